What follows belongs to an exercise in optimizing a design on an open flow for small area and a short achievable clock period; a production flow would make more cautious choices.
RTL that was checked went through simulation tests only; none was proved equivalent to the original.
The runs stand in the order in which they began. Some may have run side by side, so a run need not build on the results above it, and the first need not be the original design.
Not every run is shown, and edits may drop behaviour that the tests do not exercise.
For runs 2 to 7 and 15 to 17, only the layout was checked, not whether the RTL still works.
Power figures rest on the tool's default switching activity, not on a simulated workload.

===== flow/config.mk =====
export PLATFORM = sky130hd
export DESIGN_NAME = gshare_predictor
export DESIGN_NICKNAME = gshare_predictor
export VERILOG_FILES = /design/flow/design.v
export SDC_FILE = /design/flow/constraint.sdc
export NUM_CORES = 4
export LEC_CHECK = 0
export CAP_MARGIN = 20
export CORE_MARGIN = 2
export CORE_UTILIZATION = 40
export SLEW_MARGIN = 20

===== flow/constraint.sdc =====
create_clock -name core_clock -period 7.5 [get_ports {clk}]
set_input_delay 1.5000 -clock core_clock [delete_from_list [all_inputs] [get_ports {clk}]]
set_output_delay 1.5000 -clock core_clock [all_outputs]
set_load 0.01 [all_outputs]

===== flow/design.v =====
package bp_pkg;
    localparam int unsigned HIST_W_DEF = 8;
    localparam int unsigned CNT_W_DEF  = 2;
    localparam int unsigned PC_W_DEF   = 32;
    localparam int unsigned MODE_GLOBAL = 0;
    localparam int unsigned MODE_GSHARE = 1;
    localparam logic [CNT_W_DEF-1:0] WEAK_NT = 2'b01;
    function automatic integer weak_nt(input integer cnt_w);
        weak_nt = (1 << (cnt_w - 1)) - 1;
    endfunction
endpackage
module sat_counter #(
    parameter int unsigned          CNT_W   = 2,
    parameter logic [CNT_W-1:0]     RST_VAL = '0
) (
    input  logic             clk,
    input  logic             rst_n,
    input  logic             en,
    input  logic             inc,
    output logic [CNT_W-1:0] cnt
);
    localparam logic [CNT_W-1:0] CNT_MAX = '1;
    always_ff @(posedge clk or negedge rst_n) begin
        if (!rst_n) begin
            cnt <= RST_VAL;
        end else if (en) begin
            if (inc && (cnt != CNT_MAX)) begin
                cnt <= cnt + CNT_W'(1);
            end else if (!inc && (cnt != '0)) begin
                cnt <= cnt - CNT_W'(1);
            end
        end
    end
endmodule
module gshare_predictor #(
    parameter int unsigned HIST_W = bp_pkg::HIST_W_DEF,
    parameter int unsigned CNT_W  = bp_pkg::CNT_W_DEF,
    parameter int unsigned PC_W   = bp_pkg::PC_W_DEF,
    parameter int unsigned MODE   = bp_pkg::MODE_GSHARE
) (
    input  logic              clk,
    input  logic              rst_n,
    input  logic              Pred_Valid,
    input  logic [PC_W-1:0]   Pred_PC,
    output logic              Pred_Taken,
    output logic [HIST_W-1:0] Pred_Index,
    input  logic              Upd_Valid,
    input  logic [HIST_W-1:0] Upd_Index,
    input  logic              Upd_Taken,
    input  logic              Upd_Mispredict,
    output logic [15:0]       Mispred_Count
);
    localparam int unsigned      DEPTH   = 2 ** HIST_W;
    localparam logic [CNT_W-1:0] RST_CNT = CNT_W'(bp_pkg::weak_nt(CNT_W));
    logic [HIST_W-1:0] spec_hist;
    logic [HIST_W-1:0] arch_hist;
    logic [CNT_W-1:0]  cnt [DEPTH];
    logic              flush;
    logic              unused_pc;
    assign unused_pc = ^Pred_PC;
    if (MODE == bp_pkg::MODE_GSHARE) begin : g_gshare
        assign Pred_Index = Pred_PC[HIST_W+1:2] ^ spec_hist;
    end else begin : g_global
        assign Pred_Index = spec_hist;
    end
    assign Pred_Taken = cnt[Pred_Index][CNT_W-1];
    for (genvar i = 0; i < DEPTH; i++) begin : g_pht
        sat_counter #(
            .CNT_W   (CNT_W),
            .RST_VAL (RST_CNT)
        ) u_cnt (
            .clk   (clk),
            .rst_n (rst_n),
            .en    (Upd_Valid && (Upd_Index == HIST_W'(i))),
            .inc   (Upd_Taken),
            .cnt   (cnt[i])
        );
    end
    assign flush = Upd_Valid && Upd_Mispredict;
    always_ff @(posedge clk or negedge rst_n) begin
        if (!rst_n) begin
            spec_hist <= '0;
            arch_hist <= '0;
        end else begin
            if (Upd_Valid) begin
                arch_hist <= {arch_hist[HIST_W-2:0], Upd_Taken};
            end
            if (flush) begin
                spec_hist <= {arch_hist[HIST_W-2:0], Upd_Taken};
            end else if (Pred_Valid) begin
                spec_hist <= {spec_hist[HIST_W-2:0], Pred_Taken};
            end
        end
    end
    always_ff @(posedge clk or negedge rst_n) begin
        if (!rst_n) begin
            Mispred_Count <= '0;
        end else if (flush && (Mispred_Count != 16'hFFFF)) begin
            Mispred_Count <= Mispred_Count + 16'd1;
        end
    end
endmodule

===== flow/run.sh =====
#!/bin/bash
# synth_recipe.tcl (not shown) runs the flow's synth.tcl, then flattens the netlist and writes it again
# the make line also repeats each setting of config.mk as NAME=value (left out here)
make -C /OpenROAD-flow-scripts/flow DESIGN_CONFIG=/design/flow/config.mk WORK_HOME=/design/flow/orfs CLKGATE_MAP_FILE= SYNTH_SCRIPT=/design/flow/synth_recipe.tcl finish

==> flow_summary.json, run 1 <==
{
  "num_vias": 27600,
  "reg2reg_depth": 10,
  "post-route-period-util_pct": 93.3,
  "cts_setup_buffers": 0,
  "grt_antenna_before_repair": 1,
  "final-max-slew-violation-count": 0,
  "num_io_pins": 71,
  "cp_max_fo": 15,
  "synth.area.mux_share_pct": 1.97,
  "die_h_um": 281,
  "drv_cap": 0,
  "areaGrowthSynthToFinish_pct": 12.2,
  "synth-simple-area-share_pct": 26.9,
  "dieArea_mm2": 0.0792,
  "cts_tree": "built",
  "min_from": "Mispred_Count[8]$_DFFE_PN0P_",
  "grt_first_pass_wirelength_um": 144000,
  "path_cells": "clkdlybuf4s50_1 -> xnor2_4 -> inv_2 -> buf_4 -> o21ai_0 -> a221oi_1 -> o31ai_1 -> nor3_1 -> buf_4 -> a2111oi_0 -> nor4_2 -> nor2_1 -> clkdlybuf4s50_1",
  "drive_gt1_share_pct": 13.3,
  "track_usage_pct": 23.1,
  "start_util_pct": 40.5,
  "hold_viol_final": 0,
  "end_kind": "output port",
  "die_x_um": 281,
  "hold_class": "flop to flop",
  "r2r_end": "spec_hist[0]$_DFFE_PN0P_",
  "grt_max_degree": 243,
  "syn_area_mm2": 0.0308,
  "vdd_drop_max_mv": 0.190,
  "synthAdderAreaFrac_pct": 0.0406,
  "synth_common_cells": "696 x nand2_1, 606 x o21ai_0, 315 x a21oi_1",
  "ys_warn_count": 3,
  "fin_setup_tns_ns": 0,
  "ys_ff_latch": 543,
  "rsz0062_at_grt": "no",
  "post_cts_resized": 0,
  "netlist_instances": 3875,
  "setup_viol": 0,
  "synth.distinct_cells": 67,
  "clockBufferDepth": 3,
  "overflow": 0,
  "syn_area_per_cell_um2": 7.94,
  "drt-pass1-iter-count": 8,
  "critical_path.startpoint_type": "primary input",
  "final_nets": 3872,
  "synth_edf_count": 0,
  "synth_compound_area_share_pct": 20.5,
  "leakage_uw": 0.0129,
  "yosysMostFrequentCell": "nand2_1",
  "p_total_uw": 7940,
  "ys_seq_area_share_pct": 45.2,
  "holdBufCountCts": 0,
  "rrSetupSlack_ns": 3.90,
  "synth_top_flop_cell": "dfrtp_1",
  "cts.htree.levels": 2,
  "holdPathEnd": "Mispred_Count[8]$_DFFE_PN0P_",
  "path_clk_slew_ns": 0.06,
  "clk_latency_ns": 0.66,
  "status": "complete, no violations",
  "ys_top_cells_by_area": "dfrtp_1 23%, dfstp_2 22%, o21ai_0 9.9%",
  "drt_iter0_markers": 2456,
  "cts_root_buffer": "clkbuf_16",
  "crit_path_top_delay_cell": "a2111oi_0",
  "fin_skew_ns": 0.0410,
  "power_density_mw_per_mm2": 230,
  "crit_path_max_incr_delay_ns": 0.58,
  "relSlewSlack_pct": 26.9,
  "rows": 101,
  "ant_nets": 0,
  "io_buffers": 46,
  "r2r-start": "spec_hist[1]$_DFFE_PN0P_",
  "fmaxAchievable_mhz": 143,
  "fin_crit_ns": 7.00,
  "synth_top_area_cell": "dfrtp_1",
  "wl_per_cell_um": 18.6,
  "tightest_slew_ns": 1.09,
  "core-area_mm2": 0.0761,
  "gp_congestion": 0.848,
  "synth_comb_area_leader": "simple AND/OR/NAND/NOR gates",
  "dp_hpwl_um": 57700,
  "synthArstFlopShare_pct": 100,
  "crit_arrival_ns": 5.50,
  "routed_wl_um": 91300,
  "cts_buffers": 61,
  "first_global_vias": 24900,
  "worstPathRequired_ns": 6.00,
  "synth_top_cell_area_share_pct": 23.3,
  "crit_type": "primary input to output port",
  "clkSinkCount": 543,
  "routed_via_density": 5.62,
  "whs_path_depth": 1,
  "syn-num-nets": 3922,
  "drc_errors": 0,
  "synthXorXnorAreaFrac_pct": 0.764
}
==> cells by family after synthesis <==
| kind of cell | Yosys count |
|---|---|
| adder cells (fa/ha/maj) | 1 |
| buffers and inverters | 355 |
| AND/OR/NAND/NOR | 1759 |
| XOR/XNOR | 23 |
| flip-flops | 543 |
| multiplexers | 54 |
| AO/OA/AOI/OAI | 1140 |
==> per-layer routing <==
| metal | vias up | global-route usage, % | wire length, um | share of wire, % |
|---|---|---|---|---|
| li1 | 13500 | - | - | - |
| met1 | 13200 | 32.9 | 42300 | 46 |
| met2 | 739 | 36.0 | 40500 | 44 |
| met3 | 167 | 3.08 | 5380 | 5.9 |
| met4 | 0 | 7.87 | 3040 | 3.3 |
| met5 | - | 0 | 0 | 0 |
==> metrics by stage <==
step	setup WS (ns)	cell area (um2)	std cells	util [%]	hold WS, ns
detailed placement	0.583	32500	4792	42.7	0.483
global route	0.301	34500	4908	45.4	0.512
finish	0.500	34600	4911	45.4	0.493
CTS	0.560	34500	4908	45.4	0.494
global placement	0.532	32500	4792	42.7	0.478
floorplan	2.57	30800	3875	-	0.446
==> final cells by class <==
cell class | count | area (um2)
Clock inverter | 15 | 198
Sequential cell | 543 | 13900
Multi-Input combinational cell | 2977 | 15700
Fill cell | 7389 | 41500
Timing Repair Buffer | 137 | 1220
Antenna cell | 3 | 7.51
Inverter | 105 | 399
Tap cell | 1030 | 1290
Clock buffer | 101 | 1870
==> how the worst max path moves through the flow <==
stage | startpoint | endpoint | slack, ns
2_1_floorplan | Pred_PC[2] | Pred_Taken | 2.57
3_3_place_gp | Pred_PC[2] | Pred_Taken | 0.53
3_5_place_dp | Pred_PC[2] | Pred_Taken | 0.58
4_1_cts | Pred_PC[2] | Pred_Taken | 0.56
5_1_grt | Pred_PC[3] | Pred_Taken | 0.30
6_report | Pred_PC[3] | Pred_Taken | 0.50
==> power by group <==
part           internal, uW  switching, uW
logic                   617           1200
registers              2980           53.6
clock network          1800           1290
total                  5400           2540
==> critical path: cells and delay by family <==
kind | cells | cell delay [ns]
AOI/OAI and AO/OA | 4 | 1.23
xor gates and xnor gates | 1 | 0.45
buffers and inverters | 5 | 1.85
and+or+nand+nor | 3 | 0.44
==> state kept, by name (all words and copies together), names as in the netlist <==
name	count
Mispred_Count	16
g_pht.u_cnt.cnt	512
arch_hist	7
spec_hist	8
==> layout by cell type (no fill, tap or decap), drive strengths merged, types with 9 or more instances in the layout <==
cell,count
a211oi,98
a21oi,315
a221oi,12
a22oi,30
a311oi,9
a31oi,9
a32oi,9
and2,162
and3,165
buf,93
clkbuf,101
clkdlybuf4s50,44
clkinv,12
dfrtp,287
dfstp,256
inv,105
mux2,19
mux2i,32
nand2,696
nand3,280
nand3b,96
nor2,308
nor3,26
o21ai,607
o22ai,11
xnor2,19
==> inputs of run 2 (changes only) <==
--- a/flow/design.v
+++ b/flow/design.v
@@ -11,22 +11,17 @@
 endpackage
-module sat_counter #(
-    parameter int unsigned          CNT_W   = 2,
-    parameter logic [CNT_W-1:0]     RST_VAL = '0
-) (
-    input  logic             clk,
-    input  logic             rst_n,
-    input  logic             en,
-    input  logic             inc,
-    output logic [CNT_W-1:0] cnt
+module sat_counter (
+    input  logic clk,
+    input  logic rst_n,
+    input  logic en,
+    input  logic inc,
+    output logic dir,
+    output logic sat
 );
-    localparam logic [CNT_W-1:0] CNT_MAX = '1;
     always_ff @(posedge clk or negedge rst_n) begin
         if (!rst_n) begin
-            cnt <= RST_VAL;
+            dir    <= 1'b0;
+            sat <= 1'b0;
         end else if (en) begin
-            if (inc && (cnt != CNT_MAX)) begin
-                cnt <= cnt + CNT_W'(1);
-            end else if (!inc && (cnt != '0)) begin
-                cnt <= cnt - CNT_W'(1);
-            end
+            if (!sat) dir <= inc;
+            sat <= (dir == inc);
         end
@@ -36,5 +31,3 @@
     parameter int unsigned HIST_W = bp_pkg::HIST_W_DEF,
-    parameter int unsigned CNT_W  = bp_pkg::CNT_W_DEF,
-    parameter int unsigned PC_W   = bp_pkg::PC_W_DEF,
-    parameter int unsigned MODE   = bp_pkg::MODE_GSHARE
+    parameter int unsigned PC_W   = bp_pkg::PC_W_DEF
 ) (
@@ -52,26 +45,18 @@
 );
-    localparam int unsigned      DEPTH   = 2 ** HIST_W;
-    localparam logic [CNT_W-1:0] RST_CNT = CNT_W'(bp_pkg::weak_nt(CNT_W));
+    localparam int unsigned DEPTH = 2 ** HIST_W;
     logic [HIST_W-1:0] spec_hist;
     logic [HIST_W-1:0] arch_hist;
-    logic [CNT_W-1:0]  cnt [DEPTH];
+    logic [DEPTH-1:0]  dir;
+    logic [DEPTH-1:0]  sat;
     logic              flush;
-    logic              unused_pc;
-    assign unused_pc = ^Pred_PC;
-    if (MODE == bp_pkg::MODE_GSHARE) begin : g_gshare
-        assign Pred_Index = Pred_PC[HIST_W+1:2] ^ spec_hist;
-    end else begin : g_global
-        assign Pred_Index = spec_hist;
-    end
-    assign Pred_Taken = cnt[Pred_Index][CNT_W-1];
+    assign Pred_Index = Pred_PC[HIST_W+1:2] ^ spec_hist;
+    assign Pred_Taken = dir[Pred_Index];
     for (genvar i = 0; i < DEPTH; i++) begin : g_pht
-        sat_counter #(
-            .CNT_W   (CNT_W),
-            .RST_VAL (RST_CNT)
-        ) u_cnt (
-            .clk   (clk),
-            .rst_n (rst_n),
-            .en    (Upd_Valid && (Upd_Index == HIST_W'(i))),
-            .inc   (Upd_Taken),
-            .cnt   (cnt[i])
+        sat_counter u_cnt (
+            .clk    (clk),
+            .rst_n  (rst_n),
+            .en     (Upd_Valid && (Upd_Index == HIST_W'(i))),
+            .inc    (Upd_Taken),
+            .dir    (dir[i]),
+            .sat (sat[i])
         );
--- a/flow/config.mk
+++ b/flow/config.mk
@@ -10,2 +10,3 @@
 export CORE_UTILIZATION = 40
+export SETUP_SLACK_MARGIN = 3.0
 export SLEW_MARGIN = 20
==> run 2 against run 1 <==
  * Still clean on timing, DRC and antenna
  * Maximum frequency is 31% higher
  * Die area down 12%
  * Final cell count fell by 34%
  * First-iteration DRC count decreased by 37%
  * Combinational power fell by 13%
  * Wire length shrank 26%
  * Via count fell by 33%
  * Critical endpoint unchanged
  * Largest power group is now registers
==> flow_summary.json, run 2 <==
{
  "cts_root_buffer": "clkbuf_16",
  "clk_latency_ns": 0.62,
  "whs_path_depth": 2,
  "io_buffers": 46,
  "r2r_end": "spec_hist[0]$_DFFE_PN0P_",
  "groute.layer.met1.usage_pct": 25.9,
  "clkSinkCount": 543,
  "worstPathRequired_ns": 6.00,
  "r2r-start": "spec_hist[3]$_DFFE_PN0P_",
  "synth.distinct_cells": 51,
  "status": "complete, no violations",
  "hold_class": "flop to flop",
  "clockBufferDepth": 3,
  "holdBufCountCts": 0,
  "power_density_mw_per_mm2": 253,
  "path_clk_slew_ns": 0.06,
  "die_x_um": 264,
  "crit_type": "primary input to output port",
  "crit_path_max_incr_delay_ns": 0.45,
  "syn_area_mm2": 0.0271,
  "crit_path_top_delay_cell": "clkdlybuf4s50_1",
  "num_io_pins": 71,
  "min_from": "arch_hist[6]$_DFFE_PN0P_",
  "grt_first_pass_wirelength_um": 107000,
  "synth_top_cell_area_share_pct": 50.2,
  "netlist_instances": 2363,
  "hold_viol_final": 0,
  "cts_tree": "built",
  "areaGrowthSynthToFinish_pct": 15.0,
  "fin_setup_tns_ns": 0,
  "setup_slack_ns": 2.14,
  "track_usage_pct": 19.5,
  "place_ws_ns": 0.939,
  "tightest_slew_ns": 1.04,
  "multi_input_area_mm2": 0.0128,
  "rows": 95,
  "leakage_uw": 0.0137,
  "routed_via_density": 5.69,
  "seq_area_mm2": 0.0136,
  "crit_arrival_ns": 3.86,
  "fmaxAchievable_mhz": 187,
  "fin_skew_ns": 0.0207,
  "cts_buffers": 59,
  "final_common_cell": "dfrtp_1",
  "ys_top_cells_by_area": "dfrtp_1 50%, mux2_2 11%, xor2_1 8.5%",
  "drt-pass1-iter-count": 5,
  "ys_warn_count": 2,
  "setup_viol": 0,
  "startpoint": "Pred_PC[6]",
  "grtUsageMet3_pct": 2.71,
  "ant_nets": 0,
  "cp_max_fo": 4,
  "rrSetupSlack_ns": 4.41,
  "holdPathEnd": "spec_hist[7]$_DFFE_PN0P_",
  "path_cells": "clkdlybuf4s50_1 -> xnor2_2 -> buf_6 -> buf_4 -> nor3_2 -> o21ai_0 -> o211ai_1 -> a31oi_4 -> nand3_1 -> and4_4 -> buf_6",
  "final_nets": 2386,
  "synth_common_cells": "543 x dfrtp_1, 269 x o21ai_0, 268 x mux2_2",
  "n_fill_cell": 6037,
  "fin_crit_ns": 5.36,
  "synth_top_area_cell": "dfrtp_1",
  "diodes": 0,
  "synthArstFlopShare_pct": 100,
  "busiest_layer": "met2",
  "routed_wl_um": 67600,
  "relSlewSlack_pct": 30.7,
  "synth_edf_count": 0,
  "cts.htree.levels": 2,
  "reg2reg_depth": 13,
  "drt_iter0_markers": 1537,
  "dp_hpwl_um": 39300,
  "gp_congestion": 0.784,
  "ys_seq_area_share_pct": 50.2,
  "drc_errors": 0,
  "drive_gt1_share_pct": 24.9,
  "num_vias": 18600,
  "first_global_vias": 18600,
  "die_h_um": 264,
  "grt_antenna_before_repair": 0,
  "end_kind": "output port",
  "vdd_drop_max_mv": 0.198,
  "dieArea_mm2": 0.0697,
  "path_buf_inv": 4,
  "critical_path.startpoint_type": "primary input",
  "ys_ff_latch": 543,
  "synth_top_flop_cell": "dfrtp_1",
  "crit_family": "buffers and inverters",
  "top_regs": "g_pht.u_cnt.dir x256, g_pht.u_cnt.sat x256, Mispred_Count x16",
  "yosysMostFrequentCell": "dfrtp_1",
  "final-max-slew-violation-count": 0,
  "drv_cap": 0,
  "start_util_pct": 40.4,
  "use_met2_pct": 32.7,
  "core-area_mm2": 0.0670,
  "rsz0062_at_grt": "yes",
  "wl_per_cell_um": 20.7,
  "syn-num-nets": 2410,
  "post-route-period-util_pct": 71.5,
  "syn_area_per_cell_um2": 11.5,
  "overflow": 0,
  "path_common_cell": "buf_6",
  "final_cell_mix": "543 x dfrtp_1, 268 x mux2_2, 267 x o21ai_0, 263 x xor2_1, 258 x nor3_1",
  "grt_max_degree": 175
}
## run 2: cell count changes after synthesis, sizes merged, moves of 161 or more
cell   delta
o21ai   -338
and3    -162
nor3    +234
dfstp   -256
dfrtp   +256
nor2    -284
a21oi   -313
nand3   -250
xor2    +261
mux2    +249
nand2   -645
and2    -161
o31ai   +255
## run 2: what timing repair did
item	4_1_cts	5_1_grt
endpoints found under the setup margin	9	4
gates cloned	4	0
pin swaps	18	11
setup buffers	30	15
gates resized for setup	92	18
## run 2: layout make-up
| type | count | share of cell area, % |
|---|---|---|
| repair buffers | 151 | 4.91 |
| clock inverters | 24 | 0.925 |
| repair inverters | 2 | 0.0643 |
| flip-flops and latches | 543 | 43.7 |
| clock buffers | 84 | 5.66 |
| well taps | 873 | 3.51 |
| inverters | 8 | 0.217 |
| multi-input cells | 1574 | 41.1 |
## run 2: tightest hold or removal path, stage by stage, from the launching register on
cell and delay [ns]:
dfrtp_1 0.35, nand2_1 0.05, o21ai_0 0.06
## run 2: how the worst max path moves through the flow
stage / to / slack (ns) / depth (start not counted)
6_report: Pred_Taken / 2.14 / 11
5_1_grt: Pred_Taken / 2.09 / 12
3_3_place_gp: Pred_Taken / 0.94 / 10
4_1_cts: Pred_Taken / 2.15 / 11
3_5_place_dp: Pred_Taken / 0.94 / 10
2_1_floorplan: Pred_Taken / 2.78 / 10
## run 2: power breakdown
part / internal (uW) / total, uW / leakage (uW) / switching [uW]
combinational: 707 / 1570 / 0.00522 / 864
sequential: 3100 / 3240 / 0.00745 / 143
clock: 1830 / 3050 / 0.00101 / 1210
## run 2: metal layers
metal / wire, um / vias up
met4: 1920 / 0
li1: - / 8629
met2: 32900 / 367
met5: 0 / -
met3: 2760 / 106
met1: 30000 / 9456
## run 2: logic make-up after synthesis
family	count (synthesis)	share of synthesized area, %
buffers and inverters	246	3.60
adder cells (fa/ha/maj)	1	0.0462
XOR/XNOR	279	9.18
multiplexers	344	16.9
flip-flops	543	50.2
AND/OR/NAND/NOR	394	7.15
AO/OA/AOI/OAI	556	13.0
## run 2: metrics by stage
stage               cell area [um2]  std cells  util [%]  hold slack [ns]  power [uW]
finish                        31100       3259      46.4            0.499        7860
global route                  31100       3259      46.4            0.516        8160
global placement              28200       3101      42.1            0.460        4490
floorplan                     27100       2363         -            0.446        4030
detailed placement            28200       3101      42.1            0.487        4520
CTS                           30900       3243      46.1            0.498        7850
==> inputs of run 3 (changes only) <==
--- a/flow/design.v
+++ b/flow/design.v
@@ -52,3 +52,15 @@
     assign Pred_Index = Pred_PC[HIST_W+1:2] ^ spec_hist;
-    assign Pred_Taken = dir[Pred_Index];
+    logic [15:0] sel_lo;
+    logic [15:0] sel_hi;
+    logic [15:0] grp;
+    always_comb begin
+        for (int j = 0; j < 16; j++) begin
+            sel_lo[j] = (Pred_Index[3:0] == 4'(j));
+            sel_hi[j] = (Pred_Index[7:4] == 4'(j));
+        end
+    end
+    for (genvar g = 0; g < 16; g++) begin : g_grp
+        assign grp[g] = |(dir[16*g +: 16] & sel_lo);
+    end
+    assign Pred_Taken = |(grp & sel_hi);
     for (genvar i = 0; i < DEPTH; i++) begin : g_pht
==> run 3 against run 2 <==
  * Still clean on timing, DRC and antenna
  * Non-clock buffer count is 23 higher
  * Clock skew is 0.0014 ns lower
  * Worst setup slack worse by 0.30 ns
  * Via count is 5.2% higher
  * Clock power hardly changed
  * Clock-buffer cell count is 3 lower
  * Sequential power hardly changed
  * Register-to-register slack worse by 0.43 ns
  * Hold slack worse by 0.019 ns
  * Largest cell class unchanged
==> flow_summary.json, run 3 <==
{
  "status": "complete, no violations",
  "path_clk_slew_ns": 0.06,
  "top_regs": "g_pht.u_cnt.dir x256, g_pht.u_cnt.sat x256, Mispred_Count x16",
  "dp_hpwl_um": 41300,
  "wl_per_cell_um": 20.4,
  "stdcell_area_mm2": 0.0315,
  "final_common_cell": "dfrtp_1",
  "clockBufferDepth": 3,
  "num_io_pins": 71,
  "track_usage_pct": 19.7,
  "die_x_um": 263,
  "ys_warn_count": 2,
  "critical_path.startpoint_type": "primary input",
  "cts_tree": "built",
  "ys_seq_area_share_pct": 50.5,
  "rrSetupSlack_ns": 3.98,
  "vdd_drop_max_mv": 0.171,
  "synth_edf_count": 0,
  "cts_buffers": 56,
  "fin_util_pct": 47.1,
  "final-max-slew-violation-count": 0,
  "holdPathEnd": "spec_hist[7]$_DFFE_PN0P_",
  "setup_viol": 0,
  "power_density_mw_per_mm2": 260,
  "areaGrowthSynthToFinish_pct": 17.1,
  "syn-num-nets": 2523,
  "yosysMostFrequentCell": "dfrtp_1",
  "drive_gt1_share_pct": 24.1,
  "drv_cap": 0,
  "final_cell_mix": "543 x dfrtp_1, 265 x nor3_1, 264 x mux2_2, 263 x o21ai_0, 262 x xor2_1",
  "place_area_mm2": 0.0282,
  "rsz0062_at_grt": "yes",
  "holdBufCountCts": 0,
  "dieArea_mm2": 0.0694,
  "die_h_um": 263,
  "synth.distinct_cells": 55,
  "syn_area_per_cell_um2": 10.9,
  "r2r_end": "spec_hist[0]$_DFFE_PN0P_",
  "hold_viol_final": 0,
  "gp_congestion": 0.827,
  "overflow": 0,
  "synthXorXnorAreaFrac_pct": 9.20,
  "synthArstFlopShare_pct": 100,
  "first_global_vias": 19400,
  "r2r-start": "spec_hist[0]$_DFFE_PN0P_",
  "fmaxAchievable_mhz": 177,
  "io_buffers": 46,
  "drc_errors": 0,
  "synth.area.mux_share_pct": 12.0,
  "synth-simple-area-share_pct": 7.83,
  "diodes": 0,
  "worstPathRequired_ns": 6.00,
  "rows": 95,
  "synth_top_area_cell": "dfrtp_1",
  "post-route-period-util_pct": 75.5,
  "leakage_uw": 0.0139,
  "netlist_instances": 2476,
  "routed_via_density": 5.78,
  "grt_first_pass_wirelength_um": 110000,
  "synth_top_flop_cell": "dfrtp_1",
  "synthAdderAreaFrac_pct": 0.0465,
  "num_vias": 19500,
  "core-area_mm2": 0.0669,
  "whs_path_depth": 2,
  "relSlewSlack_pct": 28.0,
  "cts.htree.levels": 2,
  "drt-pass1-iter-count": 6,
  "crit_arrival_ns": 4.16,
  "holdWs_ns": 0.480,
  "ant_nets": 0,
  "fin_setup_tns_ns": 0,
  "routed_wl_um": 68800,
  "fin_skew_ns": 0.0193,
  "end_kind": "output port",
  "tightest_slew_ns": 1.08,
  "n_fill_cell": 5941,
  "final_nets": 2507,
  "cp_max_fo": 9,
  "min_from": "arch_hist[6]$_DFFE_PN0P_",
  "start_util_pct": 40.2,
  "grt_antenna_before_repair": 1,
  "drt_iter0_markers": 1500,
  "fin_crit_ns": 5.66,
  "grt_max_degree": 185,
  "cts_root_buffer": "clkbuf_16",
  "crit_type": "primary input to output port",
  "clkSinkCount": 543,
  "syn_area_mm2": 0.0269,
  "reg2reg_depth": 14,
  "synth_top_cell_area_share_pct": 50.5,
  "synth_compound_area_share_pct": 16.7,
  "synth_common_cells": "543 x dfrtp_1, 273 x nor3_1, 265 x o21ai_0",
  "clk_latency_ns": 0.63,
  "hold_class": "flop to flop",
  "ys_top_cells_by_area": "dfrtp_1 50%, mux2_2 11%, xor2_1 8.5%",
  "synth_comb_area_leader": "compound AO/OA/AOI/OAI gates",
  "ys_ff_latch": 543
}
run 3: kinds of logic after synthesis:
| logic type | count (synthesis) |
|---|---|
| and+or+nand+nor | 431 |
| buffers and inverters | 258 |
| muxes | 289 |
| DFF | 543 |
| xor gates and xnor gates | 279 |
| adders and majority gates | 1 |
| AOI/OAI and AO/OA | 675 |
run 3: critical path, cell delays in order:
cell and delay [ns]:
buf_6 0.10, xnor2_4 0.14, buf_12 0.15, inv_12 0.09, buf_12 0.17, mux2i_2 0.26, o22a_1 0.22, o221ai_1 0.17
a32oi_2 0.28, o31ai_1 0.12, o31a_1 0.37, or3b_4 0.43, buf_6 0.14
run 3: repair_timing:
item                       in CTS  in global routing
gates cloned                    4                  0
setup endpoints to repair      10                  1
pin swaps                      54                  6
setup buffers                  53                  2
gates resized for setup       167                  3
hold endpoints to repair        0                  0
run 3: per-layer routing:
layer	up-vias	part of all wire (%)	track usage (%)
met5	-	0.019	0
met4	2	3.1	6.80
met3	139	4.8	2.97
met2	436	48	32.9
met1	9840	44	26.3
li1	9105	-	-
run 3: worst max path at each step:
stage                 endpoint  startpoint  slack, ns
CTS                 Pred_Taken  Pred_PC[2]       1.91
finish              Pred_Taken  Pred_PC[5]       1.84
detailed placement  Pred_Taken  Pred_PC[5]       0.43
floorplan           Pred_Taken  Pred_PC[4]       2.48
global route        Pred_Taken  Pred_PC[2]       1.79
global placement    Pred_Taken  Pred_PC[5]       0.46
run 3: layout make-up:
class | count | area [um2] | area share (%)
Clock inverter | 21 | 344 | 1.09
Timing Repair Buffer | 174 | 1790 | 5.68
Tap cell | 873 | 1090 | 3.47
Timing Repair inverter | 1 | 3.75 | 0.0119
Clock buffer | 81 | 1690 | 5.35
Multi-Input combinational cell | 1675 | 12900 | 41.0
Sequential cell | 543 | 13600 | 43.1
Inverter | 9 | 77.6 | 0.246
run 3: power breakdown:
group          internal [uW]  switching [uW]
clock                   1860            1200
sequential              3100             146
combinational            785            1110
total                   5750            2450
run 3: stage by stage:
| step | total power (uW) | worst slack [ns] | instances |
|---|---|---|---|
| floorplan | 4050 | 2.48 | 2476 |
| global placement | 4680 | 0.461 | 3213 |
| detailed placement | 4720 | 0.433 | 3213 |
| CTS | 8240 | 1.91 | 3372 |
| global route | 8510 | 1.79 | 3377 |
| finish | 8200 | 1.84 | 3377 |
==> inputs of run 4 (changes only) <==
--- a/flow/design.v
+++ b/flow/design.v
@@ -52,15 +52,3 @@
     assign Pred_Index = Pred_PC[HIST_W+1:2] ^ spec_hist;
-    logic [15:0] sel_lo;
-    logic [15:0] sel_hi;
-    logic [15:0] grp;
-    always_comb begin
-        for (int j = 0; j < 16; j++) begin
-            sel_lo[j] = (Pred_Index[3:0] == 4'(j));
-            sel_hi[j] = (Pred_Index[7:4] == 4'(j));
-        end
-    end
-    for (genvar g = 0; g < 16; g++) begin : g_grp
-        assign grp[g] = |(dir[16*g +: 16] & sel_lo);
-    end
-    assign Pred_Taken = |(grp & sel_hi);
+    assign Pred_Taken = dir[Pred_Index];
     for (genvar i = 0; i < DEPTH; i++) begin : g_pht
==> flow/flow/run.sh (new file) <==
#!/bin/bash
# Standard layout, except that the port buffers are buf_4 cells instead of
# the default choice, which is a slow delay buffer on this platform.
set -euo pipefail
export BUFFER_PORTS_ARGS="-buffer_cell sky130_fd_sc_hd__buf_4"
bash standard.sh > standard.log 2>&1
==> flow/standard.sh (new file) <==
#!/bin/bash
# synth_recipe.tcl (not shown) runs the flow's synth.tcl, then flattens the netlist and writes it again
# the make line also repeats each setting of config.mk as NAME=value (left out here)
make -C /OpenROAD-flow-scripts/flow DESIGN_CONFIG=/design/flow/config.mk WORK_HOME=/design/flow/orfs CLKGATE_MAP_FILE= SYNTH_SCRIPT=/design/flow/synth_recipe.tcl "${@:-finish}"
--- a/flow/config.mk
+++ b/flow/config.mk
@@ -9,3 +9,5 @@
 export CORE_MARGIN = 2
-export CORE_UTILIZATION = 40
+export CORE_UTILIZATION = 60
+export CTS_BUF_LIST = sky130_fd_sc_hd__clkbuf_8
+export CTS_CLUSTER_SIZE = 20
 export SETUP_SLACK_MARGIN = 3.0
removed: flow/run.sh
==> run 4 against run 3 <==
  * Clock power fell by 17%
  * Critical endpoint unchanged
  * Final cell count shrank 11%
  * Global-route usage grew 9.4 points
  * Combinational power fell by about 20%
  * Highest routed layer is now met4
  * Clock skew decreased by 0.0044 ns
  * Design area down 4.1%
  * Critical path type unchanged
  * Sequential cell count is the same
  * Die area shrank 33%
==> flow_summary.json, run 4 <==
{
  "ys_warn_count": 2,
  "n_fill_cell": 3365,
  "dp_hpwl_um": 37700,
  "io_buffers": 46,
  "clk_latency_ns": 0.66,
  "ant_nets": 0,
  "ys_top_cells_by_area": "dfrtp_1 50%, mux2_2 11%, xor2_1 8.5%",
  "r2r-start": "spec_hist[1]$_DFFE_PN0P_",
  "rows": 77,
  "tightest_slew_ns": 1.12,
  "synth_top_cell_area_share_pct": 50.2,
  "relSlewSlack_pct": 25.2,
  "stdcell_area_mm2": 0.0302,
  "num_vias": 18700,
  "drive_gt1_share_pct": 26.3,
  "reg2reg_depth": 10,
  "holdPathEnd": "spec_hist[7]$_DFFE_PN0P_",
  "overflow": 0,
  "rrSetupSlack_ns": 4.53,
  "synth.area.mux_share_pct": 16.9,
  "post-route-period-util_pct": 72.3,
  "die_x_um": 216,
  "drc_errors": 0,
  "vdd_drop_max_mv": 0.216,
  "synthXorXnorAreaFrac_pct": 9.18,
  "final_nets": 2409,
  "drv_cap": 0,
  "top_regs": "g_pht.u_cnt.dir x256, g_pht.u_cnt.sat x256, Mispred_Count x16",
  "min_from": "arch_hist[6]$_DFFE_PN0P_",
  "start_util_pct": 60.9,
  "worstPathRequired_ns": 6.00,
  "netlist_instances": 2363,
  "fin_crit_ns": 5.42,
  "cp_max_fo": 5,
  "fin_util_pct": 68.1,
  "syn-num-nets": 2410,
  "synth_compound_area_share_pct": 13.0,
  "leakage_uw": 0.0137,
  "core-area_mm2": 0.0444,
  "synth_common_cells": "543 x dfrtp_1, 269 x o21ai_0, 268 x mux2_2",
  "wl_per_cell_um": 22.0,
  "grt_antenna_before_repair": 0,
  "gp_congestion": 0.817,
  "fin_skew_ns": 0.0149,
  "ys_seq_area_share_pct": 50.2,
  "drt-pass1-iter-count": 5,
  "cts.htree.levels": 3,
  "end_kind": "output port",
  "synth_top_flop_cell": "dfrtp_1",
  "power_density_mw_per_mm2": 241,
  "cts_root_buffer": "clkbuf_8",
  "synthAdderAreaFrac_pct": 0.0462,
  "yosysMostFrequentCell": "dfrtp_1",
  "place_area_mm2": 0.0278,
  "grt_max_degree": 195,
  "ys_ff_latch": 543,
  "clkSinkCount": 543,
  "setup_viol": 0,
  "dieArea_mm2": 0.0468,
  "r2r_end": "spec_hist[0]$_DFFE_PN0P_",
  "p_total_uw": 7300,
  "synth_top_area_cell": "dfrtp_1",
  "cts_tree": "built",
  "num_io_pins": 71,
  "final_common_cell": "dfrtp_1",
  "grt_first_pass_wirelength_um": 105000,
  "final-max-slew-violation-count": 0,
  "synth_comb_area_leader": "multiplexers",
  "synth_edf_count": 0,
  "hold_class": "flop to flop",
  "track_usage_pct": 29.1,
  "syn_area_per_cell_um2": 11.5,
  "hold_viol_final": 0,
  "cts_buffers": 92,
  "diodes": 0,
  "routed_via_density": 6.21,
  "crit_type": "primary input to output port",
  "crit_arrival_ns": 3.92,
  "fin_setup_tns_ns": 0,
  "rsz0062_at_grt": "yes",
  "synth-simple-area-share_pct": 7.15,
  "whs_path_depth": 2,
  "routed_wl_um": 66500,
  "syn_area_mm2": 0.0271,
  "final_cell_mix": "543 x dfrtp_1, 268 x mux2_2, 267 x o21ai_0, 264 x xor2_1, 259 x nor3_1",
  "path_clk_slew_ns": 0.05,
  "critical_path.startpoint_type": "primary input",
  "first_global_vias": 18400,
  "synthArstFlopShare_pct": 100,
  "fmaxAchievable_mhz": 184,
  "areaGrowthSynthToFinish_pct": 11.7,
  "holdWs_ns": 0.479,
  "clockBufferDepth": 3,
  "drt_iter0_markers": 1501,
  "status": "complete, no violations",
  "synth.distinct_cells": 51,
  "die_h_um": 216
}
==> run 4: critical path: stages <==
cell,delay (ns)
buf_8,0.10
xnor2_4,0.15
buf_6,0.15
clkinvlp_4,0.11
buf_4,0.15
buf_12,0.12
buf_4,0.14
mux4_2,0.30
o211ai_1,0.25
nand3_2,0.13
nor4_4,0.37
nand2_1,0.09
and4_4,0.22
buf_6,0.13
==> run 4: per-layer routing <==
layer,GRT usage (%),vias to the layer above,wire [um]
met1,41.5,9610,30300
met3,4.22,105,3080
met4,8.65,0,1570
li1,-,8642,-
met5,0,-,0
met2,46.8,388,31600
==> run 4: timing repair <==
action                                 4_1_cts  5_1_grt
cloned                                       2        0
setup endpoints to repair                    2        1
gates resized for setup                     41       18
pin swaps                                    6       10
hold buffers                                 0        0
setup buffers                               19       22
endpoints found under the hold margin        0        0
==> run 4: report_power, final <==
part           total [uW]  internal, uW  switching [uW]
sequential           3240          3100             139
combinational        1510           678             832
clock                2540          1370            1170
==> run 4: worst max path at each step <==
stage | from | end | cells after the start
2_1_floorplan | Pred_PC[3] | Pred_Taken | 10
5_1_grt | Pred_PC[4] | Pred_Taken | 11
3_5_place_dp | Pred_PC[2] | Pred_Taken | 10
3_3_place_gp | Pred_PC[2] | Pred_Taken | 10
4_1_cts | Pred_PC[2] | Pred_Taken | 11
6_report | Pred_PC[5] | Pred_Taken | 14
==> run 4: cell type report <==
| class | count | area, um2 | area share, % |
|---|---|---|---|
| multi-input cells | 1574 | 12700 | 42.1 |
| repair inverters | 1 | 8.76 | 0.0290 |
| well taps | 592 | 741 | 2.45 |
| repair buffers | 142 | 1360 | 4.49 |
| clock buffers | 116 | 1600 | 5.28 |
| inverters | 8 | 60.1 | 0.199 |
| clock inverters | 41 | 161 | 0.534 |
| flip-flops and latches | 543 | 13600 | 44.9 |
==> run 4: per-stage QoR <==
step	setup slack [ns]	instances
floorplan	2.78	2363
global placement	1.40	2817
detailed placement	1.38	2817
CTS	2.15	2995
global route	2.07	3017
finish	2.08	3017
==> run 4: logic make-up (layout without fill, tap and decap cells) <==
family / after synthesis / in the layout
flops: 543 / 543
fa+ha+maj: 1 / 1
xor+xnor: 279 / 279
buf+inv: 246 / 308
simple gates: 394 / 394
compound gates: 556 / 556
mux: 344 / 344
==> inputs of run 5 (changes only) <==
==> flow/run.sh (new file) <==
#!/bin/bash
# synth_recipe.tcl (not shown) runs the flow's synth.tcl, then flattens the netlist and writes it again
# the make line also repeats each setting of config.mk as NAME=value (left out here)
make -C /OpenROAD-flow-scripts/flow DESIGN_CONFIG=/design/flow/config.mk WORK_HOME=/design/flow/orfs CLKGATE_MAP_FILE= SYNTH_SCRIPT=/design/flow/synth_recipe.tcl finish
removed: flow/flow/run.sh
removed: flow/standard.sh
==> run 5 against run 4 <==
  * Hold slack gained 0.010 ns
  * Design area grew 0.80%
  * First-iteration DRC count grew 13%
  * Register-to-register slack lost 0.12 ns
  * Clock skew grew 0.0027 ns
  * Sequential cell count is the same
  * Core utilization grew 0.55 points
  * Critical path type unchanged
  * Critical endpoint unchanged
==> flow_summary.json, run 5 <==
{
  "dp_hpwl_um": 38000,
  "p_total_uw": 7420,
  "clkSinkCount": 543,
  "power_density_mw_per_mm2": 243,
  "cts_tree": "built",
  "place_ws_ns": 0.684,
  "stdcell_area_mm2": 0.0305,
  "path_clk_slew_ns": 0.06,
  "core-area_mm2": 0.0444,
  "synth_top_cell_area_share_pct": 50.2,
  "holdBufCountCts": 0,
  "final_cell_mix": "543 x dfrtp_1, 268 x mux2_2, 266 x o21ai_0, 263 x xor2_1",
  "status": "complete, no violations",
  "final_common_cell": "dfrtp_1",
  "die_h_um": 216,
  "clockBufferDepth": 3,
  "worstPathRequired_ns": 6.00,
  "drc_errors": 0,
  "areaGrowthSynthToFinish_pct": 12.6,
  "dieArea_mm2": 0.0468,
  "drive_gt1_share_pct": 25.4,
  "cp_max_fo": 6,
  "final_nets": 2406,
  "synth_top_area_cell": "dfrtp_1",
  "routed_via_density": 6.24,
  "start_util_pct": 60.9,
  "relSlewSlack_pct": 12.4,
  "final-max-slew-violation-count": 0,
  "overflow": 0,
  "setup_slack_ns": 2.15,
  "ys_seq_area_share_pct": 50.2,
  "gp_congestion": 0.796,
  "n_fill_cell": 3274,
  "die_x_um": 216,
  "crit_path_top_delay_cell": "mux4_2",
  "ys_ff_latch": 543,
  "num_io_pins": 71,
  "syn_area_mm2": 0.0271,
  "ys_top_cells_by_area": "dfrtp_1 50%, mux2_2 11%, xor2_1 8.5%",
  "io_buffers": 46,
  "crit_arrival_ns": 3.85,
  "synth_common_cells": "543 x dfrtp_1, 269 x o21ai_0, 268 x mux2_2",
  "synth_edf_count": 0,
  "setup_viol": 0,
  "netlist_instances": 2363,
  "fmaxAchievable_mhz": 187,
  "tightest_slew_ns": 1.31,
  "cts.htree.levels": 3,
  "crit_path_max_incr_delay_ns": 0.57,
  "fin_crit_ns": 5.35,
  "yosysMostFrequentCell": "dfrtp_1",
  "place_area_mm2": 0.0279,
  "synth.distinct_cells": 51,
  "dp.cells": 2819,
  "drt-pass1-iter-count": 5,
  "clk_latency_ns": 0.67,
  "syn-num-nets": 2410,
  "cts_root_buffer": "clkbuf_8",
  "fin_cells": 3017,
  "hold_class": "flop to flop",
  "path_cells": "buf_8 -> xor2_4 -> buf_6 -> buf_12 -> mux4_2 -> mux4_2 -> a31oi_4 -> nand3_1 -> and4_4 -> buf_6",
  "cts_buffers": 92,
  "ant_nets": 0,
  "synthArstFlopShare_pct": 100,
  "rows": 77,
  "wl_per_cell_um": 22.1,
  "hold_viol_final": 0,
  "num_vias": 18800,
  "routed_wl_um": 66700,
  "end_kind": "output port",
  "drv_cap": 0,
  "diodes": 0,
  "track_usage_pct": 29.3,
  "grt_antenna_before_repair": 0,
  "fin_setup_tns_ns": 0,
  "post-route-period-util_pct": 71.4,
  "leakage_uw": 0.0137,
  "grt_max_degree": 213,
  "vdd_drop_max_mv": 0.194,
  "first_global_vias": 18600,
  "top_regs": "g_pht.u_cnt.dir x256, g_pht.u_cnt.sat x256, Mispred_Count x16",
  "rsz0062_at_grt": "yes",
  "fin_skew_ns": 0.0175,
  "drt_iter0_markers": 1692,
  "ys_warn_count": 2,
  "syn_area_per_cell_um2": 11.5,
  "crit_type": "primary input to output port",
  "critical_path.startpoint_type": "primary input",
  "grt_first_pass_wirelength_um": 106000,
  "synth_top_flop_cell": "dfrtp_1"
}
[run 5: layer usage]
metal / part of all wire (%) / vias up / global-route usage, %
met2: 47 / 444 / 47.0
met3: 4.8 / 124 / 5.15
met5: 0 / - / 0
met4: 3.0 / 0 / 9.29
li1: - / 8646 / -
met1: 45 / 9624 / 41.1
[run 5: cell families after synthesis]
group	count (synthesis)	synth area share, %
xor gates and xnor gates	279	9.18
and+or+nand+nor	394	7.15
adders and majority gates	1	0.0462
AOI/OAI and AO/OA	556	13.0
buffers and inverters	246	3.60
muxes	344	16.9
DFF	543	50.2
[run 5: worst paths after layout]
| kind | from | endpoint | slack [ns] | depth (start not counted) |
|---|---|---|---|---|
| max | Pred_PC[3] | Pred_Taken | 2.15 | 10 |
| min | arch_hist[6]$_DFFE_PN0P_ | spec_hist[7]$_DFFE_PN0P_ | 0.49 | 2 |
| max reg2reg | spec_hist[1]$_DFFE_PN0P_ | spec_hist[0]$_DFFE_PN0P_ | 4.41 | 10 |
| min reg2reg | arch_hist[6]$_DFFE_PN0P_ | spec_hist[7]$_DFFE_PN0P_ | 0.49 | 2 |
| max in group asynchronous | rst_n | g_pht[196].u_cnt.dir$_DFFE_PN0P_ | 5.25 | 2 |
| min in group asynchronous | rst_n | g_pht[122].u_cnt.sat$_DFFE_PN0P_ | 0.87 | 1 |
[run 5: timing repair]
item                       in CTS  in global routing
gates resized for setup       101                  4
cloned                          3                  0
setup endpoints to repair       9                  4
setup buffers                  34                  1
pin swaps                      22                  2
[run 5: worst max-delay path, delay by kind of cell]
kind	cells	cell delay, ns
mux	2	1.10
buf+inv	4	0.51
simple gates	2	0.34
compound gates	1	0.22
xor+xnor	1	0.17
[run 5: final cells by class]
type / instances / area (um2) / share of cell area (%)
multi-input combinational: 1574 / 12800 / 42.0
clock buffer: 123 / 1690 / 5.55
clock inverter: 37 / 148 / 0.484
tap: 592 / 741 / 2.43
inverter: 8 / 48.8 / 0.160
timing repair buffer: 140 / 1470 / 4.83
sequential: 543 / 13600 / 44.6
[run 5: power breakdown]
part           total (uW)  internal, uW  switching, uW
combinational        1530           694            834
sequential           3250          3100            144
clock                2640          1450           1200
total                7420          5240           2170
[run 5: per-stage QoR]
stage          utilization (%)  hold WS [ns]
2_1_floorplan                -         0.446
5_1_grt                   68.6         0.532
3_5_place_dp              62.8         0.492
6_report                  68.6         0.489
4_1_cts                   68.6         0.503
3_3_place_gp              62.8         0.474
==> inputs of run 6 (changes only) <==
==> flow/flow/run.sh (new file) <==
#!/bin/bash
# Standard layout, except that the port buffers are buf_4 cells instead of
# the default choice, which is a slow delay buffer on this platform.
set -euo pipefail
export BUFFER_PORTS_ARGS="-buffer_cell sky130_fd_sc_hd__buf_4"
bash standard.sh > standard.log 2>&1
==> flow/standard.sh (new file) <==
#!/bin/bash
# synth_recipe.tcl (not shown) runs the flow's synth.tcl, then flattens the netlist and writes it again
# the make line also repeats each setting of config.mk as NAME=value (left out here)
make -C /OpenROAD-flow-scripts/flow DESIGN_CONFIG=/design/flow/config.mk WORK_HOME=/design/flow/orfs CLKGATE_MAP_FILE= SYNTH_SCRIPT=/design/flow/synth_recipe.tcl "${@:-finish}"
--- a/flow/config.mk
+++ b/flow/config.mk
@@ -10,4 +10,5 @@
 export CORE_UTILIZATION = 60
-export CTS_BUF_LIST = sky130_fd_sc_hd__clkbuf_8
-export CTS_CLUSTER_SIZE = 20
+export CTS_BUF_LIST = sky130_fd_sc_hd__clkbuf_16
+export CTS_CLUSTER_DIAMETER = 60
+export CTS_CLUSTER_SIZE = 30
 export SETUP_SLACK_MARGIN = 3.0
removed: flow/run.sh
==> run 6 against run 5 <==
  * Global-route usage fell by 0.40 points
  * Synthesized cell count did not move
  * Non-clock buffer count shrank 1
  * Highest routed layer unchanged
  * Critical path depth increased by 3
  * Sequential power hardly changed
  * Worst setup slack got worse by 0.078 ns
  * Register-to-register slack gained 0.11 ns
==> flow_summary.json, run 6 <==
{
  "place_area_mm2": 0.0278,
  "rsz0062_at_grt": "yes",
  "first_global_vias": 18000,
  "fin_skew_ns": 0.0246,
  "reg2reg_depth": 9,
  "min_from": "arch_hist[6]$_DFFE_PN0P_",
  "path_clk_slew_ns": 0.07,
  "top_regs": "g_pht.u_cnt.dir x256, g_pht.u_cnt.sat x256, Mispred_Count x16",
  "wl_per_cell_um": 22.5,
  "routed_via_density": 6.28,
  "grt_first_pass_wirelength_um": 105000,
  "num_io_pins": 71,
  "fin_crit_ns": 5.43,
  "ys_warn_count": 2,
  "synth_edf_count": 0,
  "yosysMostFrequentCell": "dfrtp_1",
  "netlist_instances": 2363,
  "ys_seq_area_share_pct": 50.2,
  "post-route-period-util_pct": 72.4,
  "synth_comb_area_leader": "multiplexers",
  "final-max-slew-violation-count": 0,
  "dp_hpwl_um": 37700,
  "tightest_slew_ns": 1.07,
  "ys_top_cells_by_area": "dfrtp_1 50%, mux2_2 11%, xor2_1 8.5%",
  "hold_viol_final": 0,
  "grt_max_degree": 195,
  "final_common_cell": "dfrtp_1",
  "synth-simple-area-share_pct": 7.15,
  "r2r-start": "spec_hist[1]$_DFFE_PN0P_",
  "drive_gt1_share_pct": 24.9,
  "io_buffers": 46,
  "drt-pass1-iter-count": 5,
  "vdd_drop_max_mv": 0.236,
  "status": "complete, no violations",
  "holdPathEnd": "spec_hist[7]$_DFFE_PN0P_",
  "die_x_um": 216,
  "synth.distinct_cells": 51,
  "crit_path_top_delay_cell": "mux4_2",
  "p_total_uw": 7110,
  "r2r_end": "spec_hist[0]$_DFFE_PN0P_",
  "grt_antenna_before_repair": 0,
  "setup_viol": 0,
  "clkSinkCount": 543,
  "crit_type": "primary input to output port",
  "stdcell_area_mm2": 0.0299,
  "routed_wl_um": 66000,
  "fin_setup_tns_ns": 0,
  "whs_path_depth": 2,
  "cts_tree": "built",
  "worstPathRequired_ns": 6.00,
  "diodes": 0,
  "final_nets": 2356,
  "syn_area_per_cell_um2": 11.5,
  "num_vias": 18400,
  "path_cells": "buf_8 -> xnor2_4 -> buf_6 -> clkinvlp_4 -> buf_12 -> buf_8 -> buf_12 -> mux4_2 -> mux4_2 -> a31oi_4 -> nand3_2 -> and4_4 -> buf_6",
  "synth_top_area_cell": "dfrtp_1",
  "rows": 77,
  "place_ws_ns": 1.38,
  "holdBufCountCts": 0,
  "relSlewSlack_pct": 28.4,
  "leakage_uw": 0.0134,
  "cts_buffers": 42,
  "path_buf_inv": 7,
  "rrSetupSlack_ns": 4.52,
  "ys_ff_latch": 543,
  "setup_slack_ns": 2.07,
  "fmaxAchievable_mhz": 184,
  "crit_arrival_ns": 3.93,
  "gp_congestion": 0.817,
  "drt_iter0_markers": 1834,
  "clockBufferDepth": 3,
  "hold_class": "flop to flop",
  "clk_latency_ns": 0.59,
  "dieArea_mm2": 0.0468,
  "drv_cap": 0,
  "ant_nets": 0,
  "power_density_mw_per_mm2": 238,
  "synth_compound_area_share_pct": 13.0,
  "syn_area_mm2": 0.0271,
  "crit_family": "buffers and inverters",
  "startpoint": "Pred_PC[5]",
  "synthAdderAreaFrac_pct": 0.0462,
  "synth_top_cell_area_share_pct": 50.2,
  "areaGrowthSynthToFinish_pct": 10.6,
  "synth_top_flop_cell": "dfrtp_1",
  "cts.htree.levels": 2,
  "drc_errors": 0,
  "synth_common_cells": "543 x dfrtp_1, 269 x o21ai_0, 268 x mux2_2",
  "critical_path.startpoint_type": "primary input",
  "crit_path_max_incr_delay_ns": 0.53,
  "die_h_um": 216,
  "end_kind": "output port",
  "cts_root_buffer": "clkbuf_16",
  "syn-num-nets": 2410,
  "synthXorXnorAreaFrac_pct": 9.18,
  "synth.area.mux_share_pct": 16.9,
  "final_cell_mix": "543 x dfrtp_1, 268 x mux2_2, 267 x o21ai_0, 264 x xor2_1, 259 x nor3_1",
  "track_usage_pct": 28.9,
  "start_util_pct": 60.9,
  "overflow": 0,
  "synthArstFlopShare_pct": 100,
  "core-area_mm2": 0.0444,
  "cp_max_fo": 7
}
## run 6: changes by cell type in the layout (fill, tap and decap cells not counted), moves of 5 or more
cell             delta
clkinv_4            +6
inv_6               +5
clkdlybuf4s50_1    -36
buf_4              +44
clkbuf_8          -123
inv_1              -27
clkbuf_16          +45
## run 6: worst max path at each step
stage / end / cells after the start
after floorplan: Pred_Taken / 10
after global placement: Pred_Taken / 10
after detailed placement: Pred_Taken / 10
after CTS: Pred_Taken / 11
after global routing: Pred_Taken / 13
final: Pred_Taken / 13
## run 6: final cells by class
class | instances | area, um2
clock buffer | 45 | 1130
clock inverter | 33 | 320
timing repair buffer | 139 | 1360
timing repair inverter | 1 | 8.76
tap | 592 | 741
sequential | 543 | 13600
multi-input combinational | 1574 | 12700
fill | 3341 | 14500
inverter | 8 | 60.1
## run 6: logic make-up after synthesis
group | after synthesis
fa+ha+maj | 1
simple gates | 394
compound gates | 556
flops | 543
xor+xnor | 279
mux | 344
buf+inv | 246
## run 6: repair_timing
item	4_1_cts	5_1_grt
cloned	2	0
setup endpoints to repair	2	1
pin swaps	6	10
endpoints found under the hold margin	0	0
setup buffers	19	19
gates resized for setup	41	20
## run 6: metrics by stage
step	hold slack (ns)	instances	util [%]
finish	0.480	2935	67.4
global route	0.512	2935	67.4
CTS	0.482	2916	66.7
detailed placement	0.464	2817	62.5
global placement	0.460	2817	62.5
floorplan	0.446	2363	-
## run 6: metal layers
metal	wire length, um	share of wire, %	GRT usage, %	vias to the layer above
li1	-	-	-	8535
met5	0	0	0	-
met4	1690	2.6	8.38	0
met1	29700	45	41.1	9439
met2	31300	47	46.6	368
met3	3360	5.1	4.31	88
## run 6: worst min-delay path, stage by stage, from the launching register on
cell and delay, ns:
dfrtp_1 0.34, nand2_1 0.05, o21ai_0 0.06
## run 6: where the power goes
group / switching [uW] / leakage (uW) / total [uW] / internal [uW]
combinational: 832 / 0.00523 / 1510 / 681
clock: 1190 / 0.000698 / 2360 / 1180
sequential: 140 / 0.00745 / 3240 / 3100
==> inputs of run 7 (changes only) <==
--- a/flow/config.mk
+++ b/flow/config.mk
@@ -11,4 +11,4 @@
 export CTS_BUF_LIST = sky130_fd_sc_hd__clkbuf_16
-export CTS_CLUSTER_DIAMETER = 60
-export CTS_CLUSTER_SIZE = 30
+export CTS_CLUSTER_DIAMETER = 80
+export CTS_CLUSTER_SIZE = 24
 export SETUP_SLACK_MARGIN = 3.0
==> run 7 against run 6 <==
  * First-iteration DRC count rose by 0.44%
  * Sequential share of layout area increased by 0.59 points
  * Via count shrank 0.78%
  * Clock-buffer cell count is 14 lower
  * Worst setup slack worse by 0.011 ns
  * Core utilization shrank 0.86 points
  * Still clean on timing, DRC and antenna
  * Final cell count shrank 0.72%
  * Sequential power hardly changed
  * Total power is 5.4% lower
==> flow_summary.json, run 7 <==
{
  "synth_top_flop_cell": "dfrtp_1",
  "gp_congestion": 0.817,
  "syn_area_mm2": 0.0271,
  "final_cell_mix": "543 x dfrtp_1, 268 x mux2_2, 267 x o21ai_0, 264 x xor2_1, 259 x nor3_1",
  "relSlewSlack_pct": 26.0,
  "setup_slack_ns": 2.06,
  "die_x_um": 216,
  "core-area_mm2": 0.0444,
  "seq_area_mm2": 0.0136,
  "num_io_pins": 71,
  "dp_hpwl_um": 37700,
  "switchingPower_uw": 2020,
  "p_comb_share_pct": 22.7,
  "status": "complete, no violations",
  "endpoint": "Pred_Taken",
  "wl_per_cell_um": 22.5,
  "ant_nets": 0,
  "synth_edf_count": 0,
  "critical_path.startpoint_type": "primary input",
  "crit_path_max_incr_delay_ns": 0.54,
  "worstPathRequired_ns": 6.00,
  "busiest_layer": "met2",
  "path_buf_inv": 7,
  "overflow": 0,
  "fin_skew_ns": 0.0203,
  "crit_arrival_ns": 3.94,
  "switching_share_pct": 30.0,
  "cp_max_fo": 8,
  "p_clk_share_pct": 29.2,
  "synth.distinct_cells": 51,
  "drive_gt1_share_pct": 24.4,
  "r2r_end": "spec_hist[0]$_DFFE_PN0P_",
  "drt-pass1-iter-count": 5,
  "final_nets": 2349,
  "ys_top_cells_by_area": "dfrtp_1 50%, mux2_2 11%, xor2_1 8.5%",
  "syn_area_per_cell_um2": 11.5,
  "die_h_um": 216,
  "final_common_cell": "dfrtp_1",
  "routed_via_density": 6.28,
  "r2r-start": "spec_hist[0]$_DFFE_PN0P_",
  "first_global_vias": 17900,
  "clkSinkCount": 543,
  "crit_type": "primary input to output port",
  "p_seq_share_pct": 48.1,
  "internal_power_uw": 4710,
  "rrSetupSlack_ns": 4.49,
  "hold_viol_final": 0,
  "syn-num-nets": 2410,
  "reg2reg_depth": 9,
  "ys_seq_area_share_pct": 50.2,
  "top_regs": "g_pht.u_cnt.dir x256, g_pht.u_cnt.sat x256, Mispred_Count x16",
  "grt_max_degree": 195,
  "crit_family": "buffers and inverters",
  "vdd_drop_max_mv": 0.247,
  "clockBufferDepth": 3,
  "io_buffers": 46,
  "holdBufCountCts": 0,
  "path_common_cell": "buf_6",
  "ys_ff_latch": 543,
  "place_ws_ns": 1.38,
  "cts.htree.levels": 1,
  "fin_setup_tns_ns": 0,
  "num_vias": 18300,
  "synth_common_cells": "543 x dfrtp_1, 269 x o21ai_0, 268 x mux2_2",
  "synth_top_cell_area_share_pct": 50.2,
  "fmaxAchievable_mhz": 184,
  "fin_crit_ns": 5.44,
  "grtUsageMet3_pct": 3.79,
  "path_cells": "buf_6 -> xnor2_4 -> buf_6 -> clkinvlp_4 -> buf_12 -> buf_8 -> buf_12 -> mux4_2 -> mux4_2 -> a31oi_4 -> nand3_2 -> and4_4 -> buf_6",
  "leakage_uw": 0.0132,
  "cts_buffers": 31,
  "grt_first_pass_wirelength_um": 104000,
  "drv_cap": 0,
  "setup_viol": 0,
  "clk_latency_ns": 0.63,
  "cts_root_buffer": "clkbuf_16",
  "start_util_pct": 60.9,
  "holdWs_ns": 0.487,
  "track_usage_pct": 28.5,
  "dieArea_mm2": 0.0468,
  "end_kind": "output port",
  "stdcell_area_mm2": 0.0295,
  "use_met2_pct": 46.0,
  "synthArstFlopShare_pct": 100,
  "hold_class": "flop to flop",
  "n_fill_cell": 3405,
  "diodes": 0,
  "tightest_slew_ns": 1.11,
  "multi_input_area_mm2": 0.0127,
  "yosysMostFrequentCell": "dfrtp_1",
  "path_clk_slew_ns": 0.09,
  "grt_antenna_before_repair": 0,
  "cts_tree": "built",
  "netlist_instances": 2363,
  "crit_path_top_delay_cell": "mux4_2",
  "place_area_mm2": 0.0278,
  "areaGrowthSynthToFinish_pct": 9.18,
  "drc_errors": 0,
  "power_density_mw_per_mm2": 228,
  "routed_wl_um": 65500,
  "rsz0062_at_grt": "yes",
  "post-route-period-util_pct": 72.5,
  "final-max-slew-violation-count": 0,
  "cp.depth": 13,
  "synth_top_area_cell": "dfrtp_1",
  "ys_warn_count": 2,
  "drt_iter0_markers": 1842,
  "rows": 77,
  "startpoint": "Pred_PC[5]",
  "groute.layer.met1.usage_pct": 40.8
}
[run 7: cell counts after synthesis]
Identical to the previous run, type by type.
[run 7: final cells by class]
cell class / count / area share (%)
repair buffers: 143 / 4.72
repair inverters: 1 / 0.0296
inverters: 8 / 0.203
clock buffers: 31 / 2.63
flip-flops and latches: 543 / 46.0
multi-input cells: 1574 / 43.0
clock inverters: 22 / 0.902
well taps: 592 / 2.51
[run 7: stage by stage]
stage,total power (uW),util (%),std cells
CTS,6640,65.8,2891
detailed placement,4500,62.5,2817
floorplan,4030,-,2363
global route,7000,66.5,2914
global placement,4460,62.5,2817
finish,6730,66.5,2914
[run 7: worst min-delay path by stage]
stage / from / depth (start not counted) / slack [ns] / end
after CTS: arch_hist[6]$_DFFE_PN0P_ / 2 / 0.49 / spec_hist[7]$_DFFE_PN0P_
after global routing: arch_hist[6]$_DFFE_PN0P_ / 2 / 0.52 / spec_hist[7]$_DFFE_PN0P_
after detailed placement: arch_hist[6]$_DFFE_PN0P_ / 2 / 0.46 / spec_hist[7]$_DFFE_PN0P_
final: arch_hist[6]$_DFFE_PN0P_ / 2 / 0.49 / spec_hist[7]$_DFFE_PN0P_
after floorplan: arch_hist[6]$_DFFE_PN0P_ / 2 / 0.45 / spec_hist[7]$_DFFE_PN0P_
after global placement: arch_hist[6]$_DFFE_PN0P_ / 2 / 0.46 / spec_hist[7]$_DFFE_PN0P_
[run 7: what timing repair did]
action / 4_1_cts / 5_1_grt
gates resized for setup: 41 / 17
pin swaps: 6 / 9
gates cloned: 2 / 0
setup endpoints to repair: 2 / 1
setup buffers: 19 / 23
[run 7: kinds of logic after synthesis]
group / Yosys count / share of synthesized area [%]
flip-flops: 543 / 50.2
multiplexers: 344 / 16.9
AO/OA/AOI/OAI: 556 / 13.0
buffers and inverters: 246 / 3.60
XOR/XNOR: 279 / 9.18
AND/OR/NAND/NOR: 394 / 7.15
adder cells (fa/ha/maj): 1 / 0.0462
[run 7: layer usage]
metal / routed length [um] / vias up
met4: 2160 / 0
met1: 29200 / 9286
li1: - / 8503
met5: 0 / -
met2: 31000 / 386
met3: 3200 / 111
[run 7: power groups by stage]
stage	Sequential, uW	Clock (uW)	Combinational [uW]
after CTS	3240	2010	1400
after detailed placement	3290	0	1210
final	3230	1970	1530
after floorplan	3260	0	763
after global routing	3260	2100	1630
after global placement	3280	0	1180
[run 7: worst reg2reg max path: cells and delay by family (launching register included)]
| family | cells | cell delay, ns |
|---|---|---|
| AOI/OAI and AO/OA | 2 | 0.60 |
| and+or+nand+nor | 4 | 0.83 |
| buffers and inverters | 1 | 0.23 |
| DFF | 1 | 0.46 |
| xor gates and xnor gates | 1 | 0.18 |
| muxes | 1 | 0.61 |
==> inputs of run 8 (changes only) <==
--- a/flow/design.v
+++ b/flow/design.v
@@ -51,4 +51,9 @@
     logic              flush;
-    assign Pred_Index = Pred_PC[HIST_W+1:2] ^ spec_hist;
-    assign Pred_Taken = dir[Pred_Index];
+    pht_read u_read (
+        .pc    (Pred_PC[HIST_W+1:2]),
+        .h     (spec_hist),
+        .dir   (dir),
+        .idx   (Pred_Index),
+        .taken (Pred_Taken)
+    );
     for (genvar i = 0; i < DEPTH; i++) begin : g_pht
@@ -87 +92,11 @@
 endmodule
+module pht_read (
+    input  logic [7:0]   pc,
+    input  logic [7:0]   h,
+    input  logic [255:0] dir,
+    output logic [7:0]   idx,
+    output logic         taken
+);
+    assign idx   = pc ^ h;
+    assign taken = dir[idx];
+endmodule
==> flow/flow/run.sh (replaced) <==
#!/bin/bash
# Layout with a hand-mapped PHT read path:
#  1. the standard synthesis, with module pht_read left as a black box;
#  2. the black box filled with flow/pht_read.v (sky130 cells, generated by
#     gen/gen_read.py) and the netlist flattened as the standard synthesis does;
#  3. the standard layout of that netlist, with buf_2 port buffers.
set -euo pipefail
W=$PWD
LIB=$FLOW_HOME/platforms/$FLOW_PLATFORM/lib/sky130_fd_sc_hd__tt_025C_1v80.lib
YOSYS=$FLOW_HOME/../tools/install/yosys/bin/yosys
[[ -x $YOSYS ]] || YOSYS=$(command -v yosys)

SYNTH_BLACKBOXES=pht_read bash standard.sh "$W/orfs/results/$FLOW_PLATFORM/gshare_predictor/base/1_2_yosys.v" > synth.log 2>&1
cp orfs/results/$FLOW_PLATFORM/gshare_predictor/base/1_2_yosys.v synth_bb.v

cat > link.ys <<EOT
read_liberty -lib $LIB
read_verilog $W/synth_bb.v
read_verilog $W/flow/pht_read.v
hierarchy -check -top $FLOW_TOP
flatten
opt_clean -purge
check -assert
stat
write_verilog -noattr -nohex -nodec $W/linked.v
EOT
$YOSYS -s link.ys > link.log 2>&1

rm -rf orfs
export BUFFER_PORTS_ARGS="-buffer_cell sky130_fd_sc_hd__buf_2"
SYNTH_NETLIST_FILES=$W/linked.v bash standard.sh > standard.log 2>&1
==> flow/flow/pht_read.v (new file) <==
// Generated by gen/gen_read.py: the PHT read path of gshare_predictor mapped
// by hand to sky130_fd_sc_hd cells (same function as rtl pht_read).
module pht_read (
  input  [7:0]   pc,
  input  [7:0]   h,
  input  [255:0] dir,
  output [7:0]   idx,
  output         taken
);
  wire [7:0] x;
  wire [7:0] xn;
  wire [15:0] qn;
  wire [15:0] lo;
  wire [15:0] hi;
  wire [127:0] t;
  wire [31:0] u;
  wire [15:0] w;
  wire [3:0] v;
  wire [1:0] y;
  sky130_fd_sc_hd__xor2_2 r1 (.A(pc[0]), .B(h[0]), .X(x[0]));
  sky130_fd_sc_hd__xnor2_2 r2 (.A(pc[0]), .B(h[0]), .Y(xn[0]));
  assign idx[0] = x[0];
  sky130_fd_sc_hd__xor2_2 r3 (.A(pc[1]), .B(h[1]), .X(x[1]));
  sky130_fd_sc_hd__xnor2_2 r4 (.A(pc[1]), .B(h[1]), .Y(xn[1]));
  assign idx[1] = x[1];
  sky130_fd_sc_hd__xor2_2 r5 (.A(pc[2]), .B(h[2]), .X(x[2]));
  sky130_fd_sc_hd__xnor2_2 r6 (.A(pc[2]), .B(h[2]), .Y(xn[2]));
  assign idx[2] = x[2];
  sky130_fd_sc_hd__xor2_2 r7 (.A(pc[3]), .B(h[3]), .X(x[3]));
  sky130_fd_sc_hd__xnor2_2 r8 (.A(pc[3]), .B(h[3]), .Y(xn[3]));
  assign idx[3] = x[3];
  sky130_fd_sc_hd__xor2_2 r9 (.A(pc[4]), .B(h[4]), .X(x[4]));
  sky130_fd_sc_hd__xnor2_2 r10 (.A(pc[4]), .B(h[4]), .Y(xn[4]));
  assign idx[4] = x[4];
  sky130_fd_sc_hd__xor2_2 r11 (.A(pc[5]), .B(h[5]), .X(x[5]));
  sky130_fd_sc_hd__xnor2_2 r12 (.A(pc[5]), .B(h[5]), .Y(xn[5]));
  assign idx[5] = x[5];
  sky130_fd_sc_hd__xor2_2 r13 (.A(pc[6]), .B(h[6]), .X(x[6]));
  sky130_fd_sc_hd__xnor2_2 r14 (.A(pc[6]), .B(h[6]), .Y(xn[6]));
  assign idx[6] = x[6];
  sky130_fd_sc_hd__xor2_2 r15 (.A(pc[7]), .B(h[7]), .X(x[7]));
  sky130_fd_sc_hd__xnor2_2 r16 (.A(pc[7]), .B(h[7]), .Y(xn[7]));
  assign idx[7] = x[7];
  sky130_fd_sc_hd__nand2_2 r17 (.A(xn[0]), .B(xn[1]), .Y(qn[0]));
  sky130_fd_sc_hd__nand2_2 r18 (.A(x[0]), .B(xn[1]), .Y(qn[1]));
  sky130_fd_sc_hd__nand2_2 r19 (.A(xn[0]), .B(x[1]), .Y(qn[2]));
  sky130_fd_sc_hd__nand2_2 r20 (.A(x[0]), .B(x[1]), .Y(qn[3]));
  sky130_fd_sc_hd__nand2_2 r21 (.A(xn[2]), .B(xn[3]), .Y(qn[4]));
  sky130_fd_sc_hd__nand2_2 r22 (.A(x[2]), .B(xn[3]), .Y(qn[5]));
  sky130_fd_sc_hd__nand2_2 r23 (.A(xn[2]), .B(x[3]), .Y(qn[6]));
  sky130_fd_sc_hd__nand2_2 r24 (.A(x[2]), .B(x[3]), .Y(qn[7]));
  sky130_fd_sc_hd__nand2_2 r25 (.A(xn[4]), .B(xn[5]), .Y(qn[8]));
  sky130_fd_sc_hd__nand2_2 r26 (.A(x[4]), .B(xn[5]), .Y(qn[9]));
  sky130_fd_sc_hd__nand2_2 r27 (.A(xn[4]), .B(x[5]), .Y(qn[10]));
  sky130_fd_sc_hd__nand2_2 r28 (.A(x[4]), .B(x[5]), .Y(qn[11]));
  sky130_fd_sc_hd__nand2_2 r29 (.A(xn[6]), .B(xn[7]), .Y(qn[12]));
  sky130_fd_sc_hd__nand2_2 r30 (.A(x[6]), .B(xn[7]), .Y(qn[13]));
  sky130_fd_sc_hd__nand2_2 r31 (.A(xn[6]), .B(x[7]), .Y(qn[14]));
  sky130_fd_sc_hd__nand2_2 r32 (.A(x[6]), .B(x[7]), .Y(qn[15]));
  sky130_fd_sc_hd__nor2_4 r33 (.A(qn[0]), .B(qn[4]), .Y(lo[0]));
  sky130_fd_sc_hd__nor2_1 r34 (.A(qn[8]), .B(qn[12]), .Y(hi[0]));
  sky130_fd_sc_hd__nor2_4 r35 (.A(qn[1]), .B(qn[4]), .Y(lo[1]));
  sky130_fd_sc_hd__nor2_1 r36 (.A(qn[9]), .B(qn[12]), .Y(hi[1]));
  sky130_fd_sc_hd__nor2_4 r37 (.A(qn[2]), .B(qn[4]), .Y(lo[2]));
  sky130_fd_sc_hd__nor2_1 r38 (.A(qn[10]), .B(qn[12]), .Y(hi[2]));
  sky130_fd_sc_hd__nor2_4 r39 (.A(qn[3]), .B(qn[4]), .Y(lo[3]));
  sky130_fd_sc_hd__nor2_1 r40 (.A(qn[11]), .B(qn[12]), .Y(hi[3]));
  sky130_fd_sc_hd__nor2_4 r41 (.A(qn[0]), .B(qn[5]), .Y(lo[4]));
  sky130_fd_sc_hd__nor2_1 r42 (.A(qn[8]), .B(qn[13]), .Y(hi[4]));
  sky130_fd_sc_hd__nor2_4 r43 (.A(qn[1]), .B(qn[5]), .Y(lo[5]));
  sky130_fd_sc_hd__nor2_1 r44 (.A(qn[9]), .B(qn[13]), .Y(hi[5]));
  sky130_fd_sc_hd__nor2_4 r45 (.A(qn[2]), .B(qn[5]), .Y(lo[6]));
  sky130_fd_sc_hd__nor2_1 r46 (.A(qn[10]), .B(qn[13]), .Y(hi[6]));
  sky130_fd_sc_hd__nor2_4 r47 (.A(qn[3]), .B(qn[5]), .Y(lo[7]));
  sky130_fd_sc_hd__nor2_1 r48 (.A(qn[11]), .B(qn[13]), .Y(hi[7]));
  sky130_fd_sc_hd__nor2_4 r49 (.A(qn[0]), .B(qn[6]), .Y(lo[8]));
  sky130_fd_sc_hd__nor2_1 r50 (.A(qn[8]), .B(qn[14]), .Y(hi[8]));
  sky130_fd_sc_hd__nor2_4 r51 (.A(qn[1]), .B(qn[6]), .Y(lo[9]));
  sky130_fd_sc_hd__nor2_1 r52 (.A(qn[9]), .B(qn[14]), .Y(hi[9]));
  sky130_fd_sc_hd__nor2_4 r53 (.A(qn[2]), .B(qn[6]), .Y(lo[10]));
  sky130_fd_sc_hd__nor2_1 r54 (.A(qn[10]), .B(qn[14]), .Y(hi[10]));
  sky130_fd_sc_hd__nor2_4 r55 (.A(qn[3]), .B(qn[6]), .Y(lo[11]));
  sky130_fd_sc_hd__nor2_1 r56 (.A(qn[11]), .B(qn[14]), .Y(hi[11]));
  sky130_fd_sc_hd__nor2_4 r57 (.A(qn[0]), .B(qn[7]), .Y(lo[12]));
  sky130_fd_sc_hd__nor2_1 r58 (.A(qn[8]), .B(qn[15]), .Y(hi[12]));
  sky130_fd_sc_hd__nor2_4 r59 (.A(qn[1]), .B(qn[7]), .Y(lo[13]));
  sky130_fd_sc_hd__nor2_1 r60 (.A(qn[9]), .B(qn[15]), .Y(hi[13]));
  sky130_fd_sc_hd__nor2_4 r61 (.A(qn[2]), .B(qn[7]), .Y(lo[14]));
  sky130_fd_sc_hd__nor2_1 r62 (.A(qn[10]), .B(qn[15]), .Y(hi[14]));
  sky130_fd_sc_hd__nor2_4 r63 (.A(qn[3]), .B(qn[7]), .Y(lo[15]));
  sky130_fd_sc_hd__nor2_1 r64 (.A(qn[11]), .B(qn[15]), .Y(hi[15]));
  sky130_fd_sc_hd__a22oi_1 r65 (.A1(dir[0]), .A2(lo[0]), .B1(dir[1]), .B2(lo[1]), .Y(t[0]));
  sky130_fd_sc_hd__a22oi_1 r66 (.A1(dir[2]), .A2(lo[2]), .B1(dir[3]), .B2(lo[3]), .Y(t[1]));
  sky130_fd_sc_hd__a22oi_1 r67 (.A1(dir[4]), .A2(lo[4]), .B1(dir[5]), .B2(lo[5]), .Y(t[2]));
  sky130_fd_sc_hd__a22oi_1 r68 (.A1(dir[6]), .A2(lo[6]), .B1(dir[7]), .B2(lo[7]), .Y(t[3]));
  sky130_fd_sc_hd__a22oi_1 r69 (.A1(dir[8]), .A2(lo[8]), .B1(dir[9]), .B2(lo[9]), .Y(t[4]));
  sky130_fd_sc_hd__a22oi_1 r70 (.A1(dir[10]), .A2(lo[10]), .B1(dir[11]), .B2(lo[11]), .Y(t[5]));
  sky130_fd_sc_hd__a22oi_1 r71 (.A1(dir[12]), .A2(lo[12]), .B1(dir[13]), .B2(lo[13]), .Y(t[6]));
  sky130_fd_sc_hd__a22oi_1 r72 (.A1(dir[14]), .A2(lo[14]), .B1(dir[15]), .B2(lo[15]), .Y(t[7]));
  sky130_fd_sc_hd__nand4_2 r73 (.A(t[0]), .B(t[1]), .C(t[2]), .D(t[3]), .Y(u[0]));
  sky130_fd_sc_hd__nand4_2 r74 (.A(t[4]), .B(t[5]), .C(t[6]), .D(t[7]), .Y(u[1]));
  sky130_fd_sc_hd__o21ai_2 r75 (.A1(u[0]), .A2(u[1]), .B1(hi[0]), .Y(w[0]));
  sky130_fd_sc_hd__a22oi_1 r76 (.A1(dir[16]), .A2(lo[0]), .B1(dir[17]), .B2(lo[1]), .Y(t[8]));
  sky130_fd_sc_hd__a22oi_1 r77 (.A1(dir[18]), .A2(lo[2]), .B1(dir[19]), .B2(lo[3]), .Y(t[9]));
  sky130_fd_sc_hd__a22oi_1 r78 (.A1(dir[20]), .A2(lo[4]), .B1(dir[21]), .B2(lo[5]), .Y(t[10]));
  sky130_fd_sc_hd__a22oi_1 r79 (.A1(dir[22]), .A2(lo[6]), .B1(dir[23]), .B2(lo[7]), .Y(t[11]));
  sky130_fd_sc_hd__a22oi_1 r80 (.A1(dir[24]), .A2(lo[8]), .B1(dir[25]), .B2(lo[9]), .Y(t[12]));
  sky130_fd_sc_hd__a22oi_1 r81 (.A1(dir[26]), .A2(lo[10]), .B1(dir[27]), .B2(lo[11]), .Y(t[13]));
  sky130_fd_sc_hd__a22oi_1 r82 (.A1(dir[28]), .A2(lo[12]), .B1(dir[29]), .B2(lo[13]), .Y(t[14]));
  sky130_fd_sc_hd__a22oi_1 r83 (.A1(dir[30]), .A2(lo[14]), .B1(dir[31]), .B2(lo[15]), .Y(t[15]));
  sky130_fd_sc_hd__nand4_2 r84 (.A(t[8]), .B(t[9]), .C(t[10]), .D(t[11]), .Y(u[2]));
  sky130_fd_sc_hd__nand4_2 r85 (.A(t[12]), .B(t[13]), .C(t[14]), .D(t[15]), .Y(u[3]));
  sky130_fd_sc_hd__o21ai_2 r86 (.A1(u[2]), .A2(u[3]), .B1(hi[1]), .Y(w[1]));
  sky130_fd_sc_hd__a22oi_1 r87 (.A1(dir[32]), .A2(lo[0]), .B1(dir[33]), .B2(lo[1]), .Y(t[16]));
  sky130_fd_sc_hd__a22oi_1 r88 (.A1(dir[34]), .A2(lo[2]), .B1(dir[35]), .B2(lo[3]), .Y(t[17]));
  sky130_fd_sc_hd__a22oi_1 r89 (.A1(dir[36]), .A2(lo[4]), .B1(dir[37]), .B2(lo[5]), .Y(t[18]));
  sky130_fd_sc_hd__a22oi_1 r90 (.A1(dir[38]), .A2(lo[6]), .B1(dir[39]), .B2(lo[7]), .Y(t[19]));
  sky130_fd_sc_hd__a22oi_1 r91 (.A1(dir[40]), .A2(lo[8]), .B1(dir[41]), .B2(lo[9]), .Y(t[20]));
  sky130_fd_sc_hd__a22oi_1 r92 (.A1(dir[42]), .A2(lo[10]), .B1(dir[43]), .B2(lo[11]), .Y(t[21]));
  sky130_fd_sc_hd__a22oi_1 r93 (.A1(dir[44]), .A2(lo[12]), .B1(dir[45]), .B2(lo[13]), .Y(t[22]));
  sky130_fd_sc_hd__a22oi_1 r94 (.A1(dir[46]), .A2(lo[14]), .B1(dir[47]), .B2(lo[15]), .Y(t[23]));
  sky130_fd_sc_hd__nand4_2 r95 (.A(t[16]), .B(t[17]), .C(t[18]), .D(t[19]), .Y(u[4]));
  sky130_fd_sc_hd__nand4_2 r96 (.A(t[20]), .B(t[21]), .C(t[22]), .D(t[23]), .Y(u[5]));
  sky130_fd_sc_hd__o21ai_2 r97 (.A1(u[4]), .A2(u[5]), .B1(hi[2]), .Y(w[2]));
  sky130_fd_sc_hd__a22oi_1 r98 (.A1(dir[48]), .A2(lo[0]), .B1(dir[49]), .B2(lo[1]), .Y(t[24]));
  sky130_fd_sc_hd__a22oi_1 r99 (.A1(dir[50]), .A2(lo[2]), .B1(dir[51]), .B2(lo[3]), .Y(t[25]));
  sky130_fd_sc_hd__a22oi_1 r100 (.A1(dir[52]), .A2(lo[4]), .B1(dir[53]), .B2(lo[5]), .Y(t[26]));
  sky130_fd_sc_hd__a22oi_1 r101 (.A1(dir[54]), .A2(lo[6]), .B1(dir[55]), .B2(lo[7]), .Y(t[27]));
  sky130_fd_sc_hd__a22oi_1 r102 (.A1(dir[56]), .A2(lo[8]), .B1(dir[57]), .B2(lo[9]), .Y(t[28]));
  sky130_fd_sc_hd__a22oi_1 r103 (.A1(dir[58]), .A2(lo[10]), .B1(dir[59]), .B2(lo[11]), .Y(t[29]));
  sky130_fd_sc_hd__a22oi_1 r104 (.A1(dir[60]), .A2(lo[12]), .B1(dir[61]), .B2(lo[13]), .Y(t[30]));
  sky130_fd_sc_hd__a22oi_1 r105 (.A1(dir[62]), .A2(lo[14]), .B1(dir[63]), .B2(lo[15]), .Y(t[31]));
  sky130_fd_sc_hd__nand4_2 r106 (.A(t[24]), .B(t[25]), .C(t[26]), .D(t[27]), .Y(u[6]));
  sky130_fd_sc_hd__nand4_2 r107 (.A(t[28]), .B(t[29]), .C(t[30]), .D(t[31]), .Y(u[7]));
  sky130_fd_sc_hd__o21ai_2 r108 (.A1(u[6]), .A2(u[7]), .B1(hi[3]), .Y(w[3]));
  sky130_fd_sc_hd__a22oi_1 r109 (.A1(dir[64]), .A2(lo[0]), .B1(dir[65]), .B2(lo[1]), .Y(t[32]));
  sky130_fd_sc_hd__a22oi_1 r110 (.A1(dir[66]), .A2(lo[2]), .B1(dir[67]), .B2(lo[3]), .Y(t[33]));
  sky130_fd_sc_hd__a22oi_1 r111 (.A1(dir[68]), .A2(lo[4]), .B1(dir[69]), .B2(lo[5]), .Y(t[34]));
  sky130_fd_sc_hd__a22oi_1 r112 (.A1(dir[70]), .A2(lo[6]), .B1(dir[71]), .B2(lo[7]), .Y(t[35]));
  sky130_fd_sc_hd__a22oi_1 r113 (.A1(dir[72]), .A2(lo[8]), .B1(dir[73]), .B2(lo[9]), .Y(t[36]));
  sky130_fd_sc_hd__a22oi_1 r114 (.A1(dir[74]), .A2(lo[10]), .B1(dir[75]), .B2(lo[11]), .Y(t[37]));
  sky130_fd_sc_hd__a22oi_1 r115 (.A1(dir[76]), .A2(lo[12]), .B1(dir[77]), .B2(lo[13]), .Y(t[38]));
  sky130_fd_sc_hd__a22oi_1 r116 (.A1(dir[78]), .A2(lo[14]), .B1(dir[79]), .B2(lo[15]), .Y(t[39]));
  sky130_fd_sc_hd__nand4_2 r117 (.A(t[32]), .B(t[33]), .C(t[34]), .D(t[35]), .Y(u[8]));
  sky130_fd_sc_hd__nand4_2 r118 (.A(t[36]), .B(t[37]), .C(t[38]), .D(t[39]), .Y(u[9]));
  sky130_fd_sc_hd__o21ai_2 r119 (.A1(u[8]), .A2(u[9]), .B1(hi[4]), .Y(w[4]));
  sky130_fd_sc_hd__a22oi_1 r120 (.A1(dir[80]), .A2(lo[0]), .B1(dir[81]), .B2(lo[1]), .Y(t[40]));
  sky130_fd_sc_hd__a22oi_1 r121 (.A1(dir[82]), .A2(lo[2]), .B1(dir[83]), .B2(lo[3]), .Y(t[41]));
  sky130_fd_sc_hd__a22oi_1 r122 (.A1(dir[84]), .A2(lo[4]), .B1(dir[85]), .B2(lo[5]), .Y(t[42]));
  sky130_fd_sc_hd__a22oi_1 r123 (.A1(dir[86]), .A2(lo[6]), .B1(dir[87]), .B2(lo[7]), .Y(t[43]));
  sky130_fd_sc_hd__a22oi_1 r124 (.A1(dir[88]), .A2(lo[8]), .B1(dir[89]), .B2(lo[9]), .Y(t[44]));
  sky130_fd_sc_hd__a22oi_1 r125 (.A1(dir[90]), .A2(lo[10]), .B1(dir[91]), .B2(lo[11]), .Y(t[45]));
  sky130_fd_sc_hd__a22oi_1 r126 (.A1(dir[92]), .A2(lo[12]), .B1(dir[93]), .B2(lo[13]), .Y(t[46]));
  sky130_fd_sc_hd__a22oi_1 r127 (.A1(dir[94]), .A2(lo[14]), .B1(dir[95]), .B2(lo[15]), .Y(t[47]));
  sky130_fd_sc_hd__nand4_2 r128 (.A(t[40]), .B(t[41]), .C(t[42]), .D(t[43]), .Y(u[10]));
  sky130_fd_sc_hd__nand4_2 r129 (.A(t[44]), .B(t[45]), .C(t[46]), .D(t[47]), .Y(u[11]));
  sky130_fd_sc_hd__o21ai_2 r130 (.A1(u[10]), .A2(u[11]), .B1(hi[5]), .Y(w[5]));
  sky130_fd_sc_hd__a22oi_1 r131 (.A1(dir[96]), .A2(lo[0]), .B1(dir[97]), .B2(lo[1]), .Y(t[48]));
  sky130_fd_sc_hd__a22oi_1 r132 (.A1(dir[98]), .A2(lo[2]), .B1(dir[99]), .B2(lo[3]), .Y(t[49]));
  sky130_fd_sc_hd__a22oi_1 r133 (.A1(dir[100]), .A2(lo[4]), .B1(dir[101]), .B2(lo[5]), .Y(t[50]));
  sky130_fd_sc_hd__a22oi_1 r134 (.A1(dir[102]), .A2(lo[6]), .B1(dir[103]), .B2(lo[7]), .Y(t[51]));
  sky130_fd_sc_hd__a22oi_1 r135 (.A1(dir[104]), .A2(lo[8]), .B1(dir[105]), .B2(lo[9]), .Y(t[52]));
  sky130_fd_sc_hd__a22oi_1 r136 (.A1(dir[106]), .A2(lo[10]), .B1(dir[107]), .B2(lo[11]), .Y(t[53]));
  sky130_fd_sc_hd__a22oi_1 r137 (.A1(dir[108]), .A2(lo[12]), .B1(dir[109]), .B2(lo[13]), .Y(t[54]));
  sky130_fd_sc_hd__a22oi_1 r138 (.A1(dir[110]), .A2(lo[14]), .B1(dir[111]), .B2(lo[15]), .Y(t[55]));
  sky130_fd_sc_hd__nand4_2 r139 (.A(t[48]), .B(t[49]), .C(t[50]), .D(t[51]), .Y(u[12]));
  sky130_fd_sc_hd__nand4_2 r140 (.A(t[52]), .B(t[53]), .C(t[54]), .D(t[55]), .Y(u[13]));
  sky130_fd_sc_hd__o21ai_2 r141 (.A1(u[12]), .A2(u[13]), .B1(hi[6]), .Y(w[6]));
  sky130_fd_sc_hd__a22oi_1 r142 (.A1(dir[112]), .A2(lo[0]), .B1(dir[113]), .B2(lo[1]), .Y(t[56]));
  sky130_fd_sc_hd__a22oi_1 r143 (.A1(dir[114]), .A2(lo[2]), .B1(dir[115]), .B2(lo[3]), .Y(t[57]));
  sky130_fd_sc_hd__a22oi_1 r144 (.A1(dir[116]), .A2(lo[4]), .B1(dir[117]), .B2(lo[5]), .Y(t[58]));
  sky130_fd_sc_hd__a22oi_1 r145 (.A1(dir[118]), .A2(lo[6]), .B1(dir[119]), .B2(lo[7]), .Y(t[59]));
  sky130_fd_sc_hd__a22oi_1 r146 (.A1(dir[120]), .A2(lo[8]), .B1(dir[121]), .B2(lo[9]), .Y(t[60]));
  sky130_fd_sc_hd__a22oi_1 r147 (.A1(dir[122]), .A2(lo[10]), .B1(dir[123]), .B2(lo[11]), .Y(t[61]));
  sky130_fd_sc_hd__a22oi_1 r148 (.A1(dir[124]), .A2(lo[12]), .B1(dir[125]), .B2(lo[13]), .Y(t[62]));
  sky130_fd_sc_hd__a22oi_1 r149 (.A1(dir[126]), .A2(lo[14]), .B1(dir[127]), .B2(lo[15]), .Y(t[63]));
  sky130_fd_sc_hd__nand4_2 r150 (.A(t[56]), .B(t[57]), .C(t[58]), .D(t[59]), .Y(u[14]));
  sky130_fd_sc_hd__nand4_2 r151 (.A(t[60]), .B(t[61]), .C(t[62]), .D(t[63]), .Y(u[15]));
  sky130_fd_sc_hd__o21ai_2 r152 (.A1(u[14]), .A2(u[15]), .B1(hi[7]), .Y(w[7]));
  sky130_fd_sc_hd__a22oi_1 r153 (.A1(dir[128]), .A2(lo[0]), .B1(dir[129]), .B2(lo[1]), .Y(t[64]));
  sky130_fd_sc_hd__a22oi_1 r154 (.A1(dir[130]), .A2(lo[2]), .B1(dir[131]), .B2(lo[3]), .Y(t[65]));
  sky130_fd_sc_hd__a22oi_1 r155 (.A1(dir[132]), .A2(lo[4]), .B1(dir[133]), .B2(lo[5]), .Y(t[66]));
  sky130_fd_sc_hd__a22oi_1 r156 (.A1(dir[134]), .A2(lo[6]), .B1(dir[135]), .B2(lo[7]), .Y(t[67]));
  sky130_fd_sc_hd__a22oi_1 r157 (.A1(dir[136]), .A2(lo[8]), .B1(dir[137]), .B2(lo[9]), .Y(t[68]));
  sky130_fd_sc_hd__a22oi_1 r158 (.A1(dir[138]), .A2(lo[10]), .B1(dir[139]), .B2(lo[11]), .Y(t[69]));
  sky130_fd_sc_hd__a22oi_1 r159 (.A1(dir[140]), .A2(lo[12]), .B1(dir[141]), .B2(lo[13]), .Y(t[70]));
  sky130_fd_sc_hd__a22oi_1 r160 (.A1(dir[142]), .A2(lo[14]), .B1(dir[143]), .B2(lo[15]), .Y(t[71]));
  sky130_fd_sc_hd__nand4_2 r161 (.A(t[64]), .B(t[65]), .C(t[66]), .D(t[67]), .Y(u[16]));
  sky130_fd_sc_hd__nand4_2 r162 (.A(t[68]), .B(t[69]), .C(t[70]), .D(t[71]), .Y(u[17]));
  sky130_fd_sc_hd__o21ai_2 r163 (.A1(u[16]), .A2(u[17]), .B1(hi[8]), .Y(w[8]));
  sky130_fd_sc_hd__a22oi_1 r164 (.A1(dir[144]), .A2(lo[0]), .B1(dir[145]), .B2(lo[1]), .Y(t[72]));
  sky130_fd_sc_hd__a22oi_1 r165 (.A1(dir[146]), .A2(lo[2]), .B1(dir[147]), .B2(lo[3]), .Y(t[73]));
  sky130_fd_sc_hd__a22oi_1 r166 (.A1(dir[148]), .A2(lo[4]), .B1(dir[149]), .B2(lo[5]), .Y(t[74]));
  sky130_fd_sc_hd__a22oi_1 r167 (.A1(dir[150]), .A2(lo[6]), .B1(dir[151]), .B2(lo[7]), .Y(t[75]));
  sky130_fd_sc_hd__a22oi_1 r168 (.A1(dir[152]), .A2(lo[8]), .B1(dir[153]), .B2(lo[9]), .Y(t[76]));
  sky130_fd_sc_hd__a22oi_1 r169 (.A1(dir[154]), .A2(lo[10]), .B1(dir[155]), .B2(lo[11]), .Y(t[77]));
  sky130_fd_sc_hd__a22oi_1 r170 (.A1(dir[156]), .A2(lo[12]), .B1(dir[157]), .B2(lo[13]), .Y(t[78]));
  sky130_fd_sc_hd__a22oi_1 r171 (.A1(dir[158]), .A2(lo[14]), .B1(dir[159]), .B2(lo[15]), .Y(t[79]));
  sky130_fd_sc_hd__nand4_2 r172 (.A(t[72]), .B(t[73]), .C(t[74]), .D(t[75]), .Y(u[18]));
  sky130_fd_sc_hd__nand4_2 r173 (.A(t[76]), .B(t[77]), .C(t[78]), .D(t[79]), .Y(u[19]));
  sky130_fd_sc_hd__o21ai_2 r174 (.A1(u[18]), .A2(u[19]), .B1(hi[9]), .Y(w[9]));
  sky130_fd_sc_hd__a22oi_1 r175 (.A1(dir[160]), .A2(lo[0]), .B1(dir[161]), .B2(lo[1]), .Y(t[80]));
  sky130_fd_sc_hd__a22oi_1 r176 (.A1(dir[162]), .A2(lo[2]), .B1(dir[163]), .B2(lo[3]), .Y(t[81]));
  sky130_fd_sc_hd__a22oi_1 r177 (.A1(dir[164]), .A2(lo[4]), .B1(dir[165]), .B2(lo[5]), .Y(t[82]));
  sky130_fd_sc_hd__a22oi_1 r178 (.A1(dir[166]), .A2(lo[6]), .B1(dir[167]), .B2(lo[7]), .Y(t[83]));
  sky130_fd_sc_hd__a22oi_1 r179 (.A1(dir[168]), .A2(lo[8]), .B1(dir[169]), .B2(lo[9]), .Y(t[84]));
  sky130_fd_sc_hd__a22oi_1 r180 (.A1(dir[170]), .A2(lo[10]), .B1(dir[171]), .B2(lo[11]), .Y(t[85]));
  sky130_fd_sc_hd__a22oi_1 r181 (.A1(dir[172]), .A2(lo[12]), .B1(dir[173]), .B2(lo[13]), .Y(t[86]));
  sky130_fd_sc_hd__a22oi_1 r182 (.A1(dir[174]), .A2(lo[14]), .B1(dir[175]), .B2(lo[15]), .Y(t[87]));
  sky130_fd_sc_hd__nand4_2 r183 (.A(t[80]), .B(t[81]), .C(t[82]), .D(t[83]), .Y(u[20]));
  sky130_fd_sc_hd__nand4_2 r184 (.A(t[84]), .B(t[85]), .C(t[86]), .D(t[87]), .Y(u[21]));
  sky130_fd_sc_hd__o21ai_2 r185 (.A1(u[20]), .A2(u[21]), .B1(hi[10]), .Y(w[10]));
  sky130_fd_sc_hd__a22oi_1 r186 (.A1(dir[176]), .A2(lo[0]), .B1(dir[177]), .B2(lo[1]), .Y(t[88]));
  sky130_fd_sc_hd__a22oi_1 r187 (.A1(dir[178]), .A2(lo[2]), .B1(dir[179]), .B2(lo[3]), .Y(t[89]));
  sky130_fd_sc_hd__a22oi_1 r188 (.A1(dir[180]), .A2(lo[4]), .B1(dir[181]), .B2(lo[5]), .Y(t[90]));
  sky130_fd_sc_hd__a22oi_1 r189 (.A1(dir[182]), .A2(lo[6]), .B1(dir[183]), .B2(lo[7]), .Y(t[91]));
  sky130_fd_sc_hd__a22oi_1 r190 (.A1(dir[184]), .A2(lo[8]), .B1(dir[185]), .B2(lo[9]), .Y(t[92]));
  sky130_fd_sc_hd__a22oi_1 r191 (.A1(dir[186]), .A2(lo[10]), .B1(dir[187]), .B2(lo[11]), .Y(t[93]));
  sky130_fd_sc_hd__a22oi_1 r192 (.A1(dir[188]), .A2(lo[12]), .B1(dir[189]), .B2(lo[13]), .Y(t[94]));
  sky130_fd_sc_hd__a22oi_1 r193 (.A1(dir[190]), .A2(lo[14]), .B1(dir[191]), .B2(lo[15]), .Y(t[95]));
  sky130_fd_sc_hd__nand4_2 r194 (.A(t[88]), .B(t[89]), .C(t[90]), .D(t[91]), .Y(u[22]));
  sky130_fd_sc_hd__nand4_2 r195 (.A(t[92]), .B(t[93]), .C(t[94]), .D(t[95]), .Y(u[23]));
  sky130_fd_sc_hd__o21ai_2 r196 (.A1(u[22]), .A2(u[23]), .B1(hi[11]), .Y(w[11]));
  sky130_fd_sc_hd__a22oi_1 r197 (.A1(dir[192]), .A2(lo[0]), .B1(dir[193]), .B2(lo[1]), .Y(t[96]));
  sky130_fd_sc_hd__a22oi_1 r198 (.A1(dir[194]), .A2(lo[2]), .B1(dir[195]), .B2(lo[3]), .Y(t[97]));
  sky130_fd_sc_hd__a22oi_1 r199 (.A1(dir[196]), .A2(lo[4]), .B1(dir[197]), .B2(lo[5]), .Y(t[98]));
  sky130_fd_sc_hd__a22oi_1 r200 (.A1(dir[198]), .A2(lo[6]), .B1(dir[199]), .B2(lo[7]), .Y(t[99]));
  sky130_fd_sc_hd__a22oi_1 r201 (.A1(dir[200]), .A2(lo[8]), .B1(dir[201]), .B2(lo[9]), .Y(t[100]));
  sky130_fd_sc_hd__a22oi_1 r202 (.A1(dir[202]), .A2(lo[10]), .B1(dir[203]), .B2(lo[11]), .Y(t[101]));
  sky130_fd_sc_hd__a22oi_1 r203 (.A1(dir[204]), .A2(lo[12]), .B1(dir[205]), .B2(lo[13]), .Y(t[102]));
  sky130_fd_sc_hd__a22oi_1 r204 (.A1(dir[206]), .A2(lo[14]), .B1(dir[207]), .B2(lo[15]), .Y(t[103]));
  sky130_fd_sc_hd__nand4_2 r205 (.A(t[96]), .B(t[97]), .C(t[98]), .D(t[99]), .Y(u[24]));
  sky130_fd_sc_hd__nand4_2 r206 (.A(t[100]), .B(t[101]), .C(t[102]), .D(t[103]), .Y(u[25]));
  sky130_fd_sc_hd__o21ai_2 r207 (.A1(u[24]), .A2(u[25]), .B1(hi[12]), .Y(w[12]));
  sky130_fd_sc_hd__a22oi_1 r208 (.A1(dir[208]), .A2(lo[0]), .B1(dir[209]), .B2(lo[1]), .Y(t[104]));
  sky130_fd_sc_hd__a22oi_1 r209 (.A1(dir[210]), .A2(lo[2]), .B1(dir[211]), .B2(lo[3]), .Y(t[105]));
  sky130_fd_sc_hd__a22oi_1 r210 (.A1(dir[212]), .A2(lo[4]), .B1(dir[213]), .B2(lo[5]), .Y(t[106]));
  sky130_fd_sc_hd__a22oi_1 r211 (.A1(dir[214]), .A2(lo[6]), .B1(dir[215]), .B2(lo[7]), .Y(t[107]));
  sky130_fd_sc_hd__a22oi_1 r212 (.A1(dir[216]), .A2(lo[8]), .B1(dir[217]), .B2(lo[9]), .Y(t[108]));
  sky130_fd_sc_hd__a22oi_1 r213 (.A1(dir[218]), .A2(lo[10]), .B1(dir[219]), .B2(lo[11]), .Y(t[109]));
  sky130_fd_sc_hd__a22oi_1 r214 (.A1(dir[220]), .A2(lo[12]), .B1(dir[221]), .B2(lo[13]), .Y(t[110]));
  sky130_fd_sc_hd__a22oi_1 r215 (.A1(dir[222]), .A2(lo[14]), .B1(dir[223]), .B2(lo[15]), .Y(t[111]));
  sky130_fd_sc_hd__nand4_2 r216 (.A(t[104]), .B(t[105]), .C(t[106]), .D(t[107]), .Y(u[26]));
  sky130_fd_sc_hd__nand4_2 r217 (.A(t[108]), .B(t[109]), .C(t[110]), .D(t[111]), .Y(u[27]));
  sky130_fd_sc_hd__o21ai_2 r218 (.A1(u[26]), .A2(u[27]), .B1(hi[13]), .Y(w[13]));
  sky130_fd_sc_hd__a22oi_1 r219 (.A1(dir[224]), .A2(lo[0]), .B1(dir[225]), .B2(lo[1]), .Y(t[112]));
  sky130_fd_sc_hd__a22oi_1 r220 (.A1(dir[226]), .A2(lo[2]), .B1(dir[227]), .B2(lo[3]), .Y(t[113]));
  sky130_fd_sc_hd__a22oi_1 r221 (.A1(dir[228]), .A2(lo[4]), .B1(dir[229]), .B2(lo[5]), .Y(t[114]));
  sky130_fd_sc_hd__a22oi_1 r222 (.A1(dir[230]), .A2(lo[6]), .B1(dir[231]), .B2(lo[7]), .Y(t[115]));
  sky130_fd_sc_hd__a22oi_1 r223 (.A1(dir[232]), .A2(lo[8]), .B1(dir[233]), .B2(lo[9]), .Y(t[116]));
  sky130_fd_sc_hd__a22oi_1 r224 (.A1(dir[234]), .A2(lo[10]), .B1(dir[235]), .B2(lo[11]), .Y(t[117]));
  sky130_fd_sc_hd__a22oi_1 r225 (.A1(dir[236]), .A2(lo[12]), .B1(dir[237]), .B2(lo[13]), .Y(t[118]));
  sky130_fd_sc_hd__a22oi_1 r226 (.A1(dir[238]), .A2(lo[14]), .B1(dir[239]), .B2(lo[15]), .Y(t[119]));
  sky130_fd_sc_hd__nand4_2 r227 (.A(t[112]), .B(t[113]), .C(t[114]), .D(t[115]), .Y(u[28]));
  sky130_fd_sc_hd__nand4_2 r228 (.A(t[116]), .B(t[117]), .C(t[118]), .D(t[119]), .Y(u[29]));
  sky130_fd_sc_hd__o21ai_2 r229 (.A1(u[28]), .A2(u[29]), .B1(hi[14]), .Y(w[14]));
  sky130_fd_sc_hd__a22oi_1 r230 (.A1(dir[240]), .A2(lo[0]), .B1(dir[241]), .B2(lo[1]), .Y(t[120]));
  sky130_fd_sc_hd__a22oi_1 r231 (.A1(dir[242]), .A2(lo[2]), .B1(dir[243]), .B2(lo[3]), .Y(t[121]));
  sky130_fd_sc_hd__a22oi_1 r232 (.A1(dir[244]), .A2(lo[4]), .B1(dir[245]), .B2(lo[5]), .Y(t[122]));
  sky130_fd_sc_hd__a22oi_1 r233 (.A1(dir[246]), .A2(lo[6]), .B1(dir[247]), .B2(lo[7]), .Y(t[123]));
  sky130_fd_sc_hd__a22oi_1 r234 (.A1(dir[248]), .A2(lo[8]), .B1(dir[249]), .B2(lo[9]), .Y(t[124]));
  sky130_fd_sc_hd__a22oi_1 r235 (.A1(dir[250]), .A2(lo[10]), .B1(dir[251]), .B2(lo[11]), .Y(t[125]));
  sky130_fd_sc_hd__a22oi_1 r236 (.A1(dir[252]), .A2(lo[12]), .B1(dir[253]), .B2(lo[13]), .Y(t[126]));
  sky130_fd_sc_hd__a22oi_1 r237 (.A1(dir[254]), .A2(lo[14]), .B1(dir[255]), .B2(lo[15]), .Y(t[127]));
  sky130_fd_sc_hd__nand4_2 r238 (.A(t[120]), .B(t[121]), .C(t[122]), .D(t[123]), .Y(u[30]));
  sky130_fd_sc_hd__nand4_2 r239 (.A(t[124]), .B(t[125]), .C(t[126]), .D(t[127]), .Y(u[31]));
  sky130_fd_sc_hd__o21ai_2 r240 (.A1(u[30]), .A2(u[31]), .B1(hi[15]), .Y(w[15]));
  sky130_fd_sc_hd__nand4_2 r241 (.A(w[0]), .B(w[1]), .C(w[2]), .D(w[3]), .Y(v[0]));
  sky130_fd_sc_hd__nand4_2 r242 (.A(w[4]), .B(w[5]), .C(w[6]), .D(w[7]), .Y(v[1]));
  sky130_fd_sc_hd__nand4_2 r243 (.A(w[8]), .B(w[9]), .C(w[10]), .D(w[11]), .Y(v[2]));
  sky130_fd_sc_hd__nand4_2 r244 (.A(w[12]), .B(w[13]), .C(w[14]), .D(w[15]), .Y(v[3]));
  sky130_fd_sc_hd__nor2_2 r245 (.A(v[0]), .B(v[1]), .Y(y[0]));
  sky130_fd_sc_hd__nor2_2 r246 (.A(v[2]), .B(v[3]), .Y(y[1]));
  sky130_fd_sc_hd__nand2_2 r247 (.A(y[0]), .B(y[1]), .Y(taken));
endmodule
==> run 8 against run 7 <==
  * Worst setup slack better by 0.48 ns
  * Maximum frequency is 9.7% higher
  * Global-route usage is 0.47 points lower
  * Clock power is 6% higher
  * Non-clock buffer count is 29 lower
  * Largest cell class unchanged
==> flow_summary.json, run 8 <==
{
  "status": "complete, no violations",
  "crit_arrival_ns": 3.46,
  "setup_viol": 0,
  "final_cell_mix": "543 x dfrtp_1, 267 x mux2_2, 264 x xor2_1, 257 x o21ai_0, 251 x nor3_1",
  "syn-num-nets": 2487,
  "gp_congestion": 0.833,
  "stdcell_area_mm2": 0.0301,
  "rows": 78,
  "syn_area_mm2": 0.0273,
  "cts.htree.levels": 2,
  "fmaxAchievable_mhz": 202,
  "dp_hpwl_um": 37900,
  "holdBufCountCts": 0,
  "holdWs_ns": 0.496,
  "num_io_pins": 71,
  "wl_per_cell_um": 21.7,
  "cts_buffers": 34,
  "ant_nets": 0,
  "clockBufferDepth": 3,
  "power_density_mw_per_mm2": 208,
  "grt_max_degree": 197,
  "end_kind": "output port",
  "crit_type": "primary input to output port",
  "worstPathRequired_ns": 6.00,
  "final_nets": 2421,
  "fin_skew_ns": 0.0279,
  "drive_gt1_share_pct": 26.7,
  "drv_cap": 0,
  "core-area_mm2": 0.0452,
  "num_vias": 18900,
  "path_clk_slew_ns": 0.09,
  "seq_area_mm2": 0.0136,
  "grt_first_pass_wirelength_um": 104000,
  "path_cells": "buf_12 -> xor2_4 -> nand2_4 -> nor2_4 -> buf_12 -> a22oi_2 -> nand4_2 -> o21ai_4 -> nand4_2 -> nor2_4 -> nand2_4 -> buf_6",
  "netlist_instances": 2440,
  "track_usage_pct": 28.0,
  "rsz0062_at_grt": "yes",
  "final_common_cell": "dfrtp_1",
  "clk_latency_ns": 0.58,
  "drt_iter0_markers": 1678,
  "hold_class": "flop to flop",
  "crit_family": "simple AND/OR/NAND/NOR gates",
  "die_h_um": 217,
  "final-max-slew-violation-count": 0,
  "syn_area_per_cell_um2": 11.2,
  "path_buf_inv": 3,
  "n_fill_cell": 3406,
  "drt-pass1-iter-count": 5,
  "hold_viol_final": 0,
  "critical_path.startpoint_type": "primary input",
  "first_global_vias": 18300,
  "place_area_mm2": 0.0277,
  "start_util_pct": 60.5,
  "fin_setup_tns_ns": 0,
  "relSlewSlack_pct": 20.8,
  "cts_root_buffer": "clkbuf_16",
  "top_regs": "g_pht.u_cnt.dir x256, g_pht.u_cnt.sat x256, Mispred_Count x16",
  "dieArea_mm2": 0.0473,
  "cts_tree": "built",
  "cp_max_fo": 7,
  "tightest_slew_ns": 1.19,
  "crit_path_max_incr_delay_ns": 0.25,
  "die_x_um": 217,
  "routed_via_density": 6.29,
  "clkSinkCount": 543,
  "overflow": 0,
  "fin_crit_ns": 4.96,
  "grt_antenna_before_repair": 0,
  "routed_wl_um": 65000,
  "multi_input_area_mm2": 0.0134,
  "leakage_uw": 0.0130,
  "post-route-period-util_pct": 66.1,
  "vdd_drop_max_mv": 0.200,
  "drc_errors": 0,
  "ys_warn_count": 0,
  "areaGrowthSynthToFinish_pct": 10.2,
  "io_buffers": 46,
  "crit_path_top_delay_cell": "o21ai_4"
}
==> run 8: cell count changes in the layout (fill, tap and decap cells not counted), moves of 12 or more <==
cell and change:
nand4_2 +34, buf_12 +12, buf_2 +39, nor2_4 +18, buf_4 -75, a22oi_2 +75
mux4_2 -61, a22oi_1 +47
==> run 8: power breakdown <==
group	switching, uW	total [uW]	leakage [uW]	internal, uW
logic	578	922	0.00497	344
clock network	1090	2090	0.000566	999
registers	158	3250	0.00746	3090
total	1830	6260	0.0130	4440
==> run 8: stage by stage <==
stage	cells	util, %	setup slack, ns	total power (uW)
floorplan	2440	-	3.20	3790
CTS	2996	66.1	2.57	6290
global placement	2903	61.4	2.25	4060
detailed placement	2903	61.4	2.24	4090
finish	2999	66.6	2.54	6260
global route	2998	66.6	2.50	6540
==> run 8: what timing repair did <==
action                                  4_1_cts  5_1_grt
gates resized for setup                      78       38
pin swaps                                    61       35
gates cloned                                  1        1
endpoints found under the setup margin        1        1
setup buffers                                32        0
==> run 8: area by class of cell <==
type | instances | share of cell area, %
inverters | 1 | 0.0125
clock inverters | 25 | 0.914
multi-input cells | 1680 | 44.5
clock buffers | 35 | 2.91
well taps | 600 | 2.49
flip-flops and latches | 543 | 45.1
repair buffers | 114 | 3.99
diodes | 1 | 0.00831
==> run 8: worst reg2reg max path: stages (launching register included) <==
cell and delay (ns):
dfrtp_1 0.51, xor2_4 0.23, nand2_4 0.20, nor2_4 0.11, buf_12 0.17, a22oi_2 0.19, nand4_2 0.20, o21ai_4 0.25
nand4_2 0.15, nor2_4 0.16, nand2_4 0.09, buf_4 0.14, mux2i_1 0.12, o21ai_0 0.08
==> run 8: path summary, 6_finish.rpt <==
kind,cells past startpoint,slack (ns),start,endpoint
setup / recovery,12,2.54,Pred_PC[3],Pred_Taken
hold / removal,1,0.50,Mispred_Count[15]$_DFFE_PN0P_,Mispred_Count[15]$_DFFE_PN0P_
setup reg to reg,13,4.77,spec_hist[1]$_DFFE_PN0P_,spec_hist[0]$_DFFE_PN0P_
hold reg to reg,1,0.50,Mispred_Count[15]$_DFFE_PN0P_,Mispred_Count[15]$_DFFE_PN0P_
max in group asynchronous,2,5.24,rst_n,g_pht[48].u_cnt.dir$_DFFE_PN0P_
min in group asynchronous,1,0.89,rst_n,g_pht[128].u_cnt.sat$_DFFE_PN0P_
==> run 8: layer usage <==
layer  vias to the layer above  wire [um]  GRT usage, %
met2                       409      30700          45.3
met4                         0       1530          7.74
li1                       8833          -             -
met1                      9543      29200          39.4
met3                        93       3510          4.63
met5                         -          0             0
==> inputs of run 9 (changes only) <==
--- a/flow/flow/run.sh
+++ b/flow/flow/run.sh
@@ -5,3 +5,4 @@
 #     gen/gen_read.py) and the netlist flattened as the standard synthesis does;
-#  3. the standard layout of that netlist, with buf_2 port buffers.
+#  3. the standard layout of that netlist, with buf_2 port buffers
+#     and no CTS dummy loads.
 set -euo pipefail
@@ -30,2 +31,3 @@
 export BUFFER_PORTS_ARGS="-buffer_cell sky130_fd_sc_hd__buf_2"
+export CTS_ARGS="-sink_clustering_enable -repair_clock_nets -sink_clustering_size 24 -sink_clustering_max_diameter 80 -buf_list sky130_fd_sc_hd__clkbuf_16 -dont_use_dummy_load"
 SYNTH_NETLIST_FILES=$W/linked.v bash standard.sh > standard.log 2>&1
==> run 9 against run 8 <==
  * Still clean
  * Die area unchanged
  * Core utilization down 0.71 points
  * Wire length down 0.31%
  * Non-clock buffer count unchanged
  * Maximum frequency down 0.48%
  * Hold slack worse by 0.0011 ns
  * Sequential power about the same
  * Critical endpoint unchanged
  * Largest cell class unchanged
==> flow_summary.json, run 9 <==
{
  "routed_wl_um": 64800,
  "post-route-period-util_pct": 66.5,
  "hold_viol_final": 0,
  "status": "complete, no violations",
  "wl_per_cell_um": 21.8,
  "cts_root_buffer": "clkbuf_16",
  "crit_arrival_ns": 3.48,
  "clockBufferDepth": 3,
  "holdBufCountCts": 0,
  "min_from": "Mispred_Count[15]$_DFFE_PN0P_",
  "clk_latency_ns": 0.58,
  "die_h_um": 217,
  "path_cells": "buf_12 -> xor2_4 -> nand2_4 -> nor2_4 -> buf_12 -> a22oi_2 -> nand4_2 -> o21ai_2 -> nand4_2 -> nor2_4 -> nand2_4 -> buf_6",
  "final_nets": 2421,
  "worstPathRequired_ns": 6.00,
  "fin_cells": 2973,
  "cts_buffers": 34,
  "final_cell_mix": "543 x dfrtp_1, 267 x mux2_2, 264 x xor2_1, 257 x o21ai_0, 251 x nor3_1",
  "grt_antenna_before_repair": 0,
  "switchingPower_uw": 1690,
  "fin_crit_ns": 4.98,
  "ys_warn_count": 0,
  "relSlewSlack_pct": 26.0,
  "rows": 78,
  "netlist_instances": 2440,
  "overflow": 0,
  "path_buf_inv": 3,
  "drv_cap": 0,
  "io_buffers": 46,
  "gp_congestion": 0.833,
  "leakage_uw": 0.0128,
  "crit_path_top_delay_cell": "o21ai_2",
  "clkSinkCount": 543,
  "core-area_mm2": 0.0452,
  "startpoint": "Pred_PC[3]",
  "end_kind": "output port",
  "drt_iter0_markers": 1766,
  "switching_share_pct": 28.5,
  "r2r-start": "spec_hist[1]$_DFFE_PN0P_",
  "whs_path_depth": 1,
  "fin_setup_tns_ns": 0,
  "holdWs_ns": 0.495,
  "holdPathEnd": "Mispred_Count[15]$_DFFE_PN0P_",
  "p_clk_share_pct": 29.8,
  "final_common_cell": "dfrtp_1",
  "crit_type": "primary input to output port",
  "setup_viol": 0,
  "crit_family": "simple AND/OR/NAND/NOR gates",
  "die_x_um": 217,
  "setup_slack_ns": 2.52,
  "p_comb_share_pct": 15.5,
  "dp_hpwl_um": 37900,
  "syn_area_mm2": 0.0273,
  "drive_gt1_share_pct": 25.9,
  "syn-num-nets": 2487,
  "fin_skew_ns": 0.0519,
  "areaGrowthSynthToFinish_pct": 9.02,
  "fmaxAchievable_mhz": 201,
  "rrSetupSlack_ns": 4.74,
  "track_usage_pct": 28.0,
  "power_density_mw_per_mm2": 199,
  "num_io_pins": 71,
  "rsz0062_at_grt": "yes",
  "top_regs": "g_pht.u_cnt.dir x256, g_pht.u_cnt.sat x256, Mispred_Count x16",
  "final-max-slew-violation-count": 0,
  "reg2reg_depth": 13,
  "cp_max_fo": 7,
  "fin_util_pct": 65.9,
  "start_util_pct": 60.5,
  "dieArea_mm2": 0.0473,
  "cts.htree.levels": 2,
  "vdd_drop_max_mv": 0.197,
  "cts_tree": "built",
  "tightest_slew_ns": 1.11,
  "grt_first_pass_wirelength_um": 103000,
  "path_clk_slew_ns": 0.08,
  "routed_via_density": 6.33,
  "first_global_vias": 18200,
  "place_ws_ns": 2.24,
  "num_vias": 18800,
  "critical_path.startpoint_type": "primary input",
  "hold_class": "flop to flop",
  "crit_path_max_incr_delay_ns": 0.25,
  "internal_power_uw": 4250,
  "drc_errors": 0,
  "drt-pass1-iter-count": 5,
  "r2r_end": "spec_hist[0]$_DFFE_PN0P_",
  "grt_max_degree": 197,
  "ant_nets": 0,
  "syn_area_per_cell_um2": 11.2,
  "cp.depth": 12,
  "dp.cells": 2903,
  "p_seq_share_pct": 54.7
}
## run 9: layer usage
| metal | wire length [um] | global-route usage (%) | vias to the layer above | share of wire [%] |
|---|---|---|---|---|
| met5 | 0 | 0 | - | 0 |
| met3 | 3260 | 4.54 | 92 | 5.0 |
| met4 | 1530 | 8.31 | 0 | 2.4 |
| met2 | 30700 | 44.9 | 410 | 47 |
| met1 | 29300 | 39.3 | 9509 | 45 |
| li1 | - | - | 8812 | - |
## run 9: timing repair
action | in CTS | in global routing
pin swaps | 61 | 31
setup endpoints to repair | 1 | 1
gates cloned | 1 | 1
gates resized for setup | 76 | 36
setup buffers | 32 | 0
## run 9: per-stage QoR
step | instance area (um2) | power [uW]
after global routing | 29800 | 6200
after detailed placement | 27700 | 4090
final | 29800 | 5940
after global placement | 27700 | 4060
after CTS | 29500 | 5970
after floorplan | 27300 | 3790
## run 9: worst reg2reg max path: cells and delay by family (launching register included)
family          cells  cell delay [ns]
simple gates        6             0.92
compound gates      3             0.54
flops               1             0.51
buf+inv             2             0.31
xor+xnor            1             0.23
mux                 1             0.12
## run 9: layout make-up
| class | instances | area, um2 |
|---|---|---|
| Fill cell | 3441 | 15400 |
| Multi-Input combinational cell | 1680 | 13400 |
| Timing Repair Buffer | 114 | 1200 |
| Antenna cell | 1 | 2.50 |
| Sequential cell | 543 | 13600 |
| Inverter | 1 | 3.75 |
| Clock buffer | 34 | 851 |
| Tap cell | 600 | 751 |
## run 9: worst max-delay path by stage
stage / end / slack (ns)
floorplan: Pred_Taken / 3.20
global placement: Pred_Taken / 2.25
detailed placement: Pred_Taken / 2.24
CTS: Pred_Taken / 2.57
global route: Pred_Taken / 2.50
finish: Pred_Taken / 2.52
## run 9: power groups by stage
stage               clock network, uW  registers, uW  logic (uW)
floorplan                           0           3270         515
detailed placement                  0           3300         794
CTS                              1820           3250         900
global route                     1930           3280         997
global placement                    0           3290         770
finish                           1770           3250         922
==> inputs of run 10 (changes only) <==
==> flow/flow/pht_read.v (replaced) <==
// Generated by gen/gen_read.py: the PHT read path of gshare_predictor mapped
// by hand to sky130_fd_sc_hd cells (same function as rtl pht_read).
module pht_read (
  input  [7:0]   pc,
  input  [7:0]   h,
  input  [255:0] dir,
  output [7:0]   idx,
  output         taken
);
  wire [7:0] x;
  wire [7:0] xn;
  wire [15:0] qn;
  wire [15:0] lo;
  wire [15:0] lo2;
  wire [15:0] hi;
  wire [127:0] t;
  wire [31:0] u;
  wire [15:0] w;
  wire [3:0] v;
  wire [1:0] y;
  sky130_fd_sc_hd__xor2_2 r1 (.A(pc[0]), .B(h[0]), .X(x[0]));
  sky130_fd_sc_hd__xnor2_2 r2 (.A(pc[0]), .B(h[0]), .Y(xn[0]));
  assign idx[0] = x[0];
  sky130_fd_sc_hd__xor2_2 r3 (.A(pc[1]), .B(h[1]), .X(x[1]));
  sky130_fd_sc_hd__xnor2_2 r4 (.A(pc[1]), .B(h[1]), .Y(xn[1]));
  assign idx[1] = x[1];
  sky130_fd_sc_hd__xor2_2 r5 (.A(pc[2]), .B(h[2]), .X(x[2]));
  sky130_fd_sc_hd__xnor2_2 r6 (.A(pc[2]), .B(h[2]), .Y(xn[2]));
  assign idx[2] = x[2];
  sky130_fd_sc_hd__xor2_2 r7 (.A(pc[3]), .B(h[3]), .X(x[3]));
  sky130_fd_sc_hd__xnor2_2 r8 (.A(pc[3]), .B(h[3]), .Y(xn[3]));
  assign idx[3] = x[3];
  sky130_fd_sc_hd__xor2_2 r9 (.A(pc[4]), .B(h[4]), .X(x[4]));
  sky130_fd_sc_hd__xnor2_2 r10 (.A(pc[4]), .B(h[4]), .Y(xn[4]));
  assign idx[4] = x[4];
  sky130_fd_sc_hd__xor2_2 r11 (.A(pc[5]), .B(h[5]), .X(x[5]));
  sky130_fd_sc_hd__xnor2_2 r12 (.A(pc[5]), .B(h[5]), .Y(xn[5]));
  assign idx[5] = x[5];
  sky130_fd_sc_hd__xor2_2 r13 (.A(pc[6]), .B(h[6]), .X(x[6]));
  sky130_fd_sc_hd__xnor2_2 r14 (.A(pc[6]), .B(h[6]), .Y(xn[6]));
  assign idx[6] = x[6];
  sky130_fd_sc_hd__xor2_2 r15 (.A(pc[7]), .B(h[7]), .X(x[7]));
  sky130_fd_sc_hd__xnor2_2 r16 (.A(pc[7]), .B(h[7]), .Y(xn[7]));
  assign idx[7] = x[7];
  sky130_fd_sc_hd__nand2_4 r17 (.A(xn[0]), .B(xn[1]), .Y(qn[0]));
  sky130_fd_sc_hd__nand2_4 r18 (.A(x[0]), .B(xn[1]), .Y(qn[1]));
  sky130_fd_sc_hd__nand2_4 r19 (.A(xn[0]), .B(x[1]), .Y(qn[2]));
  sky130_fd_sc_hd__nand2_4 r20 (.A(x[0]), .B(x[1]), .Y(qn[3]));
  sky130_fd_sc_hd__nand2_4 r21 (.A(xn[2]), .B(xn[3]), .Y(qn[4]));
  sky130_fd_sc_hd__nand2_4 r22 (.A(x[2]), .B(xn[3]), .Y(qn[5]));
  sky130_fd_sc_hd__nand2_4 r23 (.A(xn[2]), .B(x[3]), .Y(qn[6]));
  sky130_fd_sc_hd__nand2_4 r24 (.A(x[2]), .B(x[3]), .Y(qn[7]));
  sky130_fd_sc_hd__nand2_4 r25 (.A(xn[4]), .B(xn[5]), .Y(qn[8]));
  sky130_fd_sc_hd__nand2_4 r26 (.A(x[4]), .B(xn[5]), .Y(qn[9]));
  sky130_fd_sc_hd__nand2_4 r27 (.A(xn[4]), .B(x[5]), .Y(qn[10]));
  sky130_fd_sc_hd__nand2_4 r28 (.A(x[4]), .B(x[5]), .Y(qn[11]));
  sky130_fd_sc_hd__nand2_4 r29 (.A(xn[6]), .B(xn[7]), .Y(qn[12]));
  sky130_fd_sc_hd__nand2_4 r30 (.A(x[6]), .B(xn[7]), .Y(qn[13]));
  sky130_fd_sc_hd__nand2_4 r31 (.A(xn[6]), .B(x[7]), .Y(qn[14]));
  sky130_fd_sc_hd__nand2_4 r32 (.A(x[6]), .B(x[7]), .Y(qn[15]));
  sky130_fd_sc_hd__nor2_2 r33 (.A(qn[0]), .B(qn[4]), .Y(lo[0]));
  sky130_fd_sc_hd__nor2_2 r34 (.A(qn[0]), .B(qn[4]), .Y(lo2[0]));
  sky130_fd_sc_hd__nor2_1 r35 (.A(qn[8]), .B(qn[12]), .Y(hi[0]));
  sky130_fd_sc_hd__nor2_2 r36 (.A(qn[1]), .B(qn[4]), .Y(lo[1]));
  sky130_fd_sc_hd__nor2_2 r37 (.A(qn[1]), .B(qn[4]), .Y(lo2[1]));
  sky130_fd_sc_hd__nor2_1 r38 (.A(qn[9]), .B(qn[12]), .Y(hi[1]));
  sky130_fd_sc_hd__nor2_2 r39 (.A(qn[2]), .B(qn[4]), .Y(lo[2]));
  sky130_fd_sc_hd__nor2_2 r40 (.A(qn[2]), .B(qn[4]), .Y(lo2[2]));
  sky130_fd_sc_hd__nor2_1 r41 (.A(qn[10]), .B(qn[12]), .Y(hi[2]));
  sky130_fd_sc_hd__nor2_2 r42 (.A(qn[3]), .B(qn[4]), .Y(lo[3]));
  sky130_fd_sc_hd__nor2_2 r43 (.A(qn[3]), .B(qn[4]), .Y(lo2[3]));
  sky130_fd_sc_hd__nor2_1 r44 (.A(qn[11]), .B(qn[12]), .Y(hi[3]));
  sky130_fd_sc_hd__nor2_2 r45 (.A(qn[0]), .B(qn[5]), .Y(lo[4]));
  sky130_fd_sc_hd__nor2_2 r46 (.A(qn[0]), .B(qn[5]), .Y(lo2[4]));
  sky130_fd_sc_hd__nor2_1 r47 (.A(qn[8]), .B(qn[13]), .Y(hi[4]));
  sky130_fd_sc_hd__nor2_2 r48 (.A(qn[1]), .B(qn[5]), .Y(lo[5]));
  sky130_fd_sc_hd__nor2_2 r49 (.A(qn[1]), .B(qn[5]), .Y(lo2[5]));
  sky130_fd_sc_hd__nor2_1 r50 (.A(qn[9]), .B(qn[13]), .Y(hi[5]));
  sky130_fd_sc_hd__nor2_2 r51 (.A(qn[2]), .B(qn[5]), .Y(lo[6]));
  sky130_fd_sc_hd__nor2_2 r52 (.A(qn[2]), .B(qn[5]), .Y(lo2[6]));
  sky130_fd_sc_hd__nor2_1 r53 (.A(qn[10]), .B(qn[13]), .Y(hi[6]));
  sky130_fd_sc_hd__nor2_2 r54 (.A(qn[3]), .B(qn[5]), .Y(lo[7]));
  sky130_fd_sc_hd__nor2_2 r55 (.A(qn[3]), .B(qn[5]), .Y(lo2[7]));
  sky130_fd_sc_hd__nor2_1 r56 (.A(qn[11]), .B(qn[13]), .Y(hi[7]));
  sky130_fd_sc_hd__nor2_2 r57 (.A(qn[0]), .B(qn[6]), .Y(lo[8]));
  sky130_fd_sc_hd__nor2_2 r58 (.A(qn[0]), .B(qn[6]), .Y(lo2[8]));
  sky130_fd_sc_hd__nor2_1 r59 (.A(qn[8]), .B(qn[14]), .Y(hi[8]));
  sky130_fd_sc_hd__nor2_2 r60 (.A(qn[1]), .B(qn[6]), .Y(lo[9]));
  sky130_fd_sc_hd__nor2_2 r61 (.A(qn[1]), .B(qn[6]), .Y(lo2[9]));
  sky130_fd_sc_hd__nor2_1 r62 (.A(qn[9]), .B(qn[14]), .Y(hi[9]));
  sky130_fd_sc_hd__nor2_2 r63 (.A(qn[2]), .B(qn[6]), .Y(lo[10]));
  sky130_fd_sc_hd__nor2_2 r64 (.A(qn[2]), .B(qn[6]), .Y(lo2[10]));
  sky130_fd_sc_hd__nor2_1 r65 (.A(qn[10]), .B(qn[14]), .Y(hi[10]));
  sky130_fd_sc_hd__nor2_2 r66 (.A(qn[3]), .B(qn[6]), .Y(lo[11]));
  sky130_fd_sc_hd__nor2_2 r67 (.A(qn[3]), .B(qn[6]), .Y(lo2[11]));
  sky130_fd_sc_hd__nor2_1 r68 (.A(qn[11]), .B(qn[14]), .Y(hi[11]));
  sky130_fd_sc_hd__nor2_2 r69 (.A(qn[0]), .B(qn[7]), .Y(lo[12]));
  sky130_fd_sc_hd__nor2_2 r70 (.A(qn[0]), .B(qn[7]), .Y(lo2[12]));
  sky130_fd_sc_hd__nor2_1 r71 (.A(qn[8]), .B(qn[15]), .Y(hi[12]));
  sky130_fd_sc_hd__nor2_2 r72 (.A(qn[1]), .B(qn[7]), .Y(lo[13]));
  sky130_fd_sc_hd__nor2_2 r73 (.A(qn[1]), .B(qn[7]), .Y(lo2[13]));
  sky130_fd_sc_hd__nor2_1 r74 (.A(qn[9]), .B(qn[15]), .Y(hi[13]));
  sky130_fd_sc_hd__nor2_2 r75 (.A(qn[2]), .B(qn[7]), .Y(lo[14]));
  sky130_fd_sc_hd__nor2_2 r76 (.A(qn[2]), .B(qn[7]), .Y(lo2[14]));
  sky130_fd_sc_hd__nor2_1 r77 (.A(qn[10]), .B(qn[15]), .Y(hi[14]));
  sky130_fd_sc_hd__nor2_2 r78 (.A(qn[3]), .B(qn[7]), .Y(lo[15]));
  sky130_fd_sc_hd__nor2_2 r79 (.A(qn[3]), .B(qn[7]), .Y(lo2[15]));
  sky130_fd_sc_hd__nor2_1 r80 (.A(qn[11]), .B(qn[15]), .Y(hi[15]));
  sky130_fd_sc_hd__a22oi_1 r81 (.A1(dir[0]), .A2(lo[0]), .B1(dir[1]), .B2(lo[1]), .Y(t[0]));
  sky130_fd_sc_hd__a22oi_1 r82 (.A1(dir[2]), .A2(lo[2]), .B1(dir[3]), .B2(lo[3]), .Y(t[1]));
  sky130_fd_sc_hd__a22oi_1 r83 (.A1(dir[4]), .A2(lo[4]), .B1(dir[5]), .B2(lo[5]), .Y(t[2]));
  sky130_fd_sc_hd__a22oi_1 r84 (.A1(dir[6]), .A2(lo[6]), .B1(dir[7]), .B2(lo[7]), .Y(t[3]));
  sky130_fd_sc_hd__a22oi_1 r85 (.A1(dir[8]), .A2(lo[8]), .B1(dir[9]), .B2(lo[9]), .Y(t[4]));
  sky130_fd_sc_hd__a22oi_1 r86 (.A1(dir[10]), .A2(lo[10]), .B1(dir[11]), .B2(lo[11]), .Y(t[5]));
  sky130_fd_sc_hd__a22oi_1 r87 (.A1(dir[12]), .A2(lo[12]), .B1(dir[13]), .B2(lo[13]), .Y(t[6]));
  sky130_fd_sc_hd__a22oi_1 r88 (.A1(dir[14]), .A2(lo[14]), .B1(dir[15]), .B2(lo[15]), .Y(t[7]));
  sky130_fd_sc_hd__nand4_1 r89 (.A(t[0]), .B(t[1]), .C(t[2]), .D(t[3]), .Y(u[0]));
  sky130_fd_sc_hd__nand4_1 r90 (.A(t[4]), .B(t[5]), .C(t[6]), .D(t[7]), .Y(u[1]));
  sky130_fd_sc_hd__o21ai_1 r91 (.A1(u[0]), .A2(u[1]), .B1(hi[0]), .Y(w[0]));
  sky130_fd_sc_hd__a22oi_1 r92 (.A1(dir[16]), .A2(lo[0]), .B1(dir[17]), .B2(lo[1]), .Y(t[8]));
  sky130_fd_sc_hd__a22oi_1 r93 (.A1(dir[18]), .A2(lo[2]), .B1(dir[19]), .B2(lo[3]), .Y(t[9]));
  sky130_fd_sc_hd__a22oi_1 r94 (.A1(dir[20]), .A2(lo[4]), .B1(dir[21]), .B2(lo[5]), .Y(t[10]));
  sky130_fd_sc_hd__a22oi_1 r95 (.A1(dir[22]), .A2(lo[6]), .B1(dir[23]), .B2(lo[7]), .Y(t[11]));
  sky130_fd_sc_hd__a22oi_1 r96 (.A1(dir[24]), .A2(lo[8]), .B1(dir[25]), .B2(lo[9]), .Y(t[12]));
  sky130_fd_sc_hd__a22oi_1 r97 (.A1(dir[26]), .A2(lo[10]), .B1(dir[27]), .B2(lo[11]), .Y(t[13]));
  sky130_fd_sc_hd__a22oi_1 r98 (.A1(dir[28]), .A2(lo[12]), .B1(dir[29]), .B2(lo[13]), .Y(t[14]));
  sky130_fd_sc_hd__a22oi_1 r99 (.A1(dir[30]), .A2(lo[14]), .B1(dir[31]), .B2(lo[15]), .Y(t[15]));
  sky130_fd_sc_hd__nand4_1 r100 (.A(t[8]), .B(t[9]), .C(t[10]), .D(t[11]), .Y(u[2]));
  sky130_fd_sc_hd__nand4_1 r101 (.A(t[12]), .B(t[13]), .C(t[14]), .D(t[15]), .Y(u[3]));
  sky130_fd_sc_hd__o21ai_1 r102 (.A1(u[2]), .A2(u[3]), .B1(hi[1]), .Y(w[1]));
  sky130_fd_sc_hd__a22oi_1 r103 (.A1(dir[32]), .A2(lo[0]), .B1(dir[33]), .B2(lo[1]), .Y(t[16]));
  sky130_fd_sc_hd__a22oi_1 r104 (.A1(dir[34]), .A2(lo[2]), .B1(dir[35]), .B2(lo[3]), .Y(t[17]));
  sky130_fd_sc_hd__a22oi_1 r105 (.A1(dir[36]), .A2(lo[4]), .B1(dir[37]), .B2(lo[5]), .Y(t[18]));
  sky130_fd_sc_hd__a22oi_1 r106 (.A1(dir[38]), .A2(lo[6]), .B1(dir[39]), .B2(lo[7]), .Y(t[19]));
  sky130_fd_sc_hd__a22oi_1 r107 (.A1(dir[40]), .A2(lo[8]), .B1(dir[41]), .B2(lo[9]), .Y(t[20]));
  sky130_fd_sc_hd__a22oi_1 r108 (.A1(dir[42]), .A2(lo[10]), .B1(dir[43]), .B2(lo[11]), .Y(t[21]));
  sky130_fd_sc_hd__a22oi_1 r109 (.A1(dir[44]), .A2(lo[12]), .B1(dir[45]), .B2(lo[13]), .Y(t[22]));
  sky130_fd_sc_hd__a22oi_1 r110 (.A1(dir[46]), .A2(lo[14]), .B1(dir[47]), .B2(lo[15]), .Y(t[23]));
  sky130_fd_sc_hd__nand4_1 r111 (.A(t[16]), .B(t[17]), .C(t[18]), .D(t[19]), .Y(u[4]));
  sky130_fd_sc_hd__nand4_1 r112 (.A(t[20]), .B(t[21]), .C(t[22]), .D(t[23]), .Y(u[5]));
  sky130_fd_sc_hd__o21ai_1 r113 (.A1(u[4]), .A2(u[5]), .B1(hi[2]), .Y(w[2]));
  sky130_fd_sc_hd__a22oi_1 r114 (.A1(dir[48]), .A2(lo[0]), .B1(dir[49]), .B2(lo[1]), .Y(t[24]));
  sky130_fd_sc_hd__a22oi_1 r115 (.A1(dir[50]), .A2(lo[2]), .B1(dir[51]), .B2(lo[3]), .Y(t[25]));
  sky130_fd_sc_hd__a22oi_1 r116 (.A1(dir[52]), .A2(lo[4]), .B1(dir[53]), .B2(lo[5]), .Y(t[26]));
  sky130_fd_sc_hd__a22oi_1 r117 (.A1(dir[54]), .A2(lo[6]), .B1(dir[55]), .B2(lo[7]), .Y(t[27]));
  sky130_fd_sc_hd__a22oi_1 r118 (.A1(dir[56]), .A2(lo[8]), .B1(dir[57]), .B2(lo[9]), .Y(t[28]));
  sky130_fd_sc_hd__a22oi_1 r119 (.A1(dir[58]), .A2(lo[10]), .B1(dir[59]), .B2(lo[11]), .Y(t[29]));
  sky130_fd_sc_hd__a22oi_1 r120 (.A1(dir[60]), .A2(lo[12]), .B1(dir[61]), .B2(lo[13]), .Y(t[30]));
  sky130_fd_sc_hd__a22oi_1 r121 (.A1(dir[62]), .A2(lo[14]), .B1(dir[63]), .B2(lo[15]), .Y(t[31]));
  sky130_fd_sc_hd__nand4_1 r122 (.A(t[24]), .B(t[25]), .C(t[26]), .D(t[27]), .Y(u[6]));
  sky130_fd_sc_hd__nand4_1 r123 (.A(t[28]), .B(t[29]), .C(t[30]), .D(t[31]), .Y(u[7]));
  sky130_fd_sc_hd__o21ai_1 r124 (.A1(u[6]), .A2(u[7]), .B1(hi[3]), .Y(w[3]));
  sky130_fd_sc_hd__a22oi_1 r125 (.A1(dir[64]), .A2(lo[0]), .B1(dir[65]), .B2(lo[1]), .Y(t[32]));
  sky130_fd_sc_hd__a22oi_1 r126 (.A1(dir[66]), .A2(lo[2]), .B1(dir[67]), .B2(lo[3]), .Y(t[33]));
  sky130_fd_sc_hd__a22oi_1 r127 (.A1(dir[68]), .A2(lo[4]), .B1(dir[69]), .B2(lo[5]), .Y(t[34]));
  sky130_fd_sc_hd__a22oi_1 r128 (.A1(dir[70]), .A2(lo[6]), .B1(dir[71]), .B2(lo[7]), .Y(t[35]));
  sky130_fd_sc_hd__a22oi_1 r129 (.A1(dir[72]), .A2(lo[8]), .B1(dir[73]), .B2(lo[9]), .Y(t[36]));
  sky130_fd_sc_hd__a22oi_1 r130 (.A1(dir[74]), .A2(lo[10]), .B1(dir[75]), .B2(lo[11]), .Y(t[37]));
  sky130_fd_sc_hd__a22oi_1 r131 (.A1(dir[76]), .A2(lo[12]), .B1(dir[77]), .B2(lo[13]), .Y(t[38]));
  sky130_fd_sc_hd__a22oi_1 r132 (.A1(dir[78]), .A2(lo[14]), .B1(dir[79]), .B2(lo[15]), .Y(t[39]));
  sky130_fd_sc_hd__nand4_1 r133 (.A(t[32]), .B(t[33]), .C(t[34]), .D(t[35]), .Y(u[8]));
  sky130_fd_sc_hd__nand4_1 r134 (.A(t[36]), .B(t[37]), .C(t[38]), .D(t[39]), .Y(u[9]));
  sky130_fd_sc_hd__o21ai_1 r135 (.A1(u[8]), .A2(u[9]), .B1(hi[4]), .Y(w[4]));
  sky130_fd_sc_hd__a22oi_1 r136 (.A1(dir[80]), .A2(lo[0]), .B1(dir[81]), .B2(lo[1]), .Y(t[40]));
  sky130_fd_sc_hd__a22oi_1 r137 (.A1(dir[82]), .A2(lo[2]), .B1(dir[83]), .B2(lo[3]), .Y(t[41]));
  sky130_fd_sc_hd__a22oi_1 r138 (.A1(dir[84]), .A2(lo[4]), .B1(dir[85]), .B2(lo[5]), .Y(t[42]));
  sky130_fd_sc_hd__a22oi_1 r139 (.A1(dir[86]), .A2(lo[6]), .B1(dir[87]), .B2(lo[7]), .Y(t[43]));
  sky130_fd_sc_hd__a22oi_1 r140 (.A1(dir[88]), .A2(lo[8]), .B1(dir[89]), .B2(lo[9]), .Y(t[44]));
  sky130_fd_sc_hd__a22oi_1 r141 (.A1(dir[90]), .A2(lo[10]), .B1(dir[91]), .B2(lo[11]), .Y(t[45]));
  sky130_fd_sc_hd__a22oi_1 r142 (.A1(dir[92]), .A2(lo[12]), .B1(dir[93]), .B2(lo[13]), .Y(t[46]));
  sky130_fd_sc_hd__a22oi_1 r143 (.A1(dir[94]), .A2(lo[14]), .B1(dir[95]), .B2(lo[15]), .Y(t[47]));
  sky130_fd_sc_hd__nand4_1 r144 (.A(t[40]), .B(t[41]), .C(t[42]), .D(t[43]), .Y(u[10]));
  sky130_fd_sc_hd__nand4_1 r145 (.A(t[44]), .B(t[45]), .C(t[46]), .D(t[47]), .Y(u[11]));
  sky130_fd_sc_hd__o21ai_1 r146 (.A1(u[10]), .A2(u[11]), .B1(hi[5]), .Y(w[5]));
  sky130_fd_sc_hd__a22oi_1 r147 (.A1(dir[96]), .A2(lo[0]), .B1(dir[97]), .B2(lo[1]), .Y(t[48]));
  sky130_fd_sc_hd__a22oi_1 r148 (.A1(dir[98]), .A2(lo[2]), .B1(dir[99]), .B2(lo[3]), .Y(t[49]));
  sky130_fd_sc_hd__a22oi_1 r149 (.A1(dir[100]), .A2(lo[4]), .B1(dir[101]), .B2(lo[5]), .Y(t[50]));
  sky130_fd_sc_hd__a22oi_1 r150 (.A1(dir[102]), .A2(lo[6]), .B1(dir[103]), .B2(lo[7]), .Y(t[51]));
  sky130_fd_sc_hd__a22oi_1 r151 (.A1(dir[104]), .A2(lo[8]), .B1(dir[105]), .B2(lo[9]), .Y(t[52]));
  sky130_fd_sc_hd__a22oi_1 r152 (.A1(dir[106]), .A2(lo[10]), .B1(dir[107]), .B2(lo[11]), .Y(t[53]));
  sky130_fd_sc_hd__a22oi_1 r153 (.A1(dir[108]), .A2(lo[12]), .B1(dir[109]), .B2(lo[13]), .Y(t[54]));
  sky130_fd_sc_hd__a22oi_1 r154 (.A1(dir[110]), .A2(lo[14]), .B1(dir[111]), .B2(lo[15]), .Y(t[55]));
  sky130_fd_sc_hd__nand4_1 r155 (.A(t[48]), .B(t[49]), .C(t[50]), .D(t[51]), .Y(u[12]));
  sky130_fd_sc_hd__nand4_1 r156 (.A(t[52]), .B(t[53]), .C(t[54]), .D(t[55]), .Y(u[13]));
  sky130_fd_sc_hd__o21ai_1 r157 (.A1(u[12]), .A2(u[13]), .B1(hi[6]), .Y(w[6]));
  sky130_fd_sc_hd__a22oi_1 r158 (.A1(dir[112]), .A2(lo[0]), .B1(dir[113]), .B2(lo[1]), .Y(t[56]));
  sky130_fd_sc_hd__a22oi_1 r159 (.A1(dir[114]), .A2(lo[2]), .B1(dir[115]), .B2(lo[3]), .Y(t[57]));
  sky130_fd_sc_hd__a22oi_1 r160 (.A1(dir[116]), .A2(lo[4]), .B1(dir[117]), .B2(lo[5]), .Y(t[58]));
  sky130_fd_sc_hd__a22oi_1 r161 (.A1(dir[118]), .A2(lo[6]), .B1(dir[119]), .B2(lo[7]), .Y(t[59]));
  sky130_fd_sc_hd__a22oi_1 r162 (.A1(dir[120]), .A2(lo[8]), .B1(dir[121]), .B2(lo[9]), .Y(t[60]));
  sky130_fd_sc_hd__a22oi_1 r163 (.A1(dir[122]), .A2(lo[10]), .B1(dir[123]), .B2(lo[11]), .Y(t[61]));
  sky130_fd_sc_hd__a22oi_1 r164 (.A1(dir[124]), .A2(lo[12]), .B1(dir[125]), .B2(lo[13]), .Y(t[62]));
  sky130_fd_sc_hd__a22oi_1 r165 (.A1(dir[126]), .A2(lo[14]), .B1(dir[127]), .B2(lo[15]), .Y(t[63]));
  sky130_fd_sc_hd__nand4_1 r166 (.A(t[56]), .B(t[57]), .C(t[58]), .D(t[59]), .Y(u[14]));
  sky130_fd_sc_hd__nand4_1 r167 (.A(t[60]), .B(t[61]), .C(t[62]), .D(t[63]), .Y(u[15]));
  sky130_fd_sc_hd__o21ai_1 r168 (.A1(u[14]), .A2(u[15]), .B1(hi[7]), .Y(w[7]));
  sky130_fd_sc_hd__a22oi_1 r169 (.A1(dir[128]), .A2(lo2[0]), .B1(dir[129]), .B2(lo2[1]), .Y(t[64]));
  sky130_fd_sc_hd__a22oi_1 r170 (.A1(dir[130]), .A2(lo2[2]), .B1(dir[131]), .B2(lo2[3]), .Y(t[65]));
  sky130_fd_sc_hd__a22oi_1 r171 (.A1(dir[132]), .A2(lo2[4]), .B1(dir[133]), .B2(lo2[5]), .Y(t[66]));
  sky130_fd_sc_hd__a22oi_1 r172 (.A1(dir[134]), .A2(lo2[6]), .B1(dir[135]), .B2(lo2[7]), .Y(t[67]));
  sky130_fd_sc_hd__a22oi_1 r173 (.A1(dir[136]), .A2(lo2[8]), .B1(dir[137]), .B2(lo2[9]), .Y(t[68]));
  sky130_fd_sc_hd__a22oi_1 r174 (.A1(dir[138]), .A2(lo2[10]), .B1(dir[139]), .B2(lo2[11]), .Y(t[69]));
  sky130_fd_sc_hd__a22oi_1 r175 (.A1(dir[140]), .A2(lo2[12]), .B1(dir[141]), .B2(lo2[13]), .Y(t[70]));
  sky130_fd_sc_hd__a22oi_1 r176 (.A1(dir[142]), .A2(lo2[14]), .B1(dir[143]), .B2(lo2[15]), .Y(t[71]));
  sky130_fd_sc_hd__nand4_1 r177 (.A(t[64]), .B(t[65]), .C(t[66]), .D(t[67]), .Y(u[16]));
  sky130_fd_sc_hd__nand4_1 r178 (.A(t[68]), .B(t[69]), .C(t[70]), .D(t[71]), .Y(u[17]));
  sky130_fd_sc_hd__o21ai_1 r179 (.A1(u[16]), .A2(u[17]), .B1(hi[8]), .Y(w[8]));
  sky130_fd_sc_hd__a22oi_1 r180 (.A1(dir[144]), .A2(lo2[0]), .B1(dir[145]), .B2(lo2[1]), .Y(t[72]));
  sky130_fd_sc_hd__a22oi_1 r181 (.A1(dir[146]), .A2(lo2[2]), .B1(dir[147]), .B2(lo2[3]), .Y(t[73]));
  sky130_fd_sc_hd__a22oi_1 r182 (.A1(dir[148]), .A2(lo2[4]), .B1(dir[149]), .B2(lo2[5]), .Y(t[74]));
  sky130_fd_sc_hd__a22oi_1 r183 (.A1(dir[150]), .A2(lo2[6]), .B1(dir[151]), .B2(lo2[7]), .Y(t[75]));
  sky130_fd_sc_hd__a22oi_1 r184 (.A1(dir[152]), .A2(lo2[8]), .B1(dir[153]), .B2(lo2[9]), .Y(t[76]));
  sky130_fd_sc_hd__a22oi_1 r185 (.A1(dir[154]), .A2(lo2[10]), .B1(dir[155]), .B2(lo2[11]), .Y(t[77]));
  sky130_fd_sc_hd__a22oi_1 r186 (.A1(dir[156]), .A2(lo2[12]), .B1(dir[157]), .B2(lo2[13]), .Y(t[78]));
  sky130_fd_sc_hd__a22oi_1 r187 (.A1(dir[158]), .A2(lo2[14]), .B1(dir[159]), .B2(lo2[15]), .Y(t[79]));
  sky130_fd_sc_hd__nand4_1 r188 (.A(t[72]), .B(t[73]), .C(t[74]), .D(t[75]), .Y(u[18]));
  sky130_fd_sc_hd__nand4_1 r189 (.A(t[76]), .B(t[77]), .C(t[78]), .D(t[79]), .Y(u[19]));
  sky130_fd_sc_hd__o21ai_1 r190 (.A1(u[18]), .A2(u[19]), .B1(hi[9]), .Y(w[9]));
  sky130_fd_sc_hd__a22oi_1 r191 (.A1(dir[160]), .A2(lo2[0]), .B1(dir[161]), .B2(lo2[1]), .Y(t[80]));
  sky130_fd_sc_hd__a22oi_1 r192 (.A1(dir[162]), .A2(lo2[2]), .B1(dir[163]), .B2(lo2[3]), .Y(t[81]));
  sky130_fd_sc_hd__a22oi_1 r193 (.A1(dir[164]), .A2(lo2[4]), .B1(dir[165]), .B2(lo2[5]), .Y(t[82]));
  sky130_fd_sc_hd__a22oi_1 r194 (.A1(dir[166]), .A2(lo2[6]), .B1(dir[167]), .B2(lo2[7]), .Y(t[83]));
  sky130_fd_sc_hd__a22oi_1 r195 (.A1(dir[168]), .A2(lo2[8]), .B1(dir[169]), .B2(lo2[9]), .Y(t[84]));
  sky130_fd_sc_hd__a22oi_1 r196 (.A1(dir[170]), .A2(lo2[10]), .B1(dir[171]), .B2(lo2[11]), .Y(t[85]));
  sky130_fd_sc_hd__a22oi_1 r197 (.A1(dir[172]), .A2(lo2[12]), .B1(dir[173]), .B2(lo2[13]), .Y(t[86]));
  sky130_fd_sc_hd__a22oi_1 r198 (.A1(dir[174]), .A2(lo2[14]), .B1(dir[175]), .B2(lo2[15]), .Y(t[87]));
  sky130_fd_sc_hd__nand4_1 r199 (.A(t[80]), .B(t[81]), .C(t[82]), .D(t[83]), .Y(u[20]));
  sky130_fd_sc_hd__nand4_1 r200 (.A(t[84]), .B(t[85]), .C(t[86]), .D(t[87]), .Y(u[21]));
  sky130_fd_sc_hd__o21ai_1 r201 (.A1(u[20]), .A2(u[21]), .B1(hi[10]), .Y(w[10]));
  sky130_fd_sc_hd__a22oi_1 r202 (.A1(dir[176]), .A2(lo2[0]), .B1(dir[177]), .B2(lo2[1]), .Y(t[88]));
  sky130_fd_sc_hd__a22oi_1 r203 (.A1(dir[178]), .A2(lo2[2]), .B1(dir[179]), .B2(lo2[3]), .Y(t[89]));
  sky130_fd_sc_hd__a22oi_1 r204 (.A1(dir[180]), .A2(lo2[4]), .B1(dir[181]), .B2(lo2[5]), .Y(t[90]));
  sky130_fd_sc_hd__a22oi_1 r205 (.A1(dir[182]), .A2(lo2[6]), .B1(dir[183]), .B2(lo2[7]), .Y(t[91]));
  sky130_fd_sc_hd__a22oi_1 r206 (.A1(dir[184]), .A2(lo2[8]), .B1(dir[185]), .B2(lo2[9]), .Y(t[92]));
  sky130_fd_sc_hd__a22oi_1 r207 (.A1(dir[186]), .A2(lo2[10]), .B1(dir[187]), .B2(lo2[11]), .Y(t[93]));
  sky130_fd_sc_hd__a22oi_1 r208 (.A1(dir[188]), .A2(lo2[12]), .B1(dir[189]), .B2(lo2[13]), .Y(t[94]));
  sky130_fd_sc_hd__a22oi_1 r209 (.A1(dir[190]), .A2(lo2[14]), .B1(dir[191]), .B2(lo2[15]), .Y(t[95]));
  sky130_fd_sc_hd__nand4_1 r210 (.A(t[88]), .B(t[89]), .C(t[90]), .D(t[91]), .Y(u[22]));
  sky130_fd_sc_hd__nand4_1 r211 (.A(t[92]), .B(t[93]), .C(t[94]), .D(t[95]), .Y(u[23]));
  sky130_fd_sc_hd__o21ai_1 r212 (.A1(u[22]), .A2(u[23]), .B1(hi[11]), .Y(w[11]));
  sky130_fd_sc_hd__a22oi_1 r213 (.A1(dir[192]), .A2(lo2[0]), .B1(dir[193]), .B2(lo2[1]), .Y(t[96]));
  sky130_fd_sc_hd__a22oi_1 r214 (.A1(dir[194]), .A2(lo2[2]), .B1(dir[195]), .B2(lo2[3]), .Y(t[97]));
  sky130_fd_sc_hd__a22oi_1 r215 (.A1(dir[196]), .A2(lo2[4]), .B1(dir[197]), .B2(lo2[5]), .Y(t[98]));
  sky130_fd_sc_hd__a22oi_1 r216 (.A1(dir[198]), .A2(lo2[6]), .B1(dir[199]), .B2(lo2[7]), .Y(t[99]));
  sky130_fd_sc_hd__a22oi_1 r217 (.A1(dir[200]), .A2(lo2[8]), .B1(dir[201]), .B2(lo2[9]), .Y(t[100]));
  sky130_fd_sc_hd__a22oi_1 r218 (.A1(dir[202]), .A2(lo2[10]), .B1(dir[203]), .B2(lo2[11]), .Y(t[101]));
  sky130_fd_sc_hd__a22oi_1 r219 (.A1(dir[204]), .A2(lo2[12]), .B1(dir[205]), .B2(lo2[13]), .Y(t[102]));
  sky130_fd_sc_hd__a22oi_1 r220 (.A1(dir[206]), .A2(lo2[14]), .B1(dir[207]), .B2(lo2[15]), .Y(t[103]));
  sky130_fd_sc_hd__nand4_1 r221 (.A(t[96]), .B(t[97]), .C(t[98]), .D(t[99]), .Y(u[24]));
  sky130_fd_sc_hd__nand4_1 r222 (.A(t[100]), .B(t[101]), .C(t[102]), .D(t[103]), .Y(u[25]));
  sky130_fd_sc_hd__o21ai_1 r223 (.A1(u[24]), .A2(u[25]), .B1(hi[12]), .Y(w[12]));
  sky130_fd_sc_hd__a22oi_1 r224 (.A1(dir[208]), .A2(lo2[0]), .B1(dir[209]), .B2(lo2[1]), .Y(t[104]));
  sky130_fd_sc_hd__a22oi_1 r225 (.A1(dir[210]), .A2(lo2[2]), .B1(dir[211]), .B2(lo2[3]), .Y(t[105]));
  sky130_fd_sc_hd__a22oi_1 r226 (.A1(dir[212]), .A2(lo2[4]), .B1(dir[213]), .B2(lo2[5]), .Y(t[106]));
  sky130_fd_sc_hd__a22oi_1 r227 (.A1(dir[214]), .A2(lo2[6]), .B1(dir[215]), .B2(lo2[7]), .Y(t[107]));
  sky130_fd_sc_hd__a22oi_1 r228 (.A1(dir[216]), .A2(lo2[8]), .B1(dir[217]), .B2(lo2[9]), .Y(t[108]));
  sky130_fd_sc_hd__a22oi_1 r229 (.A1(dir[218]), .A2(lo2[10]), .B1(dir[219]), .B2(lo2[11]), .Y(t[109]));
  sky130_fd_sc_hd__a22oi_1 r230 (.A1(dir[220]), .A2(lo2[12]), .B1(dir[221]), .B2(lo2[13]), .Y(t[110]));
  sky130_fd_sc_hd__a22oi_1 r231 (.A1(dir[222]), .A2(lo2[14]), .B1(dir[223]), .B2(lo2[15]), .Y(t[111]));
  sky130_fd_sc_hd__nand4_1 r232 (.A(t[104]), .B(t[105]), .C(t[106]), .D(t[107]), .Y(u[26]));
  sky130_fd_sc_hd__nand4_1 r233 (.A(t[108]), .B(t[109]), .C(t[110]), .D(t[111]), .Y(u[27]));
  sky130_fd_sc_hd__o21ai_1 r234 (.A1(u[26]), .A2(u[27]), .B1(hi[13]), .Y(w[13]));
  sky130_fd_sc_hd__a22oi_1 r235 (.A1(dir[224]), .A2(lo2[0]), .B1(dir[225]), .B2(lo2[1]), .Y(t[112]));
  sky130_fd_sc_hd__a22oi_1 r236 (.A1(dir[226]), .A2(lo2[2]), .B1(dir[227]), .B2(lo2[3]), .Y(t[113]));
  sky130_fd_sc_hd__a22oi_1 r237 (.A1(dir[228]), .A2(lo2[4]), .B1(dir[229]), .B2(lo2[5]), .Y(t[114]));
  sky130_fd_sc_hd__a22oi_1 r238 (.A1(dir[230]), .A2(lo2[6]), .B1(dir[231]), .B2(lo2[7]), .Y(t[115]));
  sky130_fd_sc_hd__a22oi_1 r239 (.A1(dir[232]), .A2(lo2[8]), .B1(dir[233]), .B2(lo2[9]), .Y(t[116]));
  sky130_fd_sc_hd__a22oi_1 r240 (.A1(dir[234]), .A2(lo2[10]), .B1(dir[235]), .B2(lo2[11]), .Y(t[117]));
  sky130_fd_sc_hd__a22oi_1 r241 (.A1(dir[236]), .A2(lo2[12]), .B1(dir[237]), .B2(lo2[13]), .Y(t[118]));
  sky130_fd_sc_hd__a22oi_1 r242 (.A1(dir[238]), .A2(lo2[14]), .B1(dir[239]), .B2(lo2[15]), .Y(t[119]));
  sky130_fd_sc_hd__nand4_1 r243 (.A(t[112]), .B(t[113]), .C(t[114]), .D(t[115]), .Y(u[28]));
  sky130_fd_sc_hd__nand4_1 r244 (.A(t[116]), .B(t[117]), .C(t[118]), .D(t[119]), .Y(u[29]));
  sky130_fd_sc_hd__o21ai_1 r245 (.A1(u[28]), .A2(u[29]), .B1(hi[14]), .Y(w[14]));
  sky130_fd_sc_hd__a22oi_1 r246 (.A1(dir[240]), .A2(lo2[0]), .B1(dir[241]), .B2(lo2[1]), .Y(t[120]));
  sky130_fd_sc_hd__a22oi_1 r247 (.A1(dir[242]), .A2(lo2[2]), .B1(dir[243]), .B2(lo2[3]), .Y(t[121]));
  sky130_fd_sc_hd__a22oi_1 r248 (.A1(dir[244]), .A2(lo2[4]), .B1(dir[245]), .B2(lo2[5]), .Y(t[122]));
  sky130_fd_sc_hd__a22oi_1 r249 (.A1(dir[246]), .A2(lo2[6]), .B1(dir[247]), .B2(lo2[7]), .Y(t[123]));
  sky130_fd_sc_hd__a22oi_1 r250 (.A1(dir[248]), .A2(lo2[8]), .B1(dir[249]), .B2(lo2[9]), .Y(t[124]));
  sky130_fd_sc_hd__a22oi_1 r251 (.A1(dir[250]), .A2(lo2[10]), .B1(dir[251]), .B2(lo2[11]), .Y(t[125]));
  sky130_fd_sc_hd__a22oi_1 r252 (.A1(dir[252]), .A2(lo2[12]), .B1(dir[253]), .B2(lo2[13]), .Y(t[126]));
  sky130_fd_sc_hd__a22oi_1 r253 (.A1(dir[254]), .A2(lo2[14]), .B1(dir[255]), .B2(lo2[15]), .Y(t[127]));
  sky130_fd_sc_hd__nand4_1 r254 (.A(t[120]), .B(t[121]), .C(t[122]), .D(t[123]), .Y(u[30]));
  sky130_fd_sc_hd__nand4_1 r255 (.A(t[124]), .B(t[125]), .C(t[126]), .D(t[127]), .Y(u[31]));
  sky130_fd_sc_hd__o21ai_1 r256 (.A1(u[30]), .A2(u[31]), .B1(hi[15]), .Y(w[15]));
  sky130_fd_sc_hd__nand4_2 r257 (.A(w[0]), .B(w[1]), .C(w[2]), .D(w[3]), .Y(v[0]));
  sky130_fd_sc_hd__nand4_2 r258 (.A(w[4]), .B(w[5]), .C(w[6]), .D(w[7]), .Y(v[1]));
  sky130_fd_sc_hd__nand4_2 r259 (.A(w[8]), .B(w[9]), .C(w[10]), .D(w[11]), .Y(v[2]));
  sky130_fd_sc_hd__nand4_2 r260 (.A(w[12]), .B(w[13]), .C(w[14]), .D(w[15]), .Y(v[3]));
  sky130_fd_sc_hd__nor2_2 r261 (.A(v[0]), .B(v[1]), .Y(y[0]));
  sky130_fd_sc_hd__nor2_2 r262 (.A(v[2]), .B(v[3]), .Y(y[1]));
  sky130_fd_sc_hd__nand2_2 r263 (.A(y[0]), .B(y[1]), .Y(taken));
endmodule
==> run 10 against run 9 <==
  * Register-to-register slack got worse by 0.06 ns
  * Hold slack got worse by 0.012 ns
  * Total power barely moved
  * Maximum frequency down 0.77%
  * Clock-buffer cell count is the same
  * Wire length decreased by 1.0%
  * Final cell count shrank 0.17%
  * Critical path type unchanged
  * Largest cell class unchanged
  * Highest routed layer unchanged
==> flow_summary.json, run 10 <==
{
  "path_clk_slew_ns": 0.07,
  "rows": 77,
  "syn-num-nets": 2503,
  "fin_skew_ns": 0.0459,
  "cts.htree.levels": 2,
  "cts_buffers": 34,
  "drt_iter0_markers": 1675,
  "startpoint": "Pred_PC[5]",
  "routed_wl_um": 64200,
  "fin_util_pct": 65.6,
  "crit_type": "primary input to output port",
  "r2r-start": "spec_hist[1]$_DFFE_PN0P_",
  "num_vias": 18900,
  "io_buffers": 46,
  "critical_path.startpoint_type": "primary input",
  "setup_slack_ns": 2.48,
  "routed_via_density": 6.37,
  "place_ws_ns": 2.26,
  "final_nets": 2423,
  "core-area_mm2": 0.0444,
  "dp.cells": 2909,
  "fin_crit_ns": 5.02,
  "setup_viol": 0,
  "die_h_um": 217,
  "drc_errors": 0,
  "crit_arrival_ns": 3.52,
  "num_io_pins": 71,
  "worstPathRequired_ns": 6.00,
  "die_x_um": 217,
  "rsz0062_at_grt": "yes",
  "syn_area_mm2": 0.0272,
  "switching_share_pct": 28.6,
  "min_from": "arch_hist[6]$_DFFE_PN0P_",
  "cts_tree": "built",
  "relSlewSlack_pct": 28.0,
  "leakage_uw": 0.0127,
  "overflow": 0,
  "internal_power_uw": 4240,
  "dp_hpwl_um": 39600,
  "top_regs": "g_pht.u_cnt.dir x256, g_pht.u_cnt.sat x256, Mispred_Count x16",
  "fmaxAchievable_mhz": 199,
  "post-route-period-util_pct": 67.0,
  "p_comb_share_pct": 15.7,
  "ant_nets": 0,
  "areaGrowthSynthToFinish_pct": 7.33,
  "fin_setup_tns_ns": 0,
  "clockBufferDepth": 3,
  "clk_latency_ns": 0.55,
  "seq_area_mm2": 0.0136,
  "vdd_drop_max_mv": 0.201,
  "place_area_mm2": 0.0276,
  "drive_gt1_share_pct": 22.0,
  "crit_path_max_incr_delay_ns": 0.27,
  "final_cell_mix": "543 x dfrtp_1, 267 x mux2_2, 264 x xor2_1, 257 x o21ai_0, 251 x nor3_1",
  "tightest_slew_ns": 1.08,
  "cp_max_fo": 8,
  "clkSinkCount": 543,
  "hold_class": "flop to flop",
  "status": "complete, no violations",
  "ys_warn_count": 0,
  "path_cells": "buf_6 -> xor2_4 -> nand2_8 -> buf_6 -> nor2_4 -> a22oi_1 -> nand4_1 -> o21ai_1 -> nand4_2 -> nor2_4 -> nand2_4 -> buf_6",
  "reg2reg_depth": 13,
  "wl_per_cell_um": 21.6,
  "p_seq_share_pct": 54.7,
  "n_fill_cell": 3417,
  "grt_antenna_before_repair": 2,
  "path_common_cell": "buf_6",
  "drt-pass1-iter-count": 6,
  "drv_cap": 0,
  "cts_root_buffer": "clkbuf_16",
  "r2r_end": "spec_hist[0]$_DFFE_PN0P_",
  "grt_first_pass_wirelength_um": 104000,
  "start_util_pct": 61.2,
  "dieArea_mm2": 0.0470,
  "switchingPower_uw": 1700,
  "multi_input_area_mm2": 0.0131,
  "track_usage_pct": 28.0,
  "grt_max_degree": 196,
  "end_kind": "output port",
  "final_common_cell": "dfrtp_1",
  "final-max-slew-violation-count": 0,
  "power_density_mw_per_mm2": 204,
  "hold_viol_final": 0,
  "syn_area_per_cell_um2": 11.1,
  "stdcell_area_mm2": 0.0292,
  "crit_path_top_delay_cell": "o21ai_1",
  "p_clk_share_pct": 29.6,
  "netlist_instances": 2456,
  "whs_path_depth": 2,
  "holdPathEnd": "spec_hist[7]$_DFFE_PN0P_",
  "fin_cells": 2968,
  "first_global_vias": 19000,
  "gp_congestion": 0.837,
  "rrSetupSlack_ns": 4.68
}
==> run 10: changes by cell type in the layout (fill, tap and decap cells not counted), moves of 5 or more <==
cell     before  now
nor2_4       18   31
o21ai_2      12    6
o21ai_1       0   10
buf_12       28   13
nand2_8       0    5
a22oi_2      75   22
buf_6         3   10
nand4_1       9   41
a22oi_1      53  106
nand2_2       8    0
nand4_2      34    5
==> run 10: area by class of cell <==
type | instances | share of cell area, %
timing repair buffer | 100 | 2.98
tap | 592 | 2.54
clock buffer | 34 | 2.92
sequential | 543 | 46.6
antenna | 2 | 0.0172
inverter | 1 | 0.0129
multi-input combinational | 1696 | 44.9
==> run 10: worst max-delay path by stage <==
stage	endpoint	slack, ns	cells after the start
finish	Pred_Taken	2.48	12
global route	Pred_Taken	2.46	13
CTS	Pred_Taken	2.52	12
detailed placement	Pred_Taken	2.26	11
global placement	Pred_Taken	2.30	11
floorplan	Pred_Taken	3.27	9
==> run 10: critical path: cells and delay by family <==
| kind | cells | cell delay, ns |
|---|---|---|
| buffers and inverters | 3 | 0.38 |
| xor gates and xnor gates | 1 | 0.21 |
| and+or+nand+nor | 6 | 0.91 |
| AOI/OAI and AO/OA | 2 | 0.51 |
==> run 10: per-stage QoR <==
stage	power, uW	hold WS [ns]
2_1_floorplan	3800	0.446
3_3_place_gp	4070	0.477
3_5_place_dp	4110	0.476
4_1_cts	5960	0.493
5_1_grt	6180	0.525
6_report	5940	0.482
==> run 10: per-layer routing <==
layer  track usage (%)  share of wire [%]  vias up
met5                 0                  0        -
li1                  -                  -     8847
met1              39.2                 45     9578
met4              7.69                2.3        0
met2              46.3                 48      380
met3              3.65                4.9       98
==> run 10: what timing repair did <==
item | 4_1_cts | 5_1_grt
setup endpoints to repair | 1 | 1
setup buffers | 17 | 5
gates resized for setup | 73 | 18
hold buffers | 0 | 0
pin swaps | 30 | 30
gates cloned | 0 | 0
==> run 10: power by group through the flow <==
stage                     Combinational [uW]  Clock, uW  Sequential [uW]
after CTS                                902       1810             3250
after global placement                   782          0             3290
after detailed placement                 809          0             3300
final                                    931       1760             3250
after floorplan                          530          0             3270
after global routing                    1010       1900             3280
==> inputs of run 11 (changes only) <==
--- a/flow/config.mk
+++ b/flow/config.mk
@@ -9,3 +9,3 @@
 export CORE_MARGIN = 2
-export CORE_UTILIZATION = 60
+export CORE_UTILIZATION = 70
 export CTS_BUF_LIST = sky130_fd_sc_hd__clkbuf_16
@@ -13,2 +13,3 @@
 export CTS_CLUSTER_SIZE = 24
+export PLACE_DENSITY = 0.74
 export SETUP_SLACK_MARGIN = 3.0
==> run 11 against run 10 <==
  * Critical path type unchanged
  * Global-route usage up 3.3 points
  * Maximum frequency about the same
  * Critical endpoint unchanged
  * Clock skew down 0.019 ns
  * Still clean on timing, DRC and antenna
  * Critical path depth unchanged
  * Hold slack better by 0.0042 ns
==> flow_summary.json, run 11 <==
{
  "status": "complete, no violations",
  "cts_tree": "built",
  "wl_per_cell_um": 21.8,
  "switchingPower_uw": 1680,
  "die_x_um": 201,
  "routed_wl_um": 62900,
  "stdcell_area_mm2": 0.0289,
  "routed_via_density": 6.63,
  "overflow": 0,
  "hold_viol_final": 0,
  "clk_latency_ns": 0.60,
  "cts.htree.levels": 1,
  "drc_errors": 0,
  "grt_antenna_before_repair": 0,
  "grt_max_degree": 159,
  "path_clk_slew_ns": 0.09,
  "syn-num-nets": 2503,
  "io_buffers": 46,
  "worstPathRequired_ns": 6.00,
  "vdd_drop_max_mv": 0.210,
  "dp_hpwl_um": 38700,
  "reg2reg_depth": 12,
  "dieArea_mm2": 0.0404,
  "power_density_mw_per_mm2": 202,
  "cts_root_buffer": "clkbuf_16",
  "final_nets": 2413,
  "areaGrowthSynthToFinish_pct": 6.49,
  "holdPathEnd": "spec_hist[7]$_DFFE_PN0P_",
  "post-route-period-util_pct": 66.9,
  "fmaxAchievable_mhz": 199,
  "cp_max_fo": 8,
  "rows": 72,
  "syn_area_mm2": 0.0272,
  "drt_iter0_markers": 1529,
  "drv_cap": 0,
  "switching_share_pct": 28.8,
  "ys_warn_count": 0,
  "fin_crit_ns": 5.02,
  "first_global_vias": 18900,
  "crit_arrival_ns": 3.52,
  "final-max-slew-violation-count": 0,
  "gp_congestion": 0.851,
  "relSlewSlack_pct": 34.4,
  "num_io_pins": 71,
  "leakage_uw": 0.0127,
  "p_comb_share_pct": 15.9,
  "end_kind": "output port",
  "place_area_mm2": 0.0275,
  "clockBufferDepth": 3,
  "r2r_end": "spec_hist[0]$_DFFE_PN0P_",
  "diodes": 0,
  "grt_first_pass_wirelength_um": 101000,
  "cts_buffers": 31,
  "drive_gt1_share_pct": 21.7,
  "critical_path.startpoint_type": "primary input",
  "track_usage_pct": 31.3,
  "fin_setup_tns_ns": 0,
  "setup_viol": 0,
  "crit_type": "primary input to output port",
  "clkSinkCount": 543,
  "num_vias": 19100,
  "syn_area_per_cell_um2": 11.1,
  "drt-pass1-iter-count": 5,
  "start_util_pct": 70.6,
  "tightest_slew_ns": 0.983,
  "whs_path_depth": 2,
  "internal_power_uw": 4150,
  "fin_util_pct": 75.2,
  "die_h_um": 201,
  "final_cell_mix": "543 x dfrtp_1, 267 x mux2_2, 264 x xor2_1, 257 x o21ai_0, 251 x nor3_1",
  "netlist_instances": 2456,
  "final_common_cell": "dfrtp_1",
  "core-area_mm2": 0.0385,
  "p_seq_share_pct": 55.7,
  "min_from": "arch_hist[6]$_DFFE_PN0P_",
  "rsz0062_at_grt": "yes",
  "p_clk_share_pct": 28.4,
  "r2r-start": "spec_hist[1]$_DFFE_PN0P_",
  "top_regs": "g_pht.u_cnt.dir x256, g_pht.u_cnt.sat x256, Mispred_Count x16",
  "hold_class": "flop to flop",
  "fin_skew_ns": 0.0272,
  "rrSetupSlack_ns": 4.72,
  "ant_nets": 0
}
[run 11: cell type report]
| type | count | area (um2) |
|---|---|---|
| Sequential cell | 543 | 13600 |
| Multi-Input combinational cell | 1696 | 13100 |
| Fill cell | 2604 | 9540 |
| Timing Repair Buffer | 93 | 792 |
| Clock buffer | 31 | 776 |
| Tap cell | 518 | 648 |
| Inverter | 1 | 3.75 |
[run 11: per-layer routing]
| layer | vias up | part of all wire (%) | GRT usage, % |
|---|---|---|---|
| li1 | 8799 | - | - |
| met1 | 9667 | 43 | 44.0 |
| met2 | 517 | 48 | 51.4 |
| met3 | 119 | 6.0 | 4.19 |
| met4 | 0 | 3.0 | 9.52 |
| met5 | - | 0 | 0 |
[run 11: how the worst max path moves through the flow]
stage                           from         end  slack [ns]  cells past startpoint
final                     Pred_PC[3]  Pred_Taken        2.48                     12
after global routing      Pred_PC[5]  Pred_Taken        2.47                     12
after CTS                 Pred_PC[3]  Pred_Taken        2.55                     12
after detailed placement  Pred_PC[3]  Pred_Taken        2.35                     11
after global placement    Pred_PC[3]  Pred_Taken        2.35                     11
after floorplan           Pred_PC[3]  Pred_Taken        3.27                      9
[run 11: metrics by stage]
| stage | worst slack, ns | instances | hold slack, ns | power [uW] |
|---|---|---|---|---|
| after global routing | 2.47 | 2882 | 0.531 | 6060 |
| after CTS | 2.55 | 2871 | 0.497 | 5810 |
| after floorplan | 3.27 | 2456 | 0.446 | 3800 |
| after detailed placement | 2.35 | 2834 | 0.471 | 4100 |
| final | 2.48 | 2882 | 0.486 | 5830 |
| after global placement | 2.35 | 2834 | 0.469 | 4050 |
[run 11: critical path, stage by stage]
cell	delay [ns]
buf_12	0.11
xor2_4	0.15
buf_12	0.16
nand2_8	0.14
nor2_4	0.12
a22oi_2	0.22
nand4_1	0.33
o21ai_2	0.28
nand4_2	0.14
nor2_4	0.13
nand2_4	0.08
buf_6	0.13
[run 11: power groups by stage]
stage / clock, uW / combinational (uW) / sequential, uW
after CTS: 1680 / 878 / 3250
after global routing: 1780 / 1000 / 3280
after global placement: 0 / 769 / 3280
after detailed placement: 0 / 800 / 3300
after floorplan: 0 / 530 / 3270
final: 1650 / 928 / 3250
[run 11: repair_timing]
| action | 4_1_cts | 5_1_grt |
|---|---|---|
| pin swaps | 37 | 29 |
| setup endpoints to repair | 1 | 1 |
| cloned | 0 | 0 |
| hold buffers | 0 | 0 |
| setup buffers | 6 | 8 |
| resized for setup | 68 | 18 |
==> inputs of run 12 (changes only) <==
==> flow/flow/pht_read.v (replaced) <==
// Generated by gen/gen_read.py: the PHT read path of gshare_predictor mapped
// by hand to sky130_fd_sc_hd cells (same function as rtl pht_read).
module pht_read (
  input  [7:0]   pc,
  input  [7:0]   h,
  input  [255:0] dir,
  output [7:0]   idx,
  output         taken
);
  wire [7:0] x;
  wire [7:0] xn;
  wire [15:0] lo;
  wire [15:0] lo2;
  wire [15:0] hi;
  wire [127:0] t;
  wire [31:0] u;
  wire [15:0] w;
  wire [3:0] v;
  wire [1:0] y;
  sky130_fd_sc_hd__xor2_2 r1 (.A(pc[0]), .B(h[0]), .X(x[0]));
  sky130_fd_sc_hd__xnor2_2 r2 (.A(pc[0]), .B(h[0]), .Y(xn[0]));
  assign idx[0] = x[0];
  sky130_fd_sc_hd__xor2_2 r3 (.A(pc[1]), .B(h[1]), .X(x[1]));
  sky130_fd_sc_hd__xnor2_2 r4 (.A(pc[1]), .B(h[1]), .Y(xn[1]));
  assign idx[1] = x[1];
  sky130_fd_sc_hd__xor2_2 r5 (.A(pc[2]), .B(h[2]), .X(x[2]));
  sky130_fd_sc_hd__xnor2_2 r6 (.A(pc[2]), .B(h[2]), .Y(xn[2]));
  assign idx[2] = x[2];
  sky130_fd_sc_hd__xor2_2 r7 (.A(pc[3]), .B(h[3]), .X(x[3]));
  sky130_fd_sc_hd__xnor2_2 r8 (.A(pc[3]), .B(h[3]), .Y(xn[3]));
  assign idx[3] = x[3];
  sky130_fd_sc_hd__xor2_2 r9 (.A(pc[4]), .B(h[4]), .X(x[4]));
  sky130_fd_sc_hd__xnor2_2 r10 (.A(pc[4]), .B(h[4]), .Y(xn[4]));
  assign idx[4] = x[4];
  sky130_fd_sc_hd__xor2_2 r11 (.A(pc[5]), .B(h[5]), .X(x[5]));
  sky130_fd_sc_hd__xnor2_2 r12 (.A(pc[5]), .B(h[5]), .Y(xn[5]));
  assign idx[5] = x[5];
  sky130_fd_sc_hd__xor2_2 r13 (.A(pc[6]), .B(h[6]), .X(x[6]));
  sky130_fd_sc_hd__xnor2_2 r14 (.A(pc[6]), .B(h[6]), .Y(xn[6]));
  assign idx[6] = x[6];
  sky130_fd_sc_hd__xor2_2 r15 (.A(pc[7]), .B(h[7]), .X(x[7]));
  sky130_fd_sc_hd__xnor2_2 r16 (.A(pc[7]), .B(h[7]), .Y(xn[7]));
  assign idx[7] = x[7];
  sky130_fd_sc_hd__and4_2 r17 (.A(xn[0]), .B(xn[1]), .C(xn[2]), .D(xn[3]), .X(lo[0]));
  sky130_fd_sc_hd__and4_2 r18 (.A(xn[0]), .B(xn[1]), .C(xn[2]), .D(xn[3]), .X(lo2[0]));
  sky130_fd_sc_hd__and4_1 r19 (.A(xn[4]), .B(xn[5]), .C(xn[6]), .D(xn[7]), .X(hi[0]));
  sky130_fd_sc_hd__and4_2 r20 (.A(x[0]), .B(xn[1]), .C(xn[2]), .D(xn[3]), .X(lo[1]));
  sky130_fd_sc_hd__and4_2 r21 (.A(x[0]), .B(xn[1]), .C(xn[2]), .D(xn[3]), .X(lo2[1]));
  sky130_fd_sc_hd__and4_1 r22 (.A(x[4]), .B(xn[5]), .C(xn[6]), .D(xn[7]), .X(hi[1]));
  sky130_fd_sc_hd__and4_2 r23 (.A(xn[0]), .B(x[1]), .C(xn[2]), .D(xn[3]), .X(lo[2]));
  sky130_fd_sc_hd__and4_2 r24 (.A(xn[0]), .B(x[1]), .C(xn[2]), .D(xn[3]), .X(lo2[2]));
  sky130_fd_sc_hd__and4_1 r25 (.A(xn[4]), .B(x[5]), .C(xn[6]), .D(xn[7]), .X(hi[2]));
  sky130_fd_sc_hd__and4_2 r26 (.A(x[0]), .B(x[1]), .C(xn[2]), .D(xn[3]), .X(lo[3]));
  sky130_fd_sc_hd__and4_2 r27 (.A(x[0]), .B(x[1]), .C(xn[2]), .D(xn[3]), .X(lo2[3]));
  sky130_fd_sc_hd__and4_1 r28 (.A(x[4]), .B(x[5]), .C(xn[6]), .D(xn[7]), .X(hi[3]));
  sky130_fd_sc_hd__and4_2 r29 (.A(xn[0]), .B(xn[1]), .C(x[2]), .D(xn[3]), .X(lo[4]));
  sky130_fd_sc_hd__and4_2 r30 (.A(xn[0]), .B(xn[1]), .C(x[2]), .D(xn[3]), .X(lo2[4]));
  sky130_fd_sc_hd__and4_1 r31 (.A(xn[4]), .B(xn[5]), .C(x[6]), .D(xn[7]), .X(hi[4]));
  sky130_fd_sc_hd__and4_2 r32 (.A(x[0]), .B(xn[1]), .C(x[2]), .D(xn[3]), .X(lo[5]));
  sky130_fd_sc_hd__and4_2 r33 (.A(x[0]), .B(xn[1]), .C(x[2]), .D(xn[3]), .X(lo2[5]));
  sky130_fd_sc_hd__and4_1 r34 (.A(x[4]), .B(xn[5]), .C(x[6]), .D(xn[7]), .X(hi[5]));
  sky130_fd_sc_hd__and4_2 r35 (.A(xn[0]), .B(x[1]), .C(x[2]), .D(xn[3]), .X(lo[6]));
  sky130_fd_sc_hd__and4_2 r36 (.A(xn[0]), .B(x[1]), .C(x[2]), .D(xn[3]), .X(lo2[6]));
  sky130_fd_sc_hd__and4_1 r37 (.A(xn[4]), .B(x[5]), .C(x[6]), .D(xn[7]), .X(hi[6]));
  sky130_fd_sc_hd__and4_2 r38 (.A(x[0]), .B(x[1]), .C(x[2]), .D(xn[3]), .X(lo[7]));
  sky130_fd_sc_hd__and4_2 r39 (.A(x[0]), .B(x[1]), .C(x[2]), .D(xn[3]), .X(lo2[7]));
  sky130_fd_sc_hd__and4_1 r40 (.A(x[4]), .B(x[5]), .C(x[6]), .D(xn[7]), .X(hi[7]));
  sky130_fd_sc_hd__and4_2 r41 (.A(xn[0]), .B(xn[1]), .C(xn[2]), .D(x[3]), .X(lo[8]));
  sky130_fd_sc_hd__and4_2 r42 (.A(xn[0]), .B(xn[1]), .C(xn[2]), .D(x[3]), .X(lo2[8]));
  sky130_fd_sc_hd__and4_1 r43 (.A(xn[4]), .B(xn[5]), .C(xn[6]), .D(x[7]), .X(hi[8]));
  sky130_fd_sc_hd__and4_2 r44 (.A(x[0]), .B(xn[1]), .C(xn[2]), .D(x[3]), .X(lo[9]));
  sky130_fd_sc_hd__and4_2 r45 (.A(x[0]), .B(xn[1]), .C(xn[2]), .D(x[3]), .X(lo2[9]));
  sky130_fd_sc_hd__and4_1 r46 (.A(x[4]), .B(xn[5]), .C(xn[6]), .D(x[7]), .X(hi[9]));
  sky130_fd_sc_hd__and4_2 r47 (.A(xn[0]), .B(x[1]), .C(xn[2]), .D(x[3]), .X(lo[10]));
  sky130_fd_sc_hd__and4_2 r48 (.A(xn[0]), .B(x[1]), .C(xn[2]), .D(x[3]), .X(lo2[10]));
  sky130_fd_sc_hd__and4_1 r49 (.A(xn[4]), .B(x[5]), .C(xn[6]), .D(x[7]), .X(hi[10]));
  sky130_fd_sc_hd__and4_2 r50 (.A(x[0]), .B(x[1]), .C(xn[2]), .D(x[3]), .X(lo[11]));
  sky130_fd_sc_hd__and4_2 r51 (.A(x[0]), .B(x[1]), .C(xn[2]), .D(x[3]), .X(lo2[11]));
  sky130_fd_sc_hd__and4_1 r52 (.A(x[4]), .B(x[5]), .C(xn[6]), .D(x[7]), .X(hi[11]));
  sky130_fd_sc_hd__and4_2 r53 (.A(xn[0]), .B(xn[1]), .C(x[2]), .D(x[3]), .X(lo[12]));
  sky130_fd_sc_hd__and4_2 r54 (.A(xn[0]), .B(xn[1]), .C(x[2]), .D(x[3]), .X(lo2[12]));
  sky130_fd_sc_hd__and4_1 r55 (.A(xn[4]), .B(xn[5]), .C(x[6]), .D(x[7]), .X(hi[12]));
  sky130_fd_sc_hd__and4_2 r56 (.A(x[0]), .B(xn[1]), .C(x[2]), .D(x[3]), .X(lo[13]));
  sky130_fd_sc_hd__and4_2 r57 (.A(x[0]), .B(xn[1]), .C(x[2]), .D(x[3]), .X(lo2[13]));
  sky130_fd_sc_hd__and4_1 r58 (.A(x[4]), .B(xn[5]), .C(x[6]), .D(x[7]), .X(hi[13]));
  sky130_fd_sc_hd__and4_2 r59 (.A(xn[0]), .B(x[1]), .C(x[2]), .D(x[3]), .X(lo[14]));
  sky130_fd_sc_hd__and4_2 r60 (.A(xn[0]), .B(x[1]), .C(x[2]), .D(x[3]), .X(lo2[14]));
  sky130_fd_sc_hd__and4_1 r61 (.A(xn[4]), .B(x[5]), .C(x[6]), .D(x[7]), .X(hi[14]));
  sky130_fd_sc_hd__and4_2 r62 (.A(x[0]), .B(x[1]), .C(x[2]), .D(x[3]), .X(lo[15]));
  sky130_fd_sc_hd__and4_2 r63 (.A(x[0]), .B(x[1]), .C(x[2]), .D(x[3]), .X(lo2[15]));
  sky130_fd_sc_hd__and4_1 r64 (.A(x[4]), .B(x[5]), .C(x[6]), .D(x[7]), .X(hi[15]));
  sky130_fd_sc_hd__a22oi_1 r65 (.A1(dir[0]), .A2(lo[0]), .B1(dir[1]), .B2(lo[1]), .Y(t[0]));
  sky130_fd_sc_hd__a22oi_1 r66 (.A1(dir[2]), .A2(lo[2]), .B1(dir[3]), .B2(lo[3]), .Y(t[1]));
  sky130_fd_sc_hd__a22oi_1 r67 (.A1(dir[4]), .A2(lo[4]), .B1(dir[5]), .B2(lo[5]), .Y(t[2]));
  sky130_fd_sc_hd__a22oi_1 r68 (.A1(dir[6]), .A2(lo[6]), .B1(dir[7]), .B2(lo[7]), .Y(t[3]));
  sky130_fd_sc_hd__a22oi_1 r69 (.A1(dir[8]), .A2(lo[8]), .B1(dir[9]), .B2(lo[9]), .Y(t[4]));
  sky130_fd_sc_hd__a22oi_1 r70 (.A1(dir[10]), .A2(lo[10]), .B1(dir[11]), .B2(lo[11]), .Y(t[5]));
  sky130_fd_sc_hd__a22oi_1 r71 (.A1(dir[12]), .A2(lo[12]), .B1(dir[13]), .B2(lo[13]), .Y(t[6]));
  sky130_fd_sc_hd__a22oi_1 r72 (.A1(dir[14]), .A2(lo[14]), .B1(dir[15]), .B2(lo[15]), .Y(t[7]));
  sky130_fd_sc_hd__nand4_1 r73 (.A(t[0]), .B(t[1]), .C(t[2]), .D(t[3]), .Y(u[0]));
  sky130_fd_sc_hd__nand4_1 r74 (.A(t[4]), .B(t[5]), .C(t[6]), .D(t[7]), .Y(u[1]));
  sky130_fd_sc_hd__o21ai_1 r75 (.A1(u[0]), .A2(u[1]), .B1(hi[0]), .Y(w[0]));
  sky130_fd_sc_hd__a22oi_1 r76 (.A1(dir[16]), .A2(lo[0]), .B1(dir[17]), .B2(lo[1]), .Y(t[8]));
  sky130_fd_sc_hd__a22oi_1 r77 (.A1(dir[18]), .A2(lo[2]), .B1(dir[19]), .B2(lo[3]), .Y(t[9]));
  sky130_fd_sc_hd__a22oi_1 r78 (.A1(dir[20]), .A2(lo[4]), .B1(dir[21]), .B2(lo[5]), .Y(t[10]));
  sky130_fd_sc_hd__a22oi_1 r79 (.A1(dir[22]), .A2(lo[6]), .B1(dir[23]), .B2(lo[7]), .Y(t[11]));
  sky130_fd_sc_hd__a22oi_1 r80 (.A1(dir[24]), .A2(lo[8]), .B1(dir[25]), .B2(lo[9]), .Y(t[12]));
  sky130_fd_sc_hd__a22oi_1 r81 (.A1(dir[26]), .A2(lo[10]), .B1(dir[27]), .B2(lo[11]), .Y(t[13]));
  sky130_fd_sc_hd__a22oi_1 r82 (.A1(dir[28]), .A2(lo[12]), .B1(dir[29]), .B2(lo[13]), .Y(t[14]));
  sky130_fd_sc_hd__a22oi_1 r83 (.A1(dir[30]), .A2(lo[14]), .B1(dir[31]), .B2(lo[15]), .Y(t[15]));
  sky130_fd_sc_hd__nand4_1 r84 (.A(t[8]), .B(t[9]), .C(t[10]), .D(t[11]), .Y(u[2]));
  sky130_fd_sc_hd__nand4_1 r85 (.A(t[12]), .B(t[13]), .C(t[14]), .D(t[15]), .Y(u[3]));
  sky130_fd_sc_hd__o21ai_1 r86 (.A1(u[2]), .A2(u[3]), .B1(hi[1]), .Y(w[1]));
  sky130_fd_sc_hd__a22oi_1 r87 (.A1(dir[32]), .A2(lo[0]), .B1(dir[33]), .B2(lo[1]), .Y(t[16]));
  sky130_fd_sc_hd__a22oi_1 r88 (.A1(dir[34]), .A2(lo[2]), .B1(dir[35]), .B2(lo[3]), .Y(t[17]));
  sky130_fd_sc_hd__a22oi_1 r89 (.A1(dir[36]), .A2(lo[4]), .B1(dir[37]), .B2(lo[5]), .Y(t[18]));
  sky130_fd_sc_hd__a22oi_1 r90 (.A1(dir[38]), .A2(lo[6]), .B1(dir[39]), .B2(lo[7]), .Y(t[19]));
  sky130_fd_sc_hd__a22oi_1 r91 (.A1(dir[40]), .A2(lo[8]), .B1(dir[41]), .B2(lo[9]), .Y(t[20]));
  sky130_fd_sc_hd__a22oi_1 r92 (.A1(dir[42]), .A2(lo[10]), .B1(dir[43]), .B2(lo[11]), .Y(t[21]));
  sky130_fd_sc_hd__a22oi_1 r93 (.A1(dir[44]), .A2(lo[12]), .B1(dir[45]), .B2(lo[13]), .Y(t[22]));
  sky130_fd_sc_hd__a22oi_1 r94 (.A1(dir[46]), .A2(lo[14]), .B1(dir[47]), .B2(lo[15]), .Y(t[23]));
  sky130_fd_sc_hd__nand4_1 r95 (.A(t[16]), .B(t[17]), .C(t[18]), .D(t[19]), .Y(u[4]));
  sky130_fd_sc_hd__nand4_1 r96 (.A(t[20]), .B(t[21]), .C(t[22]), .D(t[23]), .Y(u[5]));
  sky130_fd_sc_hd__o21ai_1 r97 (.A1(u[4]), .A2(u[5]), .B1(hi[2]), .Y(w[2]));
  sky130_fd_sc_hd__a22oi_1 r98 (.A1(dir[48]), .A2(lo[0]), .B1(dir[49]), .B2(lo[1]), .Y(t[24]));
  sky130_fd_sc_hd__a22oi_1 r99 (.A1(dir[50]), .A2(lo[2]), .B1(dir[51]), .B2(lo[3]), .Y(t[25]));
  sky130_fd_sc_hd__a22oi_1 r100 (.A1(dir[52]), .A2(lo[4]), .B1(dir[53]), .B2(lo[5]), .Y(t[26]));
  sky130_fd_sc_hd__a22oi_1 r101 (.A1(dir[54]), .A2(lo[6]), .B1(dir[55]), .B2(lo[7]), .Y(t[27]));
  sky130_fd_sc_hd__a22oi_1 r102 (.A1(dir[56]), .A2(lo[8]), .B1(dir[57]), .B2(lo[9]), .Y(t[28]));
  sky130_fd_sc_hd__a22oi_1 r103 (.A1(dir[58]), .A2(lo[10]), .B1(dir[59]), .B2(lo[11]), .Y(t[29]));
  sky130_fd_sc_hd__a22oi_1 r104 (.A1(dir[60]), .A2(lo[12]), .B1(dir[61]), .B2(lo[13]), .Y(t[30]));
  sky130_fd_sc_hd__a22oi_1 r105 (.A1(dir[62]), .A2(lo[14]), .B1(dir[63]), .B2(lo[15]), .Y(t[31]));
  sky130_fd_sc_hd__nand4_1 r106 (.A(t[24]), .B(t[25]), .C(t[26]), .D(t[27]), .Y(u[6]));
  sky130_fd_sc_hd__nand4_1 r107 (.A(t[28]), .B(t[29]), .C(t[30]), .D(t[31]), .Y(u[7]));
  sky130_fd_sc_hd__o21ai_1 r108 (.A1(u[6]), .A2(u[7]), .B1(hi[3]), .Y(w[3]));
  sky130_fd_sc_hd__a22oi_1 r109 (.A1(dir[64]), .A2(lo[0]), .B1(dir[65]), .B2(lo[1]), .Y(t[32]));
  sky130_fd_sc_hd__a22oi_1 r110 (.A1(dir[66]), .A2(lo[2]), .B1(dir[67]), .B2(lo[3]), .Y(t[33]));
  sky130_fd_sc_hd__a22oi_1 r111 (.A1(dir[68]), .A2(lo[4]), .B1(dir[69]), .B2(lo[5]), .Y(t[34]));
  sky130_fd_sc_hd__a22oi_1 r112 (.A1(dir[70]), .A2(lo[6]), .B1(dir[71]), .B2(lo[7]), .Y(t[35]));
  sky130_fd_sc_hd__a22oi_1 r113 (.A1(dir[72]), .A2(lo[8]), .B1(dir[73]), .B2(lo[9]), .Y(t[36]));
  sky130_fd_sc_hd__a22oi_1 r114 (.A1(dir[74]), .A2(lo[10]), .B1(dir[75]), .B2(lo[11]), .Y(t[37]));
  sky130_fd_sc_hd__a22oi_1 r115 (.A1(dir[76]), .A2(lo[12]), .B1(dir[77]), .B2(lo[13]), .Y(t[38]));
  sky130_fd_sc_hd__a22oi_1 r116 (.A1(dir[78]), .A2(lo[14]), .B1(dir[79]), .B2(lo[15]), .Y(t[39]));
  sky130_fd_sc_hd__nand4_1 r117 (.A(t[32]), .B(t[33]), .C(t[34]), .D(t[35]), .Y(u[8]));
  sky130_fd_sc_hd__nand4_1 r118 (.A(t[36]), .B(t[37]), .C(t[38]), .D(t[39]), .Y(u[9]));
  sky130_fd_sc_hd__o21ai_1 r119 (.A1(u[8]), .A2(u[9]), .B1(hi[4]), .Y(w[4]));
  sky130_fd_sc_hd__a22oi_1 r120 (.A1(dir[80]), .A2(lo[0]), .B1(dir[81]), .B2(lo[1]), .Y(t[40]));
  sky130_fd_sc_hd__a22oi_1 r121 (.A1(dir[82]), .A2(lo[2]), .B1(dir[83]), .B2(lo[3]), .Y(t[41]));
  sky130_fd_sc_hd__a22oi_1 r122 (.A1(dir[84]), .A2(lo[4]), .B1(dir[85]), .B2(lo[5]), .Y(t[42]));
  sky130_fd_sc_hd__a22oi_1 r123 (.A1(dir[86]), .A2(lo[6]), .B1(dir[87]), .B2(lo[7]), .Y(t[43]));
  sky130_fd_sc_hd__a22oi_1 r124 (.A1(dir[88]), .A2(lo[8]), .B1(dir[89]), .B2(lo[9]), .Y(t[44]));
  sky130_fd_sc_hd__a22oi_1 r125 (.A1(dir[90]), .A2(lo[10]), .B1(dir[91]), .B2(lo[11]), .Y(t[45]));
  sky130_fd_sc_hd__a22oi_1 r126 (.A1(dir[92]), .A2(lo[12]), .B1(dir[93]), .B2(lo[13]), .Y(t[46]));
  sky130_fd_sc_hd__a22oi_1 r127 (.A1(dir[94]), .A2(lo[14]), .B1(dir[95]), .B2(lo[15]), .Y(t[47]));
  sky130_fd_sc_hd__nand4_1 r128 (.A(t[40]), .B(t[41]), .C(t[42]), .D(t[43]), .Y(u[10]));
  sky130_fd_sc_hd__nand4_1 r129 (.A(t[44]), .B(t[45]), .C(t[46]), .D(t[47]), .Y(u[11]));
  sky130_fd_sc_hd__o21ai_1 r130 (.A1(u[10]), .A2(u[11]), .B1(hi[5]), .Y(w[5]));
  sky130_fd_sc_hd__a22oi_1 r131 (.A1(dir[96]), .A2(lo[0]), .B1(dir[97]), .B2(lo[1]), .Y(t[48]));
  sky130_fd_sc_hd__a22oi_1 r132 (.A1(dir[98]), .A2(lo[2]), .B1(dir[99]), .B2(lo[3]), .Y(t[49]));
  sky130_fd_sc_hd__a22oi_1 r133 (.A1(dir[100]), .A2(lo[4]), .B1(dir[101]), .B2(lo[5]), .Y(t[50]));
  sky130_fd_sc_hd__a22oi_1 r134 (.A1(dir[102]), .A2(lo[6]), .B1(dir[103]), .B2(lo[7]), .Y(t[51]));
  sky130_fd_sc_hd__a22oi_1 r135 (.A1(dir[104]), .A2(lo[8]), .B1(dir[105]), .B2(lo[9]), .Y(t[52]));
  sky130_fd_sc_hd__a22oi_1 r136 (.A1(dir[106]), .A2(lo[10]), .B1(dir[107]), .B2(lo[11]), .Y(t[53]));
  sky130_fd_sc_hd__a22oi_1 r137 (.A1(dir[108]), .A2(lo[12]), .B1(dir[109]), .B2(lo[13]), .Y(t[54]));
  sky130_fd_sc_hd__a22oi_1 r138 (.A1(dir[110]), .A2(lo[14]), .B1(dir[111]), .B2(lo[15]), .Y(t[55]));
  sky130_fd_sc_hd__nand4_1 r139 (.A(t[48]), .B(t[49]), .C(t[50]), .D(t[51]), .Y(u[12]));
  sky130_fd_sc_hd__nand4_1 r140 (.A(t[52]), .B(t[53]), .C(t[54]), .D(t[55]), .Y(u[13]));
  sky130_fd_sc_hd__o21ai_1 r141 (.A1(u[12]), .A2(u[13]), .B1(hi[6]), .Y(w[6]));
  sky130_fd_sc_hd__a22oi_1 r142 (.A1(dir[112]), .A2(lo[0]), .B1(dir[113]), .B2(lo[1]), .Y(t[56]));
  sky130_fd_sc_hd__a22oi_1 r143 (.A1(dir[114]), .A2(lo[2]), .B1(dir[115]), .B2(lo[3]), .Y(t[57]));
  sky130_fd_sc_hd__a22oi_1 r144 (.A1(dir[116]), .A2(lo[4]), .B1(dir[117]), .B2(lo[5]), .Y(t[58]));
  sky130_fd_sc_hd__a22oi_1 r145 (.A1(dir[118]), .A2(lo[6]), .B1(dir[119]), .B2(lo[7]), .Y(t[59]));
  sky130_fd_sc_hd__a22oi_1 r146 (.A1(dir[120]), .A2(lo[8]), .B1(dir[121]), .B2(lo[9]), .Y(t[60]));
  sky130_fd_sc_hd__a22oi_1 r147 (.A1(dir[122]), .A2(lo[10]), .B1(dir[123]), .B2(lo[11]), .Y(t[61]));
  sky130_fd_sc_hd__a22oi_1 r148 (.A1(dir[124]), .A2(lo[12]), .B1(dir[125]), .B2(lo[13]), .Y(t[62]));
  sky130_fd_sc_hd__a22oi_1 r149 (.A1(dir[126]), .A2(lo[14]), .B1(dir[127]), .B2(lo[15]), .Y(t[63]));
  sky130_fd_sc_hd__nand4_1 r150 (.A(t[56]), .B(t[57]), .C(t[58]), .D(t[59]), .Y(u[14]));
  sky130_fd_sc_hd__nand4_1 r151 (.A(t[60]), .B(t[61]), .C(t[62]), .D(t[63]), .Y(u[15]));
  sky130_fd_sc_hd__o21ai_1 r152 (.A1(u[14]), .A2(u[15]), .B1(hi[7]), .Y(w[7]));
  sky130_fd_sc_hd__a22oi_1 r153 (.A1(dir[128]), .A2(lo2[0]), .B1(dir[129]), .B2(lo2[1]), .Y(t[64]));
  sky130_fd_sc_hd__a22oi_1 r154 (.A1(dir[130]), .A2(lo2[2]), .B1(dir[131]), .B2(lo2[3]), .Y(t[65]));
  sky130_fd_sc_hd__a22oi_1 r155 (.A1(dir[132]), .A2(lo2[4]), .B1(dir[133]), .B2(lo2[5]), .Y(t[66]));
  sky130_fd_sc_hd__a22oi_1 r156 (.A1(dir[134]), .A2(lo2[6]), .B1(dir[135]), .B2(lo2[7]), .Y(t[67]));
  sky130_fd_sc_hd__a22oi_1 r157 (.A1(dir[136]), .A2(lo2[8]), .B1(dir[137]), .B2(lo2[9]), .Y(t[68]));
  sky130_fd_sc_hd__a22oi_1 r158 (.A1(dir[138]), .A2(lo2[10]), .B1(dir[139]), .B2(lo2[11]), .Y(t[69]));
  sky130_fd_sc_hd__a22oi_1 r159 (.A1(dir[140]), .A2(lo2[12]), .B1(dir[141]), .B2(lo2[13]), .Y(t[70]));
  sky130_fd_sc_hd__a22oi_1 r160 (.A1(dir[142]), .A2(lo2[14]), .B1(dir[143]), .B2(lo2[15]), .Y(t[71]));
  sky130_fd_sc_hd__nand4_1 r161 (.A(t[64]), .B(t[65]), .C(t[66]), .D(t[67]), .Y(u[16]));
  sky130_fd_sc_hd__nand4_1 r162 (.A(t[68]), .B(t[69]), .C(t[70]), .D(t[71]), .Y(u[17]));
  sky130_fd_sc_hd__o21ai_1 r163 (.A1(u[16]), .A2(u[17]), .B1(hi[8]), .Y(w[8]));
  sky130_fd_sc_hd__a22oi_1 r164 (.A1(dir[144]), .A2(lo2[0]), .B1(dir[145]), .B2(lo2[1]), .Y(t[72]));
  sky130_fd_sc_hd__a22oi_1 r165 (.A1(dir[146]), .A2(lo2[2]), .B1(dir[147]), .B2(lo2[3]), .Y(t[73]));
  sky130_fd_sc_hd__a22oi_1 r166 (.A1(dir[148]), .A2(lo2[4]), .B1(dir[149]), .B2(lo2[5]), .Y(t[74]));
  sky130_fd_sc_hd__a22oi_1 r167 (.A1(dir[150]), .A2(lo2[6]), .B1(dir[151]), .B2(lo2[7]), .Y(t[75]));
  sky130_fd_sc_hd__a22oi_1 r168 (.A1(dir[152]), .A2(lo2[8]), .B1(dir[153]), .B2(lo2[9]), .Y(t[76]));
  sky130_fd_sc_hd__a22oi_1 r169 (.A1(dir[154]), .A2(lo2[10]), .B1(dir[155]), .B2(lo2[11]), .Y(t[77]));
  sky130_fd_sc_hd__a22oi_1 r170 (.A1(dir[156]), .A2(lo2[12]), .B1(dir[157]), .B2(lo2[13]), .Y(t[78]));
  sky130_fd_sc_hd__a22oi_1 r171 (.A1(dir[158]), .A2(lo2[14]), .B1(dir[159]), .B2(lo2[15]), .Y(t[79]));
  sky130_fd_sc_hd__nand4_1 r172 (.A(t[72]), .B(t[73]), .C(t[74]), .D(t[75]), .Y(u[18]));
  sky130_fd_sc_hd__nand4_1 r173 (.A(t[76]), .B(t[77]), .C(t[78]), .D(t[79]), .Y(u[19]));
  sky130_fd_sc_hd__o21ai_1 r174 (.A1(u[18]), .A2(u[19]), .B1(hi[9]), .Y(w[9]));
  sky130_fd_sc_hd__a22oi_1 r175 (.A1(dir[160]), .A2(lo2[0]), .B1(dir[161]), .B2(lo2[1]), .Y(t[80]));
  sky130_fd_sc_hd__a22oi_1 r176 (.A1(dir[162]), .A2(lo2[2]), .B1(dir[163]), .B2(lo2[3]), .Y(t[81]));
  sky130_fd_sc_hd__a22oi_1 r177 (.A1(dir[164]), .A2(lo2[4]), .B1(dir[165]), .B2(lo2[5]), .Y(t[82]));
  sky130_fd_sc_hd__a22oi_1 r178 (.A1(dir[166]), .A2(lo2[6]), .B1(dir[167]), .B2(lo2[7]), .Y(t[83]));
  sky130_fd_sc_hd__a22oi_1 r179 (.A1(dir[168]), .A2(lo2[8]), .B1(dir[169]), .B2(lo2[9]), .Y(t[84]));
  sky130_fd_sc_hd__a22oi_1 r180 (.A1(dir[170]), .A2(lo2[10]), .B1(dir[171]), .B2(lo2[11]), .Y(t[85]));
  sky130_fd_sc_hd__a22oi_1 r181 (.A1(dir[172]), .A2(lo2[12]), .B1(dir[173]), .B2(lo2[13]), .Y(t[86]));
  sky130_fd_sc_hd__a22oi_1 r182 (.A1(dir[174]), .A2(lo2[14]), .B1(dir[175]), .B2(lo2[15]), .Y(t[87]));
  sky130_fd_sc_hd__nand4_1 r183 (.A(t[80]), .B(t[81]), .C(t[82]), .D(t[83]), .Y(u[20]));
  sky130_fd_sc_hd__nand4_1 r184 (.A(t[84]), .B(t[85]), .C(t[86]), .D(t[87]), .Y(u[21]));
  sky130_fd_sc_hd__o21ai_1 r185 (.A1(u[20]), .A2(u[21]), .B1(hi[10]), .Y(w[10]));
  sky130_fd_sc_hd__a22oi_1 r186 (.A1(dir[176]), .A2(lo2[0]), .B1(dir[177]), .B2(lo2[1]), .Y(t[88]));
  sky130_fd_sc_hd__a22oi_1 r187 (.A1(dir[178]), .A2(lo2[2]), .B1(dir[179]), .B2(lo2[3]), .Y(t[89]));
  sky130_fd_sc_hd__a22oi_1 r188 (.A1(dir[180]), .A2(lo2[4]), .B1(dir[181]), .B2(lo2[5]), .Y(t[90]));
  sky130_fd_sc_hd__a22oi_1 r189 (.A1(dir[182]), .A2(lo2[6]), .B1(dir[183]), .B2(lo2[7]), .Y(t[91]));
  sky130_fd_sc_hd__a22oi_1 r190 (.A1(dir[184]), .A2(lo2[8]), .B1(dir[185]), .B2(lo2[9]), .Y(t[92]));
  sky130_fd_sc_hd__a22oi_1 r191 (.A1(dir[186]), .A2(lo2[10]), .B1(dir[187]), .B2(lo2[11]), .Y(t[93]));
  sky130_fd_sc_hd__a22oi_1 r192 (.A1(dir[188]), .A2(lo2[12]), .B1(dir[189]), .B2(lo2[13]), .Y(t[94]));
  sky130_fd_sc_hd__a22oi_1 r193 (.A1(dir[190]), .A2(lo2[14]), .B1(dir[191]), .B2(lo2[15]), .Y(t[95]));
  sky130_fd_sc_hd__nand4_1 r194 (.A(t[88]), .B(t[89]), .C(t[90]), .D(t[91]), .Y(u[22]));
  sky130_fd_sc_hd__nand4_1 r195 (.A(t[92]), .B(t[93]), .C(t[94]), .D(t[95]), .Y(u[23]));
  sky130_fd_sc_hd__o21ai_1 r196 (.A1(u[22]), .A2(u[23]), .B1(hi[11]), .Y(w[11]));
  sky130_fd_sc_hd__a22oi_1 r197 (.A1(dir[192]), .A2(lo2[0]), .B1(dir[193]), .B2(lo2[1]), .Y(t[96]));
  sky130_fd_sc_hd__a22oi_1 r198 (.A1(dir[194]), .A2(lo2[2]), .B1(dir[195]), .B2(lo2[3]), .Y(t[97]));
  sky130_fd_sc_hd__a22oi_1 r199 (.A1(dir[196]), .A2(lo2[4]), .B1(dir[197]), .B2(lo2[5]), .Y(t[98]));
  sky130_fd_sc_hd__a22oi_1 r200 (.A1(dir[198]), .A2(lo2[6]), .B1(dir[199]), .B2(lo2[7]), .Y(t[99]));
  sky130_fd_sc_hd__a22oi_1 r201 (.A1(dir[200]), .A2(lo2[8]), .B1(dir[201]), .B2(lo2[9]), .Y(t[100]));
  sky130_fd_sc_hd__a22oi_1 r202 (.A1(dir[202]), .A2(lo2[10]), .B1(dir[203]), .B2(lo2[11]), .Y(t[101]));
  sky130_fd_sc_hd__a22oi_1 r203 (.A1(dir[204]), .A2(lo2[12]), .B1(dir[205]), .B2(lo2[13]), .Y(t[102]));
  sky130_fd_sc_hd__a22oi_1 r204 (.A1(dir[206]), .A2(lo2[14]), .B1(dir[207]), .B2(lo2[15]), .Y(t[103]));
  sky130_fd_sc_hd__nand4_1 r205 (.A(t[96]), .B(t[97]), .C(t[98]), .D(t[99]), .Y(u[24]));
  sky130_fd_sc_hd__nand4_1 r206 (.A(t[100]), .B(t[101]), .C(t[102]), .D(t[103]), .Y(u[25]));
  sky130_fd_sc_hd__o21ai_1 r207 (.A1(u[24]), .A2(u[25]), .B1(hi[12]), .Y(w[12]));
  sky130_fd_sc_hd__a22oi_1 r208 (.A1(dir[208]), .A2(lo2[0]), .B1(dir[209]), .B2(lo2[1]), .Y(t[104]));
  sky130_fd_sc_hd__a22oi_1 r209 (.A1(dir[210]), .A2(lo2[2]), .B1(dir[211]), .B2(lo2[3]), .Y(t[105]));
  sky130_fd_sc_hd__a22oi_1 r210 (.A1(dir[212]), .A2(lo2[4]), .B1(dir[213]), .B2(lo2[5]), .Y(t[106]));
  sky130_fd_sc_hd__a22oi_1 r211 (.A1(dir[214]), .A2(lo2[6]), .B1(dir[215]), .B2(lo2[7]), .Y(t[107]));
  sky130_fd_sc_hd__a22oi_1 r212 (.A1(dir[216]), .A2(lo2[8]), .B1(dir[217]), .B2(lo2[9]), .Y(t[108]));
  sky130_fd_sc_hd__a22oi_1 r213 (.A1(dir[218]), .A2(lo2[10]), .B1(dir[219]), .B2(lo2[11]), .Y(t[109]));
  sky130_fd_sc_hd__a22oi_1 r214 (.A1(dir[220]), .A2(lo2[12]), .B1(dir[221]), .B2(lo2[13]), .Y(t[110]));
  sky130_fd_sc_hd__a22oi_1 r215 (.A1(dir[222]), .A2(lo2[14]), .B1(dir[223]), .B2(lo2[15]), .Y(t[111]));
  sky130_fd_sc_hd__nand4_1 r216 (.A(t[104]), .B(t[105]), .C(t[106]), .D(t[107]), .Y(u[26]));
  sky130_fd_sc_hd__nand4_1 r217 (.A(t[108]), .B(t[109]), .C(t[110]), .D(t[111]), .Y(u[27]));
  sky130_fd_sc_hd__o21ai_1 r218 (.A1(u[26]), .A2(u[27]), .B1(hi[13]), .Y(w[13]));
  sky130_fd_sc_hd__a22oi_1 r219 (.A1(dir[224]), .A2(lo2[0]), .B1(dir[225]), .B2(lo2[1]), .Y(t[112]));
  sky130_fd_sc_hd__a22oi_1 r220 (.A1(dir[226]), .A2(lo2[2]), .B1(dir[227]), .B2(lo2[3]), .Y(t[113]));
  sky130_fd_sc_hd__a22oi_1 r221 (.A1(dir[228]), .A2(lo2[4]), .B1(dir[229]), .B2(lo2[5]), .Y(t[114]));
  sky130_fd_sc_hd__a22oi_1 r222 (.A1(dir[230]), .A2(lo2[6]), .B1(dir[231]), .B2(lo2[7]), .Y(t[115]));
  sky130_fd_sc_hd__a22oi_1 r223 (.A1(dir[232]), .A2(lo2[8]), .B1(dir[233]), .B2(lo2[9]), .Y(t[116]));
  sky130_fd_sc_hd__a22oi_1 r224 (.A1(dir[234]), .A2(lo2[10]), .B1(dir[235]), .B2(lo2[11]), .Y(t[117]));
  sky130_fd_sc_hd__a22oi_1 r225 (.A1(dir[236]), .A2(lo2[12]), .B1(dir[237]), .B2(lo2[13]), .Y(t[118]));
  sky130_fd_sc_hd__a22oi_1 r226 (.A1(dir[238]), .A2(lo2[14]), .B1(dir[239]), .B2(lo2[15]), .Y(t[119]));
  sky130_fd_sc_hd__nand4_1 r227 (.A(t[112]), .B(t[113]), .C(t[114]), .D(t[115]), .Y(u[28]));
  sky130_fd_sc_hd__nand4_1 r228 (.A(t[116]), .B(t[117]), .C(t[118]), .D(t[119]), .Y(u[29]));
  sky130_fd_sc_hd__o21ai_1 r229 (.A1(u[28]), .A2(u[29]), .B1(hi[14]), .Y(w[14]));
  sky130_fd_sc_hd__a22oi_1 r230 (.A1(dir[240]), .A2(lo2[0]), .B1(dir[241]), .B2(lo2[1]), .Y(t[120]));
  sky130_fd_sc_hd__a22oi_1 r231 (.A1(dir[242]), .A2(lo2[2]), .B1(dir[243]), .B2(lo2[3]), .Y(t[121]));
  sky130_fd_sc_hd__a22oi_1 r232 (.A1(dir[244]), .A2(lo2[4]), .B1(dir[245]), .B2(lo2[5]), .Y(t[122]));
  sky130_fd_sc_hd__a22oi_1 r233 (.A1(dir[246]), .A2(lo2[6]), .B1(dir[247]), .B2(lo2[7]), .Y(t[123]));
  sky130_fd_sc_hd__a22oi_1 r234 (.A1(dir[248]), .A2(lo2[8]), .B1(dir[249]), .B2(lo2[9]), .Y(t[124]));
  sky130_fd_sc_hd__a22oi_1 r235 (.A1(dir[250]), .A2(lo2[10]), .B1(dir[251]), .B2(lo2[11]), .Y(t[125]));
  sky130_fd_sc_hd__a22oi_1 r236 (.A1(dir[252]), .A2(lo2[12]), .B1(dir[253]), .B2(lo2[13]), .Y(t[126]));
  sky130_fd_sc_hd__a22oi_1 r237 (.A1(dir[254]), .A2(lo2[14]), .B1(dir[255]), .B2(lo2[15]), .Y(t[127]));
  sky130_fd_sc_hd__nand4_1 r238 (.A(t[120]), .B(t[121]), .C(t[122]), .D(t[123]), .Y(u[30]));
  sky130_fd_sc_hd__nand4_1 r239 (.A(t[124]), .B(t[125]), .C(t[126]), .D(t[127]), .Y(u[31]));
  sky130_fd_sc_hd__o21ai_1 r240 (.A1(u[30]), .A2(u[31]), .B1(hi[15]), .Y(w[15]));
  sky130_fd_sc_hd__nand4_2 r241 (.A(w[0]), .B(w[1]), .C(w[2]), .D(w[3]), .Y(v[0]));
  sky130_fd_sc_hd__nand4_2 r242 (.A(w[4]), .B(w[5]), .C(w[6]), .D(w[7]), .Y(v[1]));
  sky130_fd_sc_hd__nand4_2 r243 (.A(w[8]), .B(w[9]), .C(w[10]), .D(w[11]), .Y(v[2]));
  sky130_fd_sc_hd__nand4_2 r244 (.A(w[12]), .B(w[13]), .C(w[14]), .D(w[15]), .Y(v[3]));
  sky130_fd_sc_hd__nor2_2 r245 (.A(v[0]), .B(v[1]), .Y(y[0]));
  sky130_fd_sc_hd__nor2_2 r246 (.A(v[2]), .B(v[3]), .Y(y[1]));
  sky130_fd_sc_hd__nand2_2 r247 (.A(y[0]), .B(y[1]), .Y(taken));
endmodule
==> run 12 against run 11 <==
  * Wire length grew 5.3%
  * Non-clock buffer count shrank 2
  * Hold slack gained 0.017 ns
  * Area after synthesis is essentially flat
  * Global-route usage grew 1.5 points
  * Register-to-register slack lost 0.30 ns
  * Total power shrank 0.55%
  * Sequential cell count is the same
  * Clock-buffer cell count shrank 2
  * Highest routed layer unchanged
  * Critical path depth shrank 2
  * Synthesized cell count shrank 0.65%
  * Still clean on timing, DRC and antenna
  * Clock skew grew 0.0031 ns
==> flow_summary.json, run 12 <==
{
  "status": "complete, no violations",
  "io_buffers": 46,
  "cts.htree.levels": 1,
  "dp_hpwl_um": 40100,
  "seq_area_mm2": 0.0136,
  "fin_setup_tns_ns": 0,
  "syn-num-nets": 2487,
  "diodes": 0,
  "power_density_mw_per_mm2": 200,
  "start_util_pct": 70.7,
  "fmaxAchievable_mhz": 200,
  "num_io_pins": 71,
  "track_usage_pct": 32.9,
  "multi_input_area_mm2": 0.0132,
  "cts_buffers": 29,
  "setup_viol": 0,
  "top_regs": "g_pht.u_cnt.dir x256, g_pht.u_cnt.sat x256, Mispred_Count x16",
  "drv_cap": 0,
  "dieArea_mm2": 0.0404,
  "fin_cells": 2872,
  "drt-pass1-iter-count": 8,
  "gp_congestion": 0.878,
  "overflow": 0,
  "post-route-period-util_pct": 66.8,
  "wl_per_cell_um": 23.1,
  "hold_viol_final": 0,
  "dp.cells": 2818,
  "first_global_vias": 19100,
  "ant_nets": 0,
  "rsz0062_at_grt": "yes",
  "clk_latency_ns": 0.61,
  "path_clk_slew_ns": 0.09,
  "syn_area_mm2": 0.0272,
  "drc_errors": 0,
  "die_h_um": 201,
  "crit_path_max_incr_delay_ns": 0.33,
  "netlist_instances": 2440,
  "end_kind": "output port",
  "cts_root_buffer": "clkbuf_16",
  "grt_max_degree": 172,
  "syn_area_per_cell_um2": 11.1,
  "num_vias": 19500,
  "stdcell_area_mm2": 0.0290,
  "hold_class": "flop to flop",
  "worstPathRequired_ns": 6.00,
  "fin_skew_ns": 0.0303,
  "drive_gt1_share_pct": 21.7,
  "vdd_drop_max_mv": 0.250,
  "ys_warn_count": 0,
  "relSlewSlack_pct": 27.4,
  "die_x_um": 201,
  "grt_first_pass_wirelength_um": 106000,
  "crit_arrival_ns": 3.51,
  "routed_via_density": 6.80,
  "final_nets": 2403,
  "crit_path_top_delay_cell": "and4_4",
  "final_common_cell": "dfrtp_1",
  "grt_antenna_before_repair": 0,
  "fin_crit_ns": 5.01,
  "routed_wl_um": 66200,
  "leakage_uw": 0.0127,
  "clockBufferDepth": 3,
  "critical_path.startpoint_type": "primary input",
  "p_total_uw": 5800,
  "holdWs_ns": 0.503,
  "final_cell_mix": "541 x dfrtp_1, 267 x mux2_2, 264 x xor2_1, 257 x o21ai_0, 251 x nor3_1",
  "tightest_slew_ns": 1.09,
  "crit_type": "primary input to output port",
  "drt_iter0_markers": 2052,
  "rows": 72,
  "path_cells": "buf_8 -> xnor2_4 -> and4_4 -> a22oi_1 -> nand4_1 -> o21ai_2 -> nand4_2 -> nor2_4 -> nand2_4 -> buf_6",
  "final-max-slew-violation-count": 0,
  "place_area_mm2": 0.0275,
  "cts_tree": "built",
  "areaGrowthSynthToFinish_pct": 6.85,
  "core-area_mm2": 0.0385,
  "clkSinkCount": 543,
  "cp_max_fo": 8,
  "n_fill_cell": 2578
}
-- run 12: changes by cell type in the layout (fill, tap and decap cells not counted), moves of 4 or more --
cell	delta
nor2_1	-16
a22oi_2	+8
and4_1	+16
nand2_4	-9
a22oi_1	-8
xor2_4	+4
and4_4	+32
buf_16	+4
xnor2_4	+4
nor2_4	-31
nand2_8	-7
-- run 12: per-layer routing --
| layer | track usage, % | wire length, um | up-vias |
|---|---|---|---|
| met4 | 7.99 | 1670 | 0 |
| li1 | - | - | 8864 |
| met5 | 0 | 0 | - |
| met1 | 48.1 | 28800 | 9926 |
| met3 | 4.58 | 4520 | 112 |
| met2 | 52.7 | 31200 | 627 |
-- run 12: through the flow --
step	utilization (%)	worst slack (ns)
after floorplan	-	3.21
after global placement	71.4	2.21
after detailed placement	71.4	2.16
after CTS	75.1	2.58
after global routing	75.5	2.46
final	75.5	2.49
-- run 12: worst max-delay path: cells and delay by family --
kind / cells / cell delay, ns
XOR/XNOR: 1 / 0.22
AO/OA/AOI/OAI: 2 / 0.54
buffers and inverters: 2 / 0.27
AND/OR/NAND/NOR: 5 / 0.95
-- run 12: final timing paths --
path,startpoint,slack [ns],endpoint,cells past startpoint
min reg2reg,arch_hist[6]$_DFFE_PN0P_,0.50,spec_hist[7]$_DFFE_PN0P_,2
min in group asynchronous,rst_n,0.77,g_pht[219].u_cnt.dir$_DFFE_PN0P_,1
min,arch_hist[6]$_DFFE_PN0P_,0.50,spec_hist[7]$_DFFE_PN0P_,2
max in group asynchronous,rst_n,4.95,spec_hist[2]$_DFFE_PN0P_,3
max reg2reg,spec_hist[3]$_DFFE_PN0P_,4.42,spec_hist[0]$_DFFE_PN0P_,10
max,Pred_PC[4],2.49,Pred_Taken,10
-- run 12: power breakdown --
group,internal [uW],total (uW),switching (uW)
sequential,3090,3280,181
clock,686,1610,925
combinational,337,910,573
-- run 12: cell type report --
type,instances,area share [%]
inverters,1,0.0129
repair buffers,91,2.83
multi-input cells,1690,45.6
well taps,518,2.23
clock buffers,29,2.50
flip-flops and latches,543,46.8
-- run 12: timing repair --
item,in CTS,in global routing
gates cloned,11,0
endpoints found under the setup margin,1,1
gates resized for setup,93,7
hold buffers,0,0
pin swaps,57,9
setup buffers,8,0
==> inputs of run 13 (changes only) <==
--- a/flow/flow/run.sh
+++ b/flow/flow/run.sh
@@ -31,3 +31,3 @@
 export BUFFER_PORTS_ARGS="-buffer_cell sky130_fd_sc_hd__buf_2"
-export CTS_ARGS="-sink_clustering_enable -repair_clock_nets -sink_clustering_size 24 -sink_clustering_max_diameter 80 -buf_list sky130_fd_sc_hd__clkbuf_16 -dont_use_dummy_load"
+export CTS_ARGS="-sink_clustering_enable -repair_clock_nets -sink_clustering_size 16 -sink_clustering_max_diameter 70 -buf_list sky130_fd_sc_hd__clkbuf_8 -dont_use_dummy_load"
 SYNTH_NETLIST_FILES=$W/linked.v bash standard.sh > standard.log 2>&1
==> flow/flow/pht_read.v: back to that of run 10 <==
--- a/flow/config.mk
+++ b/flow/config.mk
@@ -10,5 +10,5 @@
 export CORE_UTILIZATION = 70
-export CTS_BUF_LIST = sky130_fd_sc_hd__clkbuf_16
-export CTS_CLUSTER_DIAMETER = 80
-export CTS_CLUSTER_SIZE = 24
+export CTS_BUF_LIST = sky130_fd_sc_hd__clkbuf_8
+export CTS_CLUSTER_DIAMETER = 70
+export CTS_CLUSTER_SIZE = 16
 export PLACE_DENSITY = 0.74
==> run 13 against run 12 <==
  * First-iteration DRC count fell by 26%
  * Via count decreased by 2.6%
  * Maximum frequency hardly changed
  * Wire length down 6.2%
==> flow_summary.json, run 13 <==
{
  "die_x_um": 201,
  "first_global_vias": 18900,
  "areaGrowthSynthToFinish_pct": 5.30,
  "start_util_pct": 70.6,
  "routed_via_density": 6.59,
  "rsz0062_at_grt": "yes",
  "grt_max_degree": 159,
  "cts.htree.levels": 2,
  "place_area_mm2": 0.0275,
  "leakage_uw": 0.0125,
  "cp_max_fo": 8,
  "drv_cap": 0,
  "power_density_mw_per_mm2": 194,
  "status": "complete, no violations",
  "syn-num-nets": 2503,
  "crit_path_max_incr_delay_ns": 0.31,
  "grt_first_pass_wirelength_um": 101000,
  "dp_hpwl_um": 38700,
  "overflow": 0,
  "wl_met2_um": 29200,
  "clk_latency_ns": 0.63,
  "num_vias": 19000,
  "final-max-slew-violation-count": 0,
  "tightest_slew_ns": 0.992,
  "dr_wl_met3_um": 3410,
  "io_buffers": 46,
  "fin_util_pct": 74.3,
  "rows": 72,
  "critical_path.startpoint_type": "primary input",
  "fmaxAchievable_mhz": 200,
  "drt_iter0_markers": 1524,
  "post-route-period-util_pct": 66.7,
  "crit_arrival_ns": 3.50,
  "crit_path_top_delay_cell": "nand4_1",
  "path_cells": "buf_12 -> xor2_4 -> nand2_4 -> buf_12 -> nor2_4 -> a22oi_2 -> nand4_1 -> o21ai_1 -> nand4_2 -> nor2_4 -> nand2_4 -> buf_6",
  "gp_congestion": 0.851,
  "routed_wl_um": 62100,
  "core-area_mm2": 0.0385,
  "p_total_uw": 5540,
  "track_usage_pct": 31.4,
  "hold_viol_final": 0,
  "setup_viol": 0,
  "clockBufferDepth": 3,
  "final_common_cell": "dfrtp_1",
  "path_clk_slew_ns": 0.10,
  "end_kind": "output port",
  "holdBufCountCts": 0,
  "drc_errors": 0,
  "die_h_um": 201,
  "final_nets": 2416,
  "wl_per_cell_um": 21.5,
  "relSlewSlack_pct": 33.8,
  "top_regs": "g_pht.u_cnt.dir x256, g_pht.u_cnt.sat x256, Mispred_Count x16",
  "grt_antenna_before_repair": 0,
  "crit_family": "simple AND/OR/NAND/NOR gates",
  "num_io_pins": 71,
  "final_cell_mix": "543 x dfrtp_1, 267 x mux2_2, 264 x xor2_1, 257 x o21ai_0, 251 x nor3_1",
  "diodes": 0,
  "drive_gt1_share_pct": 21.8,
  "vdd_drop_max_mv": 0.182,
  "netlist_instances": 2456,
  "path_buf_inv": 3,
  "syn_area_mm2": 0.0272,
  "hold_class": "flop to flop",
  "cts_tree": "built",
  "fin_setup_tns_ns": 0,
  "ys_warn_count": 0,
  "clkSinkCount": 543,
  "fin_crit_ns": 5.00,
  "cts_buffers": 40,
  "highest_layer": "met4",
  "met1Wirelength_um": 27700,
  "ant_nets": 0,
  "holdWs_ns": 0.445,
  "syn_area_per_cell_um2": 11.1,
  "crit_type": "primary input to output port",
  "stdcell_area_mm2": 0.0286,
  "fin_skew_ns": 0.0424,
  "drt-pass1-iter-count": 5,
  "dieArea_mm2": 0.0404,
  "cts_root_buffer": "clkbuf_8",
  "worstPathRequired_ns": 6.00
}
-- run 13: cell count changes in the layout (fill, tap and decap cells not counted), moves of 4 or more --
cell and delta:
and4_4 -32, a22oi_1 +7, nor2_4 +31, a22oi_2 -7
clkbuf_16 -29, nand2_4 +10, nor2_1 +16, buf_16 -4
clkbuf_8 +40, nand2_8 +6, xor2_4 -4, and4_1 -16
xnor2_4 -4
-- run 13: final timing paths --
kind	start	end	slack (ns)	cells past startpoint
setup / recovery	Pred_PC[2]	Pred_Taken	2.50	12
max in group asynchronous	rst_n	g_pht[166].u_cnt.dir$_DFFE_PN0P_	5.12	2
min in group asynchronous	rst_n	g_pht[205].u_cnt.dir$_DFFE_PN0P_	0.97	1
hold reg to reg	arch_hist[6]$_DFFE_PN0P_	spec_hist[7]$_DFFE_PN0P_	0.44	2
setup reg to reg	spec_hist[1]$_DFFE_PN0P_	spec_hist[0]$_DFFE_PN0P_	4.77	12
hold / removal	arch_hist[6]$_DFFE_PN0P_	spec_hist[7]$_DFFE_PN0P_	0.44	2
-- run 13: layer usage --
metal / global-route usage (%) / vias to the layer above
met2: 50.5 / 499
met3: 4.77 / 107
met1: 44.1 / 9612
li1: - / 8794
met4: 10.9 / 0
met5: 0 / -
-- run 13: power by group --
group,internal [uW],leakage (uW),switching (uW)
Clock,481,0.000288,914
Sequential,3090,0.00746,154
Combinational,306,0.00478,590
-- run 13: area by class of cell --
cell class / instances / area (um2)
clock buffers: 40 / 551
fillers: 2664 / 9870
inverters: 1 / 3.75
multi-input cells: 1696 / 13100
flip-flops and latches: 543 / 13600
well taps: 518 / 648
repair buffers: 87 / 702
-- run 13: metrics by stage --
step                      instances  worst slack (ns)
final                          2885              2.50
after global routing           2885              2.50
after CTS                      2877              2.54
after detailed placement       2834              2.35
after global placement         2834              2.35
after floorplan                2456              3.27
-- run 13: what timing repair did --
item | in CTS | in global routing
hold endpoints to repair | 0 | 0
gates cloned | 0 | 0
endpoints found under the setup margin | 1 | 1
resized for setup | 62 | 21
setup buffers | 3 | 5
pin swaps | 26 | 32
-- run 13: worst min-delay path, cell delays in order (launching register included) --
cell and delay [ns]:
dfrtp_1 0.34, nand2_1 0.05, o21ai_0 0.06
==> inputs of run 14 (changes only) <==
--- a/flow/config.mk
+++ b/flow/config.mk
@@ -14,3 +14,3 @@
 export PLACE_DENSITY = 0.74
-export SETUP_SLACK_MARGIN = 3.0
+export SETUP_SLACK_MARGIN = 4.0
 export SLEW_MARGIN = 20
==> run 14 against run 13 <==
  * Core utilization is 0.96 points higher
  * Still clean on timing, DRC and antenna
  * Total power is 1.6% higher
  * Critical endpoint unchanged
  * Maximum frequency hardly changed
  * Clock skew is 0.0047 ns higher
==> flow_summary.json, run 14 <==
{
  "hold_viol_final": 0,
  "areaGrowthSynthToFinish_pct": 6.67,
  "busiest_layer": "met2",
  "fin_skew_ns": 0.0471,
  "syn_area_per_cell_um2": 11.1,
  "worstPathRequired_ns": 6.00,
  "cts_tree": "built",
  "syn_area_mm2": 0.0272,
  "clkSinkCount": 543,
  "vdd_drop_max_mv": 0.180,
  "clk_latency_ns": 0.65,
  "grt_antenna_before_repair": 2,
  "final_common_cell": "dfrtp_1",
  "cts.htree.levels": 2,
  "final_nets": 2428,
  "netlist_instances": 2456,
  "io_buffers": 46,
  "n_fill_cell": 2601,
  "drt_iter0_markers": 1836,
  "path_clk_slew_ns": 0.09,
  "dieArea_mm2": 0.0404,
  "num_io_pins": 71,
  "status": "complete, no violations",
  "grt_first_pass_wirelength_um": 101000,
  "drc_errors": 0,
  "cts_root_buffer": "clkbuf_8",
  "end_kind": "output port",
  "die_h_um": 201,
  "track_usage_pct": 31.3,
  "rows": 72,
  "power_density_mw_per_mm2": 194,
  "drt-pass1-iter-count": 5,
  "critical_path.startpoint_type": "primary input",
  "grtUsageMet3_pct": 4.19,
  "die_x_um": 201,
  "final-max-slew-violation-count": 0,
  "relSlewSlack_pct": 28.6,
  "hold_class": "flop to flop",
  "start_util_pct": 70.6,
  "fin_crit_ns": 5.00,
  "drive_gt1_share_pct": 22.5,
  "leakage_uw": 0.0127,
  "setup_viol": 0,
  "cp_max_fo": 8,
  "rrSetupSlack_ns": 4.81,
  "ys_warn_count": 0,
  "fin_setup_tns_ns": 0,
  "dp_hpwl_um": 38300,
  "drv_cap": 0,
  "num_vias": 19000,
  "tightest_slew_ns": 1.07,
  "groute.layer.met1.usage_pct": 44.6,
  "core-area_mm2": 0.0385,
  "rsz0062_at_grt": "yes",
  "use_met2_pct": 50.4,
  "top_regs": "g_pht.u_cnt.dir x256, g_pht.u_cnt.sat x256, Mispred_Count x16",
  "gp_congestion": 0.844,
  "fmaxAchievable_mhz": 200,
  "cts_buffers": 40,
  "fin_util_pct": 75.3,
  "wl_per_cell_um": 21.6,
  "routed_via_density": 6.55,
  "crit_type": "primary input to output port",
  "ant_nets": 0,
  "overflow": 0,
  "syn-num-nets": 2503,
  "post-route-period-util_pct": 66.7,
  "clockBufferDepth": 3,
  "routed_wl_um": 62600,
  "crit_arrival_ns": 3.50,
  "grt_max_degree": 202,
  "first_global_vias": 18900,
  "final_cell_mix": "543 x dfrtp_1, 267 x mux2_2, 264 x xor2_1, 257 x o21ai_0, 251 x nor3_1"
}
## run 14: layer usage
layer | routed length, um | up-vias
met2 | 30000 | 454
met4 | 1750 | 0
met1 | 27600 | 9574
met5 | 0 | -
li1 | - | 8847
met3 | 3290 | 117
## run 14: layout make-up
class	count	area, um2	area share [%]
Multi-Input combinational cell	1696	13200	45.6
Timing Repair Buffer	99	957	3.30
Clock buffer	40	551	1.90
Sequential cell	543	13600	46.9
Inverter	1	3.75	0.0130
Tap cell	518	648	2.24
Antenna cell	2	5.00	0.0173
## run 14: worst paths after layout
| check | startpoint | endpoint | depth (start not counted) |
|---|---|---|---|
| setup / recovery | Pred_PC[5] | Pred_Taken | 12 |
| max in group asynchronous | rst_n | g_pht[32].u_cnt.sat$_DFFE_PN0P_ | 3 |
| hold / removal | Mispred_Count[15]$_DFFE_PN0P_ | Mispred_Count[15]$_DFFE_PN0P_ | 1 |
| min in group asynchronous | rst_n | g_pht[204].u_cnt.sat$_DFFE_PN0P_ | 1 |
| hold reg to reg | Mispred_Count[15]$_DFFE_PN0P_ | Mispred_Count[15]$_DFFE_PN0P_ | 1 |
| setup reg to reg | spec_hist[3]$_DFFE_PN0P_ | spec_hist[0]$_DFFE_PN0P_ | 12 |
## run 14: what timing repair did
action / CTS / global route
setup buffers: 14 / 4
hold buffers: 0 / 0
pin swaps: 32 / 46
setup endpoints to repair: 11 / 16
resized for setup: 89 / 43
cloned: 0 / 0
## run 14: critical path: stages
cell and delay [ns]:
buf_8 0.11, xor2_4 0.21, nand2_8 0.18, buf_12 0.13, nor2_4 0.08, a22oi_2 0.19, nand4_1 0.30, o21ai_1 0.26
nand4_2 0.14, nor2_4 0.15, nand2_4 0.08, buf_6 0.13
## run 14: through the flow
stage / instance area (um2) / setup WS, ns / cells / hold WS, ns / total power [uW]
after floorplan: 27200 / 3.32 / 2456 / 0.446 / 3810
after global placement: 27500 / 2.24 / 2838 / 0.460 / 4060
after detailed placement: 27500 / 2.26 / 2838 / 0.491 / 4110
after CTS: 28700 / 2.51 / 2892 / 0.514 / 5600
after global routing: 29000 / 2.48 / 2899 / 0.533 / 5860
final: 29000 / 2.50 / 2899 / 0.510 / 5630
## run 14: where the power goes
group | total (uW) | switching [uW] | leakage [uW] | internal, uW
Combinational | 971 | 612 | 0.00491 | 359
Sequential | 3260 | 163 | 0.00746 | 3090
Clock | 1400 | 917 | 0.000288 | 481
Total | 5630 | 1690 | 0.0127 | 3930
==> inputs of run 15 (changes only) <==
--- a/flow/design.v
+++ b/flow/design.v
@@ -12,17 +12,23 @@
 module sat_counter (
-    input  logic clk,
-    input  logic rst_n,
-    input  logic en,
-    input  logic inc,
-    output logic dir,
-    output logic sat
+    input  logic [255:0] dir,
+    input  logic [255:0] sat,
+    input  logic [15:0]  r,
+    input  logic [15:0]  r_n,
+    input  logic [15:0]  ra,
+    input  logic [15:0]  ra_n,
+    input  logic [15:0]  rb_n,
+    input  logic [15:0]  c,
+    input  logic [15:0]  c_n,
+    output logic [255:0] dir_next,
+    output logic [255:0] sat_next
 );
-    always_ff @(posedge clk or negedge rst_n) begin
-        if (!rst_n) begin
-            dir    <= 1'b0;
-            sat <= 1'b0;
-        end else if (en) begin
-            if (!sat) dir <= inc;
-            sat <= (dir == inc);
-        end
+    for (genvar i = 0; i < 256; i++) begin : g_cnt
+        localparam int R = i / 16;
+        localparam int C = i % 16;
+        logic hold_n, agree_n, idle_n;
+        assign hold_n      = ~((sat[i] | r_n[R] | c_n[C]) & dir[i]);
+        assign dir_next[i] = ~((sat[i] | c_n[C] | ra_n[R]) & hold_n);
+        assign agree_n     = ~((~dir[i] & ~ra[R]) | (dir[i] & rb_n[R]));
+        assign idle_n      = ~((r[R] & c[C]) | sat[i]);
+        assign sat_next[i] = ~((agree_n & c[C]) | idle_n);
     end
@@ -58,11 +64,37 @@
     );
-    for (genvar i = 0; i < DEPTH; i++) begin : g_pht
-        sat_counter u_cnt (
-            .clk    (clk),
-            .rst_n  (rst_n),
-            .en     (Upd_Valid && (Upd_Index == HIST_W'(i))),
-            .inc    (Upd_Taken),
-            .dir    (dir[i]),
-            .sat (sat[i])
-        );
+    logic [15:0] r, r_n, ra, ra_n, rb_n, c, c_n;
+    logic [DEPTH-1:0] dir_next;
+    logic [DEPTH-1:0] sat_next;
+    always_comb begin
+        for (int k = 0; k < 16; k++) begin
+            r[k]    = Upd_Valid && (Upd_Index[7:4] == 4'(k));
+            r_n[k]  = !r[k];
+            ra[k]   = r[k] && Upd_Taken;
+            ra_n[k] = !ra[k];
+            rb_n[k] = !(r[k] && !Upd_Taken);
+            c[k]    = (Upd_Index[3:0] == 4'(k));
+            c_n[k]  = !c[k];
+        end
+    end
+    sat_counter u_upd (
+        .dir      (dir),
+        .sat      (sat),
+        .r        (r),
+        .r_n      (r_n),
+        .ra       (ra),
+        .ra_n     (ra_n),
+        .rb_n     (rb_n),
+        .c        (c),
+        .c_n      (c_n),
+        .dir_next (dir_next),
+        .sat_next (sat_next)
+    );
+    always_ff @(posedge clk or negedge rst_n) begin
+        if (!rst_n) begin
+            dir <= '0;
+            sat <= '0;
+        end else begin
+            dir <= dir_next;
+            sat <= sat_next;
+        end
     end
--- a/flow/flow/run.sh
+++ b/flow/flow/run.sh
@@ -1,6 +1,8 @@
 #!/bin/bash
-# Layout with a hand-mapped PHT read path:
-#  1. the standard synthesis, with module pht_read left as a black box;
-#  2. the black box filled with flow/pht_read.v (sky130 cells, generated by
-#     gen/gen_read.py) and the netlist flattened as the standard synthesis does;
+# Layout with a hand-mapped PHT read path and PHT next-state logic:
+#  1. the standard synthesis, with modules pht_read and sat_counter left
+#     as black boxes;
+#  2. the black boxes filled with flow/pht_read.v (sky130 cells, generated by
+#     gen/gen_read.py) and the output of flow/gen_upd.py (sky130 cells), and
+#     the netlist flattened as the standard synthesis does;
 #  3. the standard layout of that netlist, with buf_2 port buffers
@@ -13,4 +15,5 @@
 
-SYNTH_BLACKBOXES=pht_read bash standard.sh "$W/orfs/results/$FLOW_PLATFORM/gshare_predictor/base/1_2_yosys.v" > synth.log 2>&1
+SYNTH_BLACKBOXES="pht_read sat_counter" bash standard.sh "$W/orfs/results/$FLOW_PLATFORM/gshare_predictor/base/1_2_yosys.v" > synth.log 2>&1
 cp orfs/results/$FLOW_PLATFORM/gshare_predictor/base/1_2_yosys.v synth_bb.v
+python3 flow/gen_upd.py $W/sat_counter_map.v
 
@@ -20,2 +23,3 @@
 read_verilog $W/flow/pht_read.v
+read_verilog $W/sat_counter_map.v
 hierarchy -check -top $FLOW_TOP
==> flow/flow/gen_upd.py (new file) <==
#!/usr/bin/env python3
"""Writes module sat_counter (the PHT next-state logic of rtl/sat_counter.sv)
mapped by hand to sky130_fd_sc_hd cells, five per counter, to the file named
by its argument. flow/run.sh runs it (as flow/gen_upd.py) during the layout."""
import sys

L = []
n = [0]


def cell(typ, **pins):
    n[0] += 1
    conns = ", ".join(f".{p}({s})" for p, s in pins.items())
    L.append(f"  sky130_fd_sc_hd__{typ} u{n[0]} ({conns});")


for i in range(256):
    r, c = i // 16, i % 16
    d, s = f"dir[{i}]", f"sat[{i}]"
    L.append(f"  wire hold_n_{i}, agree_n_{i}, idle_n_{i};")
    cell("o31ai_1", A1=s, A2=f"r_n[{r}]", A3=f"c_n[{c}]", B1=d, Y=f"hold_n_{i}")
    cell("o31ai_1", A1=s, A2=f"c_n[{c}]", A3=f"ra_n[{r}]", B1=f"hold_n_{i}", Y=f"dir_next[{i}]")
    cell("a2bb2oi_1", A1_N=d, A2_N=f"ra[{r}]", B1=d, B2=f"rb_n[{r}]", Y=f"agree_n_{i}")
    cell("a21oi_1", A1=f"r[{r}]", A2=f"c[{c}]", B1=s, Y=f"idle_n_{i}")
    cell("a21oi_1", A1=f"agree_n_{i}", A2=f"c[{c}]", B1=f"idle_n_{i}", Y=f"sat_next[{i}]")

hdr = """// Generated by gen/gen_upd.py: the PHT next-state logic (rtl sat_counter)
// mapped by hand to sky130_fd_sc_hd cells.
module sat_counter (
  input  [255:0] dir,
  input  [255:0] sat,
  input  [15:0]  r,
  input  [15:0]  r_n,
  input  [15:0]  ra,
  input  [15:0]  ra_n,
  input  [15:0]  rb_n,
  input  [15:0]  c,
  input  [15:0]  c_n,
  output [255:0] dir_next,
  output [255:0] sat_next
);
"""
with open(sys.argv[1], "w") as f:
    f.write(hdr + "\n".join(L) + "\nendmodule\n")
--- a/flow/config.mk
+++ b/flow/config.mk
@@ -14,3 +14,3 @@
 export PLACE_DENSITY = 0.74
-export SETUP_SLACK_MARGIN = 4.0
+export SETUP_SLACK_MARGIN = 3.0
 export SLEW_MARGIN = 20
==> run 15 against run 14 <==
  * Still clean
  * Sequential share of layout area is 1.4 points higher
  * Wire length is 40% higher
  * Die area down 5.9%
  * First-iteration DRC count is 97% higher
  * Sequential cell count unchanged
  * Critical path depth unchanged
  * Register-to-register slack worse by 0.37 ns
  * Combinational power rose by 11%
  * Via count is 23% higher
  * Total power is 4.5% higher
  * Core utilization increased by 3.4 points
  * Maximum frequency down 1.7%
==> flow_summary.json, run 15 <==
{
  "setup_viol": 0,
  "syn-num-nets": 2356,
  "crit_type": "primary input to output port",
  "gp_congestion": 0.904,
  "routed_via_density": 7.95,
  "syn_area_per_cell_um2": 11.1,
  "fin_crit_ns": 5.09,
  "io_buffers": 46,
  "status": "complete, no violations",
  "netlist_instances": 2309,
  "hold_class": "flop to flop",
  "drt-pass1-iter-count": 6,
  "p_total_uw": 5880,
  "dieArea_mm2": 0.0380,
  "fin_cells": 2928,
  "fin_setup_tns_ns": 0,
  "ant_nets": 0,
  "final_common_cell": "dfrtp_1",
  "areaGrowthSynthToFinish_pct": 10.3,
  "cts_tree": "built",
  "tightest_slew_ns": 1.05,
  "routed_wl_um": 87700,
  "n_fill_cell": 2308,
  "final_nets": 2513,
  "holdWs_ns": 0.478,
  "cts_buffers": 40,
  "top_regs": "dir x256, sat x256, Mispred_Count x16",
  "rsz0062_at_grt": "yes",
  "dp.cells": 2855,
  "power_density_mw_per_mm2": 209,
  "clkSinkCount": 543,
  "final-max-slew-violation-count": 0,
  "die_h_um": 195,
  "grt_first_pass_wirelength_um": 133000,
  "fin_skew_ns": 0.0272,
  "drv_cap": 0,
  "core-area_mm2": 0.0357,
  "first_global_vias": 22700,
  "clk_latency_ns": 0.66,
  "relSlewSlack_pct": 29.5,
  "final_cell_mix": "543 x dfrtp_1, 521 x a21oi_1, 512 x o31ai_1, 256 x a2bb2oi_1, 115 x a22oi_1",
  "path_buf_inv": 3,
  "fmaxAchievable_mhz": 197,
  "hold_viol_final": 0,
  "drt_iter0_markers": 3611,
  "end_kind": "output port",
  "grt_max_degree": 184,
  "path_clk_slew_ns": 0.10,
  "clockBufferDepth": 3,
  "leakage_uw": 0.0118,
  "syn_area_mm2": 0.0255,
  "grt_antenna_before_repair": 3,
  "num_io_pins": 71,
  "crit_path_top_delay_cell": "nand4_1",
  "vdd_drop_max_mv": 0.167,
  "critical_path.startpoint_type": "primary input",
  "drive_gt1_share_pct": 12.3,
  "crit_arrival_ns": 3.59,
  "cts.htree.levels": 2,
  "overflow": 0,
  "wl_per_cell_um": 29.9,
  "rows": 69,
  "crit_family": "simple AND/OR/NAND/NOR gates",
  "cts_root_buffer": "clkbuf_8",
  "num_vias": 23300,
  "track_usage_pct": 45.9,
  "dp_hpwl_um": 50800,
  "cp_max_fo": 8,
  "start_util_pct": 71.4,
  "worstPathRequired_ns": 6.00,
  "ys_warn_count": 0,
  "post-route-period-util_pct": 67.8,
  "crit_path_max_incr_delay_ns": 0.27,
  "path_cells": "buf_12 -> xor2_4 -> buf_12 -> nand2_8 -> nor2_4 -> a22oi_2 -> nand4_1 -> o21ai_2 -> nand4_2 -> nor2_4 -> nand2_4 -> buf_6",
  "drc_errors": 0,
  "die_x_um": 195
}
[run 15: final cells by class]
class	count	area [um2]	share of cell area (%)
clock buffers	40	551	1.96
flip-flops and latches	543	13600	48.3
multi-input cells	1712	12300	43.5
repair buffers	125	1010	3.57
inverters	44	165	0.587
well taps	461	577	2.05
diodes	3	7.51	0.0267
[run 15: final timing paths]
kind | from | to | slack, ns | cells after the start
setup / recovery | Pred_PC[3] | Pred_Taken | 2.41 | 12
hold / removal | sat[185]$_DFF_PN0_ | dir[185]$_DFF_PN0_ | 0.48 | 1
setup reg to reg | spec_hist[2]$_DFFE_PN0P_ | spec_hist[0]$_DFFE_PN0P_ | 4.44 | 13
hold reg to reg | sat[185]$_DFF_PN0_ | dir[185]$_DFF_PN0_ | 0.48 | 1
max in group asynchronous | rst_n | sat[55]$_DFF_PN0_ | 5.07 | 2
min in group asynchronous | rst_n | sat[135]$_DFF_PN0_ | 0.90 | 1
[run 15: repair_timing]
action / 4_1_cts / 5_1_grt
hold buffers: 0 / 0
gates resized for setup: 73 / 13
pin swaps: 34 / 20
setup endpoints to repair: 1 / 1
setup buffers: 29 / 1
[run 15: layer usage]
layer	GRT usage, %	up-vias	share of wire, %
met1	60.2	11300	36
li1	-	9767	-
met2	67.8	1761	44
met5	1.02	-	0.056
met3	12.6	502	13
met4	29.6	2	7.5
[run 15: worst register-to-register path, delay by kind of cell, from the launching register on]
kind | cells | cell delay (ns)
AND/OR/NAND/NOR | 6 | 1.00
buffers and inverters | 2 | 0.33
AO/OA/AOI/OAI | 3 | 0.53
XOR/XNOR | 1 | 0.24
multiplexers | 1 | 0.12
flip-flops | 1 | 0.70
[run 15: power by group]
group / leakage, uW / total [uW] / internal [uW] / switching, uW
combinational: 0.00406 / 1080 / 372 / 707
sequential: 0.00740 / 3380 / 3140 / 237
clock: 0.000288 / 1420 / 481 / 939
[run 15: metrics by stage]
stage	cell area [um2]	utilization, %	setup WS (ns)
CTS	28100	78.5	2.56
finish	28100	78.7	2.41
detailed placement	26800	75.0	2.08
floorplan	25500	-	3.27
global placement	26800	75.0	2.12
global route	28100	78.7	2.41
==> inputs of run 16 (changes only) <==
--- a/flow/config.mk
+++ b/flow/config.mk
@@ -9,3 +9,3 @@
 export CORE_MARGIN = 2
-export CORE_UTILIZATION = 70
+export CORE_UTILIZATION = 60
 export CTS_BUF_LIST = sky130_fd_sc_hd__clkbuf_8
@@ -13,3 +13,2 @@
 export CTS_CLUSTER_SIZE = 16
-export PLACE_DENSITY = 0.74
 export SETUP_SLACK_MARGIN = 3.0
==> run 16 against run 15 <==
  * Via count decreased by 1.4%
  * Largest power group unchanged
  * Die area rose by 16%
  * Still clean on timing, DRC and antenna
  * Sequential cell count unchanged
  * Clock-buffer cell count increased by 1
  * Global-route usage shrank 5.3 points
  * Sequential share of layout area shrank 0.48 points
  * Maximum frequency decreased by 2.0%
  * Critical path depth up 1
  * Hold slack worse by 0.024 ns
  * Largest cell class unchanged
  * Final cell count up 3.2%
==> flow_summary.json, run 16 <==
{
  "status": "complete, no violations",
  "final-max-slew-violation-count": 0,
  "worstPathRequired_ns": 6.00,
  "drive_gt1_share_pct": 12.7,
  "dieArea_mm2": 0.0442,
  "diodes": 0,
  "fin_crit_ns": 5.19,
  "ys_warn_count": 0,
  "seq_area_mm2": 0.0136,
  "syn_area_mm2": 0.0255,
  "clkSinkCount": 543,
  "clockBufferDepth": 3,
  "grt_antenna_before_repair": 3,
  "tightest_slew_ns": 1.14,
  "multi_input_area_mm2": 0.0122,
  "io_buffers": 46,
  "vdd_drop_max_mv": 0.161,
  "p_clk_share_pct": 24.5,
  "cts_buffers": 41,
  "ant_nets": 0,
  "track_usage_pct": 40.6,
  "first_global_vias": 21700,
  "final_nets": 2531,
  "path_clk_slew_ns": 0.10,
  "internal_power_uw": 4030,
  "cts.htree.levels": 2,
  "path_buf_inv": 4,
  "stdcell_area_mm2": 0.0284,
  "path_cells": "buf_4 -> xor2_4 -> nand2_4 -> buf_6 -> nor2_4 -> buf_12 -> a22oi_1 -> nand4_1 -> o21ai_1 -> nand4_2 -> nor2_4 -> nand2_4 -> buf_6",
  "die_h_um": 210,
  "crit_type": "primary input to output port",
  "n_fill_cell": 3227,
  "grt_max_degree": 182,
  "rrSetupSlack_ns": 4.53,
  "num_io_pins": 71,
  "dp_hpwl_um": 50800,
  "drv_cap": 0,
  "holdWs_ns": 0.454,
  "gp_congestion": 0.910,
  "fin_skew_ns": 0.0384,
  "clk_latency_ns": 0.64,
  "hold_viol_final": 0,
  "cp_max_fo": 8,
  "critical_path.startpoint_type": "primary input",
  "areaGrowthSynthToFinish_pct": 11.4,
  "post-route-period-util_pct": 69.2,
  "routed_via_density": 7.60,
  "fmaxAchievable_mhz": 193,
  "end_kind": "output port",
  "wl_per_cell_um": 30.2,
  "hold_class": "flop to flop",
  "crit_path_top_delay_cell": "o21ai_1",
  "final_cell_mix": "543 x dfrtp_1, 521 x a21oi_1, 512 x o31ai_1, 256 x a2bb2oi_1, 118 x a22oi_1",
  "p_comb_share_pct": 18.6,
  "switchingPower_uw": 1900,
  "switching_share_pct": 32.0,
  "leakage_uw": 0.0119,
  "p_seq_share_pct": 56.9,
  "core-area_mm2": 0.0419,
  "crit_arrival_ns": 3.69,
  "crit_family": "simple AND/OR/NAND/NOR gates",
  "top_regs": "dir x256, sat x256, Mispred_Count x16",
  "syn_area_per_cell_um2": 11.1,
  "relSlewSlack_pct": 23.6,
  "crit_path_max_incr_delay_ns": 0.31,
  "final_common_cell": "dfrtp_1",
  "fin_setup_tns_ns": 0,
  "overflow": 0,
  "die_x_um": 210,
  "start_util_pct": 60.9,
  "rsz0062_at_grt": "yes",
  "netlist_instances": 2309,
  "cts_root_buffer": "clkbuf_8",
  "syn-num-nets": 2356,
  "power_density_mw_per_mm2": 209,
  "fin_util_pct": 67.8,
  "drt_iter0_markers": 3307,
  "grt_first_pass_wirelength_um": 134000,
  "place_area_mm2": 0.0269,
  "cts_tree": "built",
  "drt-pass1-iter-count": 6,
  "routed_wl_um": 91400,
  "drc_errors": 0,
  "num_vias": 23000,
  "setup_viol": 0,
  "rows": 75
}
## run 16: stage by stage
| step | cells | setup slack (ns) | power [uW] |
|---|---|---|---|
| floorplan | 2309 | 3.27 | 3900 |
| global placement | 2935 | 2.19 | 4260 |
| detailed placement | 2935 | 2.20 | 4310 |
| CTS | 2979 | 2.46 | 5770 |
| global route | 3021 | 2.33 | 6130 |
| finish | 3021 | 2.31 | 5940 |
## run 16: layer usage
layer	track usage, %	routed length [um]
met5	0	95
met4	22.5	4620
met2	59.9	40300
met1	56.2	35500
met3	9.13	10900
## run 16: power by group through the flow
| stage | sequential (uW) | clock [uW] | combinational (uW) |
|---|---|---|---|
| floorplan | 3370 | 0 | 529 |
| global placement | 3400 | 0 | 862 |
| detailed placement | 3420 | 0 | 894 |
| CTS | 3360 | 1470 | 940 |
| global route | 3410 | 1570 | 1160 |
| finish | 3380 | 1450 | 1110 |
## run 16: worst register-to-register path, cell delays in order, from the launching register on
cell,delay (ns)
dfrtp_1,0.70
xnor2_4,0.21
nand2_4,0.22
nor2_4,0.08
buf_12,0.15
buf_12,0.13
a22oi_1,0.17
nand4_1,0.14
o21ai_2,0.30
nand4_2,0.17
nor2_4,0.21
nand2_4,0.11
mux2i_1,0.14
a21oi_1,0.08
## run 16: final timing paths
path | start | to | cells after the start
hold reg to reg | sat[167]$_DFF_PN0_ | dir[167]$_DFF_PN0_ | 1
setup reg to reg | spec_hist[3]$_DFFE_PN0P_ | spec_hist[0]$_DFFE_PN0P_ | 13
min in group asynchronous | rst_n | sat[128]$_DFF_PN0_ | 1
hold / removal | sat[167]$_DFF_PN0_ | dir[167]$_DFF_PN0_ | 1
setup / recovery | Pred_PC[2] | Pred_Taken | 13
max in group asynchronous | rst_n | sat[167]$_DFF_PN0_ | 2
## run 16: timing repair
item | 4_1_cts | 5_1_grt
pin swaps | 20 | 43
hold buffers | 0 | 0
endpoints found under the setup margin | 1 | 1
resized for setup | 44 | 42
setup buffers | 3 | 42
## run 16: cell type report
class                   count  area share, %
well taps                 539           2.37
multi-input cells        1712           42.9
clock buffers              41           1.98
inverters                  44          0.581
repair buffers            142           4.32
flip-flops and latches    543           47.8
==> inputs of run 17 (changes only) <==
--- a/flow/config.mk
+++ b/flow/config.mk
@@ -9,3 +9,3 @@
 export CORE_MARGIN = 2
-export CORE_UTILIZATION = 60
+export CORE_UTILIZATION = 70
 export CTS_BUF_LIST = sky130_fd_sc_hd__clkbuf_8
@@ -13,3 +13,4 @@
 export CTS_CLUSTER_SIZE = 16
-export SETUP_SLACK_MARGIN = 3.0
+export PLACE_DENSITY = 0.74
+export SETUP_SLACK_MARGIN = 2.5
 export SLEW_MARGIN = 20
==> run 17 against run 16 <==
  * Sequential power about the same
  * Critical endpoint unchanged
  * Total power down 1.0%
  * Sequential share of layout area up 0.52 points
  * Largest cell class unchanged
==> flow_summary.json, run 17 <==
{
  "status": "complete, no violations",
  "clockBufferDepth": 3,
  "hold_class": "flop to flop",
  "crit_path_top_delay_cell": "nand4_1",
  "num_io_pins": 71,
  "routed_wl_um": 88100,
  "drv_cap": 0,
  "grt_max_degree": 184,
  "reg2reg_depth": 13,
  "path_cells": "buf_4 -> xor2_4 -> nand2_4 -> buf_12 -> nor2_4 -> buf_12 -> a22oi_1 -> nand4_1 -> o21ai_2 -> nand4_2 -> nor2_4 -> nand2_4 -> buf_6",
  "dp_hpwl_um": 50800,
  "hold_viol_final": 0,
  "die_x_um": 195,
  "vdd_drop_max_mv": 0.167,
  "ant_nets": 0,
  "leakage_uw": 0.0117,
  "grt_antenna_before_repair": 2,
  "p_total_uw": 5870,
  "overflow": 0,
  "drt_iter0_markers": 3813,
  "holdBufCountCts": 0,
  "power_density_mw_per_mm2": 209,
  "setup_viol": 0,
  "cp_max_fo": 8,
  "highest_layer": "met4",
  "drt-pass1-iter-count": 10,
  "tightest_slew_ns": 1.06,
  "routed_via_density": 8.02,
  "cts.htree.levels": 2,
  "fin_crit_ns": 5.10,
  "areaGrowthSynthToFinish_pct": 10.2,
  "drc_errors": 0,
  "post-route-period-util_pct": 68.0,
  "grt_first_pass_wirelength_um": 133000,
  "rows": 69,
  "rrSetupSlack_ns": 4.48,
  "netlist_instances": 2309,
  "final_common_cell": "dfrtp_1",
  "dp.cells": 2855,
  "syn_area_per_cell_um2": 11.1,
  "gp_congestion": 0.904,
  "setup_slack_ns": 2.40,
  "relSlewSlack_pct": 29.3,
  "final-max-slew-violation-count": 0,
  "n_fill_cell": 2312,
  "wl_met2_um": 39100,
  "io_buffers": 46,
  "track_usage_pct": 45.9,
  "crit_path_max_incr_delay_ns": 0.29,
  "end_kind": "output port",
  "cts_tree": "built",
  "syn_area_mm2": 0.0255,
  "fmaxAchievable_mhz": 196,
  "dieArea_mm2": 0.0380,
  "met1Wirelength_um": 30800,
  "fin_cells": 2927,
  "critical_path.startpoint_type": "primary input",
  "fin_skew_ns": 0.0206,
  "crit_arrival_ns": 3.60,
  "whs_path_depth": 1,
  "rsz0062_at_grt": "yes",
  "wl_per_cell_um": 30.1,
  "cts_root_buffer": "clkbuf_8",
  "multi_input_area_mm2": 0.0122,
  "first_global_vias": 22800,
  "fin_setup_tns_ns": 0,
  "final_cell_mix": "543 x dfrtp_1, 521 x a21oi_1, 512 x o31ai_1, 256 x a2bb2oi_1, 119 x a22oi_1",
  "top_regs": "dir x256, sat x256, Mispred_Count x16",
  "clkSinkCount": 543,
  "seq_area_mm2": 0.0136,
  "die_h_um": 195,
  "dr_wl_met3_um": 12100,
  "final_nets": 2512,
  "syn-num-nets": 2356,
  "path_clk_slew_ns": 0.09,
  "cts_buffers": 40,
  "drive_gt1_share_pct": 12.2,
  "crit_type": "primary input to output port",
  "worstPathRequired_ns": 6.00,
  "ys_warn_count": 0,
  "num_vias": 23500,
  "core-area_mm2": 0.0357,
  "clk_latency_ns": 0.66,
  "place_ws_ns": 2.08,
  "start_util_pct": 71.4
}
==> run 17: cell count changes in the layout (fill, tap and decap cells not counted), sizes merged <==
cell    before  now
inv         43   44
clkbuf      41   40
diode        0    3
clkinv       1    0
buf        142  124
==> run 17: path summary, 6_finish.rpt <==
check	startpoint	end
worst max-delay path	Pred_PC[2]	Pred_Taken
worst min-delay path	sat[185]$_DFF_PN0_	dir[185]$_DFF_PN0_
worst max register to register	spec_hist[2]$_DFFE_PN0P_	spec_hist[0]$_DFFE_PN0P_
worst min register to register	sat[185]$_DFF_PN0_	dir[185]$_DFF_PN0_
max in group asynchronous	rst_n	dir[51]$_DFF_PN0_
min in group asynchronous	rst_n	sat[135]$_DFF_PN0_
==> run 17: timing repair <==
item                       4_1_cts  5_1_grt
setup endpoints to repair        1        1
setup buffers                   26        3
pin swaps                       32       22
resized for setup               63       21
==> run 17: final cells by class <==
type,count,share of cell area [%]
multi-input cells,1712,43.5
inverters,44,0.587
flip-flops and latches,543,48.3
diodes,3,0.0267
well taps,461,2.05
clock buffers,40,1.96
repair buffers,124,3.52
==> run 17: stage by stage <==
stage               utilization (%)  instance area (um2)  hold WS (ns)
floorplan                         -                25500         0.458
CTS                            78.3                28000         0.475
finish                         78.7                28100         0.471
detailed placement             75.0                26800         0.472
global placement               75.0                26800         0.461
global route                   78.7                28100         0.497
==> run 17: per-layer routing <==
layer	vias to the layer above	GRT usage [%]
li1	9761	-
met1	11300	60.1
met2	1937	67.6
met3	478	13.5
met4	0	28.9
met5	-	0
==> run 17: critical path: cells and delay by family <==
family                    cells  cell delay [ns]
AOI/OAI and AO/OA             2             0.41
xor gates and xnor gates      1             0.19
buffers and inverters         4             0.60
and+or+nand+nor               6             0.88
==> run 17: where the power goes <==
group	leakage, uW	internal, uW	total (uW)	switching (uW)
sequential	0.00740	3140	3380	238
combinational	0.00405	367	1080	708
clock	0.000288	482	1420	937
==> inputs of run 18 (changes only) <==
--- a/flow/design.v
+++ b/flow/design.v
@@ -14,3 +14,2 @@
     input  logic [255:0] sat,
-    input  logic [15:0]  r,
     input  logic [15:0]  r_n,
@@ -19,3 +18,2 @@
     input  logic [15:0]  rb_n,
-    input  logic [15:0]  c,
     input  logic [15:0]  c_n,
@@ -27,8 +25,8 @@
         localparam int C = i % 16;
-        logic hold_n, agree_n, idle_n;
+        logic hold_n, differ_n, keep_n;
         assign hold_n      = ~((sat[i] | r_n[R] | c_n[C]) & dir[i]);
         assign dir_next[i] = ~((sat[i] | c_n[C] | ra_n[R]) & hold_n);
-        assign agree_n     = ~((~dir[i] & ~ra[R]) | (dir[i] & rb_n[R]));
-        assign idle_n      = ~((r[R] & c[C]) | sat[i]);
-        assign sat_next[i] = ~((agree_n & c[C]) | idle_n);
+        assign differ_n    = ~((~dir[i] & ~rb_n[R]) | (dir[i] & ra[R]));
+        assign keep_n      = ~((r_n[R] | c_n[C]) & sat[i]);
+        assign sat_next[i] = ~((differ_n | c_n[C]) & keep_n);
     end
@@ -64,3 +62,3 @@
     );
-    logic [15:0] r, r_n, ra, ra_n, rb_n, c, c_n;
+    logic [15:0] r_n, ra, ra_n, rb_n, c_n;
     logic [DEPTH-1:0] dir_next;
@@ -69,9 +67,7 @@
         for (int k = 0; k < 16; k++) begin
-            r[k]    = Upd_Valid && (Upd_Index[7:4] == 4'(k));
-            r_n[k]  = !r[k];
-            ra[k]   = r[k] && Upd_Taken;
+            r_n[k]  = !(Upd_Valid && (Upd_Index[7:4] == 4'(k)));
+            ra[k]   = !r_n[k] && Upd_Taken;
             ra_n[k] = !ra[k];
-            rb_n[k] = !(r[k] && !Upd_Taken);
-            c[k]    = (Upd_Index[3:0] == 4'(k));
-            c_n[k]  = !c[k];
+            rb_n[k] = !(!r_n[k] && !Upd_Taken);
+            c_n[k]  = (Upd_Index[3:0] != 4'(k));
         end
@@ -81,3 +77,2 @@
         .sat      (sat),
-        .r        (r),
         .r_n      (r_n),
@@ -86,3 +81,2 @@
         .rb_n     (rb_n),
-        .c        (c),
         .c_n      (c_n),
--- a/flow/flow/run.sh
+++ b/flow/flow/run.sh
@@ -35,3 +35,3 @@
 export BUFFER_PORTS_ARGS="-buffer_cell sky130_fd_sc_hd__buf_2"
-export CTS_ARGS="-sink_clustering_enable -repair_clock_nets -sink_clustering_size 16 -sink_clustering_max_diameter 70 -buf_list sky130_fd_sc_hd__clkbuf_8 -dont_use_dummy_load"
+export CTS_ARGS="-sink_clustering_enable -repair_clock_nets -sink_clustering_size 12 -sink_clustering_max_diameter 60 -buf_list sky130_fd_sc_hd__clkbuf_8 -dont_use_dummy_load"
 SYNTH_NETLIST_FILES=$W/linked.v bash standard.sh > standard.log 2>&1
--- a/flow/flow/gen_upd.py
+++ b/flow/flow/gen_upd.py
@@ -19,8 +19,8 @@
     d, s = f"dir[{i}]", f"sat[{i}]"
-    L.append(f"  wire hold_n_{i}, agree_n_{i}, idle_n_{i};")
+    L.append(f"  wire hold_n_{i}, differ_n_{i}, keep_n_{i};")
     cell("o31ai_1", A1=s, A2=f"r_n[{r}]", A3=f"c_n[{c}]", B1=d, Y=f"hold_n_{i}")
     cell("o31ai_1", A1=s, A2=f"c_n[{c}]", A3=f"ra_n[{r}]", B1=f"hold_n_{i}", Y=f"dir_next[{i}]")
-    cell("a2bb2oi_1", A1_N=d, A2_N=f"ra[{r}]", B1=d, B2=f"rb_n[{r}]", Y=f"agree_n_{i}")
-    cell("a21oi_1", A1=f"r[{r}]", A2=f"c[{c}]", B1=s, Y=f"idle_n_{i}")
-    cell("a21oi_1", A1=f"agree_n_{i}", A2=f"c[{c}]", B1=f"idle_n_{i}", Y=f"sat_next[{i}]")
+    cell("a2bb2oi_1", A1_N=d, A2_N=f"rb_n[{r}]", B1=d, B2=f"ra[{r}]", Y=f"differ_n_{i}")
+    cell("o21ai_0", A1=f"r_n[{r}]", A2=f"c_n[{c}]", B1=s, Y=f"keep_n_{i}")
+    cell("o21ai_0", A1=f"differ_n_{i}", A2=f"c_n[{c}]", B1=f"keep_n_{i}", Y=f"sat_next[{i}]")
 
@@ -31,3 +31,2 @@
   input  [255:0] sat,
-  input  [15:0]  r,
   input  [15:0]  r_n,
@@ -36,3 +35,2 @@
   input  [15:0]  rb_n,
-  input  [15:0]  c,
   input  [15:0]  c_n,
--- a/flow/config.mk
+++ b/flow/config.mk
@@ -11,6 +11,6 @@
 export CTS_BUF_LIST = sky130_fd_sc_hd__clkbuf_8
-export CTS_CLUSTER_DIAMETER = 70
-export CTS_CLUSTER_SIZE = 16
+export CTS_CLUSTER_DIAMETER = 60
+export CTS_CLUSTER_SIZE = 12
 export PLACE_DENSITY = 0.74
-export SETUP_SLACK_MARGIN = 2.5
+export SETUP_SLACK_MARGIN = 3.0
 export SLEW_MARGIN = 20
==> run 18 against run 17 <==
  * Clock-buffer cell count up 11
  * Hold slack got worse by 0.031 ns
  * First-iteration DRC count decreased by 17%
  * Maximum frequency increased by 2.1%
  * Area after synthesis is 0.20% lower
  * Die area fell by 0.20%
  * Clock skew up 0.022 ns
  * Sequential power shrank 3%
  * Clock power rose by 11%
  * Worst setup slack improved by 0.10 ns
  * Sequential share of layout area decreased by 0.69 points
  * Critical path type unchanged
  * Largest power group unchanged
  * Highest routed layer unchanged
==> flow_summary.json, run 18 <==
{
  "p_clk_share_pct": 27.0,
  "stdcell_area_mm2": 0.0285,
  "r2r-start": "spec_hist[0]$_DFFE_PN0P_",
  "ant_nets": 0,
  "grt_first_pass_wirelength_um": 124000,
  "fmaxAchievable_mhz": 200,
  "switching_share_pct": 30.8,
  "r2r_end": "spec_hist[0]$_DFFE_PN0P_",
  "final_cell_mix": "543 x dfrtp_1, 520 x o21ai_0, 512 x o31ai_1, 256 x a2bb2oi_1, 98 x a22oi_1",
  "num_vias": 22700,
  "crit_path_top_delay_cell": "a22oi_1",
  "dp_hpwl_um": 43300,
  "fin_skew_ns": 0.0426,
  "num_io_pins": 71,
  "drt-pass1-iter-count": 7,
  "drive_gt1_share_pct": 13.3,
  "start_util_pct": 71.3,
  "critical_path.startpoint_type": "primary input",
  "clockBufferDepth": 3,
  "hold_viol_final": 0,
  "post-route-period-util_pct": 66.6,
  "crit_path_max_incr_delay_ns": 0.24,
  "cts_root_buffer": "clkbuf_8",
  "internal_power_uw": 4050,
  "grt_max_degree": 157,
  "routed_wl_um": 80800,
  "core-area_mm2": 0.0357,
  "hold_class": "flop to flop",
  "cts_buffers": 51,
  "first_global_vias": 21900,
  "path_buf_inv": 4,
  "reg2reg_depth": 13,
  "worstPathRequired_ns": 6.00,
  "die_h_um": 195,
  "rrSetupSlack_ns": 4.56,
  "final_common_cell": "dfrtp_1",
  "seq_area_mm2": 0.0136,
  "tightest_slew_ns": 1.04,
  "crit_family": "simple AND/OR/NAND/NOR gates",
  "cp_max_fo": 5,
  "clk_latency_ns": 0.65,
  "vdd_drop_max_mv": 0.186,
  "syn-num-nets": 2344,
  "crit_type": "primary input to output port",
  "setup_viol": 0,
  "cts.htree.levels": 2,
  "leakage_uw": 0.0120,
  "relSlewSlack_pct": 30.8,
  "grt_antenna_before_repair": 1,
  "status": "complete, no violations",
  "gp_congestion": 0.850,
  "switchingPower_uw": 1800,
  "end_kind": "output port",
  "io_buffers": 46,
  "endpoint": "Pred_Taken",
  "power_density_mw_per_mm2": 205,
  "netlist_instances": 2297,
  "top_regs": "dir x256, sat x256, Mispred_Count x16",
  "drc_errors": 0,
  "rows": 69,
  "cts_tree": "built",
  "clkSinkCount": 543,
  "n_fill_cell": 2274,
  "syn_area_mm2": 0.0255,
  "final_nets": 2515,
  "drt_iter0_markers": 3172,
  "path_common_cell": "buf_6",
  "multi_input_area_mm2": 0.0123,
  "cp.depth": 13,
  "path_clk_slew_ns": 0.08,
  "fin_crit_ns": 4.99,
  "crit_arrival_ns": 3.49,
  "syn_area_per_cell_um2": 11.1,
  "rsz0062_at_grt": "yes",
  "overflow": 0,
  "routed_via_density": 7.75,
  "areaGrowthSynthToFinish_pct": 12.0,
  "ys_warn_count": 0,
  "die_x_um": 195,
  "track_usage_pct": 42.3,
  "p_comb_share_pct": 16.8,
  "startpoint": "Pred_PC[5]",
  "fin_setup_tns_ns": 0,
  "drv_cap": 0,
  "wl_per_cell_um": 27.6,
  "path_cells": "buf_12 -> xor2_4 -> nand2_4 -> buf_6 -> nor2_4 -> buf_6 -> a22oi_1 -> nand4_1 -> o21ai_2 -> nand4_2 -> nor2_4 -> nand2_2 -> buf_6",
  "place_area_mm2": 0.0265,
  "final-max-slew-violation-count": 0,
  "p_seq_share_pct": 56.2,
  "dieArea_mm2": 0.0379
}
run 18: power by group through the flow:
stage | Sequential (uW) | Combinational (uW) | Clock, uW
final | 3290 | 985 | 1580
after global routing | 3310 | 1030 | 1690
after CTS | 3270 | 909 | 1580
after detailed placement | 3320 | 744 | 0
after global placement | 3310 | 711 | 0
after floorplan | 3290 | 434 | 0
run 18: final cells by class:
type | instances | area share (%)
Tap cell | 461 | 2.02
Antenna cell | 1 | 0.00877
Timing Repair Buffer | 128 | 4.41
Clock buffer | 51 | 2.46
Multi-Input combinational cell | 1716 | 43.1
Sequential cell | 543 | 47.6
Inverter | 28 | 0.368
run 18: metrics by stage:
stage	hold slack, ns	std cells	utilization [%]	worst slack [ns]	total power, uW
finish	0.440	2928	79.8	2.51	5860
global route	0.443	2928	79.8	2.50	6030
CTS	0.438	2921	79.2	2.63	5760
detailed placement	0.463	2815	74.1	2.21	4070
global placement	0.453	2815	74.1	2.25	4020
floorplan	0.446	2297	-	3.27	3720
run 18: how the worst min path moves through the flow:
stage	startpoint	to	slack [ns]	depth (start not counted)
after floorplan	arch_hist[6]$_DFFE_PN0P_	spec_hist[7]$_DFFE_PN0P_	0.45	2
after global placement	sat[82]$_DFF_PN0_	dir[82]$_DFF_PN0_	0.45	1
after detailed placement	sat[116]$_DFF_PN0_	dir[116]$_DFF_PN0_	0.46	1
after CTS	sat[242]$_DFF_PN0_	dir[242]$_DFF_PN0_	0.44	1
after global routing	sat[242]$_DFF_PN0_	dir[242]$_DFF_PN0_	0.44	1
final	sat[255]$_DFF_PN0_	dir[255]$_DFF_PN0_	0.44	1
run 18: metal layers:
| metal | global-route usage [%] | share of wire (%) | vias up |
|---|---|---|---|
| li1 | - | - | 9763 |
| met1 | 59.8 | 38 | 11000 |
| met2 | 61.6 | 44 | 1588 |
| met3 | 12.0 | 13 | 344 |
| met4 | 19.0 | 4.4 | 0 |
| met5 | 0 | 0 | - |
run 18: timing repair:
item / in CTS / in global routing
gates resized for setup: 86 / 30
setup buffers: 55 / 6
pin swaps: 65 / 44
hold buffers: 0 / 0
setup endpoints to repair: 1 / 1
==> inputs of run 19 (changes only) <==
--- a/flow/flow/run.sh
+++ b/flow/flow/run.sh
@@ -35,3 +35,3 @@
 export BUFFER_PORTS_ARGS="-buffer_cell sky130_fd_sc_hd__buf_2"
-export CTS_ARGS="-sink_clustering_enable -repair_clock_nets -sink_clustering_size 12 -sink_clustering_max_diameter 60 -buf_list sky130_fd_sc_hd__clkbuf_8 -dont_use_dummy_load"
+export CTS_ARGS="-sink_clustering_enable -repair_clock_nets -sink_clustering_size 24 -sink_clustering_max_diameter 80 -buf_list sky130_fd_sc_hd__clkbuf_16 -dont_use_dummy_load"
 SYNTH_NETLIST_FILES=$W/linked.v bash standard.sh > standard.log 2>&1
--- a/flow/config.mk
+++ b/flow/config.mk
@@ -10,5 +10,5 @@
 export CORE_UTILIZATION = 70
-export CTS_BUF_LIST = sky130_fd_sc_hd__clkbuf_8
-export CTS_CLUSTER_DIAMETER = 60
-export CTS_CLUSTER_SIZE = 12
+export CTS_BUF_LIST = sky130_fd_sc_hd__clkbuf_16
+export CTS_CLUSTER_DIAMETER = 80
+export CTS_CLUSTER_SIZE = 24
 export PLACE_DENSITY = 0.74
==> run 19 against run 18 <==
  * Maximum frequency shrank 0.44%
  * Sequential share of layout area increased by 0.29 points
  * Via count fell by 0.61%
  * Global-route usage is 1.1 points lower
  * Core utilization decreased by 0.48 points
  * Total power about the same
  * Worst setup slack got worse by 0.022 ns
  * Non-clock buffer count decreased by 10
  * Critical path type unchanged
  * Critical endpoint unchanged
  * Largest power group unchanged
  * Highest routed layer unchanged
==> flow_summary.json, run 19 <==
{
  "drive_gt1_share_pct": 11.6,
  "grt_first_pass_wirelength_um": 122000,
  "drv_cap": 0,
  "overflow": 0,
  "rrSetupSlack_ns": 4.54,
  "dp_hpwl_um": 43300,
  "relSlewSlack_pct": 29.9,
  "routed_wl_um": 79700,
  "final-max-slew-violation-count": 0,
  "final_nets": 2482,
  "drt_iter0_markers": 3398,
  "hold_viol_final": 0,
  "cts_tree": "built",
  "wl_per_cell_um": 27.5,
  "fin_crit_ns": 5.02,
  "setup_slack_ns": 2.48,
  "place_ws_ns": 2.21,
  "post-route-period-util_pct": 66.9,
  "die_h_um": 195,
  "clockBufferDepth": 3,
  "fin_skew_ns": 0.0343,
  "status": "complete, no violations",
  "core-area_mm2": 0.0357,
  "io_buffers": 46,
  "netlist_instances": 2297,
  "num_io_pins": 71,
  "path_clk_slew_ns": 0.09,
  "end_kind": "output port",
  "r2r_end": "spec_hist[0]$_DFFE_PN0P_",
  "rsz0062_at_grt": "yes",
  "leakage_uw": 0.0119,
  "areaGrowthSynthToFinish_pct": 11.3,
  "grt_max_degree": 157,
  "critical_path.startpoint_type": "primary input",
  "switching_share_pct": 30.0,
  "cts_buffers": 28,
  "internal_power_uw": 4110,
  "crit_type": "primary input to output port",
  "r2r-start": "spec_hist[0]$_DFFE_PN0P_",
  "cts.htree.levels": 1,
  "hold_class": "flop to flop",
  "cp_max_fo": 8,
  "whs_path_depth": 1,
  "reg2reg_depth": 13,
  "holdPathEnd": "dir[247]$_DFF_PN0_",
  "fin_setup_tns_ns": 0,
  "p_comb_share_pct": 16.6,
  "drt-pass1-iter-count": 8,
  "crit_arrival_ns": 3.52,
  "final_common_cell": "dfrtp_1",
  "p_clk_share_pct": 27.3,
  "top_regs": "dir x256, sat x256, Mispred_Count x16",
  "grt_antenna_before_repair": 2,
  "ys_warn_count": 0,
  "syn_area_per_cell_um2": 11.1,
  "dieArea_mm2": 0.0379,
  "cts_root_buffer": "clkbuf_16",
  "p_seq_share_pct": 56.1,
  "routed_via_density": 7.79,
  "setup_viol": 0,
  "num_vias": 22600,
  "syn_area_mm2": 0.0255,
  "track_usage_pct": 41.3,
  "vdd_drop_max_mv": 0.182,
  "min_from": "sat[247]$_DFF_PN0_",
  "power_density_mw_per_mm2": 207,
  "ant_nets": 0,
  "stdcell_area_mm2": 0.0284,
  "die_x_um": 195,
  "tightest_slew_ns": 1.05,
  "fmaxAchievable_mhz": 199,
  "drc_errors": 0,
  "worstPathRequired_ns": 6.00,
  "rows": 69,
  "holdBufCountCts": 0,
  "switchingPower_uw": 1760,
  "first_global_vias": 21700,
  "gp_congestion": 0.850,
  "n_fill_cell": 2256,
  "start_util_pct": 71.3,
  "clk_latency_ns": 0.62,
  "fin_cells": 2895,
  "dp.cells": 2815,
  "place_area_mm2": 0.0265,
  "final_cell_mix": "543 x dfrtp_1, 520 x o21ai_0, 512 x o31ai_1, 256 x a2bb2oi_1, 109 x a22oi_1",
  "clkSinkCount": 543,
  "syn-num-nets": 2344
}
==> run 19: metal layers <==
layer | wire (um) | vias to the layer above | share of wire [%] | GRT usage (%)
met5 | 0 | - | 0 | 0
li1 | - | 9680 | - | -
met1 | 30600 | 10900 | 38 | 59.1
met4 | 3670 | 0 | 4.6 | 17.1
met3 | 10100 | 327 | 13 | 9.82
met2 | 35300 | 1629 | 44 | 61.3
==> run 19: power groups by stage <==
| stage | logic, uW | registers (uW) | clock network [uW] |
|---|---|---|---|
| floorplan | 434 | 3290 | 0 |
| global placement | 711 | 3310 | 0 |
| CTS | 895 | 3270 | 1600 |
| detailed placement | 744 | 3320 | 0 |
| finish | 972 | 3290 | 1600 |
| global route | 1010 | 3310 | 1700 |
==> run 19: worst max path at each step <==
stage	endpoint	slack (ns)	from	cells after the start
6_report	Pred_Taken	2.48	Pred_PC[4]	12
5_1_grt	Pred_Taken	2.51	Pred_PC[3]	13
4_1_cts	Pred_Taken	2.64	Pred_PC[5]	13
3_5_place_dp	Pred_Taken	2.21	Pred_PC[3]	11
3_3_place_gp	Pred_Taken	2.25	Pred_PC[2]	11
2_1_floorplan	Pred_Taken	3.27	Pred_PC[3]	9
==> run 19: area by class of cell <==
type | count | area [um2] | share of cell area [%]
diodes | 1 | 2.50 | 0.00882
clock buffers | 28 | 701 | 2.47
inverters | 28 | 105 | 0.371
multi-input cells | 1716 | 12200 | 43.1
flip-flops and latches | 543 | 13600 | 47.9
well taps | 461 | 577 | 2.03
repair buffers | 118 | 1150 | 4.06
==> run 19: timing repair <==
item                                   CTS  global route
endpoints found under the hold margin    0             0
resized for setup                       84            12
setup endpoints to repair                1             1
setup buffers                           42             9
pin swaps                               58            28
==> run 19: metrics by stage <==
step	power (uW)	utilization, %	hold slack (ns)
6_report	5860	79.3	0.452
5_1_grt	6030	79.3	0.461
4_1_cts	5770	78.8	0.455
2_1_floorplan	3720	-	0.446
3_5_place_dp	4070	74.1	0.463
3_3_place_gp	4020	74.1	0.453
==> run 19: critical path, cell delays in order <==
cell	delay, ns
buf_6	0.12
xnor2_4	0.30
nand2_4	0.19
buf_12	0.19
nor2_4	0.38
a22oi_1	0.18
nand4_1	0.16
o21ai_2	0.12
nand4_2	0.13
nor2_2	0.05
nand2_2	0.08
buf_6	0.11
==> inputs of run 20 (changes only) <==
--- a/flow/flow/run.sh
+++ b/flow/flow/run.sh
@@ -35,3 +35,3 @@
 export BUFFER_PORTS_ARGS="-buffer_cell sky130_fd_sc_hd__buf_2"
-export CTS_ARGS="-sink_clustering_enable -repair_clock_nets -sink_clustering_size 24 -sink_clustering_max_diameter 80 -buf_list sky130_fd_sc_hd__clkbuf_16 -dont_use_dummy_load"
+export CTS_ARGS="-sink_clustering_enable -repair_clock_nets -sink_clustering_size 12 -sink_clustering_max_diameter 60 -buf_list sky130_fd_sc_hd__clkbuf_8 -dont_use_dummy_load"
 SYNTH_NETLIST_FILES=$W/linked.v bash standard.sh > standard.log 2>&1
--- a/flow/config.mk
+++ b/flow/config.mk
@@ -9,7 +9,7 @@
 export CORE_MARGIN = 2
-export CORE_UTILIZATION = 70
-export CTS_BUF_LIST = sky130_fd_sc_hd__clkbuf_16
-export CTS_CLUSTER_DIAMETER = 80
-export CTS_CLUSTER_SIZE = 24
-export PLACE_DENSITY = 0.74
+export CORE_UTILIZATION = 75
+export CTS_BUF_LIST = sky130_fd_sc_hd__clkbuf_8
+export CTS_CLUSTER_DIAMETER = 60
+export CTS_CLUSTER_SIZE = 12
+export PLACE_DENSITY = 0.79
 export SETUP_SLACK_MARGIN = 3.0
==> run 20 against run 19 <==
  * Area after synthesis did not move
  * Still clean on timing, DRC and antenna
  * Clock-buffer cell count rose by 24
  * Combinational power fell by 2%
  * Global-route usage rose by 5.4 points
  * Critical path depth fell by 1
  * Synthesized cell count did not move
  * Hold slack got worse by 0.0021 ns
  * Sequential cell count did not move
  * Critical path type unchanged
  * Sequential share of layout area rose by 0.061 points
  * Total power rose by 0.14%
  * Worst setup slack got worse by 0.044 ns
  * Non-clock buffer count fell by 10
==> flow_summary.json, run 20 <==
{
  "status": "complete, no violations",
  "fin_setup_tns_ns": 0,
  "seq_area_mm2": 0.0136,
  "areaGrowthSynthToFinish_pct": 11.2,
  "internal_power_uw": 4040,
  "crit_arrival_ns": 3.56,
  "p_comb_share_pct": 16.3,
  "p_seq_share_pct": 56.2,
  "drive_gt1_share_pct": 12.3,
  "critical_path.startpoint_type": "primary input",
  "clkSinkCount": 543,
  "dp_hpwl_um": 43800,
  "hold_class": "flop to flop",
  "holdBufCountCts": 0,
  "drt_iter0_markers": 3408,
  "crit_type": "primary input to output port",
  "power_density_mw_per_mm2": 207,
  "num_vias": 23200,
  "path_cells": "buf_6 -> xor2_4 -> nand2_8 -> nor2_4 -> a22oi_1 -> nand4_1 -> o21ai_2 -> nand4_2 -> nor2_2 -> nand2_2 -> buf_6",
  "io_buffers": 46,
  "core-area_mm2": 0.0335,
  "crit_path_top_delay_cell": "nor2_4",
  "cts.htree.levels": 2,
  "crit_path_max_incr_delay_ns": 0.48,
  "netlist_instances": 2297,
  "syn-num-nets": 2344,
  "crit_family": "simple AND/OR/NAND/NOR gates",
  "drv_cap": 0,
  "clockBufferDepth": 3,
  "fmaxAchievable_mhz": 198,
  "grt_max_degree": 196,
  "grt_antenna_before_repair": 3,
  "start_util_pct": 76.0,
  "first_global_vias": 22800,
  "path_buf_inv": 2,
  "fin_crit_ns": 5.06,
  "vdd_drop_max_mv": 0.201,
  "switching_share_pct": 31.2,
  "setup_viol": 0,
  "final-max-slew-violation-count": 0,
  "final_nets": 2496,
  "n_fill_cell": 1852,
  "wl_per_cell_um": 28.6,
  "ant_nets": 0,
  "routed_via_density": 8.00,
  "worstPathRequired_ns": 6.00,
  "die_h_um": 188,
  "syn_area_mm2": 0.0255,
  "cts_buffers": 52,
  "relSlewSlack_pct": 28.0,
  "rows": 67,
  "final_cell_mix": "543 x dfrtp_1, 520 x o21ai_0, 512 x o31ai_1, 256 x a2bb2oi_1, 103 x a22oi_1",
  "num_io_pins": 71,
  "dieArea_mm2": 0.0355,
  "grt_first_pass_wirelength_um": 127000,
  "gp_congestion": 0.869,
  "fin_util_pct": 84.5,
  "setup_slack_ns": 2.44,
  "track_usage_pct": 46.6,
  "multi_input_area_mm2": 0.0123,
  "switchingPower_uw": 1830,
  "fin_skew_ns": 0.0575,
  "p_clk_share_pct": 27.5,
  "path_clk_slew_ns": 0.08,
  "drc_errors": 0,
  "path_common_cell": "buf_6",
  "leakage_uw": 0.0119,
  "end_kind": "output port",
  "die_x_um": 188,
  "top_regs": "dir x256, sat x256, Mispred_Count x16",
  "cts_root_buffer": "clkbuf_8",
  "syn_area_per_cell_um2": 11.1,
  "hold_viol_final": 0,
  "final_common_cell": "dfrtp_1",
  "place_ws_ns": 2.19,
  "routed_wl_um": 82800,
  "post-route-period-util_pct": 67.5,
  "cp_max_fo": 8,
  "clk_latency_ns": 0.70,
  "drt-pass1-iter-count": 7,
  "rsz0062_at_grt": "yes",
  "tightest_slew_ns": 1.08,
  "overflow": 0,
  "ys_warn_count": 0,
  "cts_tree": "built"
}
## run 20: final cells by class
class,count,area share (%)
antenna,3,0.0265
clock buffer,52,2.53
inverter,28,0.371
multi-input combinational,1716,43.3
sequential,543,48.0
tap,448,1.98
timing repair buffer,108,3.79
## run 20: final timing paths
path                                                from                  endpoint  slack (ns)  cells after the start
worst max-delay path                          Pred_PC[2]                Pred_Taken        2.44                     11
worst min-delay path                  sat[165]$_DFF_PN0_        dir[165]$_DFF_PN0_        0.45                      1
worst max register to register  spec_hist[2]$_DFFE_PN0P_  spec_hist[0]$_DFFE_PN0P_        4.49                     13
worst min register to register        sat[165]$_DFF_PN0_        dir[165]$_DFF_PN0_        0.45                      1
max in group asynchronous                          rst_n         sat[52]$_DFF_PN0_        5.08                      3
min in group asynchronous                          rst_n        sat[193]$_DFF_PN0_        0.86                      1
## run 20: per-layer routing
metal,track usage [%],part of all wire [%]
met4,28.1,6.4
met3,13.1,14
met2,69.3,44
met5,0,0
met1,61.8,36
## run 20: power groups by stage
| stage | clock network (uW) | registers [uW] | logic [uW] |
|---|---|---|---|
| floorplan | 0 | 3290 | 434 |
| global placement | 0 | 3310 | 708 |
| detailed placement | 0 | 3330 | 742 |
| CTS | 1590 | 3280 | 892 |
| global route | 1720 | 3320 | 990 |
| finish | 1620 | 3300 | 955 |
## run 20: repair_timing
item | in CTS | in global routing
setup buffers | 41 | 1
endpoints found under the setup margin | 1 | 1
gates resized for setup | 93 | 5
pin swaps | 68 | 14
## run 20: stage by stage
stage | power (uW) | instances | hold slack (ns) | instance area, um2
global placement | 4020 | 2800 | 0.455 | 26500
CTS | 5770 | 2893 | 0.446 | 28300
floorplan | 3720 | 2297 | 0.446 | 25500
finish | 5870 | 2898 | 0.450 | 28300
global route | 6030 | 2898 | 0.449 | 28300
detailed placement | 4070 | 2800 | 0.463 | 26500

[static timing again, ports no longer ideal]
No port has a modelled driver above. Below, the same layouts with a new extraction and two added sets of constraints. Step 1 (the two cells are an assumption about what drives the block):
set clk [get_ports {clk}]
set_driving_cell -lib_cell sky130_fd_sc_hd__clkbuf_16 $clk
set_driving_cell -lib_cell sky130_fd_sc_hd__buf_2 [delete_from_list [all_inputs] $clk]
Step 2, shift: input delay + t, output delay - t, t = (earliest + latest rising clock arrival at the registers) / 2. This alone moves slack from input paths to output paths. Slacks: ideal ports / drivers / drivers and shift; pairs: ideal ports / drivers.
run | t (ns) | setup WS [ns] | worst setup path after step 2
run 1 | 0.712 | 0.500 / 0.478 / 0.478 | input to output
run 2 | 0.673 | 2.140 / 2.108 / 2.108 | input to output
run 3 | 0.673 | 1.840 / 1.803 / 1.803 | input to output
run 4 | 0.712 | 2.079 / 2.020 / 2.020 | input to output
run 5 | 0.714 | 2.148 / 2.069 / 2.069 | input to output
run 6 | 0.641 | 2.070 / 2.015 / 2.015 | input to output
run 7 | 0.675 | 2.059 / 2.006 / 2.006 | input to output
run 8 | 0.628 | 2.540 / 2.488 / 2.488 | input to output
run 9 | 0.616 | 2.516 / 2.464 / 2.464 | input to output
run 10 | 0.603 | 2.477 / 2.441 / 2.441 | input to output
run 11 | 0.649 | 2.481 / 2.427 / 2.427 | input to output
run 12 | 0.647 | 2.494 / 2.452 / 2.452 | input to output
run 13 | 0.675 | 2.496 / 2.451 / 2.451 | input to output
run 14 | 0.680 | 2.500 / 2.456 / 2.456 | input to output
run 15 | 0.710 | 2.414 / 2.364 / 2.364 | input to output
run 16 | 0.682 | 2.308 / 2.284 / 2.284 | input to output
run 17 | 0.703 | 2.401 / 2.364 / 2.364 | input to output
run 18 | 0.702 | 2.505 / 2.458 / 2.458 | input to output
run 19 | 0.656 | 2.483 / 2.449 / 2.449 | input to output
run 20 | 0.728 | 2.439 / 2.394 / 2.394 | input to output
After both steps setup and hold are still met in every run listed. The setup slack of run 5, which loses most, moves by -0.079 ns with the drivers and by -0.079 ns with both steps.
